This is an optimization exercise on Yosys and OpenROAD, whose aim is small area and a short achievable clock period, not a production implementation. Where RTL was checked, it was by simulation tests only, not by an equivalence proof against the original. Order is by start time. A run may have started before the one above it ended, and the first run may already hold edits. Some runs may be left out. An edit can pass the tests and still lose a function that they never use. The RTL of runs 2, 4 and 10 to 13 was laid out without a check of its function.

**design/flow/design.v**
```verilog
package backend_pkg;
    localparam int WORD_W = 16;
    localparam int REG_N  = 4;
    localparam int IMM_W  = 8;
    typedef logic [WORD_W-1:0]        word_t;
    typedef logic [$clog2(REG_N)-1:0] reg_idx_t;
    typedef enum logic [3:0] {
        ADD, SUB, AND, ORR, NOT, TCP, SHL, SHR,
        LHI, ADI, LWD, SWD, WWD, HLT
    } op_t;
    typedef struct packed {
        logic             valid;
        op_t              op;
        reg_idx_t         rs;
        reg_idx_t         rt;
        reg_idx_t         rd;
        logic [IMM_W-1:0] imm;
    } issue_t;
    typedef struct packed {
        word_t    alu_result;  
        word_t    r_data1;     
        word_t    r_data2;     
        reg_idx_t rd;
        logic     mem_read;
        logic     mem_write;
        logic     reg_write;
        logic     mem_to_reg;
        logic     is_wwd;
        logic     is_done;
    } ex_mem_t;
    typedef struct packed {
        word_t    wb_data;
        word_t    wwd_data;
        reg_idx_t rd;
        logic     reg_write;
        logic     is_wwd;
        logic     is_done;
    } mem_wb_t;
endpackage
module reg_file (
    input  logic                  clk,
    input  logic                  reset_n,
    input  backend_pkg::reg_idx_t rs,
    input  backend_pkg::reg_idx_t rt,
    output backend_pkg::word_t    rs_data,
    output backend_pkg::word_t    rt_data,
    input  logic                  wr_en,
    input  backend_pkg::reg_idx_t wr_idx,
    input  backend_pkg::word_t    wr_data
);
    backend_pkg::word_t regs [0:backend_pkg::REG_N-1];
    always_ff @(posedge clk) begin
        if (reset_n) begin
            for (int i = 0; i < backend_pkg::REG_N; i++) begin
                regs[i] <= '0;
            end
        end else if (wr_en) begin
            regs[wr_idx] <= wr_data;
        end
    end
    always_comb begin
        rs_data = (wr_en && wr_idx == rs) ? wr_data : regs[rs];
        rt_data = (wr_en && wr_idx == rt) ? wr_data : regs[rt];
    end
endmodule
module exec_unit (
    input  backend_pkg::issue_t   issue,
    input  backend_pkg::word_t    rs_data,
    input  backend_pkg::word_t    rt_data,
    input  logic                  fwd_en,
    input  backend_pkg::reg_idx_t fwd_idx,
    input  backend_pkg::word_t    fwd_data,
    output backend_pkg::ex_mem_t  ex_next
);
    backend_pkg::word_t op_a;
    backend_pkg::word_t op_b;
    backend_pkg::word_t imm_sext;
    backend_pkg::word_t imm_hi;
    backend_pkg::word_t result;
    assign op_a = (fwd_en && fwd_idx == issue.rs) ? fwd_data : rs_data;
    assign op_b = (fwd_en && fwd_idx == issue.rt) ? fwd_data : rt_data;
    assign imm_sext = {{(backend_pkg::WORD_W - backend_pkg::IMM_W){issue.imm[backend_pkg::IMM_W-1]}}, issue.imm};
    assign imm_hi   = {issue.imm, {(backend_pkg::WORD_W - backend_pkg::IMM_W){1'b0}}};
    always_comb begin
        case (issue.op)
            backend_pkg::ADD:     result = op_a + op_b;
            backend_pkg::SUB:     result = op_a - op_b;
            backend_pkg::AND:     result = op_a & op_b;
            backend_pkg::ORR:     result = op_a | op_b;
            backend_pkg::NOT:     result = ~op_a;
            backend_pkg::TCP:     result = ~op_a + 1'b1;
            backend_pkg::SHL:     result = {op_a[backend_pkg::WORD_W-2:0], 1'b0};
            backend_pkg::SHR:     result = {op_a[backend_pkg::WORD_W-1], op_a[backend_pkg::WORD_W-1:1]};  
            backend_pkg::LHI:     result = imm_hi;
            backend_pkg::ADI:     result = op_a + imm_sext;
            backend_pkg::LWD,
            backend_pkg::SWD:     result = op_a + imm_sext;  
            default: result = op_a;
        endcase
    end
    always_comb begin
        ex_next            = '0;
        ex_next.alu_result = result;
        ex_next.r_data1    = op_a;
        ex_next.r_data2    = op_b;
        ex_next.rd         = issue.rd;
        case (issue.op)
            backend_pkg::ADD, backend_pkg::SUB, backend_pkg::AND, backend_pkg::ORR, backend_pkg::NOT, backend_pkg::TCP, backend_pkg::SHL, backend_pkg::SHR, backend_pkg::LHI, backend_pkg::ADI: begin
                ex_next.reg_write = 1'b1;
            end
            backend_pkg::LWD: begin
                ex_next.mem_read   = 1'b1;
                ex_next.mem_to_reg = 1'b1;
                ex_next.reg_write  = 1'b1;
            end
            backend_pkg::SWD: begin
                ex_next.mem_write = 1'b1;
            end
            backend_pkg::WWD: begin
                ex_next.is_wwd = 1'b1;
            end
            backend_pkg::HLT: begin
                ex_next.is_done = 1'b1;
            end
            default: begin
                ex_next.reg_write = 1'b0;  
            end
        endcase
    end
endmodule
module pipe_reg #(
    parameter int W = 1
) (
    input  logic         clk,
    input  logic         reset_n,
    input  logic         flush,
    input  logic         in_valid,
    input  logic [W-1:0] in_data,
    output logic         out_valid,
    output logic [W-1:0] out_data
);
    always_ff @(posedge clk) begin
        if (reset_n) begin
            out_valid <= 1'b0;
        end else begin
            out_valid <= in_valid & ~flush;  
        end
    end
    always_ff @(posedge clk) begin
        out_data <= in_data;
    end
endmodule
module data_mem #(
    parameter int ADDR_W = 8
) (
    input  logic               clk,
    input  logic [ADDR_W-1:0]  addr,
    input  logic               wr_en,
    input  backend_pkg::word_t wr_data,
    output backend_pkg::word_t rd_data
);
    localparam int DEPTH = 2 ** ADDR_W;
    backend_pkg::word_t mem [0:DEPTH-1];
    always_ff @(posedge clk) begin
        if (wr_en) begin
            mem[addr] <= wr_data;
        end
    end
    assign rd_data = mem[addr];
endmodule
module cpu_backend #(
    parameter int ADDR_W = 8
) (
    input  logic                clk,
    input  logic                reset_n,
    input  backend_pkg::issue_t issue,
    input  logic                flush,
    output logic                wwd_valid,
    output backend_pkg::word_t  wwd_data,
    output logic                done
);
    backend_pkg::word_t   rs_data;
    backend_pkg::word_t   rt_data;
    backend_pkg::ex_mem_t ex_next;
    backend_pkg::ex_mem_t ex_q;
    logic    ex_valid;
    backend_pkg::word_t   mem_rd_data;
    backend_pkg::word_t   mem_result;
    backend_pkg::mem_wb_t wb_next;
    backend_pkg::mem_wb_t wb_q;
    logic    wb_valid;
    reg_file u_reg_file (
        .clk     (clk),
        .reset_n (reset_n),
        .rs      (issue.rs),
        .rt      (issue.rt),
        .rs_data (rs_data),
        .rt_data (rt_data),
        .wr_en   (wb_valid & wb_q.reg_write),
        .wr_idx  (wb_q.rd),
        .wr_data (wb_q.wb_data)
    );
    exec_unit u_exec_unit (
        .issue    (issue),
        .rs_data  (rs_data),
        .rt_data  (rt_data),
        .fwd_en   (ex_valid & ex_q.reg_write),  
        .fwd_idx  (ex_q.rd),
        .fwd_data (mem_result),
        .ex_next  (ex_next)
    );
    pipe_reg #(.W($bits(ex_next))) u_ex_mem (
        .clk       (clk),
        .reset_n   (reset_n),
        .flush     (flush),
        .in_valid  (issue.valid),
        .in_data   (ex_next),
        .out_valid (ex_valid),
        .out_data  (ex_q)
    );
    data_mem #(.ADDR_W(ADDR_W)) u_data_mem (
        .clk     (clk),
        .addr    (ex_q.alu_result[ADDR_W-1:0]),
        .wr_en   (ex_valid & ex_q.mem_write),
        .wr_data (ex_q.r_data2),
        .rd_data (mem_rd_data)
    );
    assign mem_result = ex_q.mem_to_reg ? mem_rd_data : ex_q.alu_result;
    always_comb begin
        wb_next.wb_data   = mem_result;
        wb_next.wwd_data  = ex_q.r_data1;
        wb_next.rd        = ex_q.rd;
        wb_next.reg_write = ex_q.reg_write;
        wb_next.is_wwd    = ex_q.is_wwd;
        wb_next.is_done   = ex_q.is_done;
    end
    pipe_reg #(.W($bits(wb_next))) u_mem_wb (
        .clk       (clk),
        .reset_n   (reset_n),
        .flush     (1'b0),
        .in_valid  (ex_valid),
        .in_data   (wb_next),
        .out_valid (wb_valid),
        .out_data  (wb_q)
    );
    assign wwd_valid = wb_valid & wb_q.is_wwd;
    assign wwd_data  = wb_q.wwd_data;
    assign done      = wb_valid & wb_q.is_done;
endmodule
module backend_top (
    input  logic        clk,
    input  logic        rst,           
    input  logic        issue_valid,
    input  logic [3:0]  issue_op,
    input  logic [1:0]  issue_rs,
    input  logic [1:0]  issue_rt,
    input  logic [1:0]  issue_rd,
    input  logic [7:0]  issue_imm,
    input  logic        flush,
    output logic        wwd_valid,
    output logic [15:0] wwd_data,
    output logic        done
);
    backend_pkg::issue_t issue;
    always_comb begin
        issue.valid = issue_valid;
        issue.op    = backend_pkg::op_t'(issue_op);
        issue.rs    = issue_rs;
        issue.rt    = issue_rt;
        issue.rd    = issue_rd;
        issue.imm   = issue_imm;
    end
    cpu_backend #(.ADDR_W(8)) u_cpu_backend (
        .clk       (clk),
        .reset_n   (rst),
        .issue     (issue),
        .flush     (flush),
        .wwd_valid (wwd_valid),
        .wwd_data  (wwd_data),
        .done      (done)
    );
endmodule
```
**design/flow/run.sh**
```bash
#!/bin/bash
# synth_recipe.tcl (not shown) runs the flow's synth.tcl, then flattens the netlist and writes it again
# the make line also repeats each setting of config.mk as NAME=value (left out here)
make -C /OpenROAD-flow-scripts/flow DESIGN_CONFIG=/design/flow/config.mk WORK_HOME=/design/flow/orfs CLKGATE_MAP_FILE= SYNTH_SCRIPT=/design/flow/synth_recipe.tcl finish
```
**design/flow/config.mk**
```make
export PLATFORM = sky130hd
export DESIGN_NAME = backend_top
export DESIGN_NICKNAME = backend_top
export VERILOG_FILES = /design/flow/design.v
export SDC_FILE = /design/flow/constraint.sdc
export NUM_CORES = 4
export LEC_CHECK = 0
export CAP_MARGIN = 30
export CORE_MARGIN = 2
export CORE_UTILIZATION = 40
export SETUP_SLACK_MARGIN = 0.3
export SLEW_MARGIN = 40
export SYNTH_MEMORY_MAX_BITS = 8192
```
**design/flow/constraint.sdc**
```tcl
create_clock -name core_clock -period 7.5 [get_ports {clk}]
set_input_delay 1.5000 -clock core_clock [delete_from_list [all_inputs] [get_ports {clk}]]
set_output_delay 1.5000 -clock core_clock [all_outputs]
set_load 0.01 [all_outputs]
```
==> results of run 1 <==
## metrics by stage
stage	area, um2	instances
CTS	193000	14700
global placement	178000	13800
global route	194000	14700
detailed placement	179000	13900
floorplan	166000	8066
finish	194000	14700
## Yosys cell counts (10+ instances only)
cell type  number
edfxtp_1     4160
mux4_2        881
mux2i_1       501
nor2_1        347
a22oi_1       329
nand2_1       192
clkbuf_1      173
buf_2         154
nand3_1       154
a21oi_1        97
dfxtp_1        94
and2_1         81
buf_4          65
buf_6          59
o21ai_0        54
a221oi_1       51
o22ai_1        46
a22o_1         41
buf_1          41
a31oi_1        35
nor3_1         35
inv_1          34
nand4_1        31
o211ai_1       25
xnor2_1        23
and3_1         21
nor2b_1        20
mux2_2         19
nor4_1         18
ha_1           17
a32oi_1        14
o21ai_1        13
o221ai_1       12
a211oi_1       11
or2_2          11
a21o_1         10
## worst paths after layout
path / start / end / slack (ns)
worst min-delay path: u_cpu_backend.u_ex_mem.out_data[32] / u_cpu_backend.u_mem_wb.out_data[13] / 0.30
worst max-delay path: u_cpu_backend.u_ex_mem.out_data[40] / u_cpu_backend.u_ex_mem.out_data[53] / 0.39
worst min register to register: u_cpu_backend.u_ex_mem.out_data[32] / u_cpu_backend.u_mem_wb.out_data[13] / 0.30
worst max register to register: u_cpu_backend.u_ex_mem.out_data[40] / u_cpu_backend.u_ex_mem.out_data[53] / 0.39
## layout by cell type (no fill, tap or decap), drive strengths merged, types with 102 or more instances in the layout
master     n
nand3    154
clkinv   195
edfxtp  4160
buf      802
clkbuf   535
a22oi    330
a21oi    102
mux4     881
nor2     349
nand2    192
mux2i    503
## logic make-up after synthesis
logic type               Yosys count  synth area share
AO/OA/AOI/OAI                    834            0.0364
XOR/XNOR                          31           0.00163
adder cells (fa/ha/maj)           19           0.00146
buffers and inverters            534            0.0175
flip-flops                      4254             0.763
multiplexers                    1403             0.151
AND/OR/NAND/NOR                  991            0.0290
## sequential cells by signal (all words and copies together) (netlist names)
name / count
u_cpu_backend.u_reg_file.regs: 64
u_cpu_backend.u_ex_mem.out_data: 55
u_cpu_backend.u_ex_mem.out_valid: 1
u_cpu_backend.u_mem_wb.out_valid: 1
u_cpu_backend.u_data_mem.mem: 4096
u_cpu_backend.u_mem_wb.out_data: 37
## layer usage
layer / vias up / track usage / share of wire
met3: 1246 / 0.0683 / 0.12
li1: 35300 / - / -
met5: - / 0 / 0.00021
met2: 6217 / 0.380 / 0.44
met1: 48600 / 0.342 / 0.38
met4: 18 / 0.139 / 0.066
## layout make-up
class                      count  area (um2)  share of cell area
sequential                  4254      127000               0.655
multi-input combinational   3278       38300               0.198
clock buffer                 527       11100              0.0573
timing repair buffer         849        7920              0.0409
tap                         5474        6850              0.0354
clock inverter               255        2380              0.0123
inverter                      40         158            0.000814
antenna                       25        62.6            0.000323
## worst max-delay path, delay by kind of cell (launching register included)
family | cells | cell delay [ns]
compound gates | 11 | 2.17
simple gates | 9 | 2.14
buf+inv | 7 | 1.59
flops | 1 | 0.36
fa+ha+maj | 1 | 0.36
xor+xnor | 2 | 0.26
## what timing repair did
item,CTS,global route
setup buffers,13,3
pin swaps,0,5
setup endpoints to repair,8,8
cloned,0,7
resized for setup,9,47
==> results_dict.tcl, run 1 <==
set metrics [dict create \
    status "complete, no violations" \
    fp.dieW_um 649 \
    cts_sinks 4254 \
    synth.area.top_cells "edfxtp_1, mux4_2, mux2i_1, a22oi_1, dfxtp_1" \
    clock_path_buffers 4 \
    critPathKind "flip-flop to flip-flop" \
    final_util 0.468 \
    grt_max_degree 193 \
    ant_nets 0 \
    avgSynthCellArea_um2 20.6 \
    period_share 0.948 \
    fmax_ghz 0.141 \
    cts_tree "done" \
    netlist_area_mm2 0.166 \
    vias_per_cell 6.22 \
    io_pins 40 \
    yosysSeqAreaShare 0.763 \
    port_buffers 39 \
    worst_pin_slew_ns 1.08 \
    ys.warnings.count 7 \
    crit_arrival_ns 7.99 \
    cp_slowest_cell "nand4_1" \
    tns_ns 0 \
    wirelength_mm 553 \
    dieArea_mm2 0.421 \
    hold_path.class "flip-flop to flip-flop" \
    ys_ff_latch 4254 \
    slew-limit-headroom 0.278 \
    cp_max_fo 15 \
    wl_per_cell_um 37.6 \
    initial_core_util 0.402 \
    cp_common_cell "buf_4" \
    setup_viol 0 \
    place.gp.congestion 0.974 \
    synth_edf_count 4160 \
    synth_top_area_frac 0.752 \
    drv_slew 0 \
    reg2reg_depth 30 \
    hold_slack_ns 0.295 \
    htree_levels 5 \
    drt_iter0_drc 15400 \
    crit_path_start_kind "flip-flop" \
    cp.required_ns 8.38 \
    hold_viol 0 \
    cts_hold_buf 0 \
    grt.total_usage 0.255 \
    coreArea_mm2 0.413 \
    ys.flop_type "edfxtp_1" \
    hold-path-cell-count 0 \
    yosysTopAreaCell "edfxtp_1" \
    grt_antenna_before_repair 39 \
    synth_fp_nets 8106 \
    max_stage_delay_ns 0.41 \
    path_clk_slew_ns 0.07 \
    grt_overflow 0 \
    fin_crit_ns 7.11 \
    row_count 236 \
    via_count 91400 \
    syn_to_final_growth_pct 16.5 \
    place_hpwl_mm 360 \
    maxCapViolations 0 \
    dp_slack_ns -0.227 \
    clk_latency_ns 1.03 \
    grt_pass1_vias 87500 \
    synth_cells 8066 \
    fin_worst_skew_ns 0.0787 \
    synth_cell_type_count 98 \
    final.setup.worst_slack_ns 0.392 \
    die_h_um 649 \
    drc_errors 0 \
    clockRootBuffer "clkbuf_16" \
    synthArstFlopShare 0 \
    grt_pass1_wl_mm 745 \
    rsz0062_at_grt "false" \
    layout.nets 8885 \
    numCtsBuffers 422 \
    layout-drive-gt1-share 0.286 \
    endpoint_kind "flip-flop" \
    fill_cells 34000 \
    drt_first_pass_iters 7 \
]
Power of run 1 is not shown: the default activity estimate is doubtful for this run.
==> inputs of run 2 (changes only) <==
==> design/flow/design.v (replaced) <==
package backend_pkg;
    localparam int WORD_W = 16;
    localparam int REG_N  = 4;
    localparam int IMM_W  = 8;
    typedef logic [WORD_W-1:0]        word_t;
    typedef logic [$clog2(REG_N)-1:0] reg_idx_t;
    typedef enum logic [3:0] {
        ADD, SUB, AND, ORR, NOT, TCP, SHL, SHR,
        LHI, ADI, LWD, SWD, WWD, HLT
    } op_t;
    typedef struct packed {
        logic             valid;
        op_t              op;
        reg_idx_t         rs;
        reg_idx_t         rt;
        reg_idx_t         rd;
        logic [IMM_W-1:0] imm;
    } issue_t;
    typedef struct packed {
        word_t    alu_result;  
        word_t    r_data1;     
        word_t    r_data2;     
        reg_idx_t rd;
        logic     mem_read;
        logic     mem_write;
        logic     reg_write;
        logic     mem_to_reg;
        logic     is_wwd;
        logic     is_done;
    } ex_mem_t;
    typedef struct packed {
        word_t    wb_data;
        word_t    wwd_data;
        reg_idx_t rd;
        logic     reg_write;
        logic     is_wwd;
        logic     is_done;
    } mem_wb_t;
endpackage
module reg_file (
    input  logic                  clk,
    input  logic                  rst,
    input  backend_pkg::reg_idx_t rs,
    input  backend_pkg::reg_idx_t rt,
    output backend_pkg::word_t    rs_data,
    output backend_pkg::word_t    rt_data,
    input  logic                  wr_en,
    input  backend_pkg::reg_idx_t wr_idx,
    input  backend_pkg::word_t    wr_data
);
    backend_pkg::word_t regs [0:backend_pkg::REG_N-1];
    always_ff @(posedge clk) begin
        if (rst) begin
            for (int i = 0; i < backend_pkg::REG_N; i++) begin
                regs[i] <= '0;
            end
        end else if (wr_en) begin
            regs[wr_idx] <= wr_data;
        end
    end
    assign rs_data = regs[rs];
    assign rt_data = regs[rt];
endmodule
module exec_unit (
    input  logic [3:0]            op,
    input  logic [7:0]            imm,
    input  backend_pkg::word_t    rs_data,
    input  backend_pkg::word_t    rt_data,
    input  logic                  fwd_a,     
    input  logic                  fwd_b,     
    input  backend_pkg::word_t    fwd_data,
    output backend_pkg::word_t    op_b,
    output backend_pkg::word_t    sum,       
    output backend_pkg::word_t    result     
);
    function automatic backend_pkg::word_t carries(input backend_pkg::word_t g, input backend_pkg::word_t p);
        backend_pkg::word_t gg;
        backend_pkg::word_t pp;
        gg = g;
        pp = p;
        for (int d = 1; d < 16; d = d * 2) begin
            for (int i = 15; i >= d; i--) begin
                gg[i] = gg[i] | (pp[i] & gg[i-d]);
                pp[i] = pp[i] & pp[i-d];
            end
        end
        carries = {gg[14:0], 1'b0};
    endfunction
    backend_pkg::word_t op_a;
    backend_pkg::word_t imm_sext;
    backend_pkg::word_t x;
    backend_pkg::word_t y;
    logic is_add, is_sub, is_and, is_orr, is_not, is_tcp, is_shl, is_shr, is_lhi, is_imm;
    always_comb begin
        is_add = (op == 4'd0);
        is_sub = (op == 4'd1);
        is_and = (op == 4'd2);
        is_orr = (op == 4'd3);
        is_not = (op == 4'd4);
        is_tcp = (op == 4'd5);
        is_shl = (op == 4'd6);
        is_shr = (op == 4'd7);
        is_lhi = (op == 4'd8);
        is_imm = (op == 4'd9) || (op == 4'd10) || (op == 4'd11);  
    end
    assign op_a = fwd_a ? fwd_data : rs_data;
    assign op_b = fwd_b ? fwd_data : rt_data;
    assign imm_sext = {{8{imm[7]}}, imm};
    backend_pkg::word_t g;
    backend_pkg::word_t p;
    assign x = is_sub ? ~op_a : op_a;
    always_comb begin
        y = '0;
        if (is_add || is_sub) y = op_b;
        if (is_imm) y = imm_sext;
        if (is_tcp) y = 16'hffff;
    end
    assign p = x ^ y;
    assign g = ({16{is_add}} & op_a & op_b) | ({16{is_sub}} & ~op_a & op_b)
             | ({16{is_imm}} & op_a & imm_sext) | ({16{is_tcp}} & op_a);
    assign sum = p ^ carries(g, p) ^ {16{is_sub | is_tcp}};
    always_comb begin
        if (is_add || is_sub || is_tcp || is_imm) result = sum;
        else if (is_and) result = op_a & op_b;
        else if (is_orr) result = op_a | op_b;
        else if (is_not) result = ~op_a;
        else if (is_shl) result = {op_a[14:0], 1'b0};
        else if (is_shr) result = {op_a[15], op_a[15:1]};
        else if (is_lhi) result = {imm, 8'h00};
        else result = op_a;                       
    end
endmodule
module data_mem (
    input  logic        clk,
    input  logic [3:0]  sel0,
    input  logic [3:0]  sel1,
    input  logic [3:0]  sel2,
    input  logic [3:0]  rsel3,    
    input  logic [3:0]  wsel3,    
    input  backend_pkg::word_t wr_data,
    output backend_pkg::word_t rd_data
);
    logic [255:0] rd_line;
    logic [255:0] wr_line;
    logic [256*backend_pkg::WORD_W-1:0] words;    
    for (genvar w = 0; w < 256; w++) begin : g_line
        assign rd_line[w] = sel0[w % 4] & sel1[(w / 4) % 4] & sel2[(w / 16) % 4] & rsel3[w / 64];
        assign wr_line[w] = sel0[w % 4] & sel1[(w / 4) % 4] & sel2[(w / 16) % 4] & wsel3[w / 64];
    end
    always_ff @(posedge clk) begin
        for (int w = 0; w < 256; w++) begin
            if (wr_line[w]) begin
                words[backend_pkg::WORD_W*w +: backend_pkg::WORD_W] <= wr_data;
            end
        end
    end
    always_comb begin
        rd_data = '0;
        for (int w = 0; w < 256; w++) begin
            rd_data = rd_data | ({backend_pkg::WORD_W{rd_line[w]}} & words[backend_pkg::WORD_W*w +: backend_pkg::WORD_W]);
        end
    end
endmodule
module cpu_backend (
    input  logic               clk,
    input  logic               rst,
    input  logic               issue_valid,
    input  logic [3:0]         issue_op,
    input  logic [1:0]         issue_rs,
    input  logic [1:0]         issue_rt,
    input  logic [1:0]         issue_rd,
    input  logic [7:0]         issue_imm,
    input  logic               flush,
    output logic               wwd_valid,
    output backend_pkg::word_t wwd_data,
    output logic               done
);
    logic               ex_wr;       
    logic               ex_wwd;
    logic               ex_hlt;
    logic [1:0]         ex_rd;
    backend_pkg::word_t ex_res;      
    backend_pkg::word_t ex_b;        
    logic [3:0]         ex_sel0, ex_sel1, ex_sel2;
    logic [3:0]         ex_rsel3;    
    logic [3:0]         ex_wsel3;    
    backend_pkg::word_t rs_data, rt_data, op_b, sum, result;
    backend_pkg::word_t mem_rd_data;
    backend_pkg::word_t mem_result;
    logic accept;
    logic is_ld, is_st, is_wr;
    assign accept = issue_valid & ~flush;
    assign is_ld  = (issue_op == 4'd10);
    assign is_st  = (issue_op == 4'd11);
    assign is_wr  = (issue_op <= 4'd10);
    assign mem_result = mem_rd_data | ex_res;
    reg_file u_reg_file (
        .clk     (clk),
        .rst     (rst),
        .rs      (issue_rs),
        .rt      (issue_rt),
        .rs_data (rs_data),
        .rt_data (rt_data),
        .wr_en   (ex_wr),
        .wr_idx  (ex_rd),
        .wr_data (mem_result)
    );
    exec_unit u_exec_unit (
        .op       (issue_op),
        .imm      (issue_imm),
        .rs_data  (rs_data),
        .rt_data  (rt_data),
        .fwd_a    (ex_wr && ex_rd == issue_rs),
        .fwd_b    (ex_wr && ex_rd == issue_rt),
        .fwd_data (mem_result),
        .op_b     (op_b),
        .sum      (sum),
        .result   (result)
    );
    function automatic logic [3:0] onehot2(input logic [1:0] v);
        onehot2 = 4'b0001 << v;
    endfunction
    always_ff @(posedge clk) begin
        if (rst) begin
            ex_wr    <= 1'b0;
            ex_wwd   <= 1'b0;
            ex_hlt   <= 1'b0;
            ex_wsel3 <= '0;
        end else begin
            ex_wr    <= accept & is_wr;
            ex_wwd   <= accept & (issue_op == 4'd12);
            ex_hlt   <= accept & (issue_op == 4'd13);
            ex_wsel3 <= (accept & is_st) ? onehot2(sum[7:6]) : 4'b0000;
        end
    end
    always_ff @(posedge clk) begin
        ex_rd    <= issue_rd;
        ex_res   <= is_ld ? '0 : result;
        ex_b     <= op_b;
        ex_sel0  <= onehot2(sum[1:0]);
        ex_sel1  <= onehot2(sum[3:2]);
        ex_sel2  <= onehot2(sum[5:4]);
        ex_rsel3 <= is_ld ? onehot2(sum[7:6]) : 4'b0000;
    end
    data_mem u_data_mem (
        .clk     (clk),
        .sel0    (ex_sel0),
        .sel1    (ex_sel1),
        .sel2    (ex_sel2),
        .rsel3   (ex_rsel3),
        .wsel3   (ex_wsel3),
        .wr_data (ex_b),
        .rd_data (mem_rd_data)
    );
    always_ff @(posedge clk) begin
        if (rst) begin
            wwd_valid <= 1'b0;
            done      <= 1'b0;
        end else begin
            wwd_valid <= ex_wwd;
            done      <= ex_hlt;
        end
    end
    always_ff @(posedge clk) begin
        wwd_data <= ex_res;    
    end
endmodule
module backend_top (
    input  logic        clk,
    input  logic        rst,           
    input  logic        issue_valid,
    input  logic [3:0]  issue_op,
    input  logic [1:0]  issue_rs,
    input  logic [1:0]  issue_rt,
    input  logic [1:0]  issue_rd,
    input  logic [7:0]  issue_imm,
    input  logic        flush,
    output logic        wwd_valid,
    output logic [15:0] wwd_data,
    output logic        done
);
    cpu_backend u_cpu_backend (
        .clk         (clk),
        .rst         (rst),
        .issue_valid (issue_valid),
        .issue_op    (issue_op),
        .issue_rs    (issue_rs),
        .issue_rt    (issue_rt),
        .issue_rd    (issue_rd),
        .issue_imm   (issue_imm),
        .flush       (flush),
        .wwd_valid   (wwd_valid),
        .wwd_data    (wwd_data),
        .done        (done)
    );
endmodule
--- a/design/flow/config.mk
+++ b/design/flow/config.mk
@@ -7,7 +7,7 @@
 export LEC_CHECK = 0
 export CAP_MARGIN = 30
 export CORE_MARGIN = 2
-export CORE_UTILIZATION = 40
-export SETUP_SLACK_MARGIN = 0.3
+export CORE_UTILIZATION = 70
+export SETUP_SLACK_MARGIN = 3.5
 export SLEW_MARGIN = 40
 export SYNTH_MEMORY_MAX_BITS = 8192
==> run 2 against run 1 <==
  * The flow now stops in 5_1_grt
  * Area after synthesis decreased by 4.9%
  * Synthesized cell count is 9.4% higher
==> results_dict.tcl, run 2 <==
set metrics [dict create \
    status "stopped before the end" \
    lastStage "5_1_grt" \
    stop_error "[ERROR GRT-0116] Global routing finished with congestion. Check the congestion regions in the DRC Viewer." \
    synth.area.top_cells "edfxtp_1, a22o_1, a221oi_1, a22oi_1, clkbuf_1" \
    synth_fp_nets 8859 \
    ys_ff_latch 4235 \
    synth_most_common_cell "edfxtp_1" \
    grt_overflow 11700 \
    synth_common_cells "edfxtp_1, a22oi_1, a22o_1, clkbuf_1, a221oi_1" \
    synth_comb_area_leader "compound AO/OA/AOI/OAI gates" \
    grt.total_usage 1.01 \
    synthMuxAreaShare 0.00548 \
    initial_core_util 0.703 \
    yosysSeqAreaShare 0.800 \
    synth-adder-area-share 0.00127 \
    clockRootBuffer "clkbuf_16" \
    place_hpwl_mm 682 \
    synth_top_area_frac 0.791 \
    row_count 174 \
    synthArstFlopShare 0 \
    grt_pass1_vias 141000 \
    ys.flop_type "edfxtp_1" \
    htree_levels 5 \
    synth_cells 8821 \
    yosys.area_share.simple 0.0516 \
    io_pins 40 \
    grt_max_degree 160 \
    synth_cell_type_count 87 \
    synth_edf_count 4160 \
    synthXorXnorAreaFrac 0.00280 \
    synth_compound_area_frac 0.120 \
    netlist_area_mm2 0.158 \
    port_buffers 39 \
    avgSynthCellArea_um2 17.9 \
    fp.dieW_um 479 \
    grt_pass1_wl_mm 1520 \
    place.gp.congestion 1.41 \
    ys.warnings.count 4 \
    dp_slack_ns 0.319 \
    clock_path_buffers 4 \
    numCtsBuffers 413 \
    cts_sinks 4235 \
    yosysTopAreaCell "edfxtp_1" \
    die_h_um 479 \
]
## run 2: changes by cell type after synthesis, sizes merged, moves of 64 or more
cell | before | now
mux2i | 503 | 11
nand3 | 154 | 90
a22o | 41 | 629
buf | 321 | 94
nand4 | 31 | 265
a221oi | 52 | 610
clkbuf | 173 | 610
a22oi | 330 | 684
and4 | 7 | 260
mux4 | 881 | 32
## run 2: logic make-up after synthesis
kind of cell             Yosys count
AO/OA/AOI/OAI                   2346
XOR/XNOR                          49
adder cells (fa/ha/maj)           16
buffers and inverters            719
flip-flops                      4235
multiplexers                      45
AND/OR/NAND/NOR                 1411
## run 2: stage by stage
step | instances | util | area [um2]
2_1_floorplan | 8821 | - | 159000
3_3_place_gp | 12200 | 0.754 | 169000
3_5_place_dp | 12300 | 0.762 | 171000
4_1_cts | 13200 | 0.845 | 190000
## run 2: per-layer routing
metal | GRT usage | overflow
met5 | 0.882 | 193
met1 | 0.998 | 2333
met4 | 1.00 | 2290
met3 | 0.967 | 1624
met2 | 1.08 | 5284
## run 2: repair_timing
item                                    4_1_cts
hold endpoints to repair                      0
pin swaps                                   207
endpoints found under the setup margin      116
setup buffers                               203
hold buffers                                  0
cloned                                       11
gates resized for setup                     828
## run 2: worst min path at each step
stage | start | end | slack, ns | cells past startpoint
floorplan | u_cpu_backend.ex_res[10] | u_cpu_backend.wwd_data[10] | 0.33 | 0
detailed placement | u_cpu_backend.ex_res[5] | u_cpu_backend.wwd_data[5] | 0.39 | 0
global placement | u_cpu_backend.ex_res[6] | u_cpu_backend.wwd_data[6] | 0.39 | 0
CTS | u_cpu_backend.ex_res[5] | u_cpu_backend.wwd_data[5] | 0.40 | 0
==> inputs of run 3 (changes only) <==
--- a/design/flow/design.v
+++ b/design/flow/design.v
@@ -132,21 +132,22 @@
 endmodule
 module data_mem (
     input  logic        clk,
-    input  logic [3:0]  sel0,
-    input  logic [3:0]  sel1,
-    input  logic [3:0]  sel2,
-    input  logic [3:0]  rsel3,    
-    input  logic [3:0]  wsel3,    
+    input  logic [15:0] lo,
+    input  logic [15:0] rhi,      
+    input  logic [15:0] whi,      
     input  backend_pkg::word_t wr_data,
     output backend_pkg::word_t rd_data
 );
     logic [255:0] rd_line;
     logic [255:0] wr_line;
     logic [256*backend_pkg::WORD_W-1:0] words;    
-    for (genvar w = 0; w < 256; w++) begin : g_line
-        assign rd_line[w] = sel0[w % 4] & sel1[(w / 4) % 4] & sel2[(w / 16) % 4] & rsel3[w / 64];
-        assign wr_line[w] = sel0[w % 4] & sel1[(w / 4) % 4] & sel2[(w / 16) % 4] & wsel3[w / 64];
-    end
+    mem_lines u_mem_lines (
+        .lo      (lo),
+        .rhi     (rhi),
+        .whi     (whi),
+        .rd_line (rd_line),
+        .wr_line (wr_line)
+    );
     always_ff @(posedge clk) begin
         for (int w = 0; w < 256; w++) begin
             if (wr_line[w]) begin
@@ -161,6 +162,18 @@
         end
     end
 endmodule
+module mem_lines (
+    input  logic [15:0]  lo,
+    input  logic [15:0]  rhi,
+    input  logic [15:0]  whi,
+    output logic [255:0] rd_line,
+    output logic [255:0] wr_line
+);
+    for (genvar w = 0; w < 256; w++) begin : g_line
+        assign rd_line[w] = lo[w % 16] & rhi[w / 16];
+        assign wr_line[w] = lo[w % 16] & whi[w / 16];
+    end
+endmodule
 module cpu_backend (
     input  logic               clk,
     input  logic               rst,
@@ -181,9 +194,9 @@
     logic [1:0]         ex_rd;
     backend_pkg::word_t ex_res;      
     backend_pkg::word_t ex_b;        
-    logic [3:0]         ex_sel0, ex_sel1, ex_sel2;
-    logic [3:0]         ex_rsel3;    
-    logic [3:0]         ex_wsel3;    
+    logic [15:0]        ex_lo;       
+    logic [15:0]        ex_rhi;      
+    logic [15:0]        ex_whi;      
     backend_pkg::word_t rs_data, rt_data, op_b, sum, result;
     backend_pkg::word_t mem_rd_data;
     backend_pkg::word_t mem_result;
@@ -217,38 +230,34 @@
         .sum      (sum),
         .result   (result)
     );
-    function automatic logic [3:0] onehot2(input logic [1:0] v);
-        onehot2 = 4'b0001 << v;
+    function automatic logic [15:0] onehot4(input logic [3:0] v);
+        onehot4 = 16'h0001 << v;
     endfunction
     always_ff @(posedge clk) begin
         if (rst) begin
             ex_wr    <= 1'b0;
             ex_wwd   <= 1'b0;
             ex_hlt   <= 1'b0;
-            ex_wsel3 <= '0;
+            ex_whi   <= '0;
         end else begin
             ex_wr    <= accept & is_wr;
             ex_wwd   <= accept & (issue_op == 4'd12);
             ex_hlt   <= accept & (issue_op == 4'd13);
-            ex_wsel3 <= (accept & is_st) ? onehot2(sum[7:6]) : 4'b0000;
+            ex_whi   <= (accept & is_st) ? onehot4(sum[7:4]) : 16'h0000;
         end
     end
     always_ff @(posedge clk) begin
         ex_rd    <= issue_rd;
         ex_res   <= is_ld ? '0 : result;
         ex_b     <= op_b;
-        ex_sel0  <= onehot2(sum[1:0]);
-        ex_sel1  <= onehot2(sum[3:2]);
-        ex_sel2  <= onehot2(sum[5:4]);
-        ex_rsel3 <= is_ld ? onehot2(sum[7:6]) : 4'b0000;
+        ex_lo    <= onehot4(sum[3:0]);
+        ex_rhi   <= is_ld ? onehot4(sum[7:4]) : 16'h0000;
     end
     data_mem u_data_mem (
         .clk     (clk),
-        .sel0    (ex_sel0),
-        .sel1    (ex_sel1),
-        .sel2    (ex_sel2),
-        .rsel3   (ex_rsel3),
-        .wsel3   (ex_wsel3),
+        .lo      (ex_lo),
+        .rhi     (ex_rhi),
+        .whi     (ex_whi),
         .wr_data (ex_b),
         .rd_data (mem_rd_data)
     );
--- a/design/flow/config.mk
+++ b/design/flow/config.mk
@@ -7,7 +7,9 @@
 export LEC_CHECK = 0
 export CAP_MARGIN = 30
 export CORE_MARGIN = 2
-export CORE_UTILIZATION = 70
+export CORE_UTILIZATION = 40
 export SETUP_SLACK_MARGIN = 3.5
 export SLEW_MARGIN = 40
+export SYNTH_HIERARCHICAL = 1
 export SYNTH_MEMORY_MAX_BITS = 8192
+export SYNTH_MINIMUM_KEEP_SIZE = 0
==> run 3 against run 2 <==
  * The run now finishes clean
  * Area after synthesis increased by 0.98%
  * Synthesized cell count fell by 3.3%
==> results_dict.tcl, run 3 <==
set metrics [dict create \
    fp.dieW_um 636 \
    port_buffers 39 \
    max_stage_delay_ns 0.61 \
    layout.nets 8791 \
    clk_latency_ns 0.99 \
    final_common_cell "edfxtp_1" \
    tns_ns 0 \
    grt_pass1_vias 85500 \
    reg2reg_depth 20 \
    worst-r2r-setup-slack_ns 1.78 \
    fmax_ghz 0.175 \
    grt_antenna_before_repair 39 \
    ant_nets 0 \
    cp_max_fo 18 \
    critPathTopFamily "simple AND/OR/NAND/NOR gates" \
    synth_fp_nets 8570 \
    reg.largest.list "u_cpu_backend.u_data_mem.words: 4096 flops, u_cpu_backend.u_reg_file.regs: 64 flops" \
    crit_arrival_ns 6.60 \
    numCtsBuffers 422 \
    ys.warnings.count 10 \
    place_hpwl_mm 278 \
    drv_slew 0 \
    cts_tree "done" \
    status "complete, no violations" \
    critPathKind "flip-flop to flip-flop" \
    holdPathEnd "u_cpu_backend.wwd_data[10]" \
    coreArea_mm2 0.397 \
    io_pins 40 \
    netlist_area_mm2 0.160 \
    cp.buffers_inverters 4 \
    slew-limit-headroom 0.365 \
    drt_first_pass_iters 8 \
    via_count 89200 \
    vias_per_cell 6.20 \
    row_count 231 \
    r2r-start "u_cpu_backend.ex_lo[10]" \
    htree_levels 5 \
    fin_worst_skew_ns 0.0802 \
    regMostFlops "u_cpu_backend.u_data_mem.words" \
    clockRootBuffer "clkbuf_16" \
    place.gp.congestion 0.913 \
    drc_errors 0 \
    grt_pass1_wl_mm 649 \
    period_share 0.762 \
    endpoint_kind "flip-flop" \
    die_h_um 636 \
    dieArea_mm2 0.404 \
    hold-path-cell-count 0 \
    wirelength_mm 462 \
    grt.total_usage 0.220 \
    cts_sinks 4263 \
    layout-drive-gt1-share 0.221 \
    hp-start "u_cpu_backend.ex_res[10]" \
    cp.required_ns 8.39 \
    largest_reg_flops 4096 \
    drt_iter0_drc 12400 \
    syn_to_final_growth_pct 16.0 \
    cts_hold_buf 0 \
    setup_viol 0 \
    crit_path_start_kind "flip-flop" \
    worst_pin_slew_ns 0.949 \
    avgSynthCellArea_um2 18.7 \
    critPathLaunch "u_cpu_backend.ex_lo[10]" \
    final_cell_mix "edfxtp_1, a22o_1, a221oi_1" \
    initial_core_util 0.402 \
    wl_per_cell_um 32.1 \
    clock_path_buffers 4 \
    path_clk_slew_ns 0.07 \
    rsz0062_at_grt "true" \
    synth_cells 8532 \
    fin_crit_ns 5.72 \
    r2r-end "u_cpu_backend.ex_whi[0]" \
    crit_chain "buf_4 > and2_4 > a22o_1 > a221oi_4 > nand4_1 > nor4_4 > buf_4 > nand4_1 > or2_4 > mux2_4 > inv_4 > ha_4 > xnor2_4 > a221oi_4 > o2111ai_4 > a31oi_4 > xnor2_4 > or2_4 > buf_6 > nor4_2" \
    hold_viol 0 \
    grt_overflow 0 \
    cp_slowest_cell "nor4_4" \
    hold_path.class "flip-flop to flip-flop" \
    maxCapViolations 0 \
    grt_max_degree 173 \
]
[run 3: worst max-delay path by stage]
stage / depth (start not counted) / slack (ns) / endpoint
CTS: 20 / 2.00 / u_cpu_backend.ex_whi[5]
floorplan: 14 / 3.01 / u_cpu_backend.ex_whi[0]
detailed placement: 20 / 0.37 / u_cpu_backend.ex_whi[12]
global placement: 17 / 0.04 / u_cpu_backend.ex_whi[11]
global route: 20 / 1.78 / u_cpu_backend.ex_rhi[14]
finish: 20 / 1.78 / u_cpu_backend.ex_whi[0]
[run 3: layout make-up]
type,count,area (um2)
antenna,48,120
clock buffer,534,11200
clock inverter,239,2230
fill,32700,211000
inverter,33,141
multi-input combinational,3588,32800
sequential,4263,127000
tap,5242,6560
timing repair buffer,445,4760
[run 3: metrics by stage]
step	std cells	utilization	setup WS (ns)	cell area, um2	hold slack (ns)
after detailed placement	13400	0.416	0.372	165000	0.389
after global placement	13300	0.414	0.0414	164000	0.390
after CTS	14300	0.462	2.00	183000	0.396
final	14400	0.467	1.78	185000	0.393
after floorplan	8532	-	3.01	160000	0.324
after global routing	14400	0.466	1.78	185000	0.388
[run 3: layer usage]
layer	vias up	track usage	wire length [um]
li1	36700	-	-
met3	870	0.0417	45300
met1	46600	0.301	180000
met5	-	0	61
met4	10	0.0883	20700
met2	4972	0.348	215000
[run 3: timing repair]
item / 4_1_cts / 5_1_grt
setup endpoints to repair: 144 / 68
setup buffers: 122 / 55
gates resized for setup: 828 / 136
pin swaps: 157 / 123
cloned: 7 / 3
Power of run 3 is not shown: the default activity estimate is doubtful for this run.
==> inputs of run 4 (changes only) <==
==> design/flow/design.v (replaced) <==
package backend_pkg;
    localparam int WORD_W = 16;
    localparam int REG_N  = 4;
    localparam int IMM_W  = 8;
    typedef logic [WORD_W-1:0]        word_t;
    typedef logic [$clog2(REG_N)-1:0] reg_idx_t;
    typedef enum logic [3:0] {
        ADD, SUB, AND, ORR, NOT, TCP, SHL, SHR,
        LHI, ADI, LWD, SWD, WWD, HLT
    } op_t;
    typedef struct packed {
        logic             valid;
        op_t              op;
        reg_idx_t         rs;
        reg_idx_t         rt;
        reg_idx_t         rd;
        logic [IMM_W-1:0] imm;
    } issue_t;
    typedef struct packed {
        word_t    alu_result;  
        word_t    r_data1;     
        word_t    r_data2;     
        reg_idx_t rd;
        logic     mem_read;
        logic     mem_write;
        logic     reg_write;
        logic     mem_to_reg;
        logic     is_wwd;
        logic     is_done;
    } ex_mem_t;
    typedef struct packed {
        word_t    wb_data;
        word_t    wwd_data;
        reg_idx_t rd;
        logic     reg_write;
        logic     is_wwd;
        logic     is_done;
    } mem_wb_t;
endpackage
module mem_lines (
    input  logic [15:0]  lo,
    input  logic [15:0]  rhi,
    input  logic [15:0]  whi,
    output logic [255:0] rd_line,
    output logic [255:0] wr_line
);
    for (genvar w = 0; w < 256; w++) begin : g_line
        assign rd_line[w] = lo[w % 16] & rhi[w / 16];
        assign wr_line[w] = lo[w % 16] & whi[w / 16];
    end
endmodule
module cpu_backend (
    input  logic               clk,
    input  logic               rst,
    input  logic               issue_valid,
    input  logic [3:0]         issue_op,
    input  logic [1:0]         issue_rs,
    input  logic [1:0]         issue_rt,
    input  logic [1:0]         issue_rd,
    input  logic [7:0]         issue_imm,
    input  logic               flush,
    output logic               wwd_valid,
    output backend_pkg::word_t wwd_data,
    output logic               done
);
    localparam int W = backend_pkg::WORD_W;
    logic               ex_wr;       
    logic               ex_wwd;
    logic               ex_hlt;
    logic [1:0]         ex_rd;
    backend_pkg::word_t ex_res;      
    backend_pkg::word_t ex_b;        
    logic [15:0]        ex_lo;       
    logic [15:0]        ex_rhi;      
    logic [15:0]        ex_whi;      
    backend_pkg::word_t regs [0:backend_pkg::REG_N-1];
    logic [256*W-1:0]   words;
    logic [255:0]       rd_line;
    logic [255:0]       wr_line;
    backend_pkg::word_t mem_rd_data;
    backend_pkg::word_t mem_result;
    mem_lines u_mem_lines (
        .lo      (ex_lo),
        .rhi     (ex_rhi),
        .whi     (ex_whi),
        .rd_line (rd_line),
        .wr_line (wr_line)
    );
    always_ff @(posedge clk) begin
        for (int w = 0; w < 256; w++) begin
            if (wr_line[w]) begin
                words[W*w +: W] <= ex_b;
            end
        end
    end
    always_comb begin
        mem_rd_data = '0;
        for (int w = 0; w < 256; w++) begin
            mem_rd_data = mem_rd_data | ({W{rd_line[w]}} & words[W*w +: W]);
        end
    end
    assign mem_result = mem_rd_data | ex_res;
    always_ff @(posedge clk) begin
        if (rst) begin
            for (int i = 0; i < backend_pkg::REG_N; i++) begin
                regs[i] <= '0;
            end
        end else if (ex_wr) begin
            regs[ex_rd] <= mem_result;
        end
    end
    logic accept;
    logic is_add, is_sub, is_and, is_orr, is_not, is_tcp, is_shl, is_shr, is_lhi, is_imm;
    logic is_ld, is_st, is_wr;
    always_comb begin
        accept = issue_valid & ~flush;
        is_add = (issue_op == 4'd0);
        is_sub = (issue_op == 4'd1);
        is_and = (issue_op == 4'd2);
        is_orr = (issue_op == 4'd3);
        is_not = (issue_op == 4'd4);
        is_tcp = (issue_op == 4'd5);
        is_shl = (issue_op == 4'd6);
        is_shr = (issue_op == 4'd7);
        is_lhi = (issue_op == 4'd8);
        is_imm = (issue_op == 4'd9) || (issue_op == 4'd10) || (issue_op == 4'd11);  
        is_ld  = (issue_op == 4'd10);
        is_st  = (issue_op == 4'd11);
        is_wr  = (issue_op <= 4'd10);
    end
    backend_pkg::word_t op_a;
    backend_pkg::word_t op_b;
    assign op_a = (ex_wr && ex_rd == issue_rs) ? mem_result : regs[issue_rs];
    assign op_b = (ex_wr && ex_rd == issue_rt) ? mem_result : regs[issue_rt];
    function automatic backend_pkg::word_t carries(input backend_pkg::word_t g, input backend_pkg::word_t p);
        backend_pkg::word_t gg;
        backend_pkg::word_t pp;
        gg = g;
        pp = p;
        for (int d = 1; d < 16; d = d * 2) begin
            for (int i = 15; i >= d; i--) begin
                gg[i] = gg[i] | (pp[i] & gg[i-d]);
                pp[i] = pp[i] & pp[i-d];
            end
        end
        carries = {gg[14:0], 1'b0};
    endfunction
    backend_pkg::word_t imm_sext;
    backend_pkg::word_t x, y, g, p, sum, result;
    assign imm_sext = {{8{issue_imm[7]}}, issue_imm};
    assign x = is_sub ? ~op_a : op_a;
    always_comb begin
        y = '0;
        if (is_add || is_sub) y = op_b;
        if (is_imm) y = imm_sext;
        if (is_tcp) y = 16'hffff;
    end
    assign p   = x ^ y;
    assign g   = x & y;
    assign sum = p ^ carries(g, p) ^ {W{is_sub | is_tcp}};
    always_comb begin
        if (is_add || is_sub || is_tcp || is_imm) result = sum;
        else if (is_and) result = op_a & op_b;
        else if (is_orr) result = op_a | op_b;
        else if (is_not) result = ~op_a;
        else if (is_shl) result = {op_a[14:0], 1'b0};
        else if (is_shr) result = {op_a[15], op_a[15:1]};
        else if (is_lhi) result = {issue_imm, 8'h00};
        else result = op_a;                       
    end
    function automatic logic [15:0] onehot4(input logic [3:0] v);
        onehot4 = 16'h0001 << v;
    endfunction
    always_ff @(posedge clk) begin
        if (rst) begin
            ex_wr  <= 1'b0;
            ex_wwd <= 1'b0;
            ex_hlt <= 1'b0;
            ex_whi <= '0;
        end else begin
            ex_wr  <= accept & is_wr;
            ex_wwd <= accept & (issue_op == 4'd12);
            ex_hlt <= accept & (issue_op == 4'd13);
            ex_whi <= (accept & is_st) ? onehot4(sum[7:4]) : 16'h0000;
        end
    end
    always_ff @(posedge clk) begin
        ex_rd  <= issue_rd;
        ex_res <= is_ld ? '0 : result;
        ex_b   <= op_b;
        ex_lo  <= onehot4(sum[3:0]);
        ex_rhi <= is_ld ? onehot4(sum[7:4]) : 16'h0000;
    end
    always_ff @(posedge clk) begin
        if (rst) begin
            wwd_valid <= 1'b0;
            done      <= 1'b0;
        end else begin
            wwd_valid <= ex_wwd;
            done      <= ex_hlt;
        end
    end
    always_ff @(posedge clk) begin
        wwd_data <= ex_res;    
    end
endmodule
module backend_top (
    input  logic        clk,
    input  logic        rst,           
    input  logic        issue_valid,
    input  logic [3:0]  issue_op,
    input  logic [1:0]  issue_rs,
    input  logic [1:0]  issue_rt,
    input  logic [1:0]  issue_rd,
    input  logic [7:0]  issue_imm,
    input  logic        flush,
    output logic        wwd_valid,
    output logic [15:0] wwd_data,
    output logic        done
);
    cpu_backend u_cpu_backend (
        .clk         (clk),
        .rst         (rst),
        .issue_valid (issue_valid),
        .issue_op    (issue_op),
        .issue_rs    (issue_rs),
        .issue_rt    (issue_rt),
        .issue_rd    (issue_rd),
        .issue_imm   (issue_imm),
        .flush       (flush),
        .wwd_valid   (wwd_valid),
        .wwd_data    (wwd_data),
        .done        (done)
    );
endmodule
==> design/flow/flow/run.sh (new file) <==
#!/bin/bash
# Layout: the standard flow (standard.sh), except that Yosys does not
# extract full/half adder cells (ADDER_MAP_FILE empty). The adder cells are
# boxes that ABC cannot see through, so with them ABC maps the logic behind
# them as if it were off the critical path. Registers are unaffected.
set -euo pipefail
bash standard.sh ADDER_MAP_FILE= finish > flow_make.log 2>&1
==> design/flow/standard.sh (new file) <==
#!/bin/bash
# synth_recipe.tcl (not shown) runs the flow's synth.tcl, then flattens the netlist and writes it again
# the make line also repeats each setting of config.mk as NAME=value (left out here)
make -C /OpenROAD-flow-scripts/flow DESIGN_CONFIG=/design/flow/config.mk WORK_HOME=/design/flow/orfs CLKGATE_MAP_FILE= SYNTH_SCRIPT=/design/flow/synth_recipe.tcl "${@:-finish}"
--- a/design/flow/config.mk
+++ b/design/flow/config.mk
@@ -7,7 +7,7 @@
 export LEC_CHECK = 0
 export CAP_MARGIN = 30
 export CORE_MARGIN = 2
-export CORE_UTILIZATION = 40
+export CORE_UTILIZATION = 50
 export SETUP_SLACK_MARGIN = 3.5
 export SLEW_MARGIN = 40
 export SYNTH_HIERARCHICAL = 1
removed: design/flow/run.sh
==> run 4 against run 3 <==
  * The run now fails in 5_1_grt
  * Synthesized cell count grew 3.4%
  * Area after synthesis fell by 0.63%
==> results_dict.tcl, run 4 <==
set metrics [dict create \
    grt_max_degree 149 \
    stop_error "[ERROR GRT-0232] Routing congestion too high. Check the congestion heatmap in the GUI." \
    yosysTopAreaCell "edfxtp_1" \
    clockRootBuffer "clkbuf_16" \
    ys_ff_latch 4263 \
    grt.total_usage 0.760 \
    synth.area.top_cells "edfxtp_1, a22oi_1, a22o_1, a221oi_1, and2_1" \
    cts_hold_buf 0 \
    place.gp.congestion 1.24 \
    clock_path_buffers 4 \
    avgSynthCellArea_um2 18.0 \
    synth_cells 8820 \
    dp_slack_ns 0.321 \
    htree_levels 5 \
    cts_sinks 4263 \
    place_hpwl_mm 795 \
    synthArstFlopShare 0 \
    numCtsBuffers 430 \
    lastStage "5_1_grt" \
    synth_most_common_cell "edfxtp_1" \
    synth_fp_nets 8842 \
    die_h_um 567 \
    fp.dieW_um 567 \
    initial_core_util 0.503 \
    synth_edf_count 4160 \
    ys.warnings.count 7 \
    grt_overflow 1 \
    io_pins 40 \
    row_count 206 \
    netlist_area_mm2 0.159 \
    synth_common_cells "edfxtp_1, a22oi_1, and2_1, a22o_1, a221oi_1" \
    status "stopped before the end" \
    ys.flop_type "edfxtp_1" \
    port_buffers 39 \
    yosysSeqAreaShare 0.801 \
    synth_top_area_frac 0.788 \
    synth_cell_type_count 95 \
]
[run 4: stage by stage]
step / area (um2) / instances / TNS, ns / util / hold slack [ns]
after floorplan: 159000 / 8820 / 0 / - / 0.331
after global placement: 171000 / 13400 / -3.25 / 0.541 / 0.374
after detailed placement: 173000 / 13500 / 0 / 0.548 / 0.372
after CTS: 193000 / 14600 / 0 / 0.612 / 0.380
[run 4: Yosys stat by module, one instance, submodules excluded, a selection]
module	copies in the design	cells inside
cpu_backend	1	8228
mem_lines	1	592
[run 4: logic make-up after synthesis]
| group | Yosys count | share of synthesized area |
|---|---|---|
| compound gates | 2320 | 0.118 |
| xor+xnor | 50 | 0.00281 |
| fa+ha+maj | 5 | 0.000316 |
| buf+inv | 669 | 0.0182 |
| flops | 4263 | 0.801 |
| mux | 52 | 0.00585 |
| simple gates | 1461 | 0.0540 |
[run 4: routing by layer]
metal / global-route usage / GRT overflow
met3: 0.691 / 1
met1: 0.762 / 0
met4: 0.724 / 0
met5: 0.560 / 0
met2: 0.848 / 0
[run 4: how the worst min path moves through the flow]
stage                                 start                        end  cells after the start
floorplan           u_cpu_backend.ex_res[0]  u_cpu_backend.wwd_data[0]                      0
global placement    u_cpu_backend.ex_res[2]  u_cpu_backend.wwd_data[2]                      0
detailed placement  u_cpu_backend.ex_res[2]  u_cpu_backend.wwd_data[2]                      0
CTS                 u_cpu_backend.ex_res[2]  u_cpu_backend.wwd_data[2]                      0
[run 4: what timing repair did]
action | CTS
gates resized for setup | 813
setup endpoints to repair | 144
pin swaps | 171
hold endpoints to repair | 0
setup buffers | 275
cloned | 2
==> inputs of run 5 (changes only) <==
==> design/flow/design.v: back to that of run 3 <==
==> design/flow/run.sh (new file) <==
#!/bin/bash
# synth_recipe.tcl (not shown) runs the flow's synth.tcl, then flattens the netlist and writes it again
# the make line also repeats each setting of config.mk as NAME=value (left out here)
make -C /OpenROAD-flow-scripts/flow DESIGN_CONFIG=/design/flow/config.mk WORK_HOME=/design/flow/orfs CLKGATE_MAP_FILE= SYNTH_SCRIPT=/design/flow/synth_recipe.tcl finish
removed: design/flow/flow/run.sh
removed: design/flow/standard.sh
==> run 5 against run 4 <==
  * The run now finishes clean
  * Area after synthesis grew 0.63%
  * Synthesized cell count down 3.3%
==> results_dict.tcl, run 5 <==
set metrics [dict create \
    setup_viol 0 \
    r2r-start "u_cpu_backend.ex_rhi[10]" \
    htree_levels 5 \
    dieArea_mm2 0.324 \
    cp.required_ns 8.36 \
    hold_viol 0 \
    period_share 0.733 \
    row_count 207 \
    largest_reg_flops 4096 \
    initial_core_util 0.502 \
    regMostFlops "u_cpu_backend.u_data_mem.words" \
    reg2reg_depth 21 \
    vias_per_cell 6.68 \
    cp_max_fo 16 \
    routed.top_layer "met5" \
    dpl_cell_area_mm2 0.164 \
    slew-limit-headroom 0.372 \
    coreArea_mm2 0.318 \
    wl_met3_mm 46.3 \
    port_buffers 39 \
    fin_worst_skew_ns 0.0596 \
    drc_errors 0 \
    fin_crit_ns 5.50 \
    grt_pass1_wl_mm 634 \
    cts_tree "done" \
    fin_area_mm2 0.183 \
    layout-drive-gt1-share 0.218 \
    cp_slowest_cell "dfxtp_4" \
    reg.largest.list "u_cpu_backend.u_data_mem.words: 4096 flops, u_cpu_backend.u_reg_file.regs: 64 flops" \
    grt_pass1_vias 84500 \
    tns_ns 0 \
    place_hpwl_mm 274 \
    r2r-end "u_cpu_backend.ex_res[14]" \
    fp.dieW_um 569 \
    final_common_cell "edfxtp_1" \
    grt_antenna_before_repair 50 \
    clockRootBuffer "clkbuf_16" \
    met1Wirelength_mm 183 \
    hp-start "u_cpu_backend.ex_res[2]" \
    numCtsBuffers 429 \
    dp_slack_ns 0.897 \
    synth_cells 8532 \
    rsz0062_at_grt "true" \
    clk_latency_ns 0.99 \
    wl_met2_mm 210 \
    critPathTopFamily "compound AO/OA/AOI/OAI gates" \
    synth_fp_nets 8570 \
    grt.total_usage 0.272 \
    place.gp.congestion 0.918 \
    max_stage_delay_ns 0.46 \
    worst-r2r-setup-slack_ns 2.00 \
    syn_to_final_growth_pct 14.8 \
    clock_path_buffers 4 \
    io_pins 40 \
    ant_nets 0 \
    layout.nets 8758 \
    maxCapViolations 0 \
    crit_arrival_ns 6.35 \
    ys.warnings.count 10 \
    wl_per_cell_um 34.1 \
    grt_max_degree 161 \
    final.setup.worst_slack_ns 2.00 \
    fmax_ghz 0.182 \
    path_clk_slew_ns 0.06 \
    crit_chain "buf_12 > and2_2 > a221oi_4 > nand4_1 > nor4_4 > buf_4 > nand4_1 > or2_4 > mux2_4 > inv_4 > ha_4 > xnor2_4 > ha_4 > a211oi_4 > o211ai_1 > a31oi_4 > o221ai_4 > o21ai_2 > xnor2_1 > a21o_1 > and2_1" \
    via_count 88800 \
    grt_overflow 0 \
    holdPathEnd "u_cpu_backend.wwd_data[2]" \
    cp.buffers_inverters 3 \
    cts_sinks 4263 \
    worst_pin_slew_ns 0.942 \
    critPathKind "flip-flop to flip-flop" \
    die_h_um 569 \
    drt_first_pass_iters 6 \
    hold-path-cell-count 0 \
    crit_path_start_kind "flip-flop" \
    status "complete, no violations" \
    avgSynthCellArea_um2 18.7 \
    final_cell_mix "edfxtp_1, a22o_1, a221oi_1" \
    final_cells 13300 \
    wirelength_mm 454 \
    endpoint_kind "flip-flop" \
    drv_slew 0 \
    hold_path.class "flip-flop to flip-flop" \
    drt_iter0_drc 12500 \
    netlist_area_mm2 0.160 \
    placedCellCount 12300 \
    critPathLaunch "u_cpu_backend.ex_rhi[10]" \
]
-- run 5: area by class of cell --
cell class,count,area (um2)
diodes,36,90.1
clock buffers,530,11400
clock inverters,269,2520
repair buffers,409,4250
inverters,33,136
fillers,23200,135000
multi-input cells,3584,32400
well taps,4180,5230
flip-flops and latches,4263,127000
-- run 5: metrics by stage --
stage          hold WS [ns]   util
2_1_floorplan         0.324      -
3_3_place_gp          0.352  0.513
3_5_place_dp          0.356  0.515
4_1_cts               0.366  0.571
5_1_grt               0.382  0.576
6_report              0.389  0.576
-- run 5: layer usage --
| layer | up-vias | track usage |
|---|---|---|
| met5 | - | 0 |
| met4 | 22 | 0.0888 |
| met3 | 687 | 0.0554 |
| li1 | 36600 | - |
| met1 | 46600 | 0.394 |
| met2 | 4926 | 0.416 |
-- run 5: what timing repair did --
action                     in CTS  in global routing
cloned                          2                  4
pin swaps                     162                116
hold buffers                    0                  0
setup buffers                  98                 39
setup endpoints to repair     144                 71
resized for setup             691                171
-- run 5: worst max-delay path by stage --
stage	endpoint	slack (ns)	cells after the start
after floorplan	u_cpu_backend.ex_whi[0]	3.01	14
after detailed placement	u_cpu_backend.ex_whi[5]	0.90	19
after global placement	u_cpu_backend.ex_lo[0]	0.47	20
after global routing	u_cpu_backend.ex_rhi[0]	1.97	22
after CTS	u_cpu_backend.ex_res[14]	2.09	21
final	u_cpu_backend.ex_res[14]	2.00	21
-- run 5: worst reg2reg max path, cell delays in order, from the launching register on --
cell,delay [ns]
dfxtp_4,0.46
buf_12,0.23
and2_2,0.43
a221oi_4,0.45
nand4_1,0.22
nor4_4,0.42
buf_4,0.18
nand4_1,0.17
or2_4,0.33
mux2_4,0.31
inv_4,0.09
ha_4,0.22
xnor2_4,0.17
ha_4,0.18
a211oi_4,0.24
o211ai_1,0.18
a31oi_4,0.37
o221ai_4,0.19
o21ai_2,0.17
xnor2_1,0.08
a21o_1,0.16
and2_1,0.13
Power of run 5 is not shown: the default activity estimate is doubtful for this run.
==> inputs of run 6 (changes only) <==
==> design/flow/design.v (replaced) <==
package backend_pkg;
    localparam int WORD_W = 16;
    localparam int REG_N  = 4;
    localparam int IMM_W  = 8;
    typedef logic [WORD_W-1:0]        word_t;
    typedef logic [$clog2(REG_N)-1:0] reg_idx_t;
    typedef enum logic [3:0] {
        ADD, SUB, AND, ORR, NOT, TCP, SHL, SHR,
        LHI, ADI, LWD, SWD, WWD, HLT
    } op_t;
    typedef struct packed {
        logic             valid;
        op_t              op;
        reg_idx_t         rs;
        reg_idx_t         rt;
        reg_idx_t         rd;
        logic [IMM_W-1:0] imm;
    } issue_t;
    typedef struct packed {
        word_t    alu_result;  
        word_t    r_data1;     
        word_t    r_data2;     
        reg_idx_t rd;
        logic     mem_read;
        logic     mem_write;
        logic     reg_write;
        logic     mem_to_reg;
        logic     is_wwd;
        logic     is_done;
    } ex_mem_t;
    typedef struct packed {
        word_t    wb_data;
        word_t    wwd_data;
        reg_idx_t rd;
        logic     reg_write;
        logic     is_wwd;
        logic     is_done;
    } mem_wb_t;
endpackage
module mem_lines (
    input  logic [15:0]  lo,
    input  logic [15:0]  rhi,
    input  logic [15:0]  whi,
    output logic [255:0] rd_line,
    output logic [255:0] wr_line
);
    for (genvar w = 0; w < 256; w++) begin : g_line
        assign rd_line[w] = lo[w % 16] & rhi[w / 16];
        assign wr_line[w] = lo[w % 16] & whi[w / 16];
    end
endmodule
module mem_bank (
    input  logic               clk,
    input  logic [15:0]        rd_line,
    input  logic [15:0]        wr_line,
    input  backend_pkg::word_t wr_data,
    output backend_pkg::word_t rd_data
);
    localparam int W = backend_pkg::WORD_W;
    logic [16*W-1:0] words;    
    always_ff @(posedge clk) begin
        for (int w = 0; w < 16; w++) begin
            if (wr_line[w]) begin
                words[W*w +: W] <= wr_data;
            end
        end
    end
    always_comb begin
        rd_data = '0;
        for (int w = 0; w < 16; w++) begin
            rd_data = rd_data | ({W{rd_line[w]}} & words[W*w +: W]);
        end
    end
endmodule
module cpu_backend (
    input  logic               clk,
    input  logic               rst,
    input  logic               issue_valid,
    input  logic [3:0]         issue_op,
    input  logic [1:0]         issue_rs,
    input  logic [1:0]         issue_rt,
    input  logic [1:0]         issue_rd,
    input  logic [7:0]         issue_imm,
    input  logic               flush,
    output logic               wwd_valid,
    output backend_pkg::word_t wwd_data,
    output logic               done
);
    localparam int W = backend_pkg::WORD_W;
    logic               ex_wr;       
    logic               ex_wwd;
    logic               ex_hlt;
    logic [1:0]         ex_rd;
    backend_pkg::word_t ex_res;      
    backend_pkg::word_t ex_b;        
    logic [15:0]        ex_lo;       
    logic [15:0]        ex_rhi;      
    logic [15:0]        ex_whi;      
    backend_pkg::word_t regs [0:backend_pkg::REG_N-1];
    backend_pkg::word_t mem_rd_data;
    backend_pkg::word_t mem_result;
    logic [255:0]       rd_line;
    logic [255:0]       wr_line;
    backend_pkg::word_t bank_rd [0:15];
    mem_lines u_mem_lines (
        .lo      (ex_lo),
        .rhi     (ex_rhi),
        .whi     (ex_whi),
        .rd_line (rd_line),
        .wr_line (wr_line)
    );
    for (genvar b = 0; b < 16; b++) begin : g_bank
        mem_bank u_bank (
            .clk     (clk),
            .rd_line (rd_line[16*b +: 16]),
            .wr_line (wr_line[16*b +: 16]),
            .wr_data (ex_b),
            .rd_data (bank_rd[b])
        );
    end
    always_comb begin
        mem_rd_data = '0;
        for (int b = 0; b < 16; b++) begin
            mem_rd_data = mem_rd_data | bank_rd[b];
        end
    end
    assign mem_result = mem_rd_data | ex_res;
    always_ff @(posedge clk) begin
        if (rst) begin
            for (int i = 0; i < backend_pkg::REG_N; i++) begin
                regs[i] <= '0;
            end
        end else if (ex_wr) begin
            regs[ex_rd] <= mem_result;
        end
    end
    logic accept;
    logic is_add, is_sub, is_and, is_orr, is_not, is_tcp, is_shl, is_shr, is_lhi, is_imm;
    logic is_ld, is_st, is_wr;
    always_comb begin
        accept = issue_valid & ~flush;
        is_add = (issue_op == 4'd0);
        is_sub = (issue_op == 4'd1);
        is_and = (issue_op == 4'd2);
        is_orr = (issue_op == 4'd3);
        is_not = (issue_op == 4'd4);
        is_tcp = (issue_op == 4'd5);
        is_shl = (issue_op == 4'd6);
        is_shr = (issue_op == 4'd7);
        is_lhi = (issue_op == 4'd8);
        is_imm = (issue_op == 4'd9) || (issue_op == 4'd10) || (issue_op == 4'd11);  
        is_ld  = (issue_op == 4'd10);
        is_st  = (issue_op == 4'd11);
        is_wr  = (issue_op <= 4'd10);
    end
    backend_pkg::word_t op_a;
    backend_pkg::word_t op_b;
    assign op_a = (ex_wr && ex_rd == issue_rs) ? mem_result : regs[issue_rs];
    assign op_b = (ex_wr && ex_rd == issue_rt) ? mem_result : regs[issue_rt];
    function automatic backend_pkg::word_t carries(input backend_pkg::word_t g, input backend_pkg::word_t p);
        backend_pkg::word_t gg;
        backend_pkg::word_t pp;
        gg = g;
        pp = p;
        for (int d = 1; d < 16; d = d * 2) begin
            for (int i = 15; i >= d; i--) begin
                gg[i] = gg[i] | (pp[i] & gg[i-d]);
                pp[i] = pp[i] & pp[i-d];
            end
        end
        carries = {gg[14:0], 1'b0};
    endfunction
    backend_pkg::word_t imm_sext;
    backend_pkg::word_t x, y, g, p, sum, result;
    assign imm_sext = {{8{issue_imm[7]}}, issue_imm};
    assign x = is_sub ? ~op_a : op_a;
    always_comb begin
        y = '0;
        if (is_add || is_sub) y = op_b;
        if (is_imm) y = imm_sext;
        if (is_tcp) y = 16'hffff;
    end
    assign p   = x ^ y;
    assign g   = x & y;
    assign sum = p ^ carries(g, p) ^ {W{is_sub | is_tcp}};
    always_comb begin
        if (is_add || is_sub || is_tcp || is_imm) result = sum;
        else if (is_and) result = op_a & op_b;
        else if (is_orr) result = op_a | op_b;
        else if (is_not) result = ~op_a;
        else if (is_shl) result = {op_a[14:0], 1'b0};
        else if (is_shr) result = {op_a[15], op_a[15:1]};
        else if (is_lhi) result = {issue_imm, 8'h00};
        else result = op_a;                       
    end
    function automatic logic [15:0] onehot4(input logic [3:0] v);
        onehot4 = 16'h0001 << v;
    endfunction
    always_ff @(posedge clk) begin
        if (rst) begin
            ex_wr  <= 1'b0;
            ex_wwd <= 1'b0;
            ex_hlt <= 1'b0;
            ex_whi <= '0;
        end else begin
            ex_wr  <= accept & is_wr;
            ex_wwd <= accept & (issue_op == 4'd12);
            ex_hlt <= accept & (issue_op == 4'd13);
            ex_whi <= (accept & is_st) ? onehot4(sum[7:4]) : 16'h0000;
        end
    end
    always_ff @(posedge clk) begin
        ex_rd  <= issue_rd;
        ex_res <= is_ld ? '0 : result;
        ex_b   <= op_b;
        ex_lo  <= onehot4(sum[3:0]);
        ex_rhi <= is_ld ? onehot4(sum[7:4]) : 16'h0000;
    end
    always_ff @(posedge clk) begin
        if (rst) begin
            wwd_valid <= 1'b0;
            done      <= 1'b0;
        end else begin
            wwd_valid <= ex_wwd;
            done      <= ex_hlt;
        end
    end
    always_ff @(posedge clk) begin
        wwd_data <= ex_res;    
    end
endmodule
module backend_top (
    input  logic        clk,
    input  logic        rst,           
    input  logic        issue_valid,
    input  logic [3:0]  issue_op,
    input  logic [1:0]  issue_rs,
    input  logic [1:0]  issue_rt,
    input  logic [1:0]  issue_rd,
    input  logic [7:0]  issue_imm,
    input  logic        flush,
    output logic        wwd_valid,
    output logic [15:0] wwd_data,
    output logic        done
);
    cpu_backend u_cpu_backend (
        .clk         (clk),
        .rst         (rst),
        .issue_valid (issue_valid),
        .issue_op    (issue_op),
        .issue_rs    (issue_rs),
        .issue_rt    (issue_rt),
        .issue_rd    (issue_rd),
        .issue_imm   (issue_imm),
        .flush       (flush),
        .wwd_valid   (wwd_valid),
        .wwd_data    (wwd_data),
        .done        (done)
    );
endmodule
==> design/flow/flow/run.sh (new file) <==
#!/bin/bash
# Layout: the standard flow (standard.sh), except that Yosys does not
# extract full/half adder cells (ADDER_MAP_FILE empty). The adder cells are
# boxes that ABC cannot see through, so with them ABC maps the logic behind
# them as if it were off the critical path. Registers are unaffected.
set -euo pipefail
bash standard.sh ADDER_MAP_FILE= finish > flow_make.log 2>&1
==> design/flow/standard.sh (new file) <==
#!/bin/bash
# synth_recipe.tcl (not shown) runs the flow's synth.tcl, then flattens the netlist and writes it again
# the make line also repeats each setting of config.mk as NAME=value (left out here)
make -C /OpenROAD-flow-scripts/flow DESIGN_CONFIG=/design/flow/config.mk WORK_HOME=/design/flow/orfs CLKGATE_MAP_FILE= SYNTH_SCRIPT=/design/flow/synth_recipe.tcl "${@:-finish}"
removed: design/flow/run.sh
==> run 6 against run 5 <==
  * Via count grew 0.25%
  * Sequential share of layout area shrank 0.35 points
  * Sequential cell count is the same
  * Synthesized cell count grew 0.36%
  * Count of clock-buffer cells in the layout grew 20
  * Register-to-register slack gained 0.14 ns
  * Final cell count grew 1.4%
  * Global-route usage grew 0.53 points
  * Worst setup slack gained 0.14 ns
  * Non-clock buffer count grew 50
  * Area after synthesis grew 0.92%
  * Critical path type unchanged
==> results_dict.tcl, run 6 <==
set metrics [dict create \
    wl_per_cell_um 34.4 \
    ant_nets 0 \
    synth_most_common_cell "edfxtp_1" \
    vias_per_cell 6.60 \
    synth_cell_type_count 95 \
    fp.dieW_um 571 \
    synth_top_area_frac 0.776 \
    drt_iter0_drc 12500 \
    grt_overflow 0 \
    netlist_area_mm2 0.161 \
    hold_viol 0 \
    endpoint_kind "flip-flop" \
    clk_latency_ns 1.00 \
    synthMuxAreaShare 0.00491 \
    htree_levels 5 \
    wirelength_mm 464 \
    synth_comb_area_leader "compound AO/OA/AOI/OAI gates" \
    cts_sinks 4263 \
    slew-limit-headroom 0.340 \
    synth.area.top_cells "edfxtp_1, a22o_1, a221oi_1, and2_1, buf_6" \
    synthXorXnorAreaFrac 0.00324 \
    synth_common_cells "edfxtp_1, a22o_1, a221oi_1, and2_1, nand4_1" \
    yosysSeqAreaShare 0.789 \
    status "complete, no violations" \
    grt.total_usage 0.278 \
    ys_ff_latch 4263 \
    synth_fp_nets 8585 \
    clockRootBuffer "clkbuf_16" \
    syn_to_final_growth_pct 14.3 \
    layout-drive-gt1-share 0.230 \
    yosysTopAreaCell "edfxtp_1" \
    setup_viol 0 \
    crit_arrival_ns 6.23 \
    place_hpwl_mm 277 \
    maxCapViolations 0 \
    via_count 89100 \
    hold_path.class "flip-flop to flip-flop" \
    io_pins 40 \
    fin_crit_ns 5.35 \
    layout.nets 8823 \
    period_share 0.714 \
    critPathKind "flip-flop to flip-flop" \
    synth_compound_area_frac 0.129 \
    drc_errors 0 \
    cts_tree "done" \
    synth_cells 8563 \
    path_clk_slew_ns 0.06 \
    dieArea_mm2 0.327 \
    grt_antenna_before_repair 33 \
    port_buffers 39 \
    drt_first_pass_iters 6 \
    die_h_um 571 \
    grt_pass1_wl_mm 648 \
    cp.required_ns 8.38 \
    grt_max_degree 165 \
    drv_slew 0 \
    worst_pin_slew_ns 0.989 \
    largest_reg_flops 4096 \
    tns_ns 0 \
    cp_max_fo 16 \
    synth_edf_count 4160 \
    final_common_cell "edfxtp_1" \
    numCtsBuffers 425 \
    coreArea_mm2 0.321 \
    reg.largest.list "u_cpu_backend.g_bank.u_bank.words: 4096 flops, u_cpu_backend.regs: 64 flops" \
    crit_path_start_kind "flip-flop" \
    ys.warnings.count 9 \
    avgSynthCellArea_um2 18.8 \
    clock_path_buffers 4 \
    met1Wirelength_mm 187 \
    hold-path-cell-count 1 \
    initial_core_util 0.502 \
    final_cell_mix "edfxtp_1, a22o_1, a221oi_1" \
    place.gp.congestion 0.948 \
    reg2reg_depth 19 \
    wl_met2_mm 216 \
    rsz0062_at_grt "true" \
    fin_worst_skew_ns 0.0692 \
    ys.flop_type "edfxtp_1" \
    synth-adder-area-share 0.000249 \
    regMostFlops "u_cpu_backend.g_bank.u_bank.words" \
    routed.top_layer "met5" \
    grt_pass1_vias 85300 \
    row_count 208 \
    synthArstFlopShare 0 \
    wl_met3_mm 42.3 \
    fmax_ghz 0.187 \
    yosys.area_share.simple 0.0435 \
]
==> run 6: modules after synthesis (local to each module, per instance), excerpt <==
module,copies in the design,flops+latches
cpu_backend,1,167
mem_bank,16,256
mem_lines,1,0
==> run 6: path summary, 6_finish.rpt <==
kind	to	startpoint	slack [ns]
setup / recovery	u_cpu_backend.ex_rhi[2]	u_cpu_backend.ex_lo[10]	2.15
hold / removal	u_cpu_backend.wwd_valid	u_cpu_backend.ex_wwd	0.45
setup reg to reg	u_cpu_backend.ex_rhi[2]	u_cpu_backend.ex_lo[10]	2.15
hold reg to reg	u_cpu_backend.wwd_valid	u_cpu_backend.ex_wwd	0.45
==> run 6: kinds of logic after synthesis <==
group | Yosys count
flip-flops | 4263
XOR/XNOR | 54
AND/OR/NAND/NOR | 1233
buffers and inverters | 660
AO/OA/AOI/OAI | 2311
multiplexers | 38
adder cells (fa/ha/maj) | 4
==> run 6: layout make-up <==
type	instances	area, um2
Sequential cell	4263	127000
Clock buffer	550	11500
Fill cell	23900	137000
Antenna cell	31	77.6
Timing Repair Buffer	459	4700
Tap cell	4305	5390
Inverter	7	26.3
Clock inverter	229	2280
Multi-Input combinational cell	3645	33000
==> run 6: critical path, cell delays in order (launching register included) <==
cell and delay, ns:
dfxtp_4 0.53, clkbuf_16 0.29, and2_2 0.35, a221oi_2 0.33
nand4_1 0.35, nor4_4 0.51, buf_4 0.19, nand4_1 0.11
buf_6 0.19, buf_6 0.12, nor4_4 0.24, o21a_4 0.28
xnor2_2 0.11, maj3_2 0.33, a311oi_4 0.33, a211oi_2 0.10
xnor2_2 0.15, buf_6 0.16, or2_4 0.34, nor2_4 0.20
==> run 6: through the flow <==
step,util,instance area (um2),std cells,worst slack [ns],hold slack (ns)
2_1_floorplan,-,161000,8563,3.37,0.332
3_3_place_gp,0.511,164000,12400,0.194,0.445
3_5_place_dp,0.512,164000,12500,0.240,0.445
4_1_cts,0.568,182000,13400,2.28,0.459
5_1_grt,0.574,184000,13500,2.14,0.456
6_report,0.574,184000,13500,2.15,0.450
==> run 6: routing by layer <==
metal,GRT usage,vias to the layer above
li1,-,36800
met1,0.396,46900
met2,0.432,4585
met3,0.0500,789
met4,0.0969,10
met5,0,-
==> run 6: repair_timing <==
action,CTS,global route
endpoints found under the setup margin,144,80
gates resized for setup,577,200
hold buffers,0,0
setup buffers,130,54
pin swaps,137,129
cloned,4,2
Power of run 6 is not shown: the default activity estimate is doubtful for this run.
==> inputs of run 7 (changes only) <==
==> design/flow/flow/run.sh (replaced) <==
#!/bin/bash
# Layout: the standard flow (standard.sh) with two synthesis changes that
# leave the registers as the standard synthesis makes them:
# - Yosys does not extract full/half adder cells (ADDER_MAP_FILE empty). ABC
#   cannot see through those cells, so it maps the logic behind them as if it
#   were off the critical path.
# - The slow 4-input OR/NOR cells and the majority cell are added to the
#   platform's don't-use list (the list below is the platform's, then these).
# Each tool's output is in the ORFS logs under orfs/logs; make's own output is
# in flow_make.log.
set -euo pipefail
DONT_USE="sky130_fd_sc_hd__probe_p_8 sky130_fd_sc_hd__probec_p_8 sky130_fd_sc_hd__lpflow_bleeder_1 sky130_fd_sc_hd__lpflow_clkbufkapwr_1 sky130_fd_sc_hd__lpflow_clkbufkapwr_16 sky130_fd_sc_hd__lpflow_clkbufkapwr_2 sky130_fd_sc_hd__lpflow_clkbufkapwr_4 sky130_fd_sc_hd__lpflow_clkbufkapwr_8 sky130_fd_sc_hd__lpflow_clkinvkapwr_1 sky130_fd_sc_hd__lpflow_clkinvkapwr_16 sky130_fd_sc_hd__lpflow_clkinvkapwr_2 sky130_fd_sc_hd__lpflow_clkinvkapwr_4 sky130_fd_sc_hd__lpflow_clkinvkapwr_8 sky130_fd_sc_hd__lpflow_decapkapwr_12 sky130_fd_sc_hd__lpflow_decapkapwr_3 sky130_fd_sc_hd__lpflow_decapkapwr_4 sky130_fd_sc_hd__lpflow_decapkapwr_6 sky130_fd_sc_hd__lpflow_decapkapwr_8 sky130_fd_sc_hd__lpflow_inputiso0n_1 sky130_fd_sc_hd__lpflow_inputiso0p_1 sky130_fd_sc_hd__lpflow_inputiso1n_1 sky130_fd_sc_hd__lpflow_inputiso1p_1 sky130_fd_sc_hd__lpflow_inputisolatch_1 sky130_fd_sc_hd__lpflow_isobufsrc_1 sky130_fd_sc_hd__lpflow_isobufsrc_16 sky130_fd_sc_hd__lpflow_isobufsrc_2 sky130_fd_sc_hd__lpflow_isobufsrc_4 sky130_fd_sc_hd__lpflow_isobufsrc_8 sky130_fd_sc_hd__lpflow_isobufsrckapwr_16 sky130_fd_sc_hd__lpflow_lsbuf_lh_hl_isowell_tap_1 sky130_fd_sc_hd__lpflow_lsbuf_lh_hl_isowell_tap_2 sky130_fd_sc_hd__lpflow_lsbuf_lh_hl_isowell_tap_4 sky130_fd_sc_hd__lpflow_lsbuf_lh_isowell_4 sky130_fd_sc_hd__lpflow_lsbuf_lh_isowell_tap_1 sky130_fd_sc_hd__lpflow_lsbuf_lh_isowell_tap_2 sky130_fd_sc_hd__lpflow_lsbuf_lh_isowell_tap_4  sky130_fd_sc_hd__or4_1 sky130_fd_sc_hd__or4_2 sky130_fd_sc_hd__or4_4 sky130_fd_sc_hd__or4b_1 sky130_fd_sc_hd__or4b_2 sky130_fd_sc_hd__or4b_4 sky130_fd_sc_hd__or4bb_1 sky130_fd_sc_hd__or4bb_2 sky130_fd_sc_hd__or4bb_4 sky130_fd_sc_hd__nor4_1 sky130_fd_sc_hd__nor4_2 sky130_fd_sc_hd__nor4_4 sky130_fd_sc_hd__nor4b_1 sky130_fd_sc_hd__nor4b_2 sky130_fd_sc_hd__nor4b_4 sky130_fd_sc_hd__nor4bb_1 sky130_fd_sc_hd__nor4bb_2 sky130_fd_sc_hd__nor4bb_4 sky130_fd_sc_hd__maj3_1 sky130_fd_sc_hd__maj3_2 sky130_fd_sc_hd__maj3_4 "
bash standard.sh ADDER_MAP_FILE= "DONT_USE_CELLS=$DONT_USE" finish > flow_make.log 2>&1
--- a/design/flow/config.mk
+++ b/design/flow/config.mk
@@ -8,6 +8,8 @@
 export CAP_MARGIN = 30
 export CORE_MARGIN = 2
 export CORE_UTILIZATION = 50
+export CTS_CLUSTER_DIAMETER = 120
+export CTS_CLUSTER_SIZE = 30
 export SETUP_SLACK_MARGIN = 3.5
 export SLEW_MARGIN = 40
 export SYNTH_HIERARCHICAL = 1
==> run 7 against run 6 <==
  * Final cell count down 4.5%
  * Global-route usage down 0.62 points
  * Count of clock-buffer cells in the layout down 329
  * Synthesized cell count up 0.54%
  * Routed wire length down 2.2%
  * Final area down 5.2%
  * Hold slack better by 0.0066 ns
  * Non-clock buffer count down 114
  * Fmax up 7.5%
  * Critical path depth unchanged
  * Area after synthesis about the same
==> results_dict.tcl, run 7 <==
set metrics [dict create \
    final_common_cell "edfxtp_1" \
    netlist_area_mm2 0.161 \
    cp.required_ns 8.29 \
    drc_errors 0 \
    ys.warnings.count 9 \
    synth.area.top_cells "edfxtp_1, a22o_1, a221oi_1, and2_1, buf_6" \
    syn_to_final_growth_pct 8.37 \
    wirelength_mm 453 \
    grt_antenna_before_repair 29 \
    worst-r2r-setup-slack_ns 2.52 \
    r2r-start "u_cpu_backend.ex_lo[1]" \
    r2r-end "u_cpu_backend.ex_res[8]" \
    vias_per_cell 6.65 \
    io_pins 40 \
    endpoint_kind "flip-flop" \
    synth_most_common_cell "edfxtp_1" \
    clockRootBuffer "clkbuf_16" \
    ys_ff_latch 4263 \
    cp_max_fo 6 \
    reg2reg_depth 19 \
    htree_levels 4 \
    place_hpwl_mm 276 \
    synth_fp_nets 8631 \
    synth_common_cells "edfxtp_1, a22o_1, a221oi_1, and2_1, nor2_1" \
    grt_overflow 0 \
    hold-path-cell-count 1 \
    final_cell_mix "edfxtp_1, a22o_1, a221oi_1" \
    drv_slew 0 \
    grt.total_usage 0.271 \
    hold_path.class "flip-flop to flip-flop" \
    clk_latency_ns 0.92 \
    numCtsBuffers 166 \
    tns_ns 0 \
    die_h_um 571 \
    slew-limit-headroom 0.399 \
    critPathLaunch "u_cpu_backend.ex_lo[1]" \
    yosysTopAreaCell "edfxtp_1" \
    dp_slack_ns 0.725 \
    ys.flop_type "edfxtp_1" \
    reg.largest.list "u_cpu_backend.g_bank.u_bank.words: 4096 flops, u_cpu_backend.regs: 64 flops" \
    cts_tree "done" \
    synthArstFlopShare 0 \
    fin_worst_skew_ns 0.0550 \
    largest_reg_flops 4096 \
    dieArea_mm2 0.327 \
    period_share 0.664 \
    status "complete, no violations" \
    initial_core_util 0.502 \
    avgSynthCellArea_um2 18.7 \
    port_buffers 39 \
    cts_sinks 4263 \
    synth_cell_type_count 83 \
    drt_first_pass_iters 6 \
    coreArea_mm2 0.321 \
    grt_pass1_wl_mm 632 \
    regMostFlops "u_cpu_backend.g_bank.u_bank.words" \
    worst_pin_slew_ns 0.899 \
    setup_viol 0 \
    final_util 0.544 \
    crit_path_end "u_cpu_backend.ex_res[8]" \
    yosysSeqAreaShare 0.789 \
    layout-drive-gt1-share 0.195 \
    wl_per_cell_um 35.2 \
    rsz0062_at_grt "true" \
    final.setup.worst_slack_ns 2.52 \
    drt_iter0_drc 11700 \
    clock_path_buffers 4 \
    path_clk_slew_ns 0.12 \
    crit_arrival_ns 5.77 \
    fmax_ghz 0.201 \
    via_count 85600 \
    cts_hold_buf 0 \
    maxCapViolations 0 \
    grt_pass1_vias 82000 \
    hold_viol 0 \
    synth_top_area_frac 0.776 \
    grt_max_degree 165 \
    row_count 208 \
    layout.nets 8502 \
    synth_cells 8609 \
    place.gp.congestion 0.933 \
    crit_path_start_kind "flip-flop" \
    fp.dieW_um 571 \
    synth_edf_count 4160 \
    fin_crit_ns 4.98 \
    ant_nets 0 \
    critPathKind "flip-flop to flip-flop" \
]
-- run 7: cell count changes after synthesis, sizes merged, moves of 6 or more --
| cell | delta |
|---|---|
| o21ai | +15 |
| xnor2 | +6 |
| nand2b | +6 |
| nor3 | +8 |
| nor4 | -55 |
| nor2 | +99 |
| a31oi | -6 |
| and2 | -8 |
| a211oi | -7 |
| nand3 | +13 |
| or3 | +6 |
-- run 7: area by class of cell --
class / instances / area (um2)
Timing Repair Buffer: 345 / 3800
Antenna cell: 31 / 77.6
Fill cell: 24700 / 146000
Clock buffer: 221 / 4360
Sequential cell: 4263 / 127000
Clock inverter: 14 / 219
Tap cell: 4305 / 5390
Multi-Input combinational cell: 3696 / 33500
Inverter: 8 / 30.0
-- run 7: worst min-delay path by stage --
stage                                      endpoint                    start  slack [ns]
after floorplan           u_cpu_backend.wwd_data[0]  u_cpu_backend.ex_res[0]        0.33
after global placement      u_cpu_backend.wwd_valid     u_cpu_backend.ex_wwd        0.44
after detailed placement    u_cpu_backend.wwd_valid     u_cpu_backend.ex_wwd        0.43
after CTS                   u_cpu_backend.wwd_valid     u_cpu_backend.ex_wwd        0.45
after global routing        u_cpu_backend.wwd_valid     u_cpu_backend.ex_wwd        0.46
final                       u_cpu_backend.wwd_valid     u_cpu_backend.ex_wwd        0.46
-- run 7: cell families after synthesis --
logic type	synth area share
xor+xnor	0.00331
mux	0.00519
simple gates	0.0450
flops	0.789
compound gates	0.127
buf+inv	0.0305
-- run 7: layer usage --
layer	vias up	global-route usage	wire length (um)
met3	576	0.0335	35100
met2	3939	0.435	217000
met1	45400	0.388	185000
li1	35700	-	-
met5	-	0	87
met4	12	0.0929	16900
-- run 7: critical path: stages, from the launching register on --
cell,delay [ns]
dfxtp_4,0.45
buf_12,0.18
and2_4,0.17
a22o_1,0.24
a221oi_4,0.28
nand4_1,0.38
nor2_4,0.34
nand4_1,0.54
nor3_4,0.42
o21ai_4,0.09
a221o_2,0.46
buf_6,0.15
a21boi_2,0.12
a21o_1,0.11
o211ai_1,0.12
a21o_2,0.28
buf_6,0.14
xnor2_2,0.13
a21oi_2,0.16
nor2_1,0.06
-- run 7: per-stage QoR --
| stage | hold WS [ns] | instance area, um2 | instances |
|---|---|---|---|
| final | 0.457 | 174000 | 12900 |
| after global routing | 0.463 | 174000 | 12900 |
| after CTS | 0.451 | 172000 | 12800 |
| after detailed placement | 0.427 | 164000 | 12500 |
| after global placement | 0.439 | 163000 | 12400 |
| after floorplan | 0.332 | 161000 | 8609 |
-- run 7: Yosys stat by module (local to each module, per instance), excerpt --
| module | cells inside | copies in the design | flip-flops and latches |
|---|---|---|---|
| mem_lines | 592 | 1 | 0 |
| mem_bank | 432 | 16 | 256 |
| cpu_backend | 1105 | 1 | 167 |
-- run 7: what timing repair did --
item / CTS / global route
endpoints found under the setup margin: 143 / 64
gates cloned: 1 / 5
pin swaps: 149 / 139
setup buffers: 107 / 43
resized for setup: 743 / 282
Power of run 7 is not shown: the default activity estimate is doubtful for this run.
==> inputs of run 8 (changes only) <==
--- a/design/flow/flow/run.sh
+++ b/design/flow/flow/run.sh
@@ -6,8 +6,10 @@
 #   were off the critical path.
 # - The slow 4-input OR/NOR cells and the majority cell are added to the
 #   platform's don't-use list (the list below is the platform's, then these).
+# - The ports are buffered with buf_4 (buffer_ports picks a slow delay cell
+#   by default, which the later repair does not replace).
 # Each tool's output is in the ORFS logs under orfs/logs; make's own output is
 # in flow_make.log.
 set -euo pipefail
 DONT_USE="sky130_fd_sc_hd__probe_p_8 sky130_fd_sc_hd__probec_p_8 sky130_fd_sc_hd__lpflow_bleeder_1 sky130_fd_sc_hd__lpflow_clkbufkapwr_1 sky130_fd_sc_hd__lpflow_clkbufkapwr_16 sky130_fd_sc_hd__lpflow_clkbufkapwr_2 sky130_fd_sc_hd__lpflow_clkbufkapwr_4 sky130_fd_sc_hd__lpflow_clkbufkapwr_8 sky130_fd_sc_hd__lpflow_clkinvkapwr_1 sky130_fd_sc_hd__lpflow_clkinvkapwr_16 sky130_fd_sc_hd__lpflow_clkinvkapwr_2 sky130_fd_sc_hd__lpflow_clkinvkapwr_4 sky130_fd_sc_hd__lpflow_clkinvkapwr_8 sky130_fd_sc_hd__lpflow_decapkapwr_12 sky130_fd_sc_hd__lpflow_decapkapwr_3 sky130_fd_sc_hd__lpflow_decapkapwr_4 sky130_fd_sc_hd__lpflow_decapkapwr_6 sky130_fd_sc_hd__lpflow_decapkapwr_8 sky130_fd_sc_hd__lpflow_inputiso0n_1 sky130_fd_sc_hd__lpflow_inputiso0p_1 sky130_fd_sc_hd__lpflow_inputiso1n_1 sky130_fd_sc_hd__lpflow_inputiso1p_1 sky130_fd_sc_hd__lpflow_inputisolatch_1 sky130_fd_sc_hd__lpflow_isobufsrc_1 sky130_fd_sc_hd__lpflow_isobufsrc_16 sky130_fd_sc_hd__lpflow_isobufsrc_2 sky130_fd_sc_hd__lpflow_isobufsrc_4 sky130_fd_sc_hd__lpflow_isobufsrc_8 sky130_fd_sc_hd__lpflow_isobufsrckapwr_16 sky130_fd_sc_hd__lpflow_lsbuf_lh_hl_isowell_tap_1 sky130_fd_sc_hd__lpflow_lsbuf_lh_hl_isowell_tap_2 sky130_fd_sc_hd__lpflow_lsbuf_lh_hl_isowell_tap_4 sky130_fd_sc_hd__lpflow_lsbuf_lh_isowell_4 sky130_fd_sc_hd__lpflow_lsbuf_lh_isowell_tap_1 sky130_fd_sc_hd__lpflow_lsbuf_lh_isowell_tap_2 sky130_fd_sc_hd__lpflow_lsbuf_lh_isowell_tap_4  sky130_fd_sc_hd__or4_1 sky130_fd_sc_hd__or4_2 sky130_fd_sc_hd__or4_4 sky130_fd_sc_hd__or4b_1 sky130_fd_sc_hd__or4b_2 sky130_fd_sc_hd__or4b_4 sky130_fd_sc_hd__or4bb_1 sky130_fd_sc_hd__or4bb_2 sky130_fd_sc_hd__or4bb_4 sky130_fd_sc_hd__nor4_1 sky130_fd_sc_hd__nor4_2 sky130_fd_sc_hd__nor4_4 sky130_fd_sc_hd__nor4b_1 sky130_fd_sc_hd__nor4b_2 sky130_fd_sc_hd__nor4b_4 sky130_fd_sc_hd__nor4bb_1 sky130_fd_sc_hd__nor4bb_2 sky130_fd_sc_hd__nor4bb_4 sky130_fd_sc_hd__maj3_1 sky130_fd_sc_hd__maj3_2 sky130_fd_sc_hd__maj3_4 "
-bash standard.sh ADDER_MAP_FILE= "DONT_USE_CELLS=$DONT_USE" finish > flow_make.log 2>&1
+bash standard.sh ADDER_MAP_FILE= "BUFFER_PORTS_ARGS=-buffer_cell sky130_fd_sc_hd__buf_4" "DONT_USE_CELLS=$DONT_USE" finish > flow_make.log 2>&1
--- a/design/flow/config.mk
+++ b/design/flow/config.mk
@@ -8,8 +8,8 @@
 export CAP_MARGIN = 30
 export CORE_MARGIN = 2
 export CORE_UTILIZATION = 50
-export CTS_CLUSTER_DIAMETER = 120
-export CTS_CLUSTER_SIZE = 30
+export CTS_CLUSTER_DIAMETER = 100
+export CTS_CLUSTER_SIZE = 24
 export SETUP_SLACK_MARGIN = 3.5
 export SLEW_MARGIN = 40
 export SYNTH_HIERARCHICAL = 1
==> run 8 against run 7 <==
  * Area after synthesis did not move
  * First-iteration DRC count rose by 7.6%
  * Critical endpoint is now u_cpu_backend.ex_rhi[7]
  * Die area did not move
  * Still clean
  * Critical path type unchanged
  * Routed wire length fell by 0.20%
  * Synthesized cell count did not move
  * Via count rose by 1.3%
  * Register-to-register slack improved by 0.09 ns
  * Critical path depth rose by 3
==> results_dict.tcl, run 8 <==
set metrics [dict create \
    syn_to_final_growth_pct 9.68 \
    grt_overflow 0 \
    fp.dieW_um 571 \
    yosys.area_share.simple 0.0450 \
    status "complete, no violations" \
    grt.total_usage 0.271 \
    cts_sinks 4263 \
    fin_crit_ns 4.89 \
    place_hpwl_mm 274 \
    reg.largest.list "u_cpu_backend.g_bank.u_bank.words: 4096 flops, u_cpu_backend.regs: 64 flops" \
    maxCapViolations 0 \
    synth-adder-area-share 0 \
    crit_arrival_ns 5.77 \
    synth_edf_count 4160 \
    hold_path.class "flip-flop to flip-flop" \
    synth_comb_area_leader "compound AO/OA/AOI/OAI gates" \
    largest_reg_flops 4096 \
    synth_top_area_frac 0.776 \
    synth_most_common_cell "edfxtp_1" \
    io_pins 40 \
    wl_per_cell_um 34.6 \
    crit_path_start_kind "flip-flop" \
    cts_tree "done" \
    cp.required_ns 8.37 \
    drc_errors 0 \
    place.gp.congestion 0.947 \
    synthMuxAreaShare 0.00519 \
    ys.flop_type "edfxtp_1" \
    ant_nets 0 \
    grt_pass1_wl_mm 632 \
    drt_iter0_drc 12600 \
    port_buffers 39 \
    slew-limit-headroom 0.220 \
    final_common_cell "edfxtp_1" \
    drt_first_pass_iters 6 \
    endpoint_kind "flip-flop" \
    netlist_area_mm2 0.161 \
    synth.area.top_cells "edfxtp_1, a22o_1, a221oi_1, and2_1, buf_6" \
    synth_compound_area_frac 0.127 \
    wl_met3_mm 38.1 \
    grt_max_degree 173 \
    wirelength_mm 452 \
    layout-drive-gt1-share 0.211 \
    period_share 0.653 \
    row_count 208 \
    synth_common_cells "edfxtp_1, a22o_1, a221oi_1, and2_1, nor2_1" \
    synth_cell_type_count 83 \
    final_cell_mix "edfxtp_1, a22o_1, a221oi_1" \
    vias_per_cell 6.64 \
    die_h_um 571 \
    regMostFlops "u_cpu_backend.g_bank.u_bank.words" \
    path_clk_slew_ns 0.10 \
    tns_ns 0 \
    grt_antenna_before_repair 40 \
    rsz0062_at_grt "true" \
    coreArea_mm2 0.321 \
    fin_worst_skew_ns 0.0618 \
    wl_met2_mm 217 \
    synthXorXnorAreaFrac 0.00331 \
    fmax_ghz 0.204 \
    ys.warnings.count 9 \
    cp_max_fo 8 \
    yosysTopAreaCell "edfxtp_1" \
    hold_viol 0 \
    ys_ff_latch 4263 \
    clockRootBuffer "clkbuf_16" \
    via_count 86700 \
    met1Wirelength_mm 181 \
    yosysSeqAreaShare 0.789 \
    grt_pass1_vias 82600 \
    routed.top_layer "met5" \
    synthArstFlopShare 0 \
    setup_viol 0 \
    avgSynthCellArea_um2 18.7 \
    clk_latency_ns 0.95 \
    critPathKind "flip-flop to flip-flop" \
    synth_cells 8609 \
    synth_fp_nets 8631 \
    htree_levels 4 \
    layout.nets 8634 \
    initial_core_util 0.502 \
    drv_slew 0 \
    numCtsBuffers 202 \
    worst_pin_slew_ns 1.16 \
    dieArea_mm2 0.327 \
    clock_path_buffers 4 \
]
==> run 8: critical path, cell delays in order, from the launching register on <==
cell and delay (ns):
dfxtp_4 0.43, buf_6 0.16, and2_4 0.16, buf_8 0.15, buf_4 0.13, a22o_1 0.21
a221oi_2 0.27, nand4_1 0.26, nor2_4 0.28, nand4_1 0.41, nor3_4 0.35, buf_6 0.15
o2111ai_4 0.12, nand2_4 0.18, a2111oi_4 0.09, nor3_2 0.21, buf_4 0.18, o311ai_4 0.11
and2_4 0.21, xnor2_4 0.17, nand3b_1 0.29, buf_4 0.21, nor2_1 0.08
==> run 8: cells by family (layout without fill, tap and decap cells) <==
logic type	count (synthesis)	after routing
flip-flops	4263	4263
buffers and inverters	654	751
AND/OR/NAND/NOR	1306	1315
AO/OA/AOI/OAI	2290	2290
other	0	43
XOR/XNOR	57	57
multiplexers	39	39
==> run 8: worst paths after layout <==
kind	from	to	slack, ns	depth (start not counted)
worst max-delay path	u_cpu_backend.ex_lo[4]	u_cpu_backend.ex_rhi[7]	2.61	22
worst min register to register	u_cpu_backend.ex_hlt	u_cpu_backend.done	0.51	1
worst max register to register	u_cpu_backend.ex_lo[4]	u_cpu_backend.ex_rhi[7]	2.61	22
worst min-delay path	u_cpu_backend.ex_hlt	u_cpu_backend.done	0.51	1
==> run 8: timing repair <==
item | 4_1_cts | 5_1_grt
pin swaps | 165 | 133
endpoints found under the setup margin | 139 | 64
gates resized for setup | 904 | 177
setup buffers | 186 | 53
hold buffers | 0 | 0
cloned | 9 | 2
==> run 8: area by class of cell <==
cell class | count | area (um2)
timing repair buffer | 436 | 4430
clock inverter | 16 | 256
antenna | 43 | 108
clock buffer | 291 | 5430
inverter | 8 | 30.0
multi-input combinational | 3701 | 33800
tap | 4305 | 5390
sequential | 4263 | 127000
fill | 24500 | 144000
==> run 8: layer usage <==
metal / GRT usage / vias to the layer above
met3: 0.0368 / 577
li1: - / 36000
met5: 0 / -
met4: 0.0964 / 2
met1: 0.385 / 45800
met2: 0.431 / 4333
==> run 8: per-module statistics from Yosys (local to each module, per instance), a selection <==
module       cells  cell area (um2)  flip-flops and latches  copies in the design
cpu_backend   1105             9710                     167                     1
mem_bank       432             9220                     256                    16
mem_lines      592             3810                       0                     1
==> run 8: through the flow <==
stage | util | hold WS [ns] | instances | worst slack [ns] | area (um2)
6_report | 0.551 | 0.506 | 13100 | 2.61 | 177000
5_1_grt | 0.551 | 0.513 | 13000 | 2.58 | 177000
4_1_cts | 0.545 | 0.504 | 13000 | 2.73 | 175000
3_5_place_dp | 0.510 | 0.490 | 12400 | 1.14 | 163000
3_3_place_gp | 0.508 | 0.469 | 12400 | 0.987 | 163000
2_1_floorplan | - | 0.332 | 8609 | 3.51 | 161000
Power of run 8 is not shown: the default activity estimate is doubtful for this run.
==> inputs of run 9 (changes only) <==
--- a/design/flow/flow/run.sh
+++ b/design/flow/flow/run.sh
@@ -8,8 +8,10 @@
 #   platform's don't-use list (the list below is the platform's, then these).
 # - The ports are buffered with buf_4 (buffer_ports picks a slow delay cell
 #   by default, which the later repair does not replace).
+# - Timing repair may resize a cell to any drive strength, not only to cells
+#   of the same footprint (the platform sets MATCH_CELL_FOOTPRINT=1).
 # Each tool's output is in the ORFS logs under orfs/logs; make's own output is
 # in flow_make.log.
 set -euo pipefail
 DONT_USE="sky130_fd_sc_hd__probe_p_8 sky130_fd_sc_hd__probec_p_8 sky130_fd_sc_hd__lpflow_bleeder_1 sky130_fd_sc_hd__lpflow_clkbufkapwr_1 sky130_fd_sc_hd__lpflow_clkbufkapwr_16 sky130_fd_sc_hd__lpflow_clkbufkapwr_2 sky130_fd_sc_hd__lpflow_clkbufkapwr_4 sky130_fd_sc_hd__lpflow_clkbufkapwr_8 sky130_fd_sc_hd__lpflow_clkinvkapwr_1 sky130_fd_sc_hd__lpflow_clkinvkapwr_16 sky130_fd_sc_hd__lpflow_clkinvkapwr_2 sky130_fd_sc_hd__lpflow_clkinvkapwr_4 sky130_fd_sc_hd__lpflow_clkinvkapwr_8 sky130_fd_sc_hd__lpflow_decapkapwr_12 sky130_fd_sc_hd__lpflow_decapkapwr_3 sky130_fd_sc_hd__lpflow_decapkapwr_4 sky130_fd_sc_hd__lpflow_decapkapwr_6 sky130_fd_sc_hd__lpflow_decapkapwr_8 sky130_fd_sc_hd__lpflow_inputiso0n_1 sky130_fd_sc_hd__lpflow_inputiso0p_1 sky130_fd_sc_hd__lpflow_inputiso1n_1 sky130_fd_sc_hd__lpflow_inputiso1p_1 sky130_fd_sc_hd__lpflow_inputisolatch_1 sky130_fd_sc_hd__lpflow_isobufsrc_1 sky130_fd_sc_hd__lpflow_isobufsrc_16 sky130_fd_sc_hd__lpflow_isobufsrc_2 sky130_fd_sc_hd__lpflow_isobufsrc_4 sky130_fd_sc_hd__lpflow_isobufsrc_8 sky130_fd_sc_hd__lpflow_isobufsrckapwr_16 sky130_fd_sc_hd__lpflow_lsbuf_lh_hl_isowell_tap_1 sky130_fd_sc_hd__lpflow_lsbuf_lh_hl_isowell_tap_2 sky130_fd_sc_hd__lpflow_lsbuf_lh_hl_isowell_tap_4 sky130_fd_sc_hd__lpflow_lsbuf_lh_isowell_4 sky130_fd_sc_hd__lpflow_lsbuf_lh_isowell_tap_1 sky130_fd_sc_hd__lpflow_lsbuf_lh_isowell_tap_2 sky130_fd_sc_hd__lpflow_lsbuf_lh_isowell_tap_4  sky130_fd_sc_hd__or4_1 sky130_fd_sc_hd__or4_2 sky130_fd_sc_hd__or4_4 sky130_fd_sc_hd__or4b_1 sky130_fd_sc_hd__or4b_2 sky130_fd_sc_hd__or4b_4 sky130_fd_sc_hd__or4bb_1 sky130_fd_sc_hd__or4bb_2 sky130_fd_sc_hd__or4bb_4 sky130_fd_sc_hd__nor4_1 sky130_fd_sc_hd__nor4_2 sky130_fd_sc_hd__nor4_4 sky130_fd_sc_hd__nor4b_1 sky130_fd_sc_hd__nor4b_2 sky130_fd_sc_hd__nor4b_4 sky130_fd_sc_hd__nor4bb_1 sky130_fd_sc_hd__nor4bb_2 sky130_fd_sc_hd__nor4bb_4 sky130_fd_sc_hd__maj3_1 sky130_fd_sc_hd__maj3_2 sky130_fd_sc_hd__maj3_4 "
-bash standard.sh ADDER_MAP_FILE= "BUFFER_PORTS_ARGS=-buffer_cell sky130_fd_sc_hd__buf_4" "DONT_USE_CELLS=$DONT_USE" finish > flow_make.log 2>&1
+bash standard.sh ADDER_MAP_FILE= MATCH_CELL_FOOTPRINT=0 "BUFFER_PORTS_ARGS=-buffer_cell sky130_fd_sc_hd__buf_4" "DONT_USE_CELLS=$DONT_USE" finish > flow_make.log 2>&1
--- a/design/flow/config.mk
+++ b/design/flow/config.mk
@@ -8,8 +8,8 @@
 export CAP_MARGIN = 30
 export CORE_MARGIN = 2
 export CORE_UTILIZATION = 50
-export CTS_CLUSTER_DIAMETER = 100
-export CTS_CLUSTER_SIZE = 24
+export CTS_CLUSTER_DIAMETER = 120
+export CTS_CLUSTER_SIZE = 30
 export SETUP_SLACK_MARGIN = 3.5
 export SLEW_MARGIN = 40
 export SYNTH_HIERARCHICAL = 1
==> run 9 against run 8 <==
  * Now fails the layout checks on antenna rules
  * Synthesized cell count unchanged
  * Die area did not move
  * Register-to-register slack lost 0.09 ns
  * Sequential share of layout area increased by 0.80 points
  * Critical path depth is 5 lower
  * Routed wire length down 1.0%
  * Clock skew is 0.0043 ns higher
  * Hold slack improved by 0.00089 ns
  * Core utilization down 0.60 points
  * Final area shrank 1.1%
==> results_dict.tcl, run 9 <==
set metrics [dict create \
    status "finished with violations" \
    so_faults "antenna rules" \
    reg.largest.list "u_cpu_backend.g_bank.u_bank.words: 4096 flops, u_cpu_backend.regs: 64 flops" \
    hold_path.class "flip-flop to flip-flop" \
    synth_cell_type_count 83 \
    cp.required_ns 8.32 \
    grt_overflow 0 \
    drt_iter0_drc 12000 \
    final_common_cell "edfxtp_1" \
    largest_reg_flops 4096 \
    path_clk_slew_ns 0.11 \
    maxCapViolations 0 \
    dieArea_mm2 0.327 \
    cp_max_fo 16 \
    via_count 85800 \
    r2r-start "u_cpu_backend.ex_rhi[2]" \
    hold_viol 0 \
    period_share 0.664 \
    layout.nets 8537 \
    holdPathEnd "u_cpu_backend.done" \
    setup_viol 0 \
    endpoint_kind "flip-flop" \
    wirelength_mm 448 \
    drt_first_pass_iters 6 \
    port_buffers 39 \
    grt_antenna_before_repair 42 \
    rsz0062_at_grt "true" \
    syn_to_final_growth_pct 8.48 \
    grt_max_degree 173 \
    worst-r2r-setup-slack_ns 2.52 \
    synth_most_common_cell "edfxtp_1" \
    initial_core_util 0.502 \
    grt.total_usage 0.268 \
    synth_common_cells "edfxtp_1, a22o_1, a221oi_1, and2_1, nor2_1" \
    wl_per_cell_um 34.6 \
    fill_cells 24700 \
    ant_nets 1 \
    synth.area.top_cells "edfxtp_1, a22o_1, a221oi_1, and2_1, buf_6" \
    synth_top_area_frac 0.776 \
    numCtsBuffers 166 \
    fp.dieW_um 571 \
    ys.warnings.count 9 \
    cts_tree "done" \
    critPathKind "flip-flop to flip-flop" \
    die_h_um 571 \
    synth_fp_nets 8631 \
    netlist_area_mm2 0.161 \
    place.gp.congestion 0.947 \
    synth_edf_count 4160 \
    clock_path_buffers 4 \
    cts_sinks 4263 \
    io_pins 40 \
    fin_worst_skew_ns 0.0661 \
    synth_cells 8609 \
    grt_pass1_wl_mm 625 \
    fin_crit_ns 4.98 \
    worst_pin_slew_ns 0.957 \
    yosysTopAreaCell "edfxtp_1" \
    drc_errors 0 \
    yosysSeqAreaShare 0.789 \
    r2r-end "u_cpu_backend.ex_rhi[3]" \
    crit_path_start_kind "flip-flop" \
    clockRootBuffer "clkbuf_16" \
    crit_arrival_ns 5.80 \
    place_hpwl_mm 274 \
    regMostFlops "u_cpu_backend.g_bank.u_bank.words" \
    row_count 208 \
    clk_latency_ns 0.92 \
    drv_slew 0 \
    slew-limit-headroom 0.357 \
    hold-path-cell-count 1 \
    vias_per_cell 6.63 \
    synthArstFlopShare 0 \
    final_cell_mix "edfxtp_1, a22o_1, a221oi_1" \
    htree_levels 4 \
    hp-start "u_cpu_backend.ex_hlt" \
    ys_ff_latch 4263 \
    grt_pass1_vias 81700 \
    ys.flop_type "edfxtp_1" \
    avgSynthCellArea_um2 18.7 \
    tns_ns 0 \
    coreArea_mm2 0.321 \
    reg2reg_depth 17 \
    layout-drive-gt1-share 0.198 \
    fmax_ghz 0.201 \
]
-- run 9: cells by family (layout without fill, tap and decap cells) --
logic type,count (synthesis),after routing,share of synthesized area
compound gates,2290,2290,0.127
xor+xnor,57,57,0.00331
buf+inv,654,645,0.0305
flops,4263,4263,0.789
mux,39,39,0.00519
other cells,0,40,0
simple gates,1306,1307,0.0450
-- run 9: area by class of cell --
class	instances	area, um2	share of cell area
clock inverters	15	209	0.00120
flip-flops and latches	4263	127000	0.728
inverters	8	30.0	0.000172
multi-input cells	3693	33200	0.190
clock buffers	239	4500	0.0258
diodes	40	100	0.000573
well taps	4305	5390	0.0308
repair buffers	383	4050	0.0232
-- run 9: repair_timing --
action,4_1_cts,5_1_grt
gates cloned,1,0
setup buffers,121,65
endpoints found under the setup margin,139,65
hold buffers,0,0
gates resized for setup,792,177
pin swaps,164,125
hold endpoints to repair,0,0
-- run 9: worst max path at each step --
| stage | startpoint | end | slack, ns | depth (start not counted) |
|---|---|---|---|---|
| finish | u_cpu_backend.ex_rhi[2] | u_cpu_backend.ex_rhi[3] | 2.52 | 17 |
| global route | u_cpu_backend.ex_lo[0] | u_cpu_backend.ex_res[15] | 2.47 | 19 |
| CTS | u_cpu_backend.ex_lo[0] | u_cpu_backend.ex_res[15] | 2.65 | 20 |
| detailed placement | u_cpu_backend.ex_lo[5] | u_cpu_backend.ex_rhi[3] | 1.14 | 15 |
| global placement | u_cpu_backend.ex_rhi[5] | u_cpu_backend.ex_rhi[3] | 0.99 | 16 |
| floorplan | issue_rs[0] | u_cpu_backend.ex_rhi[5] | 3.51 | 12 |
-- run 9: per-stage QoR --
stage	hold slack (ns)	area, um2	utilization	instances	worst slack [ns]
2_1_floorplan	0.332	161000	-	8609	3.51
4_1_cts	0.507	173000	0.539	12800	2.65
3_5_place_dp	0.490	163000	0.510	12400	1.14
6_report	0.507	175000	0.545	12900	2.52
5_1_grt	0.516	175000	0.545	12900	2.47
3_3_place_gp	0.469	163000	0.508	12400	0.987
-- run 9: worst max-delay path, stage by stage, from the launching register on --
cell	delay (ns)
dfxtp_1	0.58
and2_2	0.49
a22o_1	0.27
a221oi_1	0.37
nand4_1	0.24
nor2_1	0.33
nand3_1	0.29
nor3_4	0.32
buf_6	0.17
o31ai_4	0.06
o21ai_2	0.21
o31ai_4	0.11
o2bb2ai_4	0.28
o311ai_4	0.15
and2_4	0.21
xnor2_4	0.18
nand3b_1	0.31
nor2_4	0.28
-- run 9: per-module statistics from Yosys, one instance, submodules excluded, a selection --
module,flops+latches,cells
cpu_backend,167,1105
mem_bank,256,432
mem_lines,0,592
-- run 9: per-layer routing --
metal	vias up	GRT usage	wire length, um
li1	35800	-	-
met2	3957	0.425	213000
met4	4	0.0971	17400
met1	45500	0.379	182000
met3	575	0.0395	35900
met5	-	0	21
Power of run 9 is not shown: the default activity estimate is doubtful for this run.
==> inputs of run 10 (changes only) <==
--- a/design/flow/design.v
+++ b/design/flow/design.v
@@ -65,12 +65,27 @@
             end
         end
     end
-    always_comb begin
-        rd_data = '0;
-        for (int w = 0; w < 16; w++) begin
-            rd_data = rd_data | ({W{rd_line[w]}} & words[W*w +: W]);
-        end
-    end
+    for (genvar i = 0; i < W; i++) begin : g_bit
+        logic [5:0] grp_n;    
+        for (genvar k = 0; k < 5; k++) begin : g_grp
+            mem_aoi3 u_aoi3 (
+                .a0 (rd_line[3*k]),   .b0 (words[W*(3*k)   + i]),
+                .a1 (rd_line[3*k+1]), .b1 (words[W*(3*k+1) + i]),
+                .a2 (rd_line[3*k+2]), .b2 (words[W*(3*k+2) + i]),
+                .y  (grp_n[k])
+            );
+        end
+        assign grp_n[5] = ~(rd_line[15] & words[W*15 + i]);
+        assign rd_data[i] = ~&grp_n;
+    end
+endmodule
+module mem_aoi3 (
+    input  logic a0, b0,
+    input  logic a1, b1,
+    input  logic a2, b2,
+    output logic y
+);
+    assign y = ~((a0 & b0) | (a1 & b1) | (a2 & b2));
 endmodule
 module cpu_backend (
     input  logic               clk,
==> design/flow/flow/run.sh: back to that of run 7 <==
==> run 10 against run 9 <==
  * The run now finishes clean
  * Clock skew grew 0.025 ns
  * Synthesized cell count shrank 8.5%
  * Register-to-register slack lost 0.18 ns
  * Highest routed layer unchanged
  * Sequential share of layout area grew 2.5 points
  * Area after synthesis shrank 4.2%
  * Die area shrank 4.2%
  * Hold slack lost 0.059 ns
  * Via count shrank 0.71%
  * First-iteration DRC count grew 42%
  * Sequential cell count is the same
==> results_dict.tcl, run 10 <==
set metrics [dict create \
    status "complete, no violations" \
    drt_first_pass_iters 10 \
    path_clk_slew_ns 0.12 \
    final_common_cell "edfxtp_1" \
    synth_fp_nets 7895 \
    ys.flop_type "edfxtp_1" \
    cp_max_fo 8 \
    avgSynthCellArea_um2 19.6 \
    cp.required_ns 8.30 \
    yosysSeqAreaShare 0.823 \
    ant_nets 0 \
    synth_most_common_cell "edfxtp_1" \
    synth_cells 7873 \
    worst-r2r-setup-slack_ns 2.34 \
    layout.nets 8267 \
    wl_per_cell_um 34.3 \
    reg2reg_depth 20 \
    vias_per_cell 6.84 \
    r2r-start "u_cpu_backend.ex_lo[0]" \
    place_hpwl_mm 251 \
    cts_tree "done" \
    numCtsBuffers 165 \
    yosysTopAreaCell "edfxtp_1" \
    critPathTopFamily "simple AND/OR/NAND/NOR gates" \
    coreArea_mm2 0.306 \
    synth_common_cells "edfxtp_1, a222oi_1, and2_1, nor2_1, nand4_1" \
    fin_worst_skew_ns 0.0906 \
    cts_hold_buf 0 \
    crit_chain "buf_12 > and2_4 > a222oi_1 > and3_1 > nand4_1 > nor2_4 > nand4_1 > nor3_4 > buf_12 > buf_8 > o31ai_4 > o21ai_2 > o31ai_4 > o2bb2ai_4 > o311ai_4 > and2_4 > xnor2_4 > nand3b_1 > buf_6 > nor2_4" \
    synth_edf_count 4160 \
    synth_top_area_frac 0.810 \
    endpoint_kind "flip-flop" \
    row_count 203 \
    fp.dieW_um 559 \
    hold-path-cell-count 0 \
    drv_slew 0 \
    ys_ff_latch 4263 \
    hold_viol 0 \
    wirelength_mm 427 \
    critPathKind "flip-flop to flip-flop" \
    reg.largest.list "u_cpu_backend.g_bank.u_bank.words: 4096 flops, u_cpu_backend.regs: 64 flops" \
    regMostFlops "u_cpu_backend.g_bank.u_bank.words" \
    largest_reg_flops 4096 \
    place.gp.congestion 0.872 \
    grt_max_degree 145 \
    setup_viol 0 \
    initial_core_util 0.503 \
    syn_to_final_growth_pct 9.43 \
    synthArstFlopShare 0 \
    grt_overflow 0 \
    final_cell_mix "edfxtp_1, a222oi_1, nand4_1" \
    rsz0062_at_grt "true" \
    drt_iter0_drc 17100 \
    clockRootBuffer "clkbuf_16" \
    fmax_ghz 0.194 \
    clk_latency_ns 0.93 \
    max_stage_delay_ns 0.51 \
    clock_path_buffers 4 \
    synth_cell_type_count 81 \
    maxCapViolations 0 \
    drc_errors 0 \
    tns_ns 0 \
    hp-start "u_cpu_backend.ex_res[9]" \
    synth.area.top_cells "edfxtp_1, a222oi_1, and2_1, dfxtp_1, nand4_1" \
    port_buffers 39 \
    grt_pass1_vias 80200 \
    crit_arrival_ns 5.96 \
    slew-limit-headroom 0.370 \
    cts_sinks 4263 \
    ys.warnings.count 9 \
    hold_path.class "flip-flop to flip-flop" \
    netlist_area_mm2 0.154 \
    holdPathEnd "u_cpu_backend.wwd_data[9]" \
    die_h_um 559 \
    io_pins 40 \
    layout-drive-gt1-share 0.145 \
    grt.total_usage 0.264 \
    via_count 85200 \
    htree_levels 4 \
    fin_crit_ns 5.16 \
    grt_antenna_before_repair 30 \
    cp.buffers_inverters 4 \
    crit_path_start_kind "flip-flop" \
    worst_pin_slew_ns 0.944 \
    period_share 0.688 \
    grt_pass1_wl_mm 597 \
    r2r-end "u_cpu_backend.ex_rhi[7]" \
    cp_slowest_cell "a222oi_1" \
    dieArea_mm2 0.313 \
]
run 10: cell count changes in the layout (fill, tap and decap cells not counted), sizes merged:
cell           previous run  this run
a221oi                 1025         1
a222oi                    0      1280
a22o                   1025         1
and2                    518       520
and3                      6       262
buf                     382       326
bufbuf                    0         3
clkbuf                  240       237
clkdlybuf4s50             0        38
clkinv                    6         5
diode                    40        42
inv                      16        14
nand2                    96       352
run 10: metal layers:
layer	global-route usage	wire length (um)
met5	0	56
met4	0.0923	15500
met3	0.0346	39300
met2	0.419	205000
met1	0.378	167000
run 10: area by class of cell:
class | instances | area [um2]
fillers | 23400 | 138000
flip-flops and latches | 4263 | 127000
multi-input cells | 3439 | 27600
well taps | 4100 | 5130
clock buffers | 236 | 4440
repair buffers | 368 | 4140
clock inverters | 12 | 155
diodes | 42 | 105
inverters | 8 | 30.0
run 10: how the worst max path moves through the flow:
stage / from / to / slack, ns / cells after the start
after floorplan: issue_rs[0] / u_cpu_backend.ex_rhi[5] / 3.51 / 12
after global placement: u_cpu_backend.ex_lo[7] / u_cpu_backend.ex_rhi[2] / 0.62 / 17
after detailed placement: u_cpu_backend.ex_lo[7] / u_cpu_backend.ex_rhi[2] / 0.62 / 16
after CTS: u_cpu_backend.ex_lo[0] / u_cpu_backend.ex_rhi[7] / 2.53 / 20
after global routing: u_cpu_backend.ex_lo[8] / u_cpu_backend.ex_rhi[2] / 2.38 / 18
final: u_cpu_backend.ex_lo[0] / u_cpu_backend.ex_rhi[7] / 2.34 / 20
run 10: timing repair:
| action | 4_1_cts | 5_1_grt |
|---|---|---|
| setup buffers | 163 | 32 |
| setup endpoints to repair | 124 | 64 |
| resized for setup | 472 | 102 |
| pin swaps | 241 | 137 |
| gates cloned | 5 | 1 |
run 10: logic make-up (layout without fill, tap and decap cells):
| kind of cell | count (synthesis) | after routing | synth area share |
|---|---|---|---|
| flops | 4263 | 4263 | 0.823 |
| simple gates | 1818 | 1821 | 0.0649 |
| compound gates | 1522 | 1522 | 0.0937 |
| buf+inv | 174 | 624 | 0.00909 |
| xor+xnor | 57 | 57 | 0.00346 |
| mux | 39 | 39 | 0.00542 |
| other cells | 0 | 42 | 0 |
run 10: Yosys stat by module (local to each module, per instance), excerpt:
module	cells inside	times used	flops+latches	cell area, um2
mem_bank	306	16	256	7990
mem_aoi3	1	1280	0	10.0
cpu_backend	1105	1	167	9710
mem_lines	592	1	0	3810
run 10: through the flow:
step	setup WS, ns	instance area [um2]	utilization	std cells	hold WS, ns
final	2.34	169000	0.551	12500	0.448
after global routing	2.38	169000	0.551	12400	0.459
after CTS	2.53	168000	0.547	12400	0.467
after detailed placement	0.624	160000	0.522	12000	0.431
after global placement	0.624	159000	0.520	11900	0.443
after floorplan	3.51	154000	-	7873	0.332
Power of run 10 is not shown: the default activity estimate is doubtful for this run.
==> inputs of run 11 (changes only) <==
--- a/design/flow/design.v
+++ b/design/flow/design.v
@@ -66,26 +66,23 @@
         end
     end
     for (genvar i = 0; i < W; i++) begin : g_bit
-        logic [5:0] grp_n;    
-        for (genvar k = 0; k < 5; k++) begin : g_grp
-            mem_aoi3 u_aoi3 (
-                .a0 (rd_line[3*k]),   .b0 (words[W*(3*k)   + i]),
-                .a1 (rd_line[3*k+1]), .b1 (words[W*(3*k+1) + i]),
-                .a2 (rd_line[3*k+2]), .b2 (words[W*(3*k+2) + i]),
-                .y  (grp_n[k])
+        logic [7:0] pair_n;    
+        for (genvar k = 0; k < 8; k++) begin : g_pair
+            mem_aoi2 u_aoi2 (
+                .a0 (rd_line[2*k]),   .b0 (words[W*(2*k)   + i]),
+                .a1 (rd_line[2*k+1]), .b1 (words[W*(2*k+1) + i]),
+                .y  (pair_n[k])
             );
         end
-        assign grp_n[5] = ~(rd_line[15] & words[W*15 + i]);
-        assign rd_data[i] = ~&grp_n;
-    end
-endmodule
-module mem_aoi3 (
+        assign rd_data[i] = ~&pair_n;
+    end
+endmodule
+module mem_aoi2 (
     input  logic a0, b0,
     input  logic a1, b1,
-    input  logic a2, b2,
     output logic y
 );
-    assign y = ~((a0 & b0) | (a1 & b1) | (a2 & b2));
+    assign y = ~((a0 & b0) | (a1 & b1));
 endmodule
 module cpu_backend (
     input  logic               clk,
--- a/design/flow/flow/run.sh
+++ b/design/flow/flow/run.sh
@@ -6,8 +6,10 @@
 #   were off the critical path.
 # - The slow 4-input OR/NOR cells and the majority cell are added to the
 #   platform's don't-use list (the list below is the platform's, then these).
+# - ABC sizes its cells for a 1 fF load instead of 5 fF; the timing repair
+#   after placement sizes up the cells that need it.
 # Each tool's output is in the ORFS logs under orfs/logs; make's own output is
 # in flow_make.log.
 set -euo pipefail
 DONT_USE="sky130_fd_sc_hd__probe_p_8 sky130_fd_sc_hd__probec_p_8 sky130_fd_sc_hd__lpflow_bleeder_1 sky130_fd_sc_hd__lpflow_clkbufkapwr_1 sky130_fd_sc_hd__lpflow_clkbufkapwr_16 sky130_fd_sc_hd__lpflow_clkbufkapwr_2 sky130_fd_sc_hd__lpflow_clkbufkapwr_4 sky130_fd_sc_hd__lpflow_clkbufkapwr_8 sky130_fd_sc_hd__lpflow_clkinvkapwr_1 sky130_fd_sc_hd__lpflow_clkinvkapwr_16 sky130_fd_sc_hd__lpflow_clkinvkapwr_2 sky130_fd_sc_hd__lpflow_clkinvkapwr_4 sky130_fd_sc_hd__lpflow_clkinvkapwr_8 sky130_fd_sc_hd__lpflow_decapkapwr_12 sky130_fd_sc_hd__lpflow_decapkapwr_3 sky130_fd_sc_hd__lpflow_decapkapwr_4 sky130_fd_sc_hd__lpflow_decapkapwr_6 sky130_fd_sc_hd__lpflow_decapkapwr_8 sky130_fd_sc_hd__lpflow_inputiso0n_1 sky130_fd_sc_hd__lpflow_inputiso0p_1 sky130_fd_sc_hd__lpflow_inputiso1n_1 sky130_fd_sc_hd__lpflow_inputiso1p_1 sky130_fd_sc_hd__lpflow_inputisolatch_1 sky130_fd_sc_hd__lpflow_isobufsrc_1 sky130_fd_sc_hd__lpflow_isobufsrc_16 sky130_fd_sc_hd__lpflow_isobufsrc_2 sky130_fd_sc_hd__lpflow_isobufsrc_4 sky130_fd_sc_hd__lpflow_isobufsrc_8 sky130_fd_sc_hd__lpflow_isobufsrckapwr_16 sky130_fd_sc_hd__lpflow_lsbuf_lh_hl_isowell_tap_1 sky130_fd_sc_hd__lpflow_lsbuf_lh_hl_isowell_tap_2 sky130_fd_sc_hd__lpflow_lsbuf_lh_hl_isowell_tap_4 sky130_fd_sc_hd__lpflow_lsbuf_lh_isowell_4 sky130_fd_sc_hd__lpflow_lsbuf_lh_isowell_tap_1 sky130_fd_sc_hd__lpflow_lsbuf_lh_isowell_tap_2 sky130_fd_sc_hd__lpflow_lsbuf_lh_isowell_tap_4  sky130_fd_sc_hd__or4_1 sky130_fd_sc_hd__or4_2 sky130_fd_sc_hd__or4_4 sky130_fd_sc_hd__or4b_1 sky130_fd_sc_hd__or4b_2 sky130_fd_sc_hd__or4b_4 sky130_fd_sc_hd__or4bb_1 sky130_fd_sc_hd__or4bb_2 sky130_fd_sc_hd__or4bb_4 sky130_fd_sc_hd__nor4_1 sky130_fd_sc_hd__nor4_2 sky130_fd_sc_hd__nor4_4 sky130_fd_sc_hd__nor4b_1 sky130_fd_sc_hd__nor4b_2 sky130_fd_sc_hd__nor4b_4 sky130_fd_sc_hd__nor4bb_1 sky130_fd_sc_hd__nor4bb_2 sky130_fd_sc_hd__nor4bb_4 sky130_fd_sc_hd__maj3_1 sky130_fd_sc_hd__maj3_2 sky130_fd_sc_hd__maj3_4 "
-bash standard.sh ADDER_MAP_FILE= "DONT_USE_CELLS=$DONT_USE" finish > flow_make.log 2>&1
+bash standard.sh ADDER_MAP_FILE= ABC_LOAD_IN_FF=1 "DONT_USE_CELLS=$DONT_USE" finish > flow_make.log 2>&1
==> run 11 against run 10 <==
  * Count of clock-buffer cells in the layout decreased by 4
  * Non-clock buffer count increased by 217
  * Core utilization increased by 0.66 points
  * First-iteration DRC count decreased by 23%
  * Register-to-register slack improved by 0.30 ns
  * Area after synthesis increased by 1.6%
  * Global-route usage increased by 1.3 points
  * Via count increased by 4.2%
  * Final area increased by 3.0%
  * Routed wire length increased by 5.8%
  * Fmax increased by 6.2%
  * Worst setup slack improved by 0.30 ns
  * Highest routed layer unchanged
==> results_dict.tcl, run 11 <==
set metrics [dict create \
    status "complete, no violations" \
    final_cell_mix "edfxtp_1, a22oi_1, nand4_1" \
    synthArstFlopShare 0 \
    hold-path-cell-count 1 \
    wl_per_cell_um 33.5 \
    ys.flop_type "edfxtp_1" \
    htree_levels 4 \
    ys_ff_latch 4263 \
    placedCellCount 13000 \
    final-seq-area_mm2 0.127 \
    ys.warnings.count 9 \
    place.gp.congestion 0.956 \
    synth_cells 8609 \
    via_count 88800 \
    reg2reg_depth 19 \
    clk_latency_ns 0.94 \
    fin_crit_ns 4.86 \
    synth_edf_count 4160 \
    worst-r2r-setup-slack_ns 2.64 \
    grt.total_usage 0.276 \
    vias_per_cell 6.58 \
    final_common_cell "edfxtp_1" \
    crit_chain "buf_12 > buf_12 > and2_4 > buf_4 > a22oi_1 > nand4_1 > or2_0 > nor2_2 > nand4_1 > nor3_4 > o21ai_1 > a21o_1 > xnor2_2 > nand3_1 > o31ai_4 > and3_1 > a21oi_4 > o311ai_1 > o211ai_1" \
    crit_path_start_kind "flip-flop" \
    period_share 0.648 \
    numCtsBuffers 165 \
    layout.nets 9252 \
    crit_arrival_ns 5.64 \
    layout-drive-gt1-share 0.150 \
    cp_max_fo 12 \
    yosysTopAreaCell "edfxtp_1" \
    cp.required_ns 8.28 \
    synth_top_area_frac 0.797 \
    holdPathEnd "u_cpu_backend.wwd_valid" \
    fin_worst_skew_ns 0.0747 \
    synth_most_common_cell "edfxtp_1" \
    hold_slack_ns 0.462 \
    drt_iter0_drc 13200 \
    drt_first_pass_iters 8 \
    hold_viol 0 \
    r2r-start "u_cpu_backend.ex_lo[4]" \
    ant_nets 0 \
    rsz0062_at_grt "true" \
    io_pins 40 \
    die_h_um 564 \
    cts_hold_buf 0 \
    port_buffers 39 \
    synth.area.top_cells "edfxtp_1, a22oi_1, nand4_1, and2_0, dfxtp_1" \
    reg.largest.list "u_cpu_backend.g_bank.u_bank.words: 4096 flops, u_cpu_backend.regs: 64 flops" \
    r2r-end "u_cpu_backend.ex_res[15]" \
    clockRootBuffer "clkbuf_16" \
    drc_errors 0 \
    grt_pass1_wl_mm 625 \
    drv_slew 0 \
    setup_viol 0 \
    grt_max_degree 171 \
    largest_reg_flops 4096 \
    fmax_ghz 0.206 \
    grt_antenna_before_repair 52 \
    row_count 205 \
    dieArea_mm2 0.318 \
    worst_pin_slew_ns 0.902 \
    place_hpwl_mm 271 \
    tns_ns 0 \
    path_clk_slew_ns 0.12 \
    fill_cells 23900 \
    cts_sinks 4263 \
    slew-limit-headroom 0.398 \
    grt_overflow 0 \
    critPathKind "flip-flop to flip-flop" \
    initial_core_util 0.502 \
    synth_fp_nets 8631 \
    final_cells 13500 \
    hold_path.class "flip-flop to flip-flop" \
    multiInputGateArea_mm2 0.0309 \
    yosysSeqAreaShare 0.810 \
    endpoint_kind "flip-flop" \
    grt_pass1_vias 83600 \
    syn_to_final_growth_pct 11.0 \
    synth_cell_type_count 81 \
    fp.dieW_um 564 \
    hp-start "u_cpu_backend.ex_wwd" \
    wirelength_mm 452 \
    max_stage_delay_ns 0.45 \
    avgSynthCellArea_um2 18.2 \
    cp_slowest_cell "nand4_1" \
    coreArea_mm2 0.312 \
    synth_common_cells "edfxtp_1, a22oi_1, nand4_1, and2_0, nor2_1" \
    regMostFlops "u_cpu_backend.g_bank.u_bank.words" \
    maxCapViolations 0 \
    netlist_area_mm2 0.157 \
    cts_tree "done" \
    clock_path_buffers 4 \
]
run 11: modules after synthesis, one instance, submodules excluded, excerpt:
module	cells inside	copies in the design	area, um2	flops+latches
cpu_backend	1105	1	9690	167
mem_lines	592	1	3810	0
mem_aoi2	1	2048	7.51	0
mem_bank	304	16	7990	256
run 11: cells by family after synthesis:
kind of cell    synth area share
compound gates             0.108
xor+xnor                 0.00340
buf+inv                  0.00579
flops                      0.810
mux                      0.00524
simple gates              0.0667
run 11: area by class of cell:
cell class,count,area share
antenna,55,0.000791
tap,4140,0.0298
multi-input combinational,4207,0.178
clock inverter,9,0.000633
sequential,4263,0.731
inverter,8,0.000173
clock buffer,232,0.0257
timing repair buffer,585,0.0338
run 11: critical path, delay by kind of cell (launching register included):
kind | cells | cell delay [ns]
and+or+nand+nor | 8 | 2.22
AOI/OAI and AO/OA | 7 | 1.31
buffers and inverters | 3 | 0.46
DFF | 1 | 0.40
xor gates and xnor gates | 1 | 0.28
run 11: metal layers:
metal | vias up | wire length [um] | GRT usage
met1 | 46500 | 183000 | 0.396
met3 | 648 | 40900 | 0.0453
met4 | 14 | 16500 | 0.0916
met2 | 4472 | 212000 | 0.435
li1 | 37200 | - | -
met5 | - | 90 | 0
run 11: worst max-delay path by stage:
stage / start / cells past startpoint / slack, ns / end
2_1_floorplan: issue_rt[0] / 13 / 3.50 / u_cpu_backend.ex_whi[6]
3_3_place_gp: u_cpu_backend.ex_lo[13] / 16 / 1.11 / u_cpu_backend.ex_rhi[10]
3_5_place_dp: issue_rs[1] / 13 / 1.18 / u_cpu_backend.ex_rhi[10]
4_1_cts: u_cpu_backend.ex_lo[14] / 19 / 2.79 / u_cpu_backend.ex_whi[1]
5_1_grt: u_cpu_backend.ex_lo[14] / 18 / 2.60 / u_cpu_backend.ex_res[15]
6_report: u_cpu_backend.ex_lo[4] / 19 / 2.64 / u_cpu_backend.ex_res[15]
run 11: timing repair:
action / 4_1_cts / 5_1_grt
resized for setup: 576 / 263
pin swaps: 106 / 131
endpoints found under the setup margin: 117 / 64
gates cloned: 3 / 6
setup buffers: 153 / 39
run 11: per-stage QoR:
| step | util | setup WS (ns) | instance area, um2 |
|---|---|---|---|
| detailed placement | 0.527 | 1.18 | 165000 |
| CTS | 0.552 | 2.79 | 172000 |
| global route | 0.557 | 2.60 | 174000 |
| global placement | 0.526 | 1.11 | 164000 |
| floorplan | - | 3.50 | 157000 |
| finish | 0.558 | 2.64 | 174000 |
Power of run 11 is not shown: the default activity estimate is doubtful for this run.
==> inputs of run 12 (changes only) <==
--- a/design/flow/flow/run.sh
+++ b/design/flow/flow/run.sh
@@ -8,8 +8,10 @@
 #   platform's don't-use list (the list below is the platform's, then these).
 # - ABC sizes its cells for a 1 fF load instead of 5 fF; the timing repair
 #   after placement sizes up the cells that need it.
+# - Timing repair may resize a cell to any drive strength, not only to cells
+#   of the same footprint (the platform sets MATCH_CELL_FOOTPRINT=1).
 # Each tool's output is in the ORFS logs under orfs/logs; make's own output is
 # in flow_make.log.
 set -euo pipefail
 DONT_USE="sky130_fd_sc_hd__probe_p_8 sky130_fd_sc_hd__probec_p_8 sky130_fd_sc_hd__lpflow_bleeder_1 sky130_fd_sc_hd__lpflow_clkbufkapwr_1 sky130_fd_sc_hd__lpflow_clkbufkapwr_16 sky130_fd_sc_hd__lpflow_clkbufkapwr_2 sky130_fd_sc_hd__lpflow_clkbufkapwr_4 sky130_fd_sc_hd__lpflow_clkbufkapwr_8 sky130_fd_sc_hd__lpflow_clkinvkapwr_1 sky130_fd_sc_hd__lpflow_clkinvkapwr_16 sky130_fd_sc_hd__lpflow_clkinvkapwr_2 sky130_fd_sc_hd__lpflow_clkinvkapwr_4 sky130_fd_sc_hd__lpflow_clkinvkapwr_8 sky130_fd_sc_hd__lpflow_decapkapwr_12 sky130_fd_sc_hd__lpflow_decapkapwr_3 sky130_fd_sc_hd__lpflow_decapkapwr_4 sky130_fd_sc_hd__lpflow_decapkapwr_6 sky130_fd_sc_hd__lpflow_decapkapwr_8 sky130_fd_sc_hd__lpflow_inputiso0n_1 sky130_fd_sc_hd__lpflow_inputiso0p_1 sky130_fd_sc_hd__lpflow_inputiso1n_1 sky130_fd_sc_hd__lpflow_inputiso1p_1 sky130_fd_sc_hd__lpflow_inputisolatch_1 sky130_fd_sc_hd__lpflow_isobufsrc_1 sky130_fd_sc_hd__lpflow_isobufsrc_16 sky130_fd_sc_hd__lpflow_isobufsrc_2 sky130_fd_sc_hd__lpflow_isobufsrc_4 sky130_fd_sc_hd__lpflow_isobufsrc_8 sky130_fd_sc_hd__lpflow_isobufsrckapwr_16 sky130_fd_sc_hd__lpflow_lsbuf_lh_hl_isowell_tap_1 sky130_fd_sc_hd__lpflow_lsbuf_lh_hl_isowell_tap_2 sky130_fd_sc_hd__lpflow_lsbuf_lh_hl_isowell_tap_4 sky130_fd_sc_hd__lpflow_lsbuf_lh_isowell_4 sky130_fd_sc_hd__lpflow_lsbuf_lh_isowell_tap_1 sky130_fd_sc_hd__lpflow_lsbuf_lh_isowell_tap_2 sky130_fd_sc_hd__lpflow_lsbuf_lh_isowell_tap_4  sky130_fd_sc_hd__or4_1 sky130_fd_sc_hd__or4_2 sky130_fd_sc_hd__or4_4 sky130_fd_sc_hd__or4b_1 sky130_fd_sc_hd__or4b_2 sky130_fd_sc_hd__or4b_4 sky130_fd_sc_hd__or4bb_1 sky130_fd_sc_hd__or4bb_2 sky130_fd_sc_hd__or4bb_4 sky130_fd_sc_hd__nor4_1 sky130_fd_sc_hd__nor4_2 sky130_fd_sc_hd__nor4_4 sky130_fd_sc_hd__nor4b_1 sky130_fd_sc_hd__nor4b_2 sky130_fd_sc_hd__nor4b_4 sky130_fd_sc_hd__nor4bb_1 sky130_fd_sc_hd__nor4bb_2 sky130_fd_sc_hd__nor4bb_4 sky130_fd_sc_hd__maj3_1 sky130_fd_sc_hd__maj3_2 sky130_fd_sc_hd__maj3_4 "
-bash standard.sh ADDER_MAP_FILE= ABC_LOAD_IN_FF=1 "DONT_USE_CELLS=$DONT_USE" finish > flow_make.log 2>&1
+bash standard.sh ADDER_MAP_FILE= MATCH_CELL_FOOTPRINT=0 ABC_LOAD_IN_FF=1 "DONT_USE_CELLS=$DONT_USE" finish > flow_make.log 2>&1
==> run 12 against run 11 <==
  * Register-to-register slack lost 0.07 ns
  * Die area stayed put
  * Sequential share of layout area up 0.18 points
  * Critical path depth decreased by 1
  * Count of clock-buffer cells in the layout is the same
  * Synthesized cell count did not move
  * Core utilization fell by 0.14 points
  * Area after synthesis stayed put
  * Critical endpoint is now u_cpu_backend.ex_rhi[5]
==> results_dict.tcl, run 12 <==
set metrics [dict create \
    hold_path.class "flip-flop to flip-flop" \
    ys_ff_latch 4263 \
    cp_max_fo 9 \
    hold-path-cell-count 1 \
    synth.area.top_cells "edfxtp_1, a22oi_1, nand4_1, and2_0, dfxtp_1" \
    fp.dieW_um 564 \
    fmax_ghz 0.203 \
    grt_pass1_vias 83600 \
    synth_most_common_cell "edfxtp_1" \
    drc_errors 0 \
    setup_viol 0 \
    path_clk_slew_ns 0.12 \
    fin_worst_skew_ns 0.0775 \
    vias_per_cell 6.57 \
    endpoint_kind "flip-flop" \
    yosysSeqAreaShare 0.810 \
    synth_edf_count 4160 \
    coreArea_mm2 0.312 \
    hold_viol 0 \
    drv_slew 0 \
    row_count 205 \
    initial_core_util 0.502 \
    cts_sinks 4263 \
    regMostFlops "u_cpu_backend.g_bank.u_bank.words" \
    die_h_um 564 \
    worst_pin_slew_ns 0.888 \
    dieArea_mm2 0.318 \
    status "complete, no violations" \
    critPathKind "flip-flop to flip-flop" \
    grt_max_degree 171 \
    port_buffers 39 \
    crit_chain "buf_12 > and2_2 > buf_4 > a22oi_1 > nand4_1 > or2_1 > nor2_1 > nand3_2 > o31a_1 > or3_4 > a32oi_2 > o21ai_2 > o2bb2ai_4 > o311ai_4 > and2_4 > xnor2_4 > nand3b_1 > nor2_4" \
    layout.nets 9227 \
    cp_slowest_cell "dfxtp_4" \
    synth_cells 8609 \
    cp.required_ns 8.34 \
    worst-r2r-setup-slack_ns 2.57 \
    fin_crit_ns 4.93 \
    clock_path_buffers 4 \
    reg.largest.list "u_cpu_backend.g_bank.u_bank.words: 4096 flops, u_cpu_backend.regs: 64 flops" \
    crit_arrival_ns 5.77 \
    syn_to_final_growth_pct 10.7 \
    synth_common_cells "edfxtp_1, a22oi_1, nand4_1, and2_0, nor2_1" \
    largest_reg_flops 4096 \
    htree_levels 4 \
    maxCapViolations 0 \
    drt_iter0_drc 13200 \
    clockRootBuffer "clkbuf_16" \
    synth_cell_type_count 81 \
    final_util 0.556 \
    rsz0062_at_grt "true" \
    wl_per_cell_um 33.4 \
    r2r-start "u_cpu_backend.ex_lo[14]" \
    layout-drive-gt1-share 0.145 \
    grt_antenna_before_repair 52 \
    numCtsBuffers 165 \
    ys.warnings.count 9 \
    via_count 88500 \
    place.gp.congestion 0.956 \
    synthArstFlopShare 0 \
    place_hpwl_mm 271 \
    hp-start "u_cpu_backend.ex_wwd" \
    yosysTopAreaCell "edfxtp_1" \
    avgSynthCellArea_um2 18.2 \
    cts_tree "done" \
    max_stage_delay_ns 0.46 \
    grt_pass1_wl_mm 625 \
    synth_fp_nets 8631 \
    wirelength_mm 449 \
    grt.total_usage 0.276 \
    period_share 0.657 \
    reg2reg_depth 18 \
    ys.flop_type "edfxtp_1" \
    io_pins 40 \
    tns_ns 0 \
    grt_overflow 0 \
    ant_nets 0 \
    r2r-end "u_cpu_backend.ex_rhi[5]" \
    final_common_cell "edfxtp_1" \
    crit_path_start_kind "flip-flop" \
    holdPathEnd "u_cpu_backend.wwd_valid" \
    final_cell_mix "edfxtp_1, a22oi_1, nand4_1" \
    netlist_area_mm2 0.157 \
    synth_top_area_frac 0.797 \
    drt_first_pass_iters 6 \
    slew-limit-headroom 0.408 \
    clk_latency_ns 0.94 \
]
-- run 12: changes by cell type in the layout (fill, tap and decap cells not counted), sizes merged --
cell	delta
and2	-3
buf	-20
clkbuf	-2
clkdlybuf4s50	-1
diode	-7
dlygate4sd2	-1
dlymetal6s2s	+2
-- run 12: worst max path at each step --
stage	depth (start not counted)	slack (ns)	startpoint	end
global route	18	2.59	u_cpu_backend.ex_lo[14]	u_cpu_backend.ex_rhi[5]
finish	18	2.57	u_cpu_backend.ex_lo[14]	u_cpu_backend.ex_rhi[5]
detailed placement	13	1.18	issue_rs[1]	u_cpu_backend.ex_rhi[10]
CTS	19	2.79	u_cpu_backend.ex_lo[14]	u_cpu_backend.ex_whi[1]
floorplan	13	3.50	issue_rt[0]	u_cpu_backend.ex_whi[6]
global placement	16	1.11	u_cpu_backend.ex_lo[13]	u_cpu_backend.ex_rhi[10]
-- run 12: modules after synthesis (local to each module, per instance), excerpt --
| module | cell area [um2] | cells |
|---|---|---|
| mem_aoi2 | 7.51 | 1 |
| mem_lines | 3810 | 592 |
| cpu_backend | 9690 | 1105 |
| mem_bank | 7990 | 304 |
-- run 12: layer usage --
layer  up-vias  global-route usage  part of all wire
met1     46300               0.396              0.40
met3       604              0.0448             0.090
li1      37100                   -                 -
met2      4385               0.435              0.47
met4         6              0.0908             0.035
met5         -                   0           0.00010
-- run 12: kinds of logic (layout without fill, tap and decap cells) --
group | after synthesis | count (layout) | synth area share
AOI/OAI and AO/OA | 2290 | 2290 | 0.108
and+or+nand+nor | 1818 | 1818 | 0.0667
xor gates and xnor gates | 57 | 57 | 0.00340
muxes | 39 | 39 | 0.00524
other | 0 | 48 | 0
DFF | 4263 | 4263 | 0.810
buffers and inverters | 142 | 812 | 0.00579
-- run 12: worst max-delay path: cells and delay by family, from the launching register on --
family	cells	cell delay, ns
xor+xnor	1	0.17
compound gates	6	1.30
flops	1	0.46
simple gates	9	2.45
buf+inv	2	0.41
-- run 12: repair_timing --
item / CTS / global route
resized for setup: 577 / 235
hold buffers: 0 / 0
cloned: 3 / 2
setup buffers: 153 / 17
setup endpoints to repair: 117 / 64
pin swaps: 106 / 95
-- run 12: final cells by class --
| type | count | area, um2 |
|---|---|---|
| sequential | 4263 | 127000 |
| multi-input combinational | 4204 | 30800 |
| tap | 4140 | 5180 |
| antenna | 48 | 120 |
| fill | 23900 | 138000 |
| clock buffer | 232 | 4470 |
| inverter | 8 | 30.0 |
| timing repair buffer | 563 | 5630 |
| clock inverter | 9 | 110 |
-- run 12: through the flow --
stage / cell area (um2) / hold slack (ns) / worst slack [ns] / std cells
after global routing: 173000 / 0.488 / 2.59 / 13400
after floorplan: 157000 / 0.332 / 3.50 / 8609
after global placement: 164000 / 0.441 / 1.11 / 13000
after CTS: 172000 / 0.470 / 2.79 / 13400
final: 173000 / 0.462 / 2.57 / 13500
after detailed placement: 165000 / 0.437 / 1.18 / 13000
Power of run 12 is not shown: the default activity estimate is doubtful for this run.
==> inputs of run 13 (changes only) <==
==> design/flow/flow/run.sh: back to that of run 11 <==
--- a/design/flow/config.mk
+++ b/design/flow/config.mk
@@ -8,8 +8,8 @@
 export CAP_MARGIN = 30
 export CORE_MARGIN = 2
 export CORE_UTILIZATION = 50
-export CTS_CLUSTER_DIAMETER = 120
-export CTS_CLUSTER_SIZE = 30
+export CTS_CLUSTER_DIAMETER = 110
+export CTS_CLUSTER_SIZE = 26
 export SETUP_SLACK_MARGIN = 3.5
 export SLEW_MARGIN = 40
 export SYNTH_HIERARCHICAL = 1
==> run 13 against run 12 <==
  * Still clean
  * Area after synthesis unchanged
  * Core utilization increased by 0.65 points
  * Final cell count increased by 0.73%
  * Clock skew decreased by 0.014 ns
  * Global-route usage increased by 0.10 points
  * Critical path depth unchanged
  * Hold slack got worse by 0.0014 ns
  * Routed wire length increased by 0.96%
  * Non-clock buffer count increased by 57
  * Die area unchanged
==> results_dict.tcl, run 13 <==
set metrics [dict create \
    vias_per_cell 6.56 \
    synth_edf_count 4160 \
    final_common_cell "edfxtp_1" \
    synth_top_area_frac 0.797 \
    hold_path.class "flip-flop to flip-flop" \
    clockRootBuffer "clkbuf_16" \
    grt_pass1_wl_mm 628 \
    netlist_area_mm2 0.157 \
    dpl_cell_area_mm2 0.165 \
    critPathKind "flip-flop to flip-flop" \
    coreArea_mm2 0.312 \
    max_stage_delay_ns 0.55 \
    synth_fp_nets 8631 \
    via_count 89000 \
    hold_viol 0 \
    htree_levels 4 \
    syn_to_final_growth_pct 12.0 \
    row_count 205 \
    fin_crit_ns 4.76 \
    hold_slack_ns 0.461 \
    grt_overflow 0 \
    cp_slowest_cell "nand4_1" \
    port_buffers 39 \
    synthArstFlopShare 0 \
    status "complete, no violations" \
    drc_errors 0 \
    wl_per_cell_um 33.4 \
    period_share 0.635 \
    fmax_ghz 0.210 \
    final_util 0.563 \
    critPathTopFamily "simple AND/OR/NAND/NOR gates" \
    tns_ns 0 \
    slew-limit-headroom 0.400 \
    cts_tree "done" \
    worst_pin_slew_ns 0.890 \
    drt_first_pass_iters 6 \
    reg.largest.list "u_cpu_backend.g_bank.u_bank.words: 4096 flops, u_cpu_backend.regs: 64 flops" \
    grt.total_usage 0.277 \
    dieArea_mm2 0.318 \
    rsz0062_at_grt "true" \
    crit_path_start_kind "flip-flop" \
    ant_nets 0 \
    worst-r2r-setup-slack_ns 2.74 \
    grt_max_degree 171 \
    cts_hold_buf 0 \
    crit_chain "buf_12 > and2_4 > buf_6 > buf_4 > a22oi_1 > nand4_1 > or2_0 > nor2_4 > nand4_1 > nor3_4 > o21ai_0 > nand2_1 > nand2_1 > and2_1 > a311o_1 > a21oi_4 > o31a_1 > o211ai_1" \
    cp_max_fo 5 \
    fin_worst_skew_ns 0.0631 \
    layout-drive-gt1-share 0.165 \
    io_pins 40 \
    fin_area_mm2 0.175 \
    synth_common_cells "edfxtp_1, a22oi_1, nand4_1, and2_0, nor2_1" \
    cp.required_ns 8.30 \
    setup_viol 0 \
    numCtsBuffers 187 \
    cp.buffers_inverters 3 \
    largest_reg_flops 4096 \
    maxCapViolations 0 \
    synth.area.top_cells "edfxtp_1, a22oi_1, nand4_1, and2_0, dfxtp_1" \
    ys.warnings.count 9 \
    crit_arrival_ns 5.56 \
    synth_cell_type_count 81 \
    place_hpwl_mm 271 \
    cts_sinks 4263 \
    ys_ff_latch 4263 \
    grt_antenna_before_repair 45 \
    wirelength_mm 454 \
    grt_pass1_vias 83800 \
    clock_path_buffers 4 \
    yosysSeqAreaShare 0.810 \
    final_cell_mix "edfxtp_1, a22oi_1, nand4_1" \
    drt_iter0_drc 13700 \
    avgSynthCellArea_um2 18.2 \
    clk_latency_ns 0.94 \
    layout.nets 9307 \
    yosysTopAreaCell "edfxtp_1" \
    synth_cells 8609 \
    regMostFlops "u_cpu_backend.g_bank.u_bank.words" \
    initial_core_util 0.502 \
    die_h_um 564 \
    endpoint_kind "flip-flop" \
    synth_most_common_cell "edfxtp_1" \
    fp.dieW_um 564 \
    drv_slew 0 \
    place.gp.congestion 0.956 \
    path_clk_slew_ns 0.11 \
    ys.flop_type "edfxtp_1" \
]
[run 13: cell types whose count changed in the layout (fill, tap and decap cells not counted), moves of 13 or more]
| cell | previous run | this run |
|---|---|---|
| a22oi_1 | 1980 | 1914 |
| a22oi_2 | 69 | 135 |
| and2_4 | 50 | 99 |
| and2_2 | 168 | 138 |
| clkbuf_16 | 169 | 193 |
| buf_6 | 47 | 70 |
| or2_0 | 195 | 173 |
| buf_4 | 387 | 403 |
| and2_1 | 111 | 96 |
| buf_12 | 66 | 79 |
[run 13: path summary, 6_finish.rpt]
path	cells after the start	endpoint	startpoint
worst max-delay path	18	u_cpu_backend.ex_res[15]	u_cpu_backend.ex_lo[2]
worst min register to register	1	u_cpu_backend.wwd_valid	u_cpu_backend.ex_wwd
worst max register to register	18	u_cpu_backend.ex_res[15]	u_cpu_backend.ex_lo[2]
worst min-delay path	1	u_cpu_backend.wwd_valid	u_cpu_backend.ex_wwd
[run 13: logic make-up (layout without fill, tap and decap cells)]
family,Yosys count,after routing,share of synthesized area
DFF,4263,4263,0.810
AOI/OAI and AO/OA,2290,2290,0.108
and+or+nand+nor,1818,1819,0.0667
buffers and inverters,142,907,0.00579
xor gates and xnor gates,57,57,0.00340
muxes,39,39,0.00524
other,0,50,0
[run 13: through the flow]
step | instances | setup slack (ns)
final | 13600 | 2.74
after global routing | 13500 | 2.72
after CTS | 13400 | 2.83
after detailed placement | 13000 | 1.18
after global placement | 13000 | 1.11
after floorplan | 8609 | 3.50
[run 13: Yosys stat by module (local to each module, per instance), excerpt]
module / flops+latches / cells / copies in the design / area [um2]
mem_bank: 256 / 304 / 16 / 7990
mem_lines: 0 / 592 / 1 / 3810
mem_aoi2: 0 / 1 / 2048 / 7.51
cpu_backend: 167 / 1105 / 1 / 9690
[run 13: per-layer routing]
| metal | part of all wire | wire length (um) | track usage | vias up |
|---|---|---|---|---|
| met2 | 0.47 | 214000 | 0.437 | 4497 |
| li1 | - | - | - | 37300 |
| met5 | 0.000060 | 27 | 0 | - |
| met4 | 0.032 | 14700 | 0.0864 | 4 |
| met1 | 0.41 | 184000 | 0.399 | 46700 |
| met3 | 0.091 | 41100 | 0.0446 | 584 |
[run 13: final cells by class]
class	instances	area, um2
inverter	8	30.0
clock inverter	13	184
multi-input combinational	4205	31400
fill	23700	136000
antenna	50	125
sequential	4263	127000
clock buffer	266	5060
tap	4140	5180
timing repair buffer	620	6360
[run 13: what timing repair did]
| action | CTS | global route |
|---|---|---|
| gates resized for setup | 684 | 368 |
| setup endpoints to repair | 116 | 64 |
| pin swaps | 119 | 141 |
| cloned | 3 | 8 |
| setup buffers | 140 | 82 |
Power of run 13 is not shown: the default activity estimate is doubtful for this run.
==> inputs of run 14 (changes only) <==
--- a/design/flow/design.v
+++ b/design/flow/design.v
@@ -54,7 +54,7 @@
     input  logic [15:0]        rd_line,
     input  logic [15:0]        wr_line,
     input  backend_pkg::word_t wr_data,
-    output backend_pkg::word_t rd_data
+    output backend_pkg::word_t rd_data_n    
 );
     localparam int W = backend_pkg::WORD_W;
     logic [16*W-1:0] words;    
@@ -74,7 +74,7 @@
                 .y  (pair_n[k])
             );
         end
-        assign rd_data[i] = ~&pair_n;
+        assign rd_data_n[i] = &pair_n;
     end
 endmodule
 module mem_aoi2 (
@@ -113,7 +113,7 @@
     backend_pkg::word_t mem_result;
     logic [255:0]       rd_line;
     logic [255:0]       wr_line;
-    backend_pkg::word_t bank_rd [0:15];
+    backend_pkg::word_t bank_rd_n [0:15];    
     mem_lines u_mem_lines (
         .lo      (ex_lo),
         .rhi     (ex_rhi),
@@ -127,14 +127,15 @@
             .rd_line (rd_line[16*b +: 16]),
             .wr_line (wr_line[16*b +: 16]),
             .wr_data (ex_b),
-            .rd_data (bank_rd[b])
+            .rd_data_n (bank_rd_n[b])
         );
     end
     always_comb begin
-        mem_rd_data = '0;
+        mem_rd_data = '1;
         for (int b = 0; b < 16; b++) begin
-            mem_rd_data = mem_rd_data | bank_rd[b];
-        end
+            mem_rd_data = mem_rd_data & bank_rd_n[b];
+        end
+        mem_rd_data = ~mem_rd_data;
     end
     assign mem_result = mem_rd_data | ex_res;
     always_ff @(posedge clk) begin
==> design/flow/flow/run.sh: back to that of run 12 <==
==> run 14 against run 13 <==
  * Area after synthesis hardly changed
  * Non-clock buffer count decreased by 33
  * Synthesized cell count about the same
  * Hold slack worse by 0.039 ns
  * Count of clock-buffer cells in the layout down 25
  * Die area hardly changed
  * Clock skew increased by 0.0091 ns
  * Core utilization is 0.14 points lower
  * Final cell count shrank 0.58%
==> results_dict.tcl, run 14 <==
set metrics [dict create \
    status "complete, no violations" \
    critPathKind "flip-flop to flip-flop" \
    yosysTopAreaCell "edfxtp_1" \
    vias_per_cell 6.60 \
    synth_edf_count 4160 \
    synth_fp_nets 8638 \
    grt_overflow 0 \
    path_clk_slew_ns 0.10 \
    yosysSeqAreaShare 0.811 \
    dp_slack_ns 1.53 \
    fill_cells 23700 \
    htree_levels 4 \
    reg.largest.list "u_cpu_backend.g_bank.u_bank.words: 4096 flops, u_cpu_backend.regs: 64 flops" \
    fin_crit_ns 4.67 \
    wirelength_mm 451 \
    cp.depth 17 \
    crit_chain "buf_12 > and2_4 > a22oi_1 > nand4_1 > nor2_2 > nand4_1 > or2_4 > o31a_1 > o221ai_2 > nor2_2 > o211a_1 > o2111ai_4 > a22oi_2 > o41a_1 > buf_4 > xnor2_2 > o21ai_1" \
    clockRootBuffer "clkbuf_16" \
    drc_errors 0 \
    largest_reg_flops 4096 \
    initial_core_util 0.502 \
    ys.warnings.count 9 \
    layout-drive-gt1-share 0.165 \
    drt_iter0_drc 12900 \
    place.gp.congestion 0.902 \
    final.setup.worst_slack_ns 2.83 \
    final_cell_mix "edfxtp_1, a22oi_1, nand4_1" \
    cts_tree "done" \
    coreArea_mm2 0.312 \
    cp.buffers_inverters 2 \
    grt_antenna_before_repair 50 \
    cp.required_ns 8.34 \
    slew-limit-headroom 0.378 \
    drv_slew 0 \
    wl_per_cell_um 33.4 \
    layout.nets 9270 \
    fin_worst_skew_ns 0.0723 \
    endpoint_kind "flip-flop" \
    grt.total_usage 0.278 \
    fp.dieW_um 564 \
    ys_ff_latch 4263 \
    synth_common_cells "edfxtp_1, a22oi_1, nand4_1, and2_0, nor2_1" \
    clock_path_buffers 4 \
    port_buffers 39 \
    max_stage_delay_ns 0.46 \
    dieArea_mm2 0.318 \
    crit_arrival_ns 5.52 \
    syn_to_final_growth_pct 11.7 \
    synth.area.top_cells "edfxtp_1, a22oi_1, nand4_1, and2_0, dfxtp_1" \
    final_common_cell "edfxtp_1" \
    synth_cell_type_count 90 \
    hold_viol 0 \
    grt_pass1_wl_mm 630 \
    cts_sinks 4263 \
    place_hpwl_mm 274 \
    reg2reg_depth 17 \
    synth_cells 8616 \
    avgSynthCellArea_um2 18.2 \
    cp_slowest_cell "dfxtp_4" \
    fin_area_mm2 0.175 \
    tns_ns 0 \
    dpl_cell_area_mm2 0.164 \
    period_share 0.623 \
    hold_path.class "flip-flop to flip-flop" \
    io_pins 40 \
    hold-path-cell-count 0 \
    setup_viol 0 \
    cp_max_fo 16 \
    clk_latency_ns 0.94 \
    rsz0062_at_grt "true" \
    row_count 205 \
    via_count 89000 \
    ys.flop_type "edfxtp_1" \
    grt_pass1_vias 84300 \
    crit_path_start_kind "flip-flop" \
    netlist_area_mm2 0.157 \
    synthArstFlopShare 0 \
    worst_pin_slew_ns 0.932 \
    synth_top_area_frac 0.798 \
    drt_first_pass_iters 6 \
    numCtsBuffers 188 \
    synth_most_common_cell "edfxtp_1" \
    ant_nets 0 \
    critPathTopFamily "compound AO/OA/AOI/OAI gates" \
    regMostFlops "u_cpu_backend.g_bank.u_bank.words" \
    die_h_um 564 \
    fmax_ghz 0.214 \
    maxCapViolations 0 \
    grt_max_degree 173 \
]
==> run 14: cell count changes after synthesis, moves of 9 or more <==
cell	previous run	this run
or3_1	23	5
nand4b_1	0	15
and4_1	0	19
nand2_1	94	85
or2_0	256	0
nor2_1	290	430
clkbuf_1	22	33
o221ai_1	12	22
o21ai_0	45	57
xnor2_1	51	42
nand3_1	27	48
==> run 14: layout make-up <==
cell class	count	area (um2)	share of cell area
diodes	34	85.1	0.000486
clock buffers	241	4970	0.0284
clock inverters	13	210	0.00120
inverters	8	30.0	0.000172
multi-input cells	4200	31500	0.180
flip-flops and latches	4263	127000	0.727
well taps	4140	5180	0.0296
repair buffers	587	5820	0.0333
==> run 14: modules after synthesis (local to each module, per instance), excerpt <==
| module | area [um2] | copies in the design | flops+latches |
|---|---|---|---|
| mem_bank | 7950 | 16 | 256 |
| cpu_backend | 10200 | 1 | 167 |
| mem_lines | 3810 | 1 | 0 |
| mem_aoi2 | 7.51 | 2048 | 0 |
==> run 14: path summary, 6_finish.rpt <==
check / start / endpoint / slack, ns
setup reg to reg: u_cpu_backend.ex_lo[1] / u_cpu_backend.ex_res[10] / 2.83
hold / removal: u_cpu_backend.ex_res[8] / u_cpu_backend.wwd_data[8] / 0.42
setup / recovery: u_cpu_backend.ex_lo[1] / u_cpu_backend.ex_res[10] / 2.83
hold reg to reg: u_cpu_backend.ex_res[8] / u_cpu_backend.wwd_data[8] / 0.42
==> run 14: kinds of logic after synthesis <==
family	synth area share
compound gates	0.112
xor+xnor	0.00349
buf+inv	0.00623
flops	0.811
mux	0.00486
simple gates	0.0624
==> run 14: routing by layer <==
metal	vias to the layer above	track usage	share of wire
met5	-	0	0.00034
met4	22	0.0894	0.036
met3	640	0.0538	0.092
met2	4502	0.436	0.47
met1	46500	0.395	0.40
li1	37400	-	-
==> run 14: what timing repair did <==
action / CTS / global route
cloned: 10 / 0
setup endpoints to repair: 113 / 64
pin swaps: 216 / 82
endpoints found under the hold margin: 0 / 0
gates resized for setup: 813 / 144
hold buffers: 0 / 0
setup buffers: 182 / 28
==> run 14: through the flow <==
| stage | utilization | hold slack [ns] | cells |
|---|---|---|---|
| final | 0.561 | 0.422 | 13500 |
| after global routing | 0.561 | 0.425 | 13500 |
| after CTS | 0.557 | 0.424 | 13400 |
| after detailed placement | 0.526 | 0.430 | 13000 |
| after global placement | 0.525 | 0.422 | 13000 |
| after floorplan | - | 0.322 | 8616 |
Power of run 14 is not shown: the default activity estimate is doubtful for this run.
==> inputs of run 15 (changes only) <==
--- a/design/flow/flow/run.sh
+++ b/design/flow/flow/run.sh
@@ -1,6 +1,7 @@
 #!/bin/bash
-# Layout: the standard flow (standard.sh) with two synthesis changes that
-# leave the registers as the standard synthesis makes them:
+# Layout: the standard flow (standard.sh) with the changes below. The
+# synthesis changes touch only the logic between the registers, which stay as
+# the standard synthesis makes them.
 # - Yosys does not extract full/half adder cells (ADDER_MAP_FILE empty). ABC
 #   cannot see through those cells, so it maps the logic behind them as if it
 #   were off the critical path.
==> run 15 against run 14 <==
  * Still clean
  * Via count unchanged
  * Die area is the same
  * Area after synthesis unchanged
  * Hold slack unchanged
  * Global-route usage did not move
  * Count of clock-buffer cells in the layout stayed put
  * Synthesized cell count unchanged
  * Critical path depth stayed put
  * Core utilization did not move
  * Clock skew unchanged
  * Register-to-register slack about the same
  * Final area is the same
==> results_dict.tcl, run 15 <==
set metrics [dict create \
    worst_pin_slew_ns 0.932 \
    hold_viol 0 \
    ant_nets 0 \
    wirelength_mm 451 \
    dpl_cell_area_mm2 0.164 \
    reg.largest.list "u_cpu_backend.g_bank.u_bank.words: 4096 flops, u_cpu_backend.regs: 64 flops" \
    critPathKind "flip-flop to flip-flop" \
    layout.nets 9270 \
    synth_top_area_frac 0.798 \
    numCtsBuffers 188 \
    wl_per_cell_um 33.4 \
    grt_antenna_before_repair 50 \
    grt_pass1_vias 84300 \
    tns_ns 0 \
    period_share 0.623 \
    synth_most_common_cell "edfxtp_1" \
    grt_overflow 0 \
    r2r-start "u_cpu_backend.ex_lo[1]" \
    endpoint_kind "flip-flop" \
    die_h_um 564 \
    regMostFlops "u_cpu_backend.g_bank.u_bank.words" \
    drc_errors 0 \
    syn_to_final_growth_pct 11.7 \
    final_cell_mix "edfxtp_1, a22oi_1, nand4_1" \
    fin_crit_ns 4.67 \
    reg2reg_depth 17 \
    ys.flop_type "edfxtp_1" \
    synth_cells 8616 \
    port_buffers 39 \
    synth_cell_type_count 90 \
    clockRootBuffer "clkbuf_16" \
    ys.warnings.count 9 \
    yosysTopAreaCell "edfxtp_1" \
    crit_chain "buf_12 > and2_4 > a22oi_1 > nand4_1 > nor2_2 > nand4_1 > or2_4 > o31a_1 > o221ai_2 > nor2_2 > o211a_1 > o2111ai_4 > a22oi_2 > o41a_1 > buf_4 > xnor2_2 > o21ai_1" \
    dieArea_mm2 0.318 \
    drt_first_pass_iters 6 \
    hold_slack_ns 0.422 \
    worst-r2r-setup-slack_ns 2.83 \
    cts_tree "done" \
    synth.area.top_cells "edfxtp_1, a22oi_1, nand4_1, and2_0, dfxtp_1" \
    final_cells 13500 \
    synth_fp_nets 8638 \
    largest_reg_flops 4096 \
    cts_hold_buf 0 \
    fin_worst_skew_ns 0.0723 \
    fin_area_mm2 0.175 \
    htree_levels 4 \
    grt.total_usage 0.278 \
    grt_max_degree 173 \
    place_hpwl_mm 274 \
    setup_viol 0 \
    clock_path_buffers 4 \
    hp-start "u_cpu_backend.ex_res[8]" \
    via_count 89000 \
    max_stage_delay_ns 0.46 \
    layout-drive-gt1-share 0.165 \
    synthArstFlopShare 0 \
    cp.required_ns 8.34 \
    maxCapViolations 0 \
    drv_slew 0 \
    cp_slowest_cell "dfxtp_4" \
    grt_pass1_wl_mm 630 \
    ys_ff_latch 4263 \
    r2r-end "u_cpu_backend.ex_res[10]" \
    hold_path.class "flip-flop to flip-flop" \
    holdPathEnd "u_cpu_backend.wwd_data[8]" \
    critPathLaunch "u_cpu_backend.ex_lo[1]" \
    hold-path-cell-count 0 \
    synth_common_cells "edfxtp_1, a22oi_1, nand4_1, and2_0, nor2_1" \
    yosysSeqAreaShare 0.811 \
    drt_iter0_drc 12900 \
    initial_core_util 0.502 \
    rsz0062_at_grt "true" \
    coreArea_mm2 0.312 \
    fp.dieW_um 564 \
    cp_max_fo 16 \
    place.gp.congestion 0.902 \
    netlist_area_mm2 0.157 \
    io_pins 40 \
    synth_edf_count 4160 \
    slew-limit-headroom 0.378 \
    final_common_cell "edfxtp_1" \
    vias_per_cell 6.60 \
    cts_sinks 4263 \
    crit_path_start_kind "flip-flop" \
    fmax_ghz 0.214 \
    row_count 205 \
    path_clk_slew_ns 0.10 \
    crit_arrival_ns 5.52 \
    avgSynthCellArea_um2 18.2 \
    clk_latency_ns 0.94 \
    placedCellCount 13000 \
    status "complete, no violations" \
]
## run 15: cell counts after synthesis
No cell type changed its count.
## run 15: Yosys stat by module, one instance, submodules excluded, excerpt
module / cell area (um2) / times used
cpu_backend: 10200 / 1
mem_bank: 7950 / 16
mem_lines: 3810 / 1
mem_aoi2: 7.51 / 2048
## run 15: metrics by stage
step           setup slack, ns  utilization
2_1_floorplan             3.34            -
3_3_place_gp              1.33        0.525
3_5_place_dp              1.53        0.526
4_1_cts                   3.05        0.557
5_1_grt                   2.79        0.561
6_report                  2.83        0.561
## run 15: per-layer routing
metal | vias to the layer above | wire [um] | track usage
met1 | 46500 | 181000 | 0.395
met5 | - | 152 | 0
met4 | 22 | 16100 | 0.0894
li1 | 37400 | - | -
met2 | 4502 | 212000 | 0.436
met3 | 640 | 41400 | 0.0538
## run 15: critical path: cells and delay by family, from the launching register on
family / cells / cell delay (ns)
xor+xnor: 1 / 0.12
flops: 1 / 0.46
buf+inv: 2 / 0.37
compound gates: 8 / 2.06
simple gates: 6 / 1.53
## run 15: cell families after synthesis
| family | Yosys count | synth area share |
|---|---|---|
| compound gates | 2353 | 0.112 |
| xor+xnor | 58 | 0.00349 |
| buf+inv | 155 | 0.00623 |
| flops | 4263 | 0.811 |
| mux | 37 | 0.00486 |
| simple gates | 1750 | 0.0624 |
## run 15: worst max-delay path by stage
stage,to,slack [ns],cells past startpoint
after floorplan,u_cpu_backend.ex_whi[0],3.34,13
after global placement,u_cpu_backend.ex_whi[6],1.33,11
after detailed placement,u_cpu_backend.ex_rhi[1],1.53,12
after CTS,u_cpu_backend.ex_res[15],3.05,18
after global routing,u_cpu_backend.ex_res[15],2.79,18
final,u_cpu_backend.ex_res[10],2.83,17
## run 15: timing repair
action | 4_1_cts | 5_1_grt
pin swaps | 216 | 82
gates resized for setup | 813 | 144
setup buffers | 182 | 28
setup endpoints to repair | 113 | 64
hold endpoints to repair | 0 | 0
cloned | 10 | 0
## run 15: final cells by class
cell class                      instances  area [um2]
Tap cell                             4140        5180
Sequential cell                      4263      127000
Antenna cell                           34        85.1
Multi-Input combinational cell       4200       31500
Inverter                                8        30.0
Fill cell                           23700      137000
Clock buffer                          241        4970
Timing Repair Buffer                  587        5820
Clock inverter                         13         210
Power of run 15 is not shown: the default activity estimate is doubtful for this run.

## re-timing with driven ports
The results above use ideal ports. As a check the final layouts listed here were re-extracted and re-timed, cells and wires unchanged. Step 1 sets driving cells, clkbuf_16 on the clock port and buf_2 on the other inputs (assumed; they add their load-dependent delay and slew). Step 2, shift: input delay + t, output delay - t, t = (earliest + latest rising clock arrival at the registers) / 2. This alone moves slack from input paths to output paths. Slacks: no drivers / after step 1 / after step 2; pairs: no drivers / after step 1.
run | t, ns | slack for setup (ns) | worst setup path at the end | slew at the worst register clock pin (ns) | worst slew at a driven data input, ns
run 1 | 1.101 | 0.392 / 0.392 / 0.392 | register to register | 0.07 / 0.07 | 0.04
run 3 | 1.069 | 1.784 / 1.784 / 1.679 | input to register | 0.07 / 0.07 | 0.04
run 5 | 1.056 | 2.004 / 2.004 / 1.497 | input to register | 0.07 / 0.07 | 0.04
run 6 | 1.061 | 2.145 / 2.145 / 1.524 | input to register | 0.07 / 0.07 | 0.05
run 7 | 1.019 | 2.517 / 2.517 / 1.784 | input to register | 0.12 / 0.12 | 0.15
run 8 | 1.037 | 2.606 / 2.606 / 2.068 | input to register | 0.10 / 0.10 | 0.22
run 9 | 1.007 | 2.520 / 2.520 / 2.013 | input to register | 0.12 / 0.12 | 0.22
run 10 | 0.980 | 2.339 / 2.339 / 1.645 | input to register | 0.12 / 0.12 | 0.06
run 11 | 0.998 | 2.640 / 2.640 / 1.720 | input to register | 0.12 / 0.12 | 0.12
run 12 | 0.999 | 2.570 / 2.570 / 1.664 | input to register | 0.12 / 0.12 | 0.12
run 13 | 1.009 | 2.739 / 2.739 / 1.849 | input to register | 0.11 / 0.11 | 0.13
run 14 | 1.005 | 2.826 / 2.822 / 1.817 | input to register | 0.12 / 0.12 | 0.24
run 15 | 1.005 | 2.826 / 2.822 / 1.817 | input to register | 0.12 / 0.12 | 0.24
